Background: an optimization exercise with open tools, aiming at small area. Do not read the settings as production practice. At most, simulation tests tie the RTL to the original design; equivalence was not proved. The runs stand in the order in which they began. Some may have run side by side, so a run need not build on the results above it, and the first need not be the original design. Some runs may be left out. An edit can pass the tests and still lose a function that they never use. Function not checked in run 9: the RTL went through the layout flow alone.

==> design.v <==
package ww_pkg;
	localparam int WORD_W = 16;
	localparam int ADDR_W = 11;
	localparam int OP_W = 5;
	localparam int TP_COUNT = 8;	 
	localparam logic [ADDR_W-1:0] MEM_BASE = 11'o3740;
	localparam int MEM_WORDS = 32;
	localparam int FF_WORDS = 5;	 
	localparam int MEM_IDX_W = 5;
	localparam logic [7:0] REG_CONTROL = 8'h00;
	localparam logic [7:0] REG_STATUS = 8'h04;
	localparam logic [7:0] REG_AC = 8'h08;
	localparam logic [7:0] REG_PC = 8'h0C;
	localparam logic [7:0] MEM_WINDOW = 8'h80;
	typedef enum logic [OP_W-1:0] {
		op_halt = 5'o00,
		op_ts = 5'o10,	 
		op_td = 5'o11,	 
		op_cp = 5'o16,	 
		op_sp = 5'o17,	 
		op_ca = 5'o20,
		op_cs = 5'o21,
		op_ad = 5'o22,
		op_su = 5'o23
	} ww_op_t;
	typedef struct packed {
		ww_op_t op;
		logic [ADDR_W-1:0] addr;
	} ww_instr_t;
	typedef struct packed {
		logic sign;
		logic [WORD_W-2:0] mag;
	} ww_data_t;
	typedef union packed {
		ww_instr_t instr;
		ww_data_t data;
	} ww_word_t;
	typedef struct packed {
		logic wr;
		logic addr_only;	 
		logic [ADDR_W-1:0] addr;
		ww_word_t data;
	} mem_req_t;
	typedef struct packed {
		logic wr;
		logic [MEM_IDX_W-1:0] idx;
		ww_word_t data;
	} panel_mem_t;
	typedef struct packed {
		logic go;
		ww_op_t op;
		ww_word_t operand;
	} ae_cmd_t;
endpackage
`timescale 1ns/1ps
import ww_pkg::*;
module ww_control_panel (
	input logic clk,
	input logic reset,
	input logic psel,
	input logic penable,
	input logic pwrite,
	input logic [7:0] paddr,
	input logic [WORD_W-1:0] pwdata,
	output logic [WORD_W-1:0] prdata,
	output logic pready,
	output logic pslverr,
	input logic running,
	input logic alarm,
	input ww_pkg::ww_word_t ac,
	input logic [ADDR_W-1:0] pc,
	output logic start,
	output logic [ADDR_W-1:0] start_pc,
	output ww_pkg::panel_mem_t mem,
	input ww_pkg::ww_word_t mem_rdata
);
	logic access;
	logic is_mem;
	logic is_ctrl;
	logic is_ro;
	logic err;
	logic wr_ok;
	logic [7:0] mem_off;
	logic [ADDR_W-1:0] start_sw;	 
	assign access = psel && penable;
	assign mem_off = paddr - MEM_WINDOW;
	assign is_mem = (paddr >= MEM_WINDOW) && (paddr[1:0] == 2'b00);
	assign is_ctrl = paddr == REG_CONTROL;
	assign is_ro = (paddr == REG_STATUS) || (paddr == REG_AC) || (paddr == REG_PC);
	assign err = !(is_mem || is_ctrl || is_ro) ||
		(pwrite && is_ro) ||
		(pwrite && running && (is_ctrl || is_mem));
	assign pready = 1'b1;	 
	assign pslverr = access && err;
	assign wr_ok = access && pwrite && !err;
	assign start = wr_ok && is_ctrl;	 
	assign start_pc = pwdata[ADDR_W-1:0];
	assign mem.wr = wr_ok && is_mem;
	assign mem.idx = mem_off[MEM_IDX_W+1:2];
	assign mem.data = pwdata;
	always_ff @(posedge clk or negedge reset) begin
		if (!reset) begin
			start_sw <= '0;
		end else if (start) begin
			start_sw <= start_pc;
		end
	end
	always_comb begin
		prdata = '0;
		if (is_mem) begin
			prdata = mem_rdata;
		end else begin
			case (paddr)
				REG_CONTROL: prdata = {{(WORD_W-ADDR_W){1'b0}}, start_sw};
				REG_STATUS: prdata = {{(WORD_W-2){1'b0}}, alarm, running};
				REG_AC: prdata = ac;
				REG_PC: prdata = {{(WORD_W-ADDR_W){1'b0}}, pc};
				default: prdata = '0;
			endcase
		end
	end
endmodule
`timescale 1ns/1ps
import ww_pkg::*;
module ww_sequencer (
	input logic clk,
	input logic reset,
	input logic start,
	input logic [ADDR_W-1:0] start_pc,
	output ww_pkg::mem_req_t mem,
	input ww_pkg::ww_word_t mem_rdata,
	output ww_pkg::ae_cmd_t cmd,
	input ww_pkg::ww_word_t ac,
	input logic overflow,
	output logic running,
	output logic alarm,
	output logic [ADDR_W-1:0] pc
);
	logic [$clog2(TP_COUNT)-1:0] tp_cnt;
	logic [TP_COUNT-1:0] tp;	 
	logic lead;	 
	logic [ADDR_W-1:0] ss;	 
	ww_pkg::ww_word_t pr;	 
	ww_pkg::ww_op_t op;
	logic is_arith;
	logic is_store;
	logic is_jump;
	logic stop_op;
	assign tp = (running && !lead) ? (TP_COUNT'(1) << tp_cnt) : '0;
	assign op = pr.instr.op;
	assign is_arith = (op == op_ca) || (op == op_cs) || (op == op_ad) || (op == op_su);
	assign is_store = (op == op_ts) || (op == op_td);
	assign is_jump = (op == op_sp) || (op == op_cp && ac.data.sign);	 
	assign stop_op = !(is_arith || is_store || (op == op_cp) || (op == op_sp));	 
	assign mem.wr = tp[5] && is_store;
	assign mem.addr_only = op == op_td;
	assign mem.addr = ss;
	assign mem.data = ac;
	assign cmd.go = tp[5] && is_arith;
	assign cmd.op = op;
	assign cmd.operand = mem_rdata;
	always_ff @(posedge clk or negedge reset) begin
		if (!reset) begin
			running <= 1'b0;
			alarm <= 1'b0;
			lead <= 1'b0;
			tp_cnt <= '0;
			pc <= '0;
			ss <= '0;
			pr <= '0;
		end else if (start) begin
			running <= 1'b1;
			alarm <= 1'b0;
			lead <= 1'b1;
			tp_cnt <= '0;
			pc <= start_pc;
		end else if (running) begin
			lead <= 1'b0;
			if (!lead) begin
				tp_cnt <= tp_cnt + 1'b1;	 
			end
			if (tp[0]) begin
				ss <= pc;
			end
			if (tp[1]) begin
				pr <= mem_rdata;
				pc <= pc + 1'b1;
			end
			if (tp[3]) begin
				ss <= pr.instr.addr;	 
			end
			if (tp[5] && is_jump) begin
				pc <= pr.instr.addr;
			end
			if (tp[5] && overflow) begin
				alarm <= 1'b1;
			end
			if (tp[7] && (stop_op || alarm)) begin
				running <= 1'b0;
			end
		end
	end
endmodule
`timescale 1ns/1ps
import ww_pkg::*;
module ww_storage (
	input logic clk,
	input logic reset,
	input ww_pkg::mem_req_t req,
	output ww_pkg::ww_word_t rdata,
	input ww_pkg::panel_mem_t panel,
	output ww_pkg::ww_word_t panel_rdata
);
	logic [WORD_W-1:0] mem [MEM_WORDS];	 
	logic [ADDR_W-1:0] offset;
	logic [MEM_IDX_W-1:0] prog_idx;
	logic in_range;
	logic prog_we;
	assign offset = req.addr - MEM_BASE;
	assign in_range = offset[ADDR_W-1:MEM_IDX_W] == '0;
	assign prog_idx = offset[MEM_IDX_W-1:0];
	assign prog_we = req.wr && in_range && (prog_idx < MEM_IDX_W'(FF_WORDS));
	assign rdata = in_range ? mem[prog_idx] : '0;
	assign panel_rdata = mem[panel.idx];
	always_ff @(posedge clk or negedge reset) begin
		if (!reset) begin
			for (int i = 0; i < FF_WORDS; i++) begin
				mem[i] <= '0;	 
			end
		end else begin
			for (int i = 0; i < FF_WORDS; i++) begin
				if (panel.wr) begin
					if (panel.idx == MEM_IDX_W'(i)) begin
						mem[i] <= panel.data;
					end
				end else if (prog_we && (prog_idx == MEM_IDX_W'(i))) begin
					if (req.addr_only) begin
						mem[i][ADDR_W-1:0] <= req.data.instr.addr;	 
					end else begin
						mem[i] <= req.data;
					end
				end
			end
		end
	end
	always_ff @(posedge clk) begin
		for (int i = FF_WORDS; i < MEM_WORDS; i++) begin
			if (reset && panel.wr && (panel.idx == MEM_IDX_W'(i))) begin
				mem[i] <= panel.data;
			end
		end
	end
endmodule
`timescale 1ns/1ps
import ww_pkg::*;
module ww_arith (
	input logic clk,
	input logic reset,
	input ww_pkg::ae_cmd_t cmd,
	output ww_pkg::ww_word_t ac,
	output logic overflow
);
	logic is_load;
	logic is_add;
	logic negate;
	logic [WORD_W-1:0] addend;
	logic [WORD_W:0] raw_sum;
	logic [WORD_W-1:0] sum;
	assign is_load = (cmd.op == op_ca) || (cmd.op == op_cs);
	assign is_add = (cmd.op == op_ad) || (cmd.op == op_su);
	assign negate = (cmd.op == op_cs) || (cmd.op == op_su);	 
	assign addend = negate ? ~cmd.operand : cmd.operand;
	assign raw_sum = {1'b0, ac} + {1'b0, addend};
	assign sum = raw_sum[WORD_W-1:0] + {{(WORD_W-1){1'b0}}, raw_sum[WORD_W]};
	assign overflow = cmd.go && is_add &&
		(ac.data.sign == addend[WORD_W-1]) &&
		(sum[WORD_W-1] != ac.data.sign);
	always_ff @(posedge clk or negedge reset) begin
		if (!reset) begin
			ac <= '0;
		end else if (cmd.go && is_load) begin
			ac <= addend;
		end else if (cmd.go && is_add) begin
			ac <= sum;	 
		end
	end
endmodule
`timescale 1ns/1ps
import ww_pkg::*;
module ww_top (
	input logic clk,
	input logic reset,
	input logic psel,
	input logic penable,
	input logic pwrite,
	input logic [7:0] paddr,
	input logic [WORD_W-1:0] pwdata,
	output logic [WORD_W-1:0] prdata,
	output logic pready,
	output logic pslverr
);
	logic start;
	logic [ADDR_W-1:0] start_pc;
	logic running;
	logic alarm;
	logic [ADDR_W-1:0] pc;
	ww_pkg::ww_word_t ac;
	logic overflow;
	ww_pkg::mem_req_t mem_req;
	ww_pkg::ww_word_t mem_rdata;
	ww_pkg::panel_mem_t panel_mem;
	ww_pkg::ww_word_t panel_rdata;
	ww_pkg::ae_cmd_t cmd;
	ww_control_panel u_panel (
		.clk(clk),
		.reset(reset),
		.psel(psel),
		.penable(penable),
		.pwrite(pwrite),
		.paddr(paddr),
		.pwdata(pwdata),
		.prdata(prdata),
		.pready(pready),
		.pslverr(pslverr),
		.running(running),
		.alarm(alarm),
		.ac(ac),
		.pc(pc),
		.start(start),
		.start_pc(start_pc),
		.mem(panel_mem),
		.mem_rdata(panel_rdata)
	);
	ww_sequencer u_seq (
		.clk(clk),
		.reset(reset),
		.start(start),
		.start_pc(start_pc),
		.mem(mem_req),
		.mem_rdata(mem_rdata),
		.cmd(cmd),
		.ac(ac),
		.overflow(overflow),
		.running(running),
		.alarm(alarm),
		.pc(pc)
	);
	ww_storage u_storage (
		.clk(clk),
		.reset(reset),
		.req(mem_req),
		.rdata(mem_rdata),
		.panel(panel_mem),
		.panel_rdata(panel_rdata)
	);
	ww_arith u_arith (
		.clk(clk),
		.reset(reset),
		.cmd(cmd),
		.ac(ac),
		.overflow(overflow)
	);
endmodule
==> run.sh <==
#!/bin/bash
# synth_recipe.tcl (not shown) runs the flow's synth.tcl, then flattens the netlist and writes it again
# the make line also repeats each setting of config.mk as NAME=value (left out here)
make -C /OpenROAD-flow-scripts/flow DESIGN_CONFIG=/design/flow/config.mk WORK_HOME=/design/flow/orfs CLKGATE_MAP_FILE= SYNTH_SCRIPT=/design/flow/synth_recipe.tcl finish
==> config.mk <==
export PLATFORM = sky130hd
export DESIGN_NAME = ww_top
export DESIGN_NICKNAME = ww_top
export VERILOG_FILES = /design/flow/design.v
export SDC_FILE = /design/flow/constraint.sdc
export NUM_CORES = 4
export LEC_CHECK = 0
export CAP_MARGIN = 20
export CORE_MARGIN = 2
export CORE_UTILIZATION = 40
export SLEW_MARGIN = 20
==> constraint.sdc <==
create_clock -name core_clock -period 9.0 [get_ports {clk}]
set_input_delay 1.8000 -clock core_clock [delete_from_list [all_inputs] [get_ports {clk}]]
set_output_delay 1.8000 -clock core_clock [all_outputs]
set_load 0.01 [all_outputs]
==> results of run 1 <==
metrics by stage:
stage / util (%) / setup WS (ns)
after floorplan: - / 3.39
after global placement: 44.2 / 1.32
after detailed placement: 44.2 / 1.47
after CTS: 47.5 / 1.45
after global routing: 47.5 / 1.10
final: 47.5 / 1.15
placed cells by master, fill, tap and decap left out, drive strengths merged, types with 26 or more instances in the layout:
cell           netlist  final
a21oi              136    136
a221oi              79     79
a22o                82     82
a22oi              287    287
buf                 33    183
clkbuf             121     94
clkdlybuf4s50        0     43
clkinv               0     26
dfrtp              151    151
edfxtp             432    432
mux2i               34     34
nand2              208    208
nand3               84     84
nand4               66     66
nor2               191    191
nor3                71     71
o21ai              101    101
worst max-delay path: stages:
cell and delay [ns]:
clkdlybuf4s50_1 0.60, nand2_1 0.66, nor2_1 0.27, buf_4 0.35
a22o_1 0.24, a221oi_1 0.29, nand4_1 0.14, nor3_1 0.81
o21ai_0 0.31, clkdlybuf4s50_1 0.55
final cells by class:
cell class / count / share of cell area (%)
flip-flops and latches: 583 / 51.5
multi-input cells: 1617 / 32.3
clock buffers: 94 / 6.07
repair buffers: 226 / 5.62
well taps: 882 / 3.39
clock inverters: 32 / 0.796
inverters: 22 / 0.254
diodes: 10 / 0.0769
sequential cells by signal (all words and copies together) (netlist names):
name              count
u_seq.pc             11
u_seq.pr             16
u_storage.mem       512
u_seq.lead            1
u_seq.running         1
u_panel.start_sw     11
u_seq.ss             11
u_seq.tp_cnt          3
u_arith.ac           16
u_seq.alarm           1
per-layer routing:
layer | GRT usage [%] | up-vias | wire length, microns
met5 | 0 | - | 24
met4 | 24.5 | 4 | 10200
met3 | 17.9 | 640 | 23300
met2 | 60.7 | 2494 | 63300
met1 | 53.5 | 12600 | 55300
li1 | - | 9705 | -
cell families after synthesis:
family,count (synthesis),synth area share (%)
xor gates and xnor gates,47,1.55
adders and majority gates,25,1.16
DFF,583,60.7
muxes,38,1.40
other,1,0.0136
buffers and inverters,176,2.52
AOI/OAI and AO/OA,775,20.1
and+or+nand+nor,731,12.6
final timing paths:
path,startpoint,end,slack (ns),depth (start not counted)
min in group asynchronous,reset,u_storage.mem[0][7]$_DFFE_PN0P_,1.17,1
max in group asynchronous,reset,u_storage.mem[3][8]$_DFFE_PN0P_,5.85,3
setup reg to reg,u_seq.ss[1]$_DFFE_PN0P_,u_arith.ac[12]$_DFFE_PN0P_,1.57,27
hold reg to reg,u_panel.start_sw[1]$_DFFE_PN0P_,u_panel.start_sw[1]$_DFFE_PN0P_,0.48,2
setup / recovery,paddr[3],prdata[7],1.15,10
hold / removal,u_panel.start_sw[1]$_DFFE_PN0P_,u_panel.start_sw[1]$_DFFE_PN0P_,0.48,2
==> out/results.tsv, run 1 <==
stage	metric	value	unit
layout	share of cells above drive strength 1	14.3	%
synth	EDFF count, synth	432	
clock_network	postcts setup bufs	0	
synth	top_reg_cell synth	edfxtp_1	
synth	top post-synthesis cells by area	edfxtp_1, dfrtp_1, a22oi_1	
synth	Synth top area share	47.0	%
synth	Mapped Cells	2376	
sta	Hold Worst Slack	0.480	ns
critical_path	Worst Path Arrival	6.05	ns
drt	1st-iter DRT viols	4962	
layout	post-layout net count	2573	
synth	most instantiated cells after synthesis	edfxtp_1, a22oi_1, nand2_1	
critical_path	Critical Path End Type	output port	
sta	relative slew slack	18.2	%
grt	GRT Residual Overflow	0	
grt	GRT Overall Usage	42.4	%
synth	FFs w/ async S/R, synth	25.9	%
floorplan	Horiz. Die Dim	267	microns
floorplan	die area	0.0711	sq mm
grt	initial antenna violation count	12	
clock_network	clock root cell	clkbuf_16	
clock_network	Post-CTS Resized	0	
drt	via count	25400	
sta	fin crit share	87.3	%
synth	syn_area_per_cell	11.6	sq um
layout	sequential standard cell area	0.0168	sq mm
placed_design	dpl hpwl	99200	microns
synth	Seq/Total Area, Yosys	60.7	%
drt	TritonRoute pass-1 iters	9	
placed_design	Cells after DPL	3330	
critical_path	maximum fanout along the worst path	15	
sta	Hold Fails Final Rpt	0	
drt	Routed WL	152000	microns
layout	area grow syn2layout	17.9	%
clock_network	Num CTS Buffers	69	
placed_design	# port buffers	45	
status	outcome	no timing/DRC/antenna violations	
critical_path	Worst Path Required	7.20	ns
layout	cell area after layout	0.0326	sq mm
floorplan	row count	96	
drt	post-route ant nets	0	
drt	routed wire length per instance	43.9	microns
placed_design	Placer Congestion	1.02	
clock_network	H-tree depth	3	
synth	count leader, synth	edfxtp_1	
clock_network	Clock Pin Slew Worst Setup and Hold Paths	0.06	ns
synth	Ys Warns	5	
layout	area of the multi-input gates	0.0105	sq mm
clock_network	Max Buffers Root-to-Sink	3	
layout	fin cells	3466	
synth	Post-Syn Nets	2430	
clock_network	clock latency (worst-skew pair)	0.62	ns
critical_path	Critical Path Start Type	input port	
grt	first-pass GRT wire length	203000	microns
critical_path	CP Class	input port to output port	
sta	RSZ-0062 raised after global routing	no	
synth	largest area contributor in the netlist	edfxtp_1	
sta	# setup viols final	0	
layout	Layout fillers	6175	
sta	actual slew at the worst max-slew pin	1.22	ns
sta	Worst Skew	0.0167	ns
sta	TNS Setup	0	ns
synth	flops & latches, synth	583	
sta	fmax	127	MHz
sta	fin crit period	7.85	ns
grt	largest net degree at the start of global routing	61	
clock_network	CTS tree	done	
grt	vias in the first global route	23800	
synth	synthesized area	0.0276	sq mm
drt	DR DRC count	0	
clock_network	clock sink count	583	
clock_network	hold buffers post-CTS	0	
placed_design	Cell Area, Placed	0.0303	sq mm
floorplan	core area	0.0685	sq mm
synth	Distinct cells, synth	79	
floorplan	# IOs	47	
sta	Slew Viols, Final	0	
job	max_cap viols	0	
floorplan	Die Y	267	microns
floorplan	initial core utilization	40.3	%
min_path	hold crit path type	register to register	
drt	Vias/cell	7.33	
Power of run 1 is not shown: the default activity estimate is doubtful for this run.
==> run 2: changes to the inputs <==
==> design.v (replaced) <==
package ww_pkg;
	localparam int WORD_W = 16;
	localparam int ADDR_W = 11;
	localparam int MEM_WORDS = 32;
	localparam int FF_WORDS = 5;	 
endpackage
`timescale 1ns/1ps
module ww_storage (
	input logic clk,
	input logic reset,
	input logic [4:0] sel,	 
	input logic we,	 
	input logic [1:0] wd,
	output logic [1:0] rd	 
);
	logic [63:0] heads;
	for (genvar w = 0; w < 5; w++) begin : g_ff
		logic [15:0] q;
		always_ff @(posedge clk or negedge reset) begin
			if (!reset) begin
				q <= '0;
			end else begin
				q <= {(we && sel == 5'(w)) ? wd : q[1:0], q[15:2]};
			end
		end
		assign heads[2*w +: 2] = q[1:0];
	end
	for (genvar w = 5; w < 32; w++) begin : g_tg
		logic [15:0] q;
		always_ff @(posedge clk) begin
			q <= {(we && reset && sel == 5'(w)) ? wd : q[1:0], q[15:2]};
		end
		assign heads[2*w +: 2] = q[1:0];
	end
	assign rd = heads[2*sel +: 2];
endmodule
`timescale 1ns/1ps
module ww_top (
	input logic clk,
	input logic reset,
	input logic psel,
	input logic penable,
	input logic pwrite,
	input logic [7:0] paddr,
	input logic [15:0] pwdata,
	output logic [15:0] prdata,
	output logic pready,
	output logic pslverr
);
	localparam logic [2:0] S_IDLE = 3'd0;
	localparam logic [2:0] S_ALIGN = 3'd1;	 
	localparam logic [2:0] S_FETCH = 3'd2;
	localparam logic [2:0] S_EXEC = 3'd3;
	localparam logic [2:0] S_CLEAN = 3'd4;	 
	localparam logic [2:0] S_PAD = 3'd5;	 
	logic [2:0] phi;	 
	logic [2:0] phi_n;
	logic [2:0] state;
	logic [2:0] pad_phi;
	logic running;
	logic alarm;
	logic [10:0] pc;
	logic [10:0] ctrl;	 
	logic [15:0] ir;	 
	logic [15:0] ac;	 
	logic pinc;	 
	logic acsign;	 
	logic car;
	logic icar;
	logic ones;
	logic [3:0] cnt;	 
	logic fetch;
	logic exec;
	logic last;
	logic first;
	assign phi_n = phi + 3'd1;
	always_ff @(posedge clk) begin
		phi <= phi_n;
	end
	assign running = state != S_IDLE;
	assign fetch = state == S_FETCH;
	assign exec = state == S_EXEC;
	assign first = phi == 3'd0;
	assign last = phi == 3'd7;
	logic access;
	logic is_mem;
	logic is_ctrl;
	logic is_stat;
	logic is_ac;
	logic is_pc;
	logic is_ro;
	logic err;
	logic need_wait;
	logic stream;
	logic start;
	assign access = psel && penable;
	assign is_mem = paddr[7] && (paddr[1:0] == 2'b00);
	assign is_ctrl = paddr == 8'h00;
	assign is_stat = paddr == 8'h04;
	assign is_ac = paddr == 8'h08;
	assign is_pc = paddr == 8'h0C;
	assign is_ro = is_stat || is_ac || is_pc;
	assign err = !(is_mem || is_ctrl || is_ro) ||
		(pwrite && is_ro) ||
		(pwrite && running && (is_ctrl || is_mem));
	assign need_wait = !running && !err && (is_mem || (is_ac && !pwrite));
	assign pready = !need_wait || cnt[3];
	assign pslverr = access && err;
	assign stream = access && need_wait;
	assign start = access && pwrite && !err && is_ctrl;
	always_ff @(posedge clk) begin
		if (access) begin
			cnt <= cnt + {3'b0, !cnt[3]};
		end else begin
			cnt <= '0;
		end
	end
	always_comb begin
		if (paddr[7]) begin
			prdata = ir;
		end else begin
			case (paddr[3:2])
				2'd0: prdata = {5'b0, ctrl};
				2'd1: prdata = {14'b0, alarm, running};
				2'd2: prdata = ir;
				default: prdata = {5'b0, pc};
			endcase
		end
	end
	logic [10:0] maddr;
	logic in_range;
	logic [4:0] sel;
	logic [1:0] head;
	logic [1:0] rd;
	logic mem_we;
	logic [1:0] wd;
	logic m_we;
	logic [1:0] m_wd;
	assign maddr = fetch ? pc : ir[10:0];
	assign in_range = !running || (maddr[10:5] == 6'h3f);
	assign sel = running ? maddr[4:0] : paddr[6:2];
	assign rd = in_range ? head : 2'b00;
	assign m_we = exec && !ir[15] && in_range && (ir[4:0] < 5'd5);
	assign m_wd[0] = (ir[11] && phi >= 3'd6) ? rd[0] : ac[0];
	assign m_wd[1] = (ir[11] && phi >= 3'd5) ? rd[1] : ac[1];
	assign mem_we = m_we || (stream && pwrite);
	assign wd = running ? m_wd : pwdata[2*phi +: 2];
	ww_storage u_storage (
		.clk(clk),
		.reset(reset),
		.sel(sel),
		.we(mem_we),
		.wd(wd),
		.rd(head)
	);
	logic ir_cap;
	logic [1:0] ir_src;
	assign ir_cap = fetch || (stream && !pwrite);
	assign ir_src = (!running && !paddr[7]) ? ac[1:0] : rd;
	for (genvar d = 0; d < 8; d++) begin : g_ir
		always_ff @(posedge clk) begin
			if (ir_cap && phi == 3'(d)) begin
				ir[2*d +: 2] <= ir_src;
			end
		end
	end
	logic [4:0] opf;
	logic f_exec;
	logic f_jump;
	logic f_go;
	assign opf = {rd, ir[13:11]};
	assign f_exec = (opf[4:2] == 3'b100) || (opf[4:1] == 4'b0100);
	assign f_jump = (opf[4:1] == 4'b0111) && (opf[0] || acsign);
	assign f_go = f_exec || (opf[4:1] == 4'b0111);
	logic norm;
	logic ic;
	logic [1:0] ac_t;
	logic ic_n;
	logic [1:0] b;
	logic [2:0] s;
	logic arith;
	logic is_add;
	logic res15;
	logic ovf;
	logic [1:0] ac_in;
	assign norm = fetch || (state == S_CLEAN);
	assign ic = first ? pinc : icar;
	assign ac_t[0] = ac[0] ^ ic;
	assign ac_t[1] = ac[1] ^ (ac[0] & ic);
	assign ic_n = ac[1] & ac[0] & ic;
	assign arith = ir[15];
	assign is_add = ir[12];
	assign b = rd ^ {2{ir[11]}};	 
	assign s = {1'b0, ac[1:0]} + {1'b0, b} + {2'b0, !first && car};
	assign res15 = s[1] ^ (s[2] && ones && s[0]);
	assign ovf = (ac[1] == b[1]) && (res15 != ac[1]);
	always_comb begin
		if (exec && arith) begin
			ac_in = is_add ? s[1:0] : b;
		end else if (norm) begin
			ac_in = ac_t;
		end else begin
			ac_in = ac[1:0];
		end
	end
	always_ff @(posedge clk) begin
		car <= s[2];
		icar <= ic_n;
		ones <= (first || ones) && s[0] && s[1];
	end
	always_ff @(posedge clk or negedge reset) begin
		if (!reset) begin
			ac <= '0;
			pinc <= 1'b0;
			acsign <= 1'b0;
		end else begin
			ac <= {ac_in, ac[15:2]};
			if (last && (norm || exec)) begin
				pinc <= exec && arith && is_add && s[2];
			end
			if (last && exec && arith) begin
				acsign <= is_add ? res15 : b[1];
			end
		end
	end
	always_ff @(posedge clk) begin
		if (start) begin
			pad_phi <= phi_n;
		end
	end
	always_ff @(posedge clk or negedge reset) begin
		if (!reset) begin
			state <= S_IDLE;
			alarm <= 1'b0;
			pc <= '0;
			ctrl <= '0;
		end else begin
			case (state)
				S_IDLE: begin
					if (start) begin
						state <= S_ALIGN;
						alarm <= 1'b0;
						pc <= pwdata[10:0];
						ctrl <= pwdata[10:0];
					end
				end
				S_ALIGN: begin
					if (last) begin
						state <= S_FETCH;
					end
				end
				S_FETCH: begin
					if (last) begin
						pc <= f_jump ? ir[10:0] : pc + 11'd1;
						state <= f_exec ? S_EXEC : (f_go ? S_FETCH : S_PAD);
					end
				end
				S_EXEC: begin
					if (last) begin
						if (arith && is_add && ovf) begin
							alarm <= 1'b1;
							state <= S_CLEAN;
						end else begin
							state <= S_FETCH;
						end
					end
				end
				S_CLEAN: begin
					if (last) begin
						state <= S_PAD;
					end
				end
				default: begin
					if (phi == pad_phi) begin
						state <= S_IDLE;
					end
				end
			endcase
		end
	end
endmodule
==> run 2 against run 1 <==
  * Still clean
  * Utilization shrank 0.43 points
  * Final cell count shrank 47%
  * Largest cell class unchanged
  * Worst setup slack gained 1.4 ns
  * Synthesized area shrank 41%
  * Clock skew shrank 0.0044 ns
==> out/results.tsv, run 2 <==
stage	metric	value	unit	change
drt	Routed WL	31500	microns	was 152000 microns
clock_network	Num CTS Buffers	53		was 69
placed_design	# port buffers	46		was 45
critical_path	Critical Path End Type	register		was output port
floorplan	# IOs	47		unchanged
sta	RSZ-0062 raised after global routing	no		unchanged
synth	top_reg_cell synth	dfxtp_1		was edfxtp_1
drt	post-route ant nets	0		unchanged
min_path	hold crit path type	register to register		unchanged
clock_network	clock sink count	585		was 583
critical_path	Worst Path Arrival	6.95	ns	was 6.05 ns
synth	Seq/Total Area, Yosys	76.5	%	was 60.7%
job	max_cap viols	0		unchanged
sta	TNS Setup	0	ns	unchanged
drt	routed wire length per instance	17.3	microns	was 43.9 microns
layout	n_diodes	0		was 10
critical_path	Critical Path Start Type	input port		unchanged
synth	synthesized area	0.0164	sq mm	was 0.0276 sq mm
sta	fin crit share	71.7	%	was 87.3%
synth	top post-synthesis cells by area	dfxtp_1, dfrtp_1, mux2_2		was edfxtp_1, dfrtp_1, a22oi_1
critical_path	worst reg2reg path depth	17		was 27
layout	most flop-heavy register	u_storage.g_tg.q		was u_storage.mem
min_path	hold path depth	0		was 2
synth	Synth top area share	54.0	%	was 47.0%
synth	Mapped Cells	1176		was 2376
sta	Slew Viols, Final	0		unchanged
synth	FFs w/ async S/R, synth	21.2	%	was 25.9%
clock_network	CTS tree	done		unchanged
sta	Worst Skew	0.0123	ns	was 0.0167 ns
floorplan	row count	74		was 96
floorplan	Horiz. Die Dim	206	microns	was 267 microns
placed_design	Placer Congestion	0.884		was 1.02
grt	largest net degree at the start of global routing	73		was 61
clock_network	postcts setup bufs	0		unchanged
drt	TritonRoute pass-1 iters	5		was 9
grt	GRT Residual Overflow	0		unchanged
sta	# setup viols final	0		unchanged
sta	actual slew at the worst max-slew pin	1.08	ns	was 1.22 ns
synth	Ys Warns	2		was 5
sta	fmax	155	MHz	was 127 MHz
clock_network	H-tree depth	2		was 3
synth	Post-Syn Nets	1218		was 2430
critical_path	maximum fanout along the worst path	32		was 15
synth	EDFF count, synth	19		was 432
placed_design	dpl hpwl	20900	microns	was 99200 microns
layout	area grow syn2layout	16.9	%	was 17.9%
grt	GRT Overall Usage	15.1	%	was 42.4%
clock_network	hold buffers post-CTS	0		unchanged
critical_path	CP Class	input port to register		was input port to output port
critical_path	FF-to-FF Start	state[2]$_DFFE_PN0P_		was u_seq.ss[1]$_DFFE_PN0P_
clock_network	clock latency (worst-skew pair)	0.57	ns	was 0.62 ns
drt	DR DRC count	0		unchanged
critical_path	worst setup path start	paddr[3]		unchanged
sta	Hold Worst Slack	0.319	ns	was 0.480 ns
grt	vias in the first global route	8621		was 23.8k
layout	share of cells above drive strength 1	13.2	%	was 14.3%
layout	max reg flops	432		was 512
drt	via count	8613		was 25.4k
critical_path	Worst Path Required	9.50	ns	was 7.20 ns
status	outcome	no timing/DRC/antenna violations		unchanged
synth	count leader, synth	dfxtp_1		was edfxtp_1
synth	syn_area_per_cell	13.9	sq um	was 11.6 sq um
layout	most common cell after layout, fill and taps aside	dfxtp_1		was edfxtp_1
floorplan	initial core utilization	40.3	%	about the same
drt	Vias/cell	4.73		was 7.33
layout	post-layout net count	1288		was 2573
floorplan	Die Y	206	microns	was 267 microns
floorplan	die area	0.0426	sq mm	was 0.0711 sq mm
synth	flops & latches, synth	585		was 583
synth	most instantiated cells after synthesis	dfxtp_1, nand2_1, dfrtp_1		was edfxtp_1, a22oi_1, nand2_1
synth	largest area contributor in the netlist	dfxtp_1		was edfxtp_1
clock_network	clock root cell	clkbuf_16		unchanged
layout	commonest cells after routing, fill and taps aside	dfxtp_1, nand2_1, dfrtp_1		was edfxtp_1, a22oi_1, nand2_1
synth	Distinct cells, synth	67		was 79
clock_network	Post-CTS Resized	0		unchanged
drt	1st-iter DRT viols	645		was 4962
sta	Hold Fails Final Rpt	0		unchanged
min_path	Hold Crit Start	u_storage.g_tg[12].q[4]$_DFF_P_		was u_panel.start_sw[1]$_DFFE_PN0P_
floorplan	core area	0.0406	sq mm	was 0.0685 sq mm
clock_network	Max Buffers Root-to-Sink	3		unchanged
sta	fin crit period	6.45	ns	was 7.85 ns
layout	top flop regs	u_storage.g_tg.q x432, u_storage.g_ff.q x80		was u_storage.mem x512, u_arith.ac x16, u_seq.pr x16
clock_network	Clock Pin Slew Worst Setup and Hold Paths	0.07	ns	was 0.06 ns
sta	relative slew slack	27.9	%	was 18.2%
grt	first-pass GRT wire length	49000	microns	was 203000 microns
grt	initial antenna violation count	0		was 12
[run 2: cell count changes after synthesis, moves of 102 or more]
cell      change
dfxtp_1     +442
edfxtp_1    -413
a22oi_1     -278
nor2_1      -149
a21oi_1     -116
clkbuf_1    -102
[run 2: cell families after synthesis]
family                   count (synthesis)  synth area share, %
AND/OR/NAND/NOR                        294                 8.04
XOR/XNOR                                18                0.963
multiplexers                            95                 6.69
AO/OA/AOI/OAI                          114                 5.03
buffers and inverters                   57                 1.73
adder cells (fa/ha/maj)                 13                 1.08
flip-flops                             585                 76.5
[run 2: path summary, 6_finish.rpt]
kind / endpoint / slack, ns
max: alarm$_DFFE_PN0P_ / 2.55
min: u_storage.g_tg[12].q[2]$_DFF_P_ / 0.32
max reg2reg: alarm$_DFFE_PN0P_ / 3.74
min reg2reg: u_storage.g_tg[12].q[2]$_DFF_P_ / 0.32
max in group asynchronous: ctrl[3]$_DFFE_PN0P_ / 6.29
min in group asynchronous: u_storage.g_ff[4].q[0]$_DFF_PN0_ / 1.26
[run 2: layout make-up]
class | instances | area, sq um
clock inverters | 22 | 220
fillers | 3577 | 21500
well taps | 532 | 666
inverters | 20 | 75.1
flip-flops and latches | 585 | 12500
repair buffers | 52 | 503
multi-input cells | 534 | 3570
clock buffers | 75 | 1590
[run 2: worst max-delay path: stages]
cell and delay [ns]:
clkdlybuf4s50_1 0.84, mux2i_1 0.22, a21boi_2 0.18, buf_4 0.34, mux2i_1 0.27, nor4_1 0.06
a2111oi_0 0.59, nand4_1 0.31, nand2_2 0.21, xor2_1 0.12, fa_1 0.40, inv_1 0.07
fa_1 0.46, xnor2_1 0.25, xnor2_1 0.09, nor4b_1 0.36, nand2_1 0.09, nor2_1 0.14
nor2_1 0.06, nor2_1 0.08
[run 2: stage by stage]
stage               area (sq um)  cells  util, %  worst slack [ns]
floorplan                  16400   1176        -              3.69
global placement           17300   1723     42.7              2.15
detailed placement         17300   1723     42.7              1.99
CTS                        19100   1820     47.1              2.57
global route               19100   1820     47.1              1.98
finish                     19100   1820     47.1              2.55
[run 2: routing by layer]
layer	part of all wire [%]	GRT usage [%]	wire length, microns	up-vias
li1	-	-	-	4112
met1	47	20.9	14800	4186
met2	44	23.4	14000	246
met3	5.4	3.12	1690	69
met4	3.3	5.79	1050	0
met5	0	0	0	-
Power of run 2 is not shown: the default activity estimate is doubtful for this run.
==> run 3: changes to the inputs <==
--- a/config.mk
+++ b/config.mk
@@ -7,5 +7,7 @@
 export LEC_CHECK = 0
 export CAP_MARGIN = 20
 export CORE_MARGIN = 2
-export CORE_UTILIZATION = 40
+export CORE_UTILIZATION = 70
+export CTS_BUF_LIST = sky130_fd_sc_hd__clkbuf_8
+export CTS_CLUSTER_SIZE = 30
 export SLEW_MARGIN = 20
==> run 3 against run 2 <==
  * Flip-flop and latch count unchanged
  * First-iteration DRC count up 20%
  * Die area down 42%
  * Via count up 6.6%
  * Sequential share of layout area up 1.6 points
  * Synthesized cell count unchanged
  * Wire length up 12%
  * Final cell count down 9.4%
  * Hold slack worse by 0.017 ns
  * Global-route usage up 15 points
  * Clock skew up 0.026 ns
  * Maximum frequency down 2.8%
==> out/results.tsv, run 3 <==
stage	metric	value	unit	change
sta	Worst Skew	0.0383	ns	was 0.0123 ns
critical_path	CP Class	input port to register		unchanged
sta	TNS Setup	0	ns	unchanged
drt	Vias/cell	5.57		was 4.73
clock_network	clock sink count	585		unchanged
layout	top flop regs	u_storage.g_tg.q x432, u_storage.g_ff.q x80		unchanged
sta	actual slew at the worst max-slew pin	1.08	ns	about the same
layout	n_diodes	0		unchanged
grt	initial antenna violation count	1		was 0
clock_network	postcts setup bufs	0		unchanged
synth	Mapped Cells	1176		unchanged
critical_path	Worst Path Arrival	7.19	ns	was 6.95 ns
synth	Ys Warns	2		unchanged
sta	Hold Fails Final Rpt	0		unchanged
clock_network	clock latency (worst-skew pair)	0.63	ns	was 0.57 ns
floorplan	# IOs	47		unchanged
drt	post-route ant nets	0		unchanged
clock_network	Max Buffers Root-to-Sink	3		unchanged
status	outcome	no timing/DRC/antenna violations		unchanged
clock_network	clock root cell	clkbuf_8		was clkbuf_16
layout	fin cells	1649		was 1820
synth	most instantiated cells after synthesis	dfxtp_1, nand2_1, dfrtp_1		unchanged
synth	top post-synthesis cells by area	dfxtp_1, dfrtp_1, mux2_2		unchanged
sta	RSZ-0062 raised after global routing	no		unchanged
sta	Slew Viols, Final	0		unchanged
drt	TritonRoute pass-1 iters	7		was 5
layout	cell area after layout	0.0187	sq mm	was 0.0191 sq mm
sta	# setup viols final	0		unchanged
layout	area grow syn2layout	14.1	%	was 16.9%
placed_design	# port buffers	46		unchanged
critical_path	Worst Path Required	9.55	ns	was 9.50 ns
clock_network	Clock Pin Slew Worst Setup and Hold Paths	0.06	ns	was 0.07 ns
grt	GRT Residual Overflow	0		unchanged
critical_path	maximum fanout along the worst path	32		unchanged
placed_design	Placer Congestion	0.863		was 0.884
grt	GRT Overall Usage	30.0	%	was 15.1%
synth	flops & latches, synth	585		unchanged
placed_design	Cells after DPL	1501		was 1723
synth	syn_area_per_cell	13.9	sq um	unchanged
clock_network	hold buffers post-CTS	0		unchanged
sta	fmax	151	MHz	was 155 MHz
drt	via count	9183		was 8613
floorplan	row count	55		was 74
synth	FFs w/ async S/R, synth	21.2	%	unchanged
sta	relative slew slack	27.5	%	was 27.9%
min_path	hold crit path type	register to register		unchanged
clock_network	Post-CTS Resized	0		unchanged
synth	synthesized area	0.0164	sq mm	unchanged
floorplan	Horiz. Die Dim	157	microns	was 206 microns
synth	top_reg_cell synth	dfxtp_1		unchanged
layout	most common cell after layout, fill and taps aside	dfxtp_1		unchanged
grt	largest net degree at the start of global routing	65		was 73
placed_design	Cell Area, Placed	0.0170	sq mm	was 0.0173 sq mm
layout	share of cells above drive strength 1	14.4	%	was 13.2%
clock_network	H-tree depth	3		was 2
grt	first-pass GRT wire length	54300	microns	was 49000 microns
job	max_cap viols	0		unchanged
layout	commonest cells after routing, fill and taps aside	dfxtp_1, nand2_1, dfrtp_1		unchanged
floorplan	Die Y	157	microns	was 206 microns
placed_design	pre-CTS WS	1.94	ns	was 1.99 ns
clock_network	Num CTS Buffers	82		was 53
drt	1st-iter DRT viols	774		was 645
clock_network	CTS tree	done		unchanged
synth	EDFF count, synth	19		unchanged
floorplan	die area	0.0246	sq mm	was 0.0426 sq mm
drt	DR DRC count	0		unchanged
synth	Seq/Total Area, Yosys	76.5	%	unchanged
floorplan	core area	0.0228	sq mm	was 0.0406 sq mm
synth	Synth top area share	54.0	%	unchanged
layout	max reg flops	432		unchanged
grt	vias in the first global route	9768		was 8621
synth	Post-Syn Nets	1218		unchanged
drt	Routed WL	35300	microns	was 31500 microns
critical_path	Critical Path End Type	register		unchanged
floorplan	initial core utilization	71.9	%	was 40.3%
layout	post-layout net count	1314		was 1288
critical_path	Critical Path Start Type	input port		unchanged
synth	largest area contributor in the netlist	dfxtp_1		unchanged
synth	count leader, synth	dfxtp_1		unchanged
synth	Distinct cells, synth	67		unchanged
layout	most flop-heavy register	u_storage.g_tg.q		unchanged
drt	routed wire length per instance	21.4	microns	was 17.3 microns
placed_design	dpl hpwl	22300	microns	was 20900 microns
sta	fin crit period	6.64	ns	was 6.45 ns
sta	fin crit share	73.7	%	was 71.7%
sta	min setup slack post-route	2.36	ns	was 2.55 ns
==> run 3: cell counts after synthesis <==
Identical to the previous run, type by type.
==> run 3: cell type report <==
| cell class | count | area (sq um) |
|---|---|---|
| tap | 313 | 392 |
| multi-input combinational | 534 | 3580 |
| inverter | 20 | 75.1 |
| fill | 1114 | 4080 |
| clock buffer | 100 | 1380 |
| timing repair buffer | 49 | 480 |
| clock inverter | 48 | 273 |
| sequential | 585 | 12500 |
==> run 3: path summary, 6_finish.rpt <==
kind	startpoint	to	slack (ns)	cells past startpoint
worst min-delay path	u_storage.g_tg[11].q[2]$_DFF_P_	u_storage.g_tg[11].q[0]$_DFF_P_	0.30	0
worst min register to register	u_storage.g_tg[11].q[2]$_DFF_P_	u_storage.g_tg[11].q[0]$_DFF_P_	0.30	0
min in group asynchronous	reset	u_storage.g_ff[2].q[15]$_DFF_PN0_	1.27	1
worst max-delay path	paddr[3]	alarm$_DFFE_PN0P_	2.36	20
worst max register to register	state[1]$_DFFE_PN0P_	alarm$_DFFE_PN0P_	3.44	17
max in group asynchronous	reset	ctrl[1]$_DFFE_PN0P_	6.40	2
==> run 3: cells by family after synthesis <==
kind of cell,Yosys count,share of synthesized area [%]
AND/OR/NAND/NOR,294,8.04
AO/OA/AOI/OAI,114,5.03
buffers and inverters,57,1.73
XOR/XNOR,18,0.963
adder cells (fa/ha/maj),13,1.08
multiplexers,95,6.69
flip-flops,585,76.5
==> run 3: per-layer routing <==
metal  up-vias  global-route usage, %  routed length (microns)
met1      4457                   37.1                    14100
met2       410                   49.1                    17200
met4         2                   15.8                     1630
met3       131                   7.30                     2440
met5         -                      0                       13
li1       4183                      -                        -
==> run 3: metrics by stage <==
stage / hold WS, ns / util (%)
6_report: 0.302 / 82.1
3_3_place_gp: 0.309 / 74.8
5_1_grt: 0.295 / 82.1
2_1_floorplan: 0.310 / -
3_5_place_dp: 0.312 / 74.8
4_1_cts: 0.305 / 82.1
==> run 3: worst max-delay path, cell delays in order <==
cell and delay (ns):
clkdlybuf4s50_1 0.86, mux2i_1 0.21, a21boi_2 0.17, buf_4 0.35, mux2i_1 0.32, nor4_1 0.10, a2111oi_0 0.57, nand4_1 0.35
nand2_2 0.23, xor2_1 0.13, fa_1 0.40, inv_1 0.08, fa_1 0.47, xnor2_1 0.29, xnor2_1 0.10, nor4b_1 0.37
nand2_1 0.09, nor2_1 0.15, nor2_1 0.05, nor2_1 0.08
Power of run 3 is not shown: the default activity estimate is doubtful for this run.
==> run 4: changes to the inputs <==
--- a/config.mk
+++ b/config.mk
@@ -7,7 +7,6 @@
 export LEC_CHECK = 0
 export CAP_MARGIN = 20
 export CORE_MARGIN = 2
-export CORE_UTILIZATION = 70
-export CTS_BUF_LIST = sky130_fd_sc_hd__clkbuf_8
-export CTS_CLUSTER_SIZE = 30
+export CORE_UTILIZATION = 40
+export CTS_BUF_LIST = sky130_fd_sc_hd__clkbuf_4
 export SLEW_MARGIN = 20
==> run 4 against run 3 <==
  * Final cell count grew 20%
  * Die area grew 73%
  * Clock skew is 0.018 ns higher
  * Critical path depth stayed put
  * First-iteration DRC count fell by 8.3%
  * Count of clock-buffer cells in the layout grew 116
  * Still clean
  * Synthesized area stayed put
  * Via count is 0.72% lower
==> out/results.tsv, run 4 <==
stage	metric	value	unit	change
status	outcome	no timing/DRC/antenna violations		unchanged
synth	XOR/XNOR Fraction of Synth Area	0.963	%	unchanged
drt	Vias/cell	4.62		was 5.57
layout	top flop regs	u_storage.g_tg.q x432, u_storage.g_ff.q x80		unchanged
grt	initial antenna violation count	1		unchanged
critical_path	crit-path cells	clkdlybuf4s50_1, mux2i_1, a21boi_2, buf_4, mux2i_1, nor4_1, a2111oi_0, nand4_1, nand2_2, xor2_1, fa_1, inv_1, fa_1, xnor2_1, xnor2_1, nor4b_1, nand2_1, nor2_1, nor2_1, nor2_1		unchanged
synth	count leader, synth	dfxtp_1		unchanged
clock_network	clock root cell	clkbuf_4		was clkbuf_8
placed_design	pre-CTS WS	1.99	ns	was 1.94 ns
drt	DR DRC count	0		unchanged
clock_network	CTS tree	done		unchanged
clock_network	Num CTS Buffers	139		was 82
placed_design	# port buffers	46		unchanged
synth	Ys Warns	2		unchanged
synth	Distinct cells, synth	67		unchanged
min_path	hold crit path type	register to register		unchanged
sta	min setup slack post-route	2.75	ns	was 2.36 ns
synth	synthesized area	0.0164	sq mm	unchanged
synth	syn_area_per_cell	13.9	sq um	unchanged
sta	Slew Viols, Final	0		unchanged
layout	share of cells above drive strength 1	21.3	%	was 14.4%
job	max_cap viols	0		unchanged
critical_path	Crit path largest cell delay	0.86	ns	about the same
sta	# setup viols final	0		unchanged
drt	routed wire length per instance	16.3	microns	was 21.4 microns
floorplan	die area	0.0426	sq mm	was 0.0246 sq mm
layout	commonest cells after routing, fill and taps aside	dfxtp_1, clkbuf_4, nand2_1		was dfxtp_1, nand2_1, dfrtp_1
critical_path	Critical Path End Type	register		unchanged
layout	most common cell after layout, fill and taps aside	dfxtp_1		unchanged
drt	TritonRoute pass-1 iters	5		was 7
synth	top_reg_cell synth	dfxtp_1		unchanged
critical_path	Worst Path Arrival	6.97	ns	was 7.19 ns
grt	first-pass GRT wire length	50600	microns	was 54300 microns
floorplan	initial core utilization	40.3	%	was 71.9%
sta	TNS Setup	0	ns	unchanged
clock_network	Clock Pin Slew Worst Setup and Hold Paths	0.07	ns	was 0.06 ns
synth	adder-cell share of the synthesized area	1.08	%	unchanged
floorplan	core area	0.0406	sq mm	was 0.0228 sq mm
placed_design	Placer Congestion	0.884		was 0.863
critical_path	CP max-delay cell	clkdlybuf4s50_1		unchanged
drt	via count	9117		was 9183
sta	RSZ-0062 raised after global routing	no		unchanged
synth	FFs w/ async S/R, synth	21.2	%	unchanged
clock_network	Post-CTS Resized	0		unchanged
clock_network	clock latency (worst-skew pair)	0.80	ns	was 0.63 ns
sta	fin crit period	6.25	ns	was 6.64 ns
synth	simple-gate share of the synthesized area	8.04	%	unchanged
layout	post-layout net count	1374		was 1314
synth	most instantiated cells after synthesis	dfxtp_1, nand2_1, dfrtp_1		unchanged
synth	Post-Syn Nets	1218		unchanged
synth	largest area contributor in the netlist	dfxtp_1		unchanged
grt	GRT Overall Usage	15.7	%	was 30.0%
synth	post-synthesis mux area share	6.69	%	unchanged
layout	most flop-heavy register	u_storage.g_tg.q		unchanged
layout	max reg flops	432		unchanged
clock_network	hold buffers post-CTS	0		unchanged
drt	Routed WL	32200	microns	was 35300 microns
synth	Mapped Cells	1176		unchanged
sta	Hold Fails Final Rpt	0		unchanged
critical_path	Worst Path Required	9.72	ns	was 9.55 ns
placed_design	dpl hpwl	20900	microns	was 22300 microns
floorplan	row count	74		was 55
floorplan	Die Y	206	microns	was 157 microns
synth	Seq/Total Area, Yosys	76.5	%	unchanged
critical_path	maximum fanout along the worst path	32		unchanged
synth	flops & latches, synth	585		unchanged
min_path	hold path depth	0		unchanged
grt	largest net degree at the start of global routing	73		was 65
critical_path	Worst path most repeated cell	nor2_1		unchanged
sta	relative slew slack	25.8	%	was 27.5%
drt	post-route ant nets	0		unchanged
sta	actual slew at the worst max-slew pin	1.11	ns	was 1.08 ns
synth	top post-synthesis cells by area	dfxtp_1, dfrtp_1, mux2_2		unchanged
synth	EDFF count, synth	19		unchanged
critical_path	Critical Path Start Type	input port		unchanged
layout	cell area after layout	0.0191	sq mm	was 0.0187 sq mm
sta	fmax	160	MHz	was 151 MHz
floorplan	Horiz. Die Dim	206	microns	was 157 microns
critical_path	CP bufs+invs	3		unchanged
placed_design	Cells after DPL	1723		was 1501
grt	vias in the first global route	9367		was 9768
layout	fin cells	1973		was 1649
grt	GRT Residual Overflow	0		unchanged
floorplan	# IOs	47		unchanged
synth	largest family of logic cells by synthesized area	simple AND/OR/NAND/NOR gates		unchanged
drt	1st-iter DRT viols	710		was 774
clock_network	clock sink count	585		unchanged
critical_path	CP top delay family	simple AND/OR/NAND/NOR gates		unchanged
critical_path	worst reg2reg path depth	19		was 17
clock_network	Max Buffers Root-to-Sink	3		unchanged
sta	Worst Skew	0.0564	ns	was 0.0383 ns
placed_design	Cell Area, Placed	0.0173	sq mm	was 0.0170 sq mm
layout	Layout fillers	3643		was 1114
clock_network	postcts setup bufs	0		unchanged
critical_path	CP Class	input port to register		unchanged
clock_network	H-tree depth	4		was 3
sta	fin crit share	69.4	%	was 73.7%
layout	area grow syn2layout	16.7	%	was 14.1%
synth	post-synthesis compound-gate area fraction	5.03	%	unchanged
synth	Synth top area share	54.0	%	unchanged
critical_path	Crit. path cell count	20		unchanged
critical_path	flop2flop setup slack	3.73	ns	was 3.44 ns
## run 4: worst reg2reg max path, delay by kind of cell (launching register included)
kind / cells / cell delay [ns]
AO/OA/AOI/OAI: 2 / 0.76
XOR/XNOR: 3 / 0.47
adder cells (fa/ha/maj): 2 / 0.86
buffers and inverters: 2 / 0.41
flip-flops: 1 / 0.87
multiplexers: 2 / 0.52
AND/OR/NAND/NOR: 8 / 1.31
## run 4: cell type report
type / instances / area [sq um] / area share [%]
Tap cell: 532 / 666 / 3.48
Multi-Input combinational cell: 534 / 3570 / 18.7
Timing Repair Buffer: 52 / 503 / 2.63
Sequential cell: 585 / 12500 / 65.5
Clock inverter: 32 / 148 / 0.773
Antenna cell: 2 / 5.00 / 0.0262
Inverter: 20 / 75.1 / 0.393
Clock buffer: 216 / 1620 / 8.48
## run 4: logic make-up after synthesis
logic type	Yosys count
flops	585
simple gates	294
compound gates	114
mux	95
buf+inv	57
xor+xnor	18
fa+ha+maj	13
## run 4: final timing paths
check,start,end
worst max-delay path,paddr[3],alarm$_DFFE_PN0P_
worst min register to register,u_storage.g_tg[12].q[2]$_DFF_P_,u_storage.g_tg[12].q[0]$_DFF_P_
max in group asynchronous,reset,ctrl[4]$_DFFE_PN0P_
worst max register to register,state[1]$_DFFE_PN0P_,alarm$_DFFE_PN0P_
worst min-delay path,u_storage.g_tg[12].q[2]$_DFF_P_,u_storage.g_tg[12].q[0]$_DFF_P_
min in group asynchronous,reset,u_storage.g_ff[3].q[6]$_DFF_PN0_
## run 4: metal layers
layer / part of all wire (%) / vias up / track usage (%)
met3: 6.6 / 54 / 5.39
li1: - / 4385 / -
met4: 2.3 / 0 / 7.35
met1: 46 / 4387 / 20.5
met5: 0 / - / 0
met2: 45 / 291 / 23.6
## run 4: metrics by stage
step                      hold slack [ns]  utilization [%]
after floorplan                     0.310                -
after global placement              0.309             42.7
after detailed placement            0.312             42.7
after CTS                           0.276             47.0
after global routing                0.288             47.0
final                               0.290             47.0
Power of run 4 is not shown: the default activity estimate is doubtful for this run.
==> run 5: changes to the inputs <==
--- a/design.v
+++ b/design.v
@@ -11,19 +11,24 @@
 	input logic [4:0] sel,	 
 	input logic we,	 
 	input logic [1:0] wd,
+	input logic last,	 
 	output logic [1:0] rd	 
 );
 	logic [63:0] heads;
 	for (genvar w = 0; w < 5; w++) begin : g_ff
 		logic [15:0] q;
+		logic v;
+		always_ff @(posedge clk) begin
+			q <= {(we && sel == 5'(w)) ? wd : q[1:0], q[15:2]};
+		end
 		always_ff @(posedge clk or negedge reset) begin
 			if (!reset) begin
-				q <= '0;
-			end else begin
-				q <= {(we && sel == 5'(w)) ? wd : q[1:0], q[15:2]};
-			end
-		end
-		assign heads[2*w +: 2] = q[1:0];
+				v <= 1'b0;
+			end else if (we && sel == 5'(w) && last) begin
+				v <= 1'b1;
+			end
+		end
+		assign heads[2*w +: 2] = q[1:0] & {2{v}};
 	end
 	for (genvar w = 5; w < 32; w++) begin : g_tg
 		logic [15:0] q;
@@ -63,6 +68,9 @@
 	logic [10:0] ctrl;	 
 	logic [15:0] ir;	 
 	logic [15:0] ac;	 
+	logic acv;	 
+	logic [1:0] ach;	 
+	logic started;	 
 	logic pinc;	 
 	logic acsign;	 
 	logic car;
@@ -120,10 +128,10 @@
 			prdata = ir;
 		end else begin
 			case (paddr[3:2])
-				2'd0: prdata = {5'b0, ctrl};
+				2'd0: prdata = {5'b0, ctrl & {11{started}}};
 				2'd1: prdata = {14'b0, alarm, running};
 				2'd2: prdata = ir;
-				default: prdata = {5'b0, pc};
+				default: prdata = {5'b0, pc & {11{started}}};
 			endcase
 		end
 	end
@@ -141,8 +149,8 @@
 	assign sel = running ? maddr[4:0] : paddr[6:2];
 	assign rd = in_range ? head : 2'b00;
 	assign m_we = exec && !ir[15] && in_range && (ir[4:0] < 5'd5);
-	assign m_wd[0] = (ir[11] && phi >= 3'd6) ? rd[0] : ac[0];
-	assign m_wd[1] = (ir[11] && phi >= 3'd5) ? rd[1] : ac[1];
+	assign m_wd[0] = (ir[11] && phi >= 3'd6) ? rd[0] : ach[0];
+	assign m_wd[1] = (ir[11] && phi >= 3'd5) ? rd[1] : ach[1];
 	assign mem_we = m_we || (stream && pwrite);
 	assign wd = running ? m_wd : pwdata[2*phi +: 2];
 	ww_storage u_storage (
@@ -151,12 +159,13 @@
 		.sel(sel),
 		.we(mem_we),
 		.wd(wd),
+		.last(last),
 		.rd(head)
 	);
 	logic ir_cap;
 	logic [1:0] ir_src;
 	assign ir_cap = fetch || (stream && !pwrite);
-	assign ir_src = (!running && !paddr[7]) ? ac[1:0] : rd;
+	assign ir_src = (!running && !paddr[7]) ? ach : rd;
 	for (genvar d = 0; d < 8; d++) begin : g_ir
 		always_ff @(posedge clk) begin
 			if (ir_cap && phi == 3'(d)) begin
@@ -183,17 +192,18 @@
 	logic res15;
 	logic ovf;
 	logic [1:0] ac_in;
+	assign ach = ac[1:0] & {2{acv}};
 	assign norm = fetch || (state == S_CLEAN);
 	assign ic = first ? pinc : icar;
-	assign ac_t[0] = ac[0] ^ ic;
-	assign ac_t[1] = ac[1] ^ (ac[0] & ic);
-	assign ic_n = ac[1] & ac[0] & ic;
+	assign ac_t[0] = ach[0] ^ ic;
+	assign ac_t[1] = ach[1] ^ (ach[0] & ic);
+	assign ic_n = ach[1] & ach[0] & ic;
 	assign arith = ir[15];
 	assign is_add = ir[12];
 	assign b = rd ^ {2{ir[11]}};	 
-	assign s = {1'b0, ac[1:0]} + {1'b0, b} + {2'b0, !first && car};
+	assign s = {1'b0, ach} + {1'b0, b} + {2'b0, !first && car};
 	assign res15 = s[1] ^ (s[2] && ones && s[0]);
-	assign ovf = (ac[1] == b[1]) && (res15 != ac[1]);
+	assign ovf = (ach[1] == b[1]) && (res15 != ach[1]);
 	always_comb begin
 		if (exec && arith) begin
 			ac_in = is_add ? s[1:0] : b;
@@ -208,13 +218,18 @@
 		icar <= ic_n;
 		ones <= (first || ones) && s[0] && s[1];
 	end
+	always_ff @(posedge clk) begin
+		ac <= {ac_in, ac[15:2]};
+	end
 	always_ff @(posedge clk or negedge reset) begin
 		if (!reset) begin
-			ac <= '0;
+			acv <= 1'b0;
 			pinc <= 1'b0;
 			acsign <= 1'b0;
 		end else begin
-			ac <= {ac_in, ac[15:2]};
+			if (last && exec && arith) begin
+				acv <= 1'b1;
+			end
 			if (last && (norm || exec)) begin
 				pinc <= exec && arith && is_add && s[2];
 			end
@@ -226,22 +241,26 @@
 	always_ff @(posedge clk) begin
 		if (start) begin
 			pad_phi <= phi_n;
+			ctrl <= pwdata[10:0];
+		end
+		if (start) begin
+			pc <= pwdata[10:0];
+		end else if (fetch && last) begin
+			pc <= f_jump ? ir[10:0] : pc + 11'd1;
 		end
 	end
 	always_ff @(posedge clk or negedge reset) begin
 		if (!reset) begin
 			state <= S_IDLE;
 			alarm <= 1'b0;
-			pc <= '0;
-			ctrl <= '0;
+			started <= 1'b0;
 		end else begin
 			case (state)
 				S_IDLE: begin
 					if (start) begin
 						state <= S_ALIGN;
 						alarm <= 1'b0;
-						pc <= pwdata[10:0];
-						ctrl <= pwdata[10:0];
+						started <= 1'b1;
 					end
 				end
 				S_ALIGN: begin
@@ -251,7 +270,6 @@
 				end
 				S_FETCH: begin
 					if (last) begin
-						pc <= f_jump ? ir[10:0] : pc + 11'd1;
 						state <= f_exec ? S_EXEC : (f_go ? S_FETCH : S_PAD);
 					end
 				end
==> flow/run.sh (new file) <==
#!/bin/bash
# Layout flow: the standard ORFS flow (standard.sh, unchanged synthesis),
# with two knobs changed:
#  - port buffers use the smallest buffer cell instead of the default choice;
#  - clock tree synthesis clusters sinks into smaller groups driven by
#    clkbuf_8 cells and inserts no dummy loads.
# make's full output goes to flow_make.log here; ORFS's per-step logs are
# under orfs/logs/.
set -euo pipefail
CTS="-sink_clustering_enable -repair_clock_nets -dont_use_dummy_load"
CTS="$CTS -buf_list sky130_fd_sc_hd__clkbuf_8"
CTS="$CTS -sink_clustering_size 20 -sink_clustering_max_diameter 50"
bash standard.sh \
	"BUFFER_PORTS_ARGS=-buffer_cell sky130_fd_sc_hd__buf_1" \
	"CTS_ARGS=$CTS" \
	finish > flow_make.log 2>&1
==> standard.sh (new file) <==
#!/bin/bash
# synth_recipe.tcl (not shown) runs the flow's synth.tcl, then flattens the netlist and writes it again
# the make line also repeats each setting of config.mk as NAME=value (left out here)
make -C /OpenROAD-flow-scripts/flow DESIGN_CONFIG=/design/flow/config.mk WORK_HOME=/design/flow/orfs CLKGATE_MAP_FILE= SYNTH_SCRIPT=/design/flow/synth_recipe.tcl "${@:-finish}"
--- a/config.mk
+++ b/config.mk
@@ -8,5 +8,4 @@
 export CAP_MARGIN = 20
 export CORE_MARGIN = 2
 export CORE_UTILIZATION = 40
-export CTS_BUF_LIST = sky130_fd_sc_hd__clkbuf_4
 export SLEW_MARGIN = 20
removed: run.sh
==> run 5 against run 4 <==
  * Still clean on timing, DRC and antenna
  * Wire length fell by 9.3%
  * Hold slack got worse by 0.030 ns
  * Clock skew rose by 0.0073 ns
  * Largest cell class unchanged
  * Highest routed layer unchanged
==> out/results.tsv, run 5 <==
stage	metric	value	unit	change
grt	GRT Residual Overflow	0		unchanged
synth	Synth top area share	67.1	%	was 54.0%
grt	first-pass GRT wire length	45000	microns	was 50600 microns
drt	uppermost layer routed	met4		unchanged
drt	Vias/cell	4.75		was 4.62
synth	Seq/Total Area, Yosys	76.8	%	was 76.5%
clock_network	postcts setup bufs	0		unchanged
floorplan	die area	0.0417	sq mm	was 0.0426 sq mm
clock_network	H-tree depth	2		was 4
drt	1st-iter DRT viols	540		was 710
sta	fin crit share	63.7	%	was 69.4%
sta	# setup viols final	0		unchanged
sta	RSZ-0062 raised after global routing	no		unchanged
floorplan	Die Y	204	microns	was 206 microns
layout	most flop-heavy register	u_storage.g_tg.q		unchanged
sta	fmax	174	MHz	was 160 MHz
floorplan	Horiz. Die Dim	204	microns	was 206 microns
layout	commonest cells after routing, fill and taps aside	dfxtp_1, nand2_1, mux2_2		was dfxtp_1, clkbuf_4, nand2_1
status	outcome	no timing/DRC/antenna violations		unchanged
drt	Met3 Wirelength	1680	microns	was 2110 microns
synth	Distinct cells, synth	64		was 67
clock_network	hold buffers post-CTS	0		unchanged
placed_design	dpl hpwl	20200	microns	was 20900 microns
sta	relative slew slack	25.4	%	was 25.8%
clock_network	Num CTS Buffers	41		was 139
critical_path	Critical Path Start Type	input port		unchanged
floorplan	core area	0.0396	sq mm	was 0.0406 sq mm
critical_path	CP Class	input port to register		unchanged
critical_path	Crit path largest cell delay	0.59	ns	was 0.86 ns
floorplan	row count	73		was 74
synth	Ys Warns	2		unchanged
synth	syn_area_per_cell	14.1	sq um	was 13.9 sq um
sta	Slew Viols, Final	0		unchanged
drt	post-route ant nets	0		unchanged
clock_network	clock latency (worst-skew pair)	0.61	ns	was 0.80 ns
placed_design	Cells after DPL	1684		was 1723
layout	n_diodes	0		was 2
critical_path	Critical Path End Type	register		unchanged
critical_path	maximum fanout along the worst path	19		was 32
floorplan	# IOs	47		unchanged
drt	DR DRC count	0		unchanged
clock_network	Post-CTS Resized	0		unchanged
synth	flops & latches, synth	592		was 585
synth	EDFF count, synth	41		was 19
sta	Hold Fails Final Rpt	0		unchanged
layout	max reg flops	432		unchanged
layout	share of cells above drive strength 1	11.0	%	was 21.3%
layout	post-layout net count	1248		was 1374
clock_network	Max Buffers Root-to-Sink	3		unchanged
synth	Mapped Cells	1140		was 1176
synth	top_reg_cell synth	dfxtp_1		unchanged
layout	fin cells	1725		was 1973
grt	initial antenna violation count	0		was 1
drt	TritonRoute pass-1 iters	5		unchanged
synth	synthesized area	0.0160	sq mm	was 0.0164 sq mm
sta	Worst Skew	0.0637	ns	was 0.0564 ns
synth	Post-Syn Nets	1186		was 1218
drt	routed wire length per instance	16.9	microns	was 16.3 microns
placed_design	Placer Congestion	0.862		was 0.884
placed_design	pre-CTS WS	2.77	ns	was 1.99 ns
grt	largest net degree at the start of global routing	31		was 73
clock_network	CTS tree	done		unchanged
synth	largest area contributor in the netlist	dfxtp_1		unchanged
synth	count leader, synth	dfxtp_1		unchanged
placed_design	# port buffers	46		unchanged
grt	vias in the first global route	8128		was 9367
layout	top flop regs	u_storage.g_tg.q x432, u_storage.g_ff.q x80		unchanged
critical_path	Worst Path Required	9.44	ns	was 9.72 ns
sta	TNS Setup	0	ns	unchanged
drt	met2 WL	12400	microns	was 14600 microns
sta	actual slew at the worst max-slew pin	1.11	ns	about the same
clock_network	Clock Pin Slew Worst Setup and Hold Paths	0.11	ns	was 0.07 ns
grt	GRT Overall Usage	14.2	%	was 15.7%
synth	most instantiated cells after synthesis	dfxtp_1, nand2_1, mux2_2		was dfxtp_1, nand2_1, dfrtp_1
drt	via count	8202		was 9117
sta	fin crit period	5.73	ns	was 6.25 ns
critical_path	CP max-delay cell	a21o_1		was clkdlybuf4s50_1
layout	area grow syn2layout	8.08	%	was 16.7%
min_path	hold crit path type	register to register		unchanged
clock_network	clock root cell	clkbuf_8		was clkbuf_4
sta	min setup slack post-route	3.27	ns	was 2.75 ns
clock_network	clock sink count	592		was 585
floorplan	initial core utilization	40.5	%	was 40.3%
job	max_cap viols	0		unchanged
critical_path	crit-path cells	buf_1, mux2i_1, a21o_1, nand2_1, o22ai_1, a22o_1, o22a_1, xnor2_1, fa_1, inv_1, fa_1, xor2_1, xnor2_1, nor3_1, nand3_1, o22ai_1, nor2_1, o31a_1		was clkdlybuf4s50_1, mux2i_1, a21boi_2, buf_4, mux2i_1, nor4_1, a2111oi_0, nand4_1, nand2_2, xor2_1, fa_1, inv_1, fa_1, xnor2_1, xnor2_1, nor4b_1, nand2_1, nor2_1, nor2_1, nor2_1
drt	met1 WL	14000	microns	was 14700 microns
synth	top post-synthesis cells by area	dfxtp_1, edfxtp_1, mux2_2		was dfxtp_1, dfrtp_1, mux2_2
synth	FFs w/ async S/R, synth	2.20	%	was 21.2%
critical_path	Worst Path Arrival	6.18	ns	was 6.97 ns
drt	Routed WL	29200	microns	was 32200 microns
layout	most common cell after layout, fill and taps aside	dfxtp_1		unchanged
[run 5: changes by cell type after synthesis, sizes merged, moves of 16 or more]
cell and change:
dfrtp -111, dfxtp +96, o21ai +16, edfxtp +22, nor2 +16, nand2 -77
[run 5: final cells by class]
class	count	area (sq um)
clock buffers	41	564
fillers	3618	22300
inverters	18	67.6
multi-input cells	499	3530
flip-flops and latches	592	12300
well taps	525	657
repair buffers	50	203
[run 5: per-stage QoR]
step	utilization, %	hold slack [ns]	area, sq um
finish	43.8	0.260	17300
global route	43.8	0.260	17300
CTS	43.7	0.264	17300
detailed placement	42.3	0.312	16800
global placement	42.3	0.310	16800
floorplan	-	0.310	16000
[run 5: worst paths after layout]
path                       cells after the start                               to                            start  slack [ns]
setup / recovery                              18             state[1]$_DFFE_PN0P_                         paddr[3]        3.27
hold reg to reg                                0  u_storage.g_tg[26].q[1]$_DFF_P_  u_storage.g_tg[26].q[3]$_DFF_P_        0.26
hold / removal                                 0  u_storage.g_tg[26].q[1]$_DFF_P_  u_storage.g_tg[26].q[3]$_DFF_P_        0.26
min in group asynchronous                      2               acsign$_DFFE_PN0P_                            reset        1.14
max in group asynchronous                      2             state[0]$_DFFE_PN0P_                            reset        7.59
setup reg to reg                              17             state[1]$_DFFE_PN0P_             state[1]$_DFFE_PN0P_        3.69
[run 5: routing by layer]
metal	track usage (%)	vias to the layer above
li1	-	3949
met1	19.2	3946
met2	21.6	235
met3	2.87	72
met4	6.96	0
met5	0	-
[run 5: critical path: cells and delay by family]
kind / cells / cell delay (ns)
compound gates: 6 / 1.59
xor+xnor: 3 / 0.47
mux: 1 / 0.42
simple gates: 4 / 0.82
buf+inv: 2 / 0.21
fa+ha+maj: 2 / 0.86
[run 5: cell families (layout without fill, tap and decap cells)]
logic type | after synthesis | count (layout) | share of synthesized area, %
adder cells (fa/ha/maj) | 17 | 17 | 1.42
multiplexers | 108 | 108 | 7.66
AO/OA/AOI/OAI | 131 | 131 | 5.33
AND/OR/NAND/NOR | 225 | 225 | 6.47
XOR/XNOR | 18 | 18 | 0.982
buffers and inverters | 49 | 109 | 1.33
flip-flops | 592 | 592 | 76.8
Power of run 5 is not shown: the default activity estimate is doubtful for this run.
==> run 6: changes to the inputs <==
==> design.v: back to that of run 2 <==
==> run 6 against run 5 <==
  * Hold slack better by 0.030 ns
  * Utilization down 0.34 points
  * Maximum frequency down 8.7%
  * Register-to-register slack worse by 0.13 ns
  * Clock skew up 0.020 ns
  * Flip-flop and latch count down 7
  * Synthesized area up 2.1%
==> out/results.tsv, run 6 <==
stage	metric	value	unit	change
synth	top post-synthesis cells by area	dfxtp_1, dfrtp_1, mux2_2		was dfxtp_1, edfxtp_1, mux2_2
sta	fin crit share	69.7	%	was 63.7%
drt	DR DRC count	0		unchanged
placed_design	# port buffers	46		unchanged
synth	synthesized area	0.0164	sq mm	was 0.0160 sq mm
critical_path	R2R Path End	alarm$_DFFE_PN0P_		was state[1]$_DFFE_PN0P_
grt	vias in the first global route	8089		was 8128
clock_network	Max Buffers Root-to-Sink	3		unchanged
floorplan	die area	0.0426	sq mm	was 0.0417 sq mm
drt	post-route ant nets	0		unchanged
clock_network	clock latency (worst-skew pair)	0.63	ns	was 0.61 ns
placed_design	Placer Congestion	0.890		was 0.862
grt	first-pass GRT wire length	47200	microns	was 45000 microns
critical_path	Setup crit end	alarm$_DFFE_PN0P_		was state[1]$_DFFE_PN0P_
clock_network	hold buffers post-CTS	0		unchanged
sta	fmax	159	MHz	was 174 MHz
grt	initial antenna violation count	0		unchanged
critical_path	FF-to-FF Start	state[2]$_DFFE_PN0P_		was state[1]$_DFFE_PN0P_
layout	commonest cells after routing, fill and taps aside	dfxtp_1, nand2_1, dfrtp_1		was dfxtp_1, nand2_1, mux2_2
drt	Vias/cell	4.75		about the same
clock_network	CTS tree	done		unchanged
layout	sequential standard cell area	0.0125	sq mm	was 0.0123 sq mm
critical_path	Critical Path End Type	register		unchanged
sta	Hold Fails Final Rpt	0		unchanged
layout	n_diodes	0		unchanged
floorplan	row count	74		was 73
critical_path	CP Class	input port to register		unchanged
synth	Distinct cells, synth	67		was 64
grt	largest net degree at the start of global routing	68		was 31
layout	top flop regs	u_storage.g_tg.q x432, u_storage.g_ff.q x80		unchanged
floorplan	Horiz. Die Dim	206	microns	was 204 microns
critical_path	maximum fanout along the worst path	32		was 19
sta	actual slew at the worst max-slew pin	1.11	ns	about the same
layout	share of cells above drive strength 1	9.89	%	was 11.0%
layout	Layout fillers	3708		was 3618
drt	TritonRoute pass-1 iters	5		unchanged
sta	relative slew slack	25.5	%	was 25.4%
synth	Synth top area share	54.0	%	was 67.1%
floorplan	Die Y	206	microns	was 204 microns
clock_network	Clock Pin Slew Worst Setup and Hold Paths	0.11	ns	about the same
min_path	hold path depth	0		unchanged
floorplan	# IOs	47		unchanged
synth	most instantiated cells after synthesis	dfxtp_1, nand2_1, dfrtp_1		was dfxtp_1, nand2_1, mux2_2
synth	FFs w/ async S/R, synth	21.2	%	was 2.20%
layout	most flop-heavy register	u_storage.g_tg.q		unchanged
synth	flops & latches, synth	585		was 592
layout	area of the multi-input gates	0.00358	sq mm	was 0.00353 sq mm
synth	largest area contributor in the netlist	dfxtp_1		unchanged
sta	RSZ-0062 raised after global routing	no		unchanged
layout	post-layout net count	1277		was 1248
min_path	hold crit path type	register to register		unchanged
synth	top_reg_cell synth	dfxtp_1		unchanged
critical_path	Crit path largest cell delay	0.60	ns	was 0.59 ns
synth	Mapped Cells	1176		was 1140
critical_path	worst reg2reg path depth	19		was 17
sta	Worst Skew	0.0840	ns	was 0.0637 ns
clock_network	clock sink count	585		was 592
synth	EDFF count, synth	19		was 41
critical_path	CP max-delay cell	a2111oi_0		was a21o_1
critical_path	Worst Path Required	9.49	ns	was 9.44 ns
synth	Ys Warns	2		unchanged
grt	GRT Residual Overflow	0		unchanged
clock_network	postcts setup bufs	0		unchanged
drt	via count	8388		was 8202
sta	Slew Viols, Final	0		unchanged
grt	GRT Overall Usage	14.7	%	was 14.2%
critical_path	flop2flop setup slack	3.56	ns	was 3.69 ns
sta	fin crit period	6.28	ns	was 5.73 ns
floorplan	initial core utilization	40.3	%	was 40.5%
clock_network	clock root cell	clkbuf_8		unchanged
synth	count leader, synth	dfxtp_1		unchanged
critical_path	Worst path most repeated cell	nor2_1		
critical_path	Critical Path Start Type	input port		unchanged
clock_network	Post-CTS Resized	0		unchanged
layout	most common cell after layout, fill and taps aside	dfxtp_1		unchanged
critical_path	worst setup path start	paddr[3]		unchanged
synth	Post-Syn Nets	1218		was 1186
clock_network	Num CTS Buffers	43		was 41
drt	Routed WL	30900	microns	was 29200 microns
layout	area grow syn2layout	7.74	%	was 8.08%
floorplan	core area	0.0406	sq mm	was 0.0396 sq mm
sta	# setup viols final	0		unchanged
synth	Seq/Total Area, Yosys	76.5	%	was 76.8%
drt	1st-iter DRT viols	707		was 540
critical_path	crit-path cells	buf_1, mux2i_1, a21boi_2, buf_4, mux2i_1, nor4_1, a2111oi_0, nand4_1, nand2_2, xor2_1, fa_1, inv_1, fa_1, xnor2_1, xnor2_1, nor4b_1, nand2_1, nor2_1, nor2_1, nor2_1		was buf_1, mux2i_1, a21o_1, nand2_1, o22ai_1, a22o_1, o22a_1, xnor2_1, fa_1, inv_1, fa_1, xor2_1, xnor2_1, nor3_1, nand3_1, o22ai_1, nor2_1, o31a_1
synth	syn_area_per_cell	13.9	sq um	was 14.1 sq um
placed_design	dpl hpwl	20700	microns	was 20200 microns
drt	routed wire length per instance	17.5	microns	was 16.9 microns
sta	TNS Setup	0	ns	unchanged
critical_path	Worst Path Arrival	6.77	ns	was 6.18 ns
layout	max reg flops	432		unchanged
clock_network	H-tree depth	2		unchanged
status	outcome	no timing/DRC/antenna violations		unchanged
job	max_cap viols	0		unchanged
==> run 6: cell count changes in the layout (fill, tap and decap cells not counted), sizes merged, moves of 5 or more <==
cell,before,now
a211oi,13,4
nand2,82,159
mux2i,35,24
o21bai,6,1
edfxtp,41,19
dfrtp,13,124
a21oi,25,20
nor2,59,43
a31oi,3,8
dfxtp,538,442
a22oi,2,9
o21ai,42,26
==> run 6: cell type report <==
type                    instances  share of cell area (%)
clock buffers                  43                    3.35
well taps                     532                    3.77
multi-input cells             534                    20.3
repair buffers                 51                    1.21
inverters                      20                   0.425
flip-flops and latches        585                    71.0
==> run 6: metal layers <==
layer  up-vias  track usage, %  wire (microns)
met5         -               0               0
met4         0            5.08             902
met3        65            3.53            1620
met2       223            22.3           13800
met1      4070            20.5           14600
li1       4030               -               -
==> run 6: cells by family after synthesis <==
group / Yosys count / share of synthesized area (%)
AO/OA/AOI/OAI: 114 / 5.03
XOR/XNOR: 18 / 0.963
adder cells (fa/ha/maj): 13 / 1.08
buffers and inverters: 57 / 1.73
flip-flops: 585 / 76.5
multiplexers: 95 / 6.69
AND/OR/NAND/NOR: 294 / 8.04
==> run 6: worst max-delay path: cells and delay by family <==
| kind | cells | cell delay [ns] |
|---|---|---|
| AND/OR/NAND/NOR | 8 | 1.38 |
| buffers and inverters | 3 | 0.93 |
| adder cells (fa/ha/maj) | 2 | 0.87 |
| AO/OA/AOI/OAI | 2 | 0.78 |
| XOR/XNOR | 3 | 0.49 |
| multiplexers | 2 | 0.48 |
==> run 6: through the flow <==
step | hold slack, ns | cells | instance area [sq um] | utilization (%) | setup slack (ns)
after floorplan | 0.310 | 1176 | 16400 | - | 3.69
after global placement | 0.310 | 1722 | 17000 | 41.9 | 2.49
after detailed placement | 0.312 | 1722 | 17000 | 41.9 | 2.31
after CTS | 0.284 | 1765 | 17600 | 43.4 | 2.88
after global routing | 0.282 | 1765 | 17600 | 43.4 | 2.34
final | 0.290 | 1765 | 17600 | 43.4 | 2.72
==> run 6: worst min-delay path by stage <==
stage	from	to	slack, ns
detailed placement	u_storage.g_tg[10].q[15]$_DFF_P_	u_storage.g_tg[10].q[13]$_DFF_P_	0.31
finish	u_storage.g_tg[22].q[3]$_DFF_P_	u_storage.g_tg[22].q[1]$_DFF_P_	0.29
global placement	u_storage.g_tg[18].q[10]$_DFF_P_	u_storage.g_tg[18].q[8]$_DFF_P_	0.31
floorplan	u_storage.g_tg[10].q[2]$_DFF_P_	u_storage.g_tg[10].q[0]$_DFF_P_	0.31
CTS	u_storage.g_tg[22].q[3]$_DFF_P_	u_storage.g_tg[22].q[1]$_DFF_P_	0.28
global route	u_storage.g_tg[22].q[3]$_DFF_P_	u_storage.g_tg[22].q[1]$_DFF_P_	0.28
Power of run 6 is not shown: the default activity estimate is doubtful for this run.
==> run 7: changes to the inputs <==
==> design.v: back to that of run 5 <==
==> flow/run.sh (replaced) <==
#!/bin/bash
# Layout flow: the standard ORFS flow (standard.sh) with these changes:
#  - ORFS's scripts are copied to ./scripts and its ABC mapping script
#    (abc_speed.script) is replaced by flow/abc.script, an area-oriented
#    mapping; everything else in synthesis (registers, flattening, renaming
#    via synth_recipe.tcl) is unchanged;
#  - port buffers use the smallest buffer cell instead of the default choice;
#  - clock tree synthesis clusters sinks into smaller groups driven by
#    clkbuf_8 cells and inserts no dummy loads.
# make's full output goes to flow_make.log here; ORFS's per-step logs are
# under orfs/logs/.
set -euo pipefail
rm -rf scripts
cp -r "$FLOW_HOME/scripts" scripts
cp flow/abc.script scripts/abc_speed.script
CTS="-sink_clustering_enable -repair_clock_nets -dont_use_dummy_load"
CTS="$CTS -buf_list sky130_fd_sc_hd__clkbuf_8"
CTS="$CTS -sink_clustering_size 20 -sink_clustering_max_diameter 50"
bash standard.sh \
	"SCRIPTS_DIR=$PWD/scripts" \
	"BUFFER_PORTS_ARGS=-buffer_cell sky130_fd_sc_hd__buf_1" \
	"CTS_ARGS=$CTS" \
	finish > flow_make.log 2>&1
==> flow/abc.script (new file) <==
strash
&get -n
&fraig -x
&put
dc2
strash
dch -f
map -a
==> run 7 against run 6 <==
  * Still clean
  * Clock skew decreased by 0.015 ns
  * Flip-flop and latch count rose by 7
  * Sequential share of layout area grew 1.5 points
  * Design area is 3.6% lower
  * Count of clock-buffer cells in the layout is 2 lower
  * Utilization is 0.79 points higher
  * Die area down 5.1%
  * Maximum frequency increased by 3.2%
  * Synthesized cell count grew 5.1%
  * Final cell count increased by 4.8%
  * First-iteration DRC count down 21%
  * Non-clock buffer count is 4 higher
==> out/results.tsv, run 7 <==
stage	metric	value	unit	change
drt	post-route ant nets	0		unchanged
drt	DR DRC count	0		unchanged
grt	vias in the first global route	8143		was 8089
floorplan	die area	0.0404	sq mm	was 0.0426 sq mm
synth	Distinct cells, synth	33		was 67
status	outcome	no timing/DRC/antenna violations		unchanged
min_path	hold path depth	0		unchanged
critical_path	Worst Path Arrival	6.53	ns	was 6.77 ns
clock_network	CTS tree	done		unchanged
layout	max reg flops	432		unchanged
synth	top post-synthesis cells by area	dfxtp_1, edfxtp_1, o21ai_0		was dfxtp_1, dfrtp_1, mux2_2
layout	Layout fillers	3572		was 3708
clock_network	Num CTS Buffers	41		was 43
sta	TNS Setup	0	ns	unchanged
synth	Mapped Cells	1236		was 1176
clock_network	clock latency (worst-skew pair)	0.59	ns	was 0.63 ns
grt	initial antenna violation count	0		unchanged
clock_network	clock sink count	592		was 585
sta	fin crit share	67.6	%	was 69.7%
layout	share of cells above drive strength 1	4.43	%	was 9.89%
synth	EDFF count, synth	41		was 19
synth	most instantiated cells after synthesis	dfxtp_1, nor2_1, nand2_1		was dfxtp_1, nand2_1, dfrtp_1
placed_design	Placer Congestion	0.835		was 0.890
synth	top_reg_cell synth	dfxtp_1		unchanged
drt	Vias/cell	4.57		was 4.75
synth	Post-Syn Nets	1282		was 1218
floorplan	initial core utilization	40.4	%	was 40.3%
floorplan	core area	0.0385	sq mm	was 0.0406 sq mm
placed_design	# port buffers	46		unchanged
synth	flops & latches, synth	592		was 585
floorplan	Horiz. Die Dim	201	microns	was 206 microns
clock_network	Clock Pin Slew Worst Setup and Hold Paths	0.11	ns	about the same
layout	sequential standard cell area	0.0123	sq mm	was 0.0125 sq mm
critical_path	maximum fanout along the worst path	18		was 32
synth	Ys Warns	2		unchanged
critical_path	R2R Path End	state[2]$_DFFE_PN0P_		was alarm$_DFFE_PN0P_
clock_network	H-tree depth	2		unchanged
sta	fin crit period	6.08	ns	was 6.28 ns
clock_network	clock root cell	clkbuf_8		unchanged
sta	# setup viols final	0		unchanged
grt	largest net degree at the start of global routing	33		was 68
drt	routed wire length per instance	15.1	microns	was 17.5 microns
layout	area grow syn2layout	9.49	%	was 7.74%
synth	Synth top area share	69.4	%	was 54.0%
drt	via count	8456		was 8388
drt	1st-iter DRT viols	561		was 707
floorplan	row count	72		was 74
layout	most flop-heavy register	u_storage.g_tg.q		unchanged
floorplan	# IOs	47		unchanged
min_path	Hold Crit Start	u_storage.g_tg[24].q[10]$_DFF_P_		was u_storage.g_tg[22].q[3]$_DFF_P_
grt	GRT Overall Usage	13.8	%	was 14.7%
synth	count leader, synth	dfxtp_1		unchanged
sta	relative slew slack	30.9	%	was 25.5%
layout	post-layout net count	1380		was 1277
clock_network	Post-CTS Resized	0		unchanged
layout	top flop regs	u_storage.g_tg.q x432, u_storage.g_ff.q x80		unchanged
critical_path	CP Class	input port to register		unchanged
clock_network	Max Buffers Root-to-Sink	3		unchanged
sta	Hold Fails Final Rpt	0		unchanged
job	max_cap viols	0		unchanged
critical_path	Critical Path End Type	register		unchanged
critical_path	worst reg2reg path depth	26		was 19
layout	area of the multi-input gates	0.00285	sq mm	was 0.00358 sq mm
sta	RSZ-0062 raised after global routing	no		unchanged
critical_path	FF-to-FF Start	state[1]$_DFFE_PN0P_		was state[2]$_DFFE_PN0P_
synth	FFs w/ async S/R, synth	2.20	%	was 21.2%
floorplan	Die Y	201	microns	was 206 microns
clock_network	hold buffers post-CTS	0		unchanged
grt	GRT Residual Overflow	0		unchanged
drt	Routed WL	27900	microns	was 30900 microns
sta	Worst Skew	0.0685	ns	was 0.0840 ns
sta	Slew Viols, Final	0		unchanged
clock_network	postcts setup bufs	0		unchanged
placed_design	dpl hpwl	19300	microns	was 20700 microns
critical_path	Critical Path Start Type	input port		unchanged
critical_path	flop2flop setup slack	2.96	ns	was 3.56 ns
layout	most common cell after layout, fill and taps aside	dfxtp_1		unchanged
grt	first-pass GRT wire length	43700	microns	was 47200 microns
min_path	Hold EP	u_storage.g_tg[24].q[8]$_DFF_P_		was u_storage.g_tg[22].q[1]$_DFF_P_
layout	fin cells	1850		was 1765
min_path	hold crit path type	register to register		unchanged
synth	largest area contributor in the netlist	dfxtp_1		unchanged
layout	commonest cells after routing, fill and taps aside	dfxtp_1, nor2_1, nand2_1		was dfxtp_1, nand2_1, dfrtp_1
placed_design	Cells after DPL	1809		was 1722
sta	actual slew at the worst max-slew pin	1.03	ns	was 1.11 ns
layout	n_diodes	0		unchanged
drt	TritonRoute pass-1 iters	5		unchanged
synth	Seq/Total Area, Yosys	79.4	%	was 76.5%
critical_path	Worst Path Required	9.45	ns	was 9.49 ns
synth	syn_area_per_cell	12.6	sq um	was 13.9 sq um
sta	fmax	164	MHz	was 159 MHz
synth	synthesized area	0.0155	sq mm	was 0.0164 sq mm
## run 7: cell types whose count changed after synthesis, moves of 20 or more
cell	delta
inv_1	-20
mux2_2	-52
o22ai_1	+24
dfrtp_1	-111
a21oi_1	+36
nor2_1	+68
edfxtp_1	+22
dfxtp_1	+96
o21ai_0	+79
mux2i_1	-24
nand2_1	-48
clkinv_1	+101
## run 7: final cells by class
cell class | count | share of cell area [%]
flip-flops and latches | 592 | 72.5
multi-input cells | 543 | 16.7
well taps | 518 | 3.81
clock buffers | 41 | 3.32
inverters | 101 | 2.23
repair buffers | 55 | 1.41
## run 7: how the worst max path moves through the flow
stage	start	end	slack, ns	depth (start not counted)
finish	paddr[3]	state[2]$_DFFE_PN0P_	2.92	23
global route	state[1]$_DFFE_PN0P_	alarm$_DFFE_PN0P_	2.32	28
CTS	state[1]$_DFFE_PN0P_	state[2]$_DFFE_PN0P_	2.99	26
detailed placement	paddr[3]	state[2]$_DFFE_PN0P_	2.42	23
global placement	paddr[3]	state[2]$_DFFE_PN0P_	2.68	23
floorplan	paddr[2]	pc[0]$_DFFE_PP_	3.36	9
## run 7: routing by layer
layer | track usage [%] | up-vias | share of wire (%)
met3 | 3.00 | 70 | 4.7
li1 | - | 4261 | -
met1 | 18.9 | 3940 | 48
met4 | 5.87 | 0 | 3.6
met5 | 0 | - | 0
met2 | 21.2 | 185 | 43
## run 7: cells by family (layout without fill, tap and decap cells)
kind of cell / Yosys count / count (layout) / share of synthesized area, %
adder cells (fa/ha/maj): 17 / 17 / 1.47
buffers and inverters: 101 / 197 / 2.44
flip-flops: 592 / 592 / 79.4
AO/OA/AOI/OAI: 233 / 233 / 8.60
XOR/XNOR: 14 / 14 / 0.790
AND/OR/NAND/NOR: 279 / 279 / 7.33
## run 7: critical path: stages
cell and delay, ns:
buf_1 0.13, clkinv_1 0.13, o21ai_0 0.45, clkinv_1 0.17, nor2_1 0.25, clkinv_1 0.47
nor2_1 0.30, clkinv_1 0.14, a21oi_1 0.14, nor4_1 0.07, nand3_1 0.09, o21ai_0 0.19
nand2_1 0.19, xor2_1 0.27, fa_1 0.22, clkinv_1 0.09, fa_1 0.55, xor2_1 0.25
xor2_1 0.18, nand2_1 0.09, nor2_1 0.13, nor2_1 0.06, a31oi_1 0.17
## run 7: per-stage QoR
stage               setup WS (ns)  area, sq um  utilization [%]  hold slack, ns
floorplan                    3.36        15500                -           0.310
finish                       2.92        17000             44.2           0.268
global placement             2.68        16400             42.7           0.309
detailed placement           2.42        16400             42.7           0.312
CTS                          2.99        17000             44.2           0.272
global route                 2.32        17000             44.2           0.265
Power of run 7 is not shown: the default activity estimate is doubtful for this run.
==> run 8: changes to the inputs <==
==> flow/abc.script (replaced) <==
strash
&get -n
&fraig -x
&put
dc2
strash
dch -f
amap
==> run 8 against run 7 <==
  * Still clean
  * Sequential share of layout area rose by 0.27 points
  * Non-clock buffer count shrank 1
  * Utilization rose by 0.56 points
  * Count of clock-buffer cells in the layout is 2 higher
  * Final cell count shrank 1.9%
  * Critical path depth up 1
  * Register-to-register slack worse by 1.0 ns
  * Global-route usage increased by 0.31 points
  * Clock skew rose by 0.023 ns
  * Largest cell class unchanged
==> out/results.tsv, run 8 <==
stage	metric	value	unit	change
status	outcome	no timing/DRC/antenna violations		unchanged
sta	min setup slack post-route	1.96	ns	was 2.92 ns
synth	largest area contributor in the netlist	dfxtp_1		unchanged
clock_network	clock root cell	clkbuf_8		unchanged
layout	post-layout net count	1351		was 1380
job	max_cap viols	0		unchanged
sta	fmax	142	MHz	was 164 MHz
clock_network	CTS tree	done		unchanged
clock_network	postcts setup bufs	0		unchanged
critical_path	crit-path cells	clkinv_1, nand2_1, nor2_1, clkinv_1, o22ai_1, clkinv_1, nand2_1, nor2_1, nor4_1, o22ai_1, o32ai_1, nand2b_1, o21ai_0, clkinv_1, fa_1, clkinv_1, fa_1, a21oi_1, a21oi_1, nor4_1, nor2_1, nor3_1, o21ai_0, o21a_1		was buf_1, clkinv_1, o21ai_0, clkinv_1, nor2_1, clkinv_1, nor2_1, clkinv_1, a21oi_1, nor4_1, nand3_1, o21ai_0, nand2_1, xor2_1, fa_1, clkinv_1, fa_1, xor2_1, xor2_1, nand2_1, nor2_1, nor2_1, a31oi_1
sta	TNS Setup	0	ns	unchanged
floorplan	die area	0.0402	sq mm	was 0.0404 sq mm
critical_path	Worst Path Required	9.42	ns	was 9.45 ns
critical_path	maximum fanout along the worst path	15		was 18
grt	initial antenna violation count	0		unchanged
synth	flops & latches, synth	592		unchanged
synth	top post-synthesis cells by area	dfxtp_1, edfxtp_1, nor2_1		was dfxtp_1, edfxtp_1, o21ai_0
critical_path	Worst Path Arrival	7.46	ns	was 6.53 ns
layout	commonest cells after routing, fill and taps aside	dfxtp_1, nor2_1, a21oi_1		was dfxtp_1, nor2_1, nand2_1
sta	actual slew at the worst max-slew pin	0.909	ns	was 1.03 ns
synth	syn_area_per_cell	12.8	sq um	was 12.6 sq um
sta	fin crit period	7.04	ns	was 6.08 ns
clock_network	H-tree depth	2		unchanged
floorplan	Horiz. Die Dim	201	microns	about the same
layout	share of cells above drive strength 1	4.14	%	was 4.43%
synth	top_reg_cell synth	dfxtp_1		unchanged
floorplan	# IOs	47		unchanged
synth	Synth top area share	69.7	%	was 69.4%
sta	Hold Fails Final Rpt	0		unchanged
critical_path	Critical Path Start Type	register		was input port
synth	FFs w/ async S/R, synth	2.20	%	unchanged
grt	GRT Overall Usage	14.1	%	was 13.8%
clock_network	Max Buffers Root-to-Sink	3		unchanged
synth	count leader, synth	dfxtp_1		unchanged
placed_design	# port buffers	46		unchanged
clock_network	clock sink count	592		unchanged
drt	DR DRC count	0		unchanged
grt	vias in the first global route	7849		was 8143
layout	most flop-heavy register	u_storage.g_tg.q		unchanged
synth	Ys Warns	2		unchanged
drt	Routed WL	28600	microns	was 27900 microns
synth	most instantiated cells after synthesis	dfxtp_1, nor2_1, a21oi_1		was dfxtp_1, nor2_1, nand2_1
critical_path	Worst path most repeated cell	clkinv_1		unchanged
placed_design	pre-CTS WS	1.75	ns	was 2.42 ns
critical_path	CP max-delay cell	o22ai_1		was fa_1
synth	synthesized area	0.0154	sq mm	was 0.0155 sq mm
drt	Vias/cell	4.68		was 4.57
drt	post-route ant nets	0		unchanged
layout	n_diodes	0		unchanged
synth	Seq/Total Area, Yosys	79.8	%	was 79.4%
sta	relative slew slack	39.4	%	was 30.9%
clock_network	Clock Pin Slew Worst Setup and Hold Paths	0.11	ns	about the same
clock_network	clock latency (worst-skew pair)	0.61	ns	was 0.59 ns
min_path	hold crit path type	register to register		unchanged
drt	1st-iter DRT viols	698		was 561
placed_design	Placer Congestion	0.885		was 0.835
floorplan	Die Y	201	microns	about the same
floorplan	core area	0.0378	sq mm	was 0.0385 sq mm
layout	top flop regs	u_storage.g_tg.q x432, u_storage.g_ff.q x80		unchanged
layout	most common cell after layout, fill and taps aside	dfxtp_1		unchanged
synth	Distinct cells, synth	39		was 33
clock_network	hold buffers post-CTS	0		unchanged
sta	RSZ-0062 raised after global routing	no		unchanged
drt	via count	8497		was 8456
sta	# setup viols final	0		unchanged
critical_path	Crit path largest cell delay	0.63	ns	was 0.55 ns
synth	Post-Syn Nets	1252		was 1282
grt	largest net degree at the start of global routing	33		unchanged
layout	max reg flops	432		unchanged
layout	area grow syn2layout	9.65	%	was 9.49%
synth	EDFF count, synth	41		unchanged
sta	fin crit share	78.2	%	was 67.6%
drt	TritonRoute pass-1 iters	6		was 5
placed_design	Cell Area, Placed	0.0163	sq mm	was 0.0164 sq mm
critical_path	CP Class	register to register		was input port to register
sta	Slew Viols, Final	0		unchanged
layout	cell area after layout	0.0169	sq mm	was 0.0170 sq mm
clock_network	Post-CTS Resized	0		unchanged
placed_design	dpl hpwl	19900	microns	was 19300 microns
synth	Mapped Cells	1206		was 1236
floorplan	initial core utilization	40.8	%	was 40.4%
floorplan	row count	71		was 72
sta	Worst Skew	0.0916	ns	was 0.0685 ns
grt	first-pass GRT wire length	44500	microns	was 43700 microns
clock_network	Num CTS Buffers	43		was 41
critical_path	Critical Path End Type	register		unchanged
drt	routed wire length per instance	15.8	microns	was 15.1 microns
grt	GRT Residual Overflow	0		unchanged
[run 8: final timing paths]
kind                                                  from                               to  slack [ns]  cells after the start
max reg2reg                           state[1]$_DFFE_PN0P_             state[1]$_DFFE_PN0P_        1.96                     24
max in group asynchronous                            reset             state[2]$_DFFE_PN0P_        7.59                      2
min in group asynchronous                            reset  u_storage.g_ff[4].v$_DFFE_PN0P_        1.14                      2
min                        u_storage.g_tg[14].q[6]$_DFF_P_  u_storage.g_tg[14].q[4]$_DFF_P_        0.27                      0
min reg2reg                u_storage.g_tg[14].q[6]$_DFF_P_  u_storage.g_tg[14].q[4]$_DFF_P_        0.27                      0
max                                   state[1]$_DFFE_PN0P_             state[1]$_DFFE_PN0P_        1.96                     24
[run 8: cell type report]
cell class	count	area, sq um
sequential	592	12300
tap	511	639
inverter	77	289
clock buffer	43	592
fill	3555	20900
multi-input combinational	537	2860
timing repair buffer	54	233
[run 8: kinds of logic (layout without fill, tap and decap cells)]
family,after synthesis,in the layout,share of synthesized area [%]
buf+inv,77,174,1.87
compound gates,217,217,8.64
simple gates,303,303,8.22
flops,592,592,79.8
fa+ha+maj,17,17,1.47
[run 8: critical path: cells and delay by family (launching register included)]
kind	cells	cell delay, ns
buf+inv	5	1.25
compound gates	8	2.25
simple gates	9	2.17
flops	1	0.39
fa+ha+maj	2	0.87
[run 8: per-layer routing]
metal | up-vias | share of wire, % | global-route usage (%)
met5 | - | 0 | 0
met4 | 0 | 2.5 | 4.81
met3 | 53 | 5.3 | 2.63
met2 | 225 | 40 | 19.9
met1 | 3991 | 52 | 21.6
li1 | 4228 | - | -
[run 8: metrics by stage]
step | cells | hold slack (ns) | utilization [%]
finish | 1814 | 0.267 | 44.8
global route | 1814 | 0.262 | 44.8
CTS | 1814 | 0.266 | 44.8
detailed placement | 1771 | 0.312 | 43.2
global placement | 1771 | 0.310 | 43.2
floorplan | 1206 | 0.310 | -
Power of run 8 is not shown: the default activity estimate is doubtful for this run.
==> run 9: changes to the inputs <==
--- a/design.v
+++ b/design.v
@@ -12,14 +12,19 @@
 	input logic we,	 
 	input logic [1:0] wd,
 	input logic last,	 
+	input logic pol,	 
 	output logic [1:0] rd	 
 );
 	logic [63:0] heads;
+	logic [4:0] valid;
+	logic [1:0] wdp;
+	logic rd_ok;
+	assign wdp = wd ^ {2{pol}};
 	for (genvar w = 0; w < 5; w++) begin : g_ff
 		logic [15:0] q;
 		logic v;
 		always_ff @(posedge clk) begin
-			q <= {(we && sel == 5'(w)) ? wd : q[1:0], q[15:2]};
+			q <= {~((we && sel == 5'(w)) ? wdp : q[1:0]), q[15:2]};
 		end
 		always_ff @(posedge clk or negedge reset) begin
 			if (!reset) begin
@@ -28,16 +33,18 @@
 				v <= 1'b1;
 			end
 		end
-		assign heads[2*w +: 2] = q[1:0] & {2{v}};
+		assign heads[2*w +: 2] = q[1:0];
+		assign valid[w] = v;
 	end
 	for (genvar w = 5; w < 32; w++) begin : g_tg
 		logic [15:0] q;
 		always_ff @(posedge clk) begin
-			q <= {(we && reset && sel == 5'(w)) ? wd : q[1:0], q[15:2]};
+			q <= {~((we && reset && sel == 5'(w)) ? wdp : q[1:0]), q[15:2]};
 		end
 		assign heads[2*w +: 2] = q[1:0];
 	end
-	assign rd = heads[2*sel +: 2];
+	assign rd_ok = (sel >= 5'd5) || valid[sel[2:0]];
+	assign rd = (heads[2*sel +: 2] ^ {2{pol}}) & {2{rd_ok}};
 endmodule
 `timescale 1ns/1ps
 module ww_top (
@@ -58,8 +65,8 @@
 	localparam logic [2:0] S_EXEC = 3'd3;
 	localparam logic [2:0] S_CLEAN = 3'd4;	 
 	localparam logic [2:0] S_PAD = 3'd5;	 
-	logic [2:0] phi;	 
-	logic [2:0] phi_n;
+	logic [3:0] phi;	 
+	logic [3:0] phi_n;
 	logic [2:0] state;
 	logic [2:0] pad_phi;
 	logic running;
@@ -81,15 +88,15 @@
 	logic exec;
 	logic last;
 	logic first;
-	assign phi_n = phi + 3'd1;
+	assign phi_n = phi + 4'd1;
 	always_ff @(posedge clk) begin
 		phi <= phi_n;
 	end
 	assign running = state != S_IDLE;
 	assign fetch = state == S_FETCH;
 	assign exec = state == S_EXEC;
-	assign first = phi == 3'd0;
-	assign last = phi == 3'd7;
+	assign first = phi[2:0] == 3'd0;
+	assign last = phi[2:0] == 3'd7;
 	logic access;
 	logic is_mem;
 	logic is_ctrl;
@@ -149,10 +156,10 @@
 	assign sel = running ? maddr[4:0] : paddr[6:2];
 	assign rd = in_range ? head : 2'b00;
 	assign m_we = exec && !ir[15] && in_range && (ir[4:0] < 5'd5);
-	assign m_wd[0] = (ir[11] && phi >= 3'd6) ? rd[0] : ach[0];
-	assign m_wd[1] = (ir[11] && phi >= 3'd5) ? rd[1] : ach[1];
+	assign m_wd[0] = (ir[11] && phi[2:0] >= 3'd6) ? rd[0] : ach[0];
+	assign m_wd[1] = (ir[11] && phi[2:0] >= 3'd5) ? rd[1] : ach[1];
 	assign mem_we = m_we || (stream && pwrite);
-	assign wd = running ? m_wd : pwdata[2*phi +: 2];
+	assign wd = running ? m_wd : pwdata[2*phi[2:0] +: 2];
 	ww_storage u_storage (
 		.clk(clk),
 		.reset(reset),
@@ -160,6 +167,7 @@
 		.we(mem_we),
 		.wd(wd),
 		.last(last),
+		.pol(phi[3]),
 		.rd(head)
 	);
 	logic ir_cap;
@@ -168,7 +176,7 @@
 	assign ir_src = (!running && !paddr[7]) ? ach : rd;
 	for (genvar d = 0; d < 8; d++) begin : g_ir
 		always_ff @(posedge clk) begin
-			if (ir_cap && phi == 3'(d)) begin
+			if (ir_cap && phi[2:0] == 3'(d)) begin
 				ir[2*d +: 2] <= ir_src;
 			end
 		end
@@ -192,7 +200,7 @@
 	logic res15;
 	logic ovf;
 	logic [1:0] ac_in;
-	assign ach = ac[1:0] & {2{acv}};
+	assign ach = (ac[1:0] ^ {2{phi[3]}}) & {2{acv}};
 	assign norm = fetch || (state == S_CLEAN);
 	assign ic = first ? pinc : icar;
 	assign ac_t[0] = ach[0] ^ ic;
@@ -210,7 +218,7 @@
 		end else if (norm) begin
 			ac_in = ac_t;
 		end else begin
-			ac_in = ac[1:0];
+			ac_in = ac[1:0] ^ {2{phi[3]}};
 		end
 	end
 	always_ff @(posedge clk) begin
@@ -219,7 +227,7 @@
 		ones <= (first || ones) && s[0] && s[1];
 	end
 	always_ff @(posedge clk) begin
-		ac <= {ac_in, ac[15:2]};
+		ac <= {~(ac_in ^ {2{phi[3]}}), ac[15:2]};	 
 	end
 	always_ff @(posedge clk or negedge reset) begin
 		if (!reset) begin
@@ -240,7 +248,7 @@
 	end
 	always_ff @(posedge clk) begin
 		if (start) begin
-			pad_phi <= phi_n;
+			pad_phi <= phi_n[2:0];
 			ctrl <= pwdata[10:0];
 		end
 		if (start) begin
@@ -289,7 +297,7 @@
 					end
 				end
 				default: begin
-					if (phi == pad_phi) begin
+					if (phi[2:0] == pad_phi) begin
 						state <= S_IDLE;
 					end
 				end
==> run 9 against run 8 <==
  * Register-to-register slack gained 0.11 ns
  * Maximum frequency grew 1.6%
  * Clock skew grew 0.0082 ns
  * Highest routed layer unchanged
  * Die area is essentially flat
  * Critical path depth grew 2
  * Hold slack gained 0.011 ns
  * Sequential share of layout area grew 0.054 points
  * Synthesized area is essentially flat
  * Synthesized cell count shrank 3.5%
==> out/results.tsv, run 9 <==
stage	metric	value	unit	change
synth	top_reg_cell synth	dfxtp_1		unchanged
critical_path	Worst Path Arrival	7.36	ns	was 7.46 ns
floorplan	Horiz. Die Dim	200	microns	was 201 microns
min_path	hold crit path type	register to register		unchanged
synth	count leader, synth	dfxtp_1		unchanged
grt	first-pass GRT wire length	43700	microns	was 44500 microns
clock_network	clock sink count	593		was 592
sta	Slew Viols, Final	0		unchanged
synth	Distinct cells, synth	36		was 39
layout	area grow syn2layout	9.82	%	was 9.65%
sta	Worst Skew	0.0998	ns	was 0.0916 ns
critical_path	Critical Path Start Type	register		unchanged
synth	syn_area_per_cell	13.3	sq um	was 12.8 sq um
sta	Hold Fails Final Rpt	0		unchanged
synth	top post-synthesis cells by area	dfxtp_1, edfxtp_1, o22ai_1		was dfxtp_1, edfxtp_1, nor2_1
synth	largest area contributor in the netlist	dfxtp_1		unchanged
job	max_cap viols	0		unchanged
layout	Layout fillers	3504		was 3555
clock_network	postcts setup bufs	0		unchanged
floorplan	die area	0.0402	sq mm	about the same
synth	Mapped Cells	1164		was 1206
synth	Post-Syn Nets	1210		was 1252
sta	fmax	144	MHz	was 142 MHz
sta	fin crit share	76.9	%	was 78.2%
sta	Hold Worst Slack	0.278	ns	was 0.267 ns
grt	vias in the first global route	8200		was 7849
clock_network	clock latency (worst-skew pair)	0.61	ns	about the same
critical_path	Critical Path End Type	register		unchanged
grt	met2 Track Usage GR	20.7	%	was 19.9%
clock_network	H-tree depth	2		unchanged
layout	post-layout net count	1313		was 1351
sta	# setup viols final	0		unchanged
sta	actual slew at the worst max-slew pin	1.04	ns	was 0.909 ns
drt	DR DRC count	0		unchanged
synth	Ys Warns	2		unchanged
sta	relative slew slack	30.5	%	was 39.4%
grt	initial antenna violation count	0		unchanged
status	outcome	no timing/DRC/antenna violations		unchanged
synth	FFs w/ async S/R, synth	2.19	%	was 2.20%
clock_network	CTS tree	done		unchanged
clock_network	clock root cell	clkbuf_8		unchanged
synth	Synth top area share	69.9	%	was 69.7%
layout	fin cells	1776		was 1814
placed_design	dpl hpwl	19000	microns	was 19900 microns
synth	Seq/Total Area, Yosys	80.0	%	was 79.8%
layout	top flop regs	u_storage.g_tg.q x432, u_storage.g_ff.q x80		unchanged
clock_network	Post-CTS Resized	0		unchanged
synth	synthesized area	0.0154	sq mm	about the same
floorplan	Die Y	200	microns	was 201 microns
placed_design	Placer Congestion	0.875		was 0.885
grt	largest net degree at the start of global routing	33		unchanged
layout	commonest cells after routing, fill and taps aside	dfxtp_1, o22ai_1, nor2_1		was dfxtp_1, nor2_1, a21oi_1
layout	most flop-heavy register	u_storage.g_tg.q		unchanged
drt	post-route ant nets	0		unchanged
layout	max reg flops	432		unchanged
placed_design	# port buffers	46		unchanged
drt	1st-iter DRT viols	506		was 698
floorplan	row count	71		unchanged
grt	GR Util met1	19.4	%	was 21.6%
grt	most used routing layer	met2		was met1
floorplan	initial core utilization	40.8	%	about the same
floorplan	# IOs	47		unchanged
clock_network	Max Buffers Root-to-Sink	3		unchanged
synth	most instantiated cells after synthesis	dfxtp_1, o22ai_1, nor2_1		was dfxtp_1, nor2_1, a21oi_1
layout	most common cell after layout, fill and taps aside	dfxtp_1		unchanged
clock_network	Clock Pin Slew Worst Setup and Hold Paths	0.09	ns	was 0.11 ns
drt	Routed WL	27700	microns	was 28600 microns
clock_network	Num CTS Buffers	43		unchanged
sta	fin crit period	6.93	ns	was 7.04 ns
synth	EDFF count, synth	41		unchanged
grt	GR Layer Usage met3	2.60	%	was 2.63%
drt	via count	8565		was 8497
drt	routed wire length per instance	15.6	microns	was 15.8 microns
sta	TNS Setup	0	ns	unchanged
sta	RSZ-0062 raised after global routing	no		unchanged
layout	n_diodes	0		unchanged
drt	Vias/cell	4.82		was 4.68
critical_path	Worst Path Required	9.44	ns	was 9.42 ns
placed_design	Cells after DPL	1732		was 1771
synth	flops & latches, synth	593		was 592
clock_network	hold buffers post-CTS	0		unchanged
layout	share of cells above drive strength 1	4.66	%	was 4.14%
grt	GRT Overall Usage	13.7	%	was 14.1%
floorplan	core area	0.0378	sq mm	unchanged
grt	GRT Residual Overflow	0		unchanged
critical_path	maximum fanout along the worst path	14		was 15
critical_path	CP Class	register to register		unchanged
drt	TritonRoute pass-1 iters	5		was 6
==> run 9: final timing paths <==
kind	start	endpoint	slack (ns)	depth (start not counted)
max in group asynchronous	reset	alarm$_DFFE_PN0P_	7.59	2
min in group asynchronous	reset	pinc$_DFFE_PN0P_	1.19	2
max reg2reg	state[1]$_DFFE_PN0P_	state[2]$_DFFE_PN0P_	2.07	26
max	state[1]$_DFFE_PN0P_	state[2]$_DFFE_PN0P_	2.07	26
min reg2reg	u_storage.g_ff[3].q[14]$_DFF_P_	u_storage.g_ff[3].q[12]$_DFF_P_	0.28	0
min	u_storage.g_ff[3].q[14]$_DFF_P_	u_storage.g_ff[3].q[12]$_DFF_P_	0.28	0
==> run 9: routing by layer <==
metal  vias up  share of wire (%)
met1      4068                 49
met3        70                5.0
met5         -                  0
met2       210                 43
met4         0                3.3
li1       4217                  -
==> run 9: layout make-up <==
| class | count | area [sq um] | share of cell area [%] |
|---|---|---|---|
| sequential | 593 | 12300 | 72.8 |
| multi-input combinational | 472 | 2750 | 16.2 |
| clock buffer | 43 | 592 | 3.49 |
| inverter | 99 | 372 | 2.19 |
| tap | 511 | 639 | 3.77 |
| timing repair buffer | 58 | 260 | 1.53 |
==> run 9: cell families after synthesis <==
family,after synthesis,share of synthesized area (%)
compound gates,229,9.67
buf+inv,99,2.41
flops,593,80.0
simple gates,225,6.42
fa+ha+maj,17,1.48
xor+xnor,1,0.0567
==> run 9: worst max-delay path, cell delays in order, from the launching register on <==
cell and delay [ns]:
dfrtp_1 0.43, nor2_1 0.18, clkinv_1 0.14, nor2_1 0.54, clkinv_1 0.53, o22ai_1 0.41
or2_0 0.69, buf_4 0.31, nor2_1 0.05, nor4_1 0.21, o221ai_1 0.24, o32ai_1 0.25
nor2_1 0.07, a21oi_1 0.19, nor2_1 0.10, clkinv_1 0.08, o22ai_1 0.10, fa_1 0.45
fa_1 0.44, nor3_1 0.25, xor2_1 0.29, clkinv_1 0.10, o221ai_1 0.25, nor2_1 0.09
nor3_1 0.18, o31ai_1 0.10, o21a_1 0.12
==> run 9: stage by stage <==
step / utilization, % / area, sq um / setup slack (ns)
2_1_floorplan: - / 15400 / 2.79
3_3_place_gp: 43.2 / 16400 / 2.21
3_5_place_dp: 43.2 / 16400 / 1.99
4_1_cts: 44.8 / 17000 / 1.95
5_1_grt: 44.8 / 17000 / 1.51
6_report: 44.8 / 17000 / 2.07
Power of run 9 is not shown: the default activity estimate is doubtful for this run.
==> run 10: changes to the inputs <==
==> design.v: back to that of run 5 <==
--- a/config.mk
+++ b/config.mk
@@ -7,5 +7,5 @@
 export LEC_CHECK = 0
 export CAP_MARGIN = 20
 export CORE_MARGIN = 2
-export CORE_UTILIZATION = 40
+export CORE_UTILIZATION = 60
 export SLEW_MARGIN = 20
==> run 10 against run 9 <==
  * Worst setup slack got worse by 0.024 ns
  * Critical path depth fell by 1
  * Die area is 33% lower
  * Clock skew fell by 0.022 ns
  * Maximum frequency down 0.35%
  * Hold slack worse by 0.0029 ns
==> out/results.tsv, run 10 <==
stage	metric	value	unit	change
synth	syn_area_per_cell	12.8	sq um	was 13.3 sq um
synth	Mapped Cells	1206		was 1164
drt	via count	8492		was 8565
critical_path	Critical Path Start Type	register		unchanged
clock_network	clock latency (worst-skew pair)	0.56	ns	was 0.61 ns
sta	actual slew at the worst max-slew pin	0.883	ns	was 1.04 ns
clock_network	clock sink count	592		was 593
clock_network	clock root cell	clkbuf_8		unchanged
placed_design	Placer Congestion	0.943		was 0.875
grt	vias in the first global route	8027		was 8200
critical_path	CP Class	register to register		unchanged
grt	GRT Overall Usage	21.3	%	was 13.7%
grt	initial antenna violation count	0		unchanged
clock_network	Clock Pin Slew Worst Setup and Hold Paths	0.10	ns	was 0.09 ns
floorplan	Die Y	164	microns	was 200 microns
sta	RSZ-0062 raised after global routing	no		unchanged
layout	share of cells above drive strength 1	3.99	%	was 4.66%
grt	GRT Residual Overflow	0		unchanged
synth	Distinct cells, synth	39		was 36
synth	Post-Syn Nets	1252		was 1210
synth	Seq/Total Area, Yosys	79.8	%	was 80.0%
placed_design	# port buffers	46		unchanged
critical_path	Worst Path Required	9.40	ns	was 9.44 ns
grt	first-pass GRT wire length	43400	microns	was 43700 microns
sta	# setup viols final	0		unchanged
clock_network	Max Buffers Root-to-Sink	3		unchanged
clock_network	Post-CTS Resized	0		unchanged
placed_design	Cells after DPL	1591		was 1732
critical_path	Critical Path End Type	register		unchanged
synth	EDFF count, synth	41		unchanged
critical_path	maximum fanout along the worst path	15		was 14
sta	Worst Skew	0.0775	ns	was 0.0998 ns
layout	commonest cells after routing, fill and taps aside	dfxtp_1, nor2_1, a21oi_1		was dfxtp_1, o22ai_1, nor2_1
drt	DR DRC count	0		unchanged
clock_network	CTS tree	done		unchanged
synth	top post-synthesis cells by area	dfxtp_1, edfxtp_1, nor2_1		was dfxtp_1, edfxtp_1, o22ai_1
clock_network	postcts setup bufs	0		unchanged
drt	Vias/cell	5.20		was 4.82
placed_design	dpl hpwl	19500	microns	was 19000 microns
synth	most instantiated cells after synthesis	dfxtp_1, nor2_1, a21oi_1		was dfxtp_1, o22ai_1, nor2_1
sta	TNS Setup	0	ns	unchanged
floorplan	# IOs	47		unchanged
clock_network	Num CTS Buffers	41		was 43
layout	n_diodes	0		unchanged
drt	post-route ant nets	0		unchanged
synth	flops & latches, synth	592		was 593
sta	fmax	144	MHz	about the same
min_path	hold crit path type	register to register		unchanged
synth	top_reg_cell synth	dfxtp_1		unchanged
synth	synthesized area	0.0154	sq mm	about the same
sta	Hold Worst Slack	0.275	ns	was 0.278 ns
layout	max reg flops	432		unchanged
synth	largest area contributor in the netlist	dfxtp_1		unchanged
drt	TritonRoute pass-1 iters	5		unchanged
synth	Synth top area share	69.7	%	was 69.9%
drt	routed wire length per instance	17.2	microns	was 15.6 microns
layout	most common cell after layout, fill and taps aside	dfxtp_1		unchanged
status	outcome	no timing/DRC/antenna violations		unchanged
drt	1st-iter DRT viols	787		was 506
floorplan	core area	0.0253	sq mm	was 0.0378 sq mm
drt	Routed WL	28100	microns	was 27700 microns
sta	fin crit share	77.2	%	was 76.9%
sta	fin crit period	6.95	ns	was 6.93 ns
layout	area grow syn2layout	8.03	%	was 9.82%
floorplan	row count	58		was 71
clock_network	hold buffers post-CTS	0		unchanged
layout	post-layout net count	1350		was 1313
synth	Ys Warns	2		unchanged
clock_network	H-tree depth	2		unchanged
synth	FFs w/ async S/R, synth	2.20	%	was 2.19%
floorplan	die area	0.0270	sq mm	was 0.0402 sq mm
floorplan	initial core utilization	61.2	%	was 40.8%
job	max_cap viols	0		unchanged
grt	largest net degree at the start of global routing	33		unchanged
sta	Hold Fails Final Rpt	0		unchanged
synth	count leader, synth	dfxtp_1		unchanged
floorplan	Horiz. Die Dim	164	microns	was 200 microns
layout	fin cells	1632		was 1776
sta	relative slew slack	41.2	%	was 30.5%
critical_path	Worst Path Arrival	7.35	ns	was 7.36 ns
layout	top flop regs	u_storage.g_tg.q x432, u_storage.g_ff.q x80		unchanged
layout	most flop-heavy register	u_storage.g_tg.q		unchanged
sta	Slew Viols, Final	0		unchanged
==> run 10: cells by family (layout without fill, tap and decap cells) <==
group | Yosys count | count (layout) | synth area share, %
flops | 592 | 592 | 79.8
compound gates | 217 | 217 | 8.64
buf+inv | 77 | 173 | 1.87
fa+ha+maj | 17 | 17 | 1.47
simple gates | 303 | 303 | 8.22
==> run 10: per-stage QoR <==
| step | area, sq um | setup slack, ns | utilization [%] |
|---|---|---|---|
| after floorplan | 15400 | 3.12 | - |
| after global placement | 16100 | 2.04 | 63.9 |
| after detailed placement | 16100 | 1.86 | 63.9 |
| after CTS | 16700 | 2.06 | 66.1 |
| after global routing | 16700 | 1.25 | 66.1 |
| final | 16700 | 2.05 | 66.1 |
==> run 10: final timing paths <==
check,from,end,slack [ns],cells after the start
worst max-delay path,state[1]$_DFFE_PN0P_,state[1]$_DFFE_PN0P_,2.05,25
worst min-delay path,u_storage.g_ff[3].q[12]$_DFF_P_,u_storage.g_ff[3].q[10]$_DFF_P_,0.28,0
worst max register to register,state[1]$_DFFE_PN0P_,state[1]$_DFFE_PN0P_,2.05,25
worst min register to register,u_storage.g_ff[3].q[12]$_DFF_P_,u_storage.g_ff[3].q[10]$_DFF_P_,0.28,0
max in group asynchronous,reset,state[2]$_DFFE_PN0P_,7.59,2
min in group asynchronous,reset,u_storage.g_ff[1].v$_DFFE_PN0P_,1.16,2
==> run 10: routing by layer <==
| metal | share of wire, % | global-route usage (%) | vias to the layer above |
|---|---|---|---|
| met1 | 51 | 32.9 | 3966 |
| met4 | 2.8 | 7.27 | 0 |
| met3 | 5.0 | 3.31 | 54 |
| li1 | - | - | 4236 |
| met2 | 41 | 30.6 | 236 |
| met5 | 0 | 0 | - |
==> run 10: critical path, cell delays in order, from the launching register on <==
cell	delay, ns
dfrtp_1	0.39
clkinv_1	0.08
nand2_1	0.09
nor2_1	0.41
clkinv_1	0.57
o22ai_1	0.61
clkinv_1	0.39
nand2_1	0.50
nor2_1	0.08
nor4_1	0.29
o22ai_1	0.12
o32ai_1	0.52
nand2b_1	0.22
o21ai_0	0.37
clkinv_1	0.15
fa_1	0.52
clkinv_1	0.10
nor3_1	0.28
nor2_1	0.07
a21oi_1	0.22
a21oi_1	0.10
nor4_1	0.28
nor2_1	0.08
nor3_1	0.15
o21ai_0	0.10
o21a_1	0.11
==> run 10: cell type report <==
type                       instances  area (sq um)
clock buffer                      41           564
fill                            1920          8560
inverter                          77           289
multi-input combinational        537          2860
sequential                       592         12300
tap                              330           413
timing repair buffer              55           240
Power of run 10 is not shown: the default activity estimate is doubtful for this run.
==> run 11: changes to the inputs <==
--- a/config.mk
+++ b/config.mk
@@ -7,5 +7,5 @@
 export LEC_CHECK = 0
 export CAP_MARGIN = 20
 export CORE_MARGIN = 2
-export CORE_UTILIZATION = 60
+export CORE_UTILIZATION = 75
 export SLEW_MARGIN = 20
==> run 11 against run 10 <==
  * Hold slack improved by 0.012 ns
  * Utilization increased by 16 points
  * Synthesized area unchanged
  * Critical path type unchanged
==> out/results.tsv, run 11 <==
stage	metric	value	unit	change
status	outcome	no timing/DRC/antenna violations		unchanged
synth	post-synthesis compound-gate area fraction	8.64	%	unchanged
floorplan	die area	0.0218	sq mm	was 0.0270 sq mm
critical_path	worst reg2reg path depth	26		was 25
drt	routed wire length per instance	20.5	microns	was 17.2 microns
drt	TritonRoute pass-1 iters	7		was 5
sta	RSZ-0062 raised after global routing	no		unchanged
synth	Synth top area share	69.7	%	unchanged
synth	count leader, synth	dfxtp_1		unchanged
layout	most common cell after layout, fill and taps aside	dfxtp_1		unchanged
synth	adder-cell share of the synthesized area	1.47	%	unchanged
sta	Hold Fails Final Rpt	0		unchanged
clock_network	postcts setup bufs	0		unchanged
synth	flops & latches, synth	592		unchanged
floorplan	# IOs	47		unchanged
floorplan	initial core utilization	76.3	%	was 61.2%
synth	EDFF count, synth	41		unchanged
sta	relative slew slack	50.1	%	was 41.2%
synth	Ys Warns	2		unchanged
synth	simple-gate share of the synthesized area	8.22	%	unchanged
sta	fin crit share	81.5	%	was 77.2%
layout	post-layout net count	1347		was 1350
synth	XOR/XNOR Fraction of Synth Area	0	%	unchanged
min_path	hold crit path type	register to register		unchanged
layout	top flop regs	u_storage.g_tg.q x432, u_storage.g_ff.q x80		unchanged
layout	cell area after layout	0.0166	sq mm	was 0.0167 sq mm
clock_network	clock sink count	592		unchanged
synth	syn_area_per_cell	12.8	sq um	unchanged
clock_network	clock latency (worst-skew pair)	0.57	ns	was 0.56 ns
placed_design	# port buffers	46		unchanged
synth	Mapped Cells	1206		unchanged
sta	actual slew at the worst max-slew pin	0.748	ns	was 0.883 ns
clock_network	Max Buffers Root-to-Sink	3		unchanged
placed_design	Placer Congestion	0.921		was 0.943
grt	first-pass GRT wire length	49300	microns	was 43400 microns
layout	most flop-heavy register	u_storage.g_tg.q		unchanged
clock_network	hold buffers post-CTS	0		unchanged
floorplan	Die Y	148	microns	was 164 microns
critical_path	FF-to-FF Start	state[1]$_DFFE_PN0P_		unchanged
sta	min setup slack post-route	1.67	ns	was 2.05 ns
grt	largest net degree at the start of global routing	33		unchanged
synth	top_reg_cell synth	dfxtp_1		unchanged
synth	largest family of logic cells by synthesized area	compound AO/OA/AOI/OAI gates		unchanged
critical_path	Critical Path End Type	register		unchanged
layout	max reg flops	432		unchanged
sta	fmax	136	MHz	was 144 MHz
clock_network	Num CTS Buffers	38		was 41
synth	post-synthesis mux area share	0	%	unchanged
critical_path	CP Class	register to register		unchanged
layout	fin cells	1570		was 1632
min_path	hold path depth	0		unchanged
sta	TNS Setup	0	ns	unchanged
layout	commonest cells after routing, fill and taps aside	dfxtp_1, nor2_1, a21oi_1		unchanged
floorplan	Horiz. Die Dim	148	microns	was 164 microns
critical_path	R2R Path End	state[1]$_DFFE_PN0P_		unchanged
placed_design	pre-CTS WS	1.85	ns	was 1.86 ns
synth	Seq/Total Area, Yosys	79.8	%	unchanged
synth	Post-Syn Nets	1252		unchanged
synth	most instantiated cells after synthesis	dfxtp_1, nor2_1, a21oi_1		unchanged
critical_path	Worst Path Required	9.43	ns	was 9.40 ns
placed_design	Cells after DPL	1531		was 1591
drt	Routed WL	32100	microns	was 28100 microns
placed_design	dpl hpwl	22700	microns	was 19500 microns
critical_path	flop2flop setup slack	1.67	ns	was 2.05 ns
grt	initial antenna violation count	2		was 0
layout	share of cells above drive strength 1	3.77	%	was 3.99%
synth	top post-synthesis cells by area	dfxtp_1, edfxtp_1, nor2_1		unchanged
grt	vias in the first global route	9058		was 8027
sta	fin crit period	7.33	ns	was 6.95 ns
clock_network	Post-CTS Resized	0		unchanged
drt	Vias/cell	5.87		was 5.20
clock_network	CTS tree	done		unchanged
placed_design	Cell Area, Placed	0.0161	sq mm	about the same
drt	1st-iter DRT viols	1098		was 787
layout	area grow syn2layout	7.30	%	was 8.03%
grt	GRT Residual Overflow	0		unchanged
min_path	Hold Crit Start	u_storage.g_ff[2].q[7]$_DFF_P_		was u_storage.g_ff[3].q[12]$_DFF_P_
synth	largest area contributor in the netlist	dfxtp_1		unchanged
floorplan	core area	0.0202	sq mm	was 0.0253 sq mm
job	max_cap viols	0		unchanged
sta	Slew Viols, Final	0		unchanged
clock_network	Clock Pin Slew Worst Setup and Hold Paths	0.10	ns	about the same
sta	Worst Skew	0.0472	ns	was 0.0775 ns
synth	Distinct cells, synth	39		unchanged
min_path	Hold EP	u_storage.g_ff[2].q[5]$_DFF_P_		was u_storage.g_ff[3].q[10]$_DFF_P_
grt	GRT Overall Usage	29.8	%	was 21.3%
critical_path	maximum fanout along the worst path	15		unchanged
drt	DR DRC count	0		unchanged
clock_network	H-tree depth	2		unchanged
drt	via count	9219		was 8492
synth	FFs w/ async S/R, synth	2.20	%	unchanged
critical_path	Critical Path Start Type	register		unchanged
sta	# setup viols final	0		unchanged
synth	synthesized area	0.0154	sq mm	unchanged
drt	post-route ant nets	0		unchanged
critical_path	Worst Path Arrival	7.77	ns	was 7.35 ns
clock_network	clock root cell	clkbuf_8		unchanged
floorplan	row count	52		was 58
## run 11: cell types whose count changed in the layout (fill, tap and decap cells not counted)
cell      delta
clkbuf_8     -3
diode_2      +1
## run 11: stage by stage
step	utilization [%]	hold slack (ns)
6_report	81.9	0.287
5_1_grt	81.9	0.295
4_1_cts	81.9	0.288
3_5_place_dp	79.3	0.312
3_3_place_gp	79.3	0.309
2_1_floorplan	-	0.310
## run 11: worst max-delay path by stage
stage / start / endpoint / slack [ns] / cells past startpoint
detailed placement: paddr[2] / state[1]$_DFFE_PN0P_ / 1.85 / 23
finish: state[1]$_DFFE_PN0P_ / state[1]$_DFFE_PN0P_ / 1.67 / 26
CTS: state[1]$_DFFE_PN0P_ / state[1]$_DFFE_PN0P_ / 1.93 / 26
floorplan: paddr[3] / state[1]$_DFFE_PN0P_ / 3.12 / 22
global route: state[1]$_DFFE_PN0P_ / state[1]$_DFFE_PN0P_ / 1.0 / 25
global placement: paddr[2] / state[1]$_DFFE_PN0P_ / 2.16 / 21
## run 11: cell families after synthesis
group                      count (synthesis)
DFF                                      592
and+or+nand+nor                          303
AOI/OAI and AO/OA                        217
buffers and inverters                     77
adders and majority gates                 17
## run 11: layout make-up
| class | instances | area, sq um |
|---|---|---|
| Clock buffer | 38 | 523 |
| Multi-Input combinational cell | 537 | 2860 |
| Timing Repair Buffer | 55 | 240 |
| Fill cell | 1016 | 3660 |
| Inverter | 77 | 289 |
| Antenna cell | 1 | 2.50 |
| Sequential cell | 592 | 12300 |
| Tap cell | 270 | 338 |
## run 11: critical path: stages, from the launching register on
cell	delay (ns)
dfrtp_1	0.42
clkinv_1	0.09
nand2_1	0.11
nor2_1	0.49
clkinv_1	0.63
o22ai_1	0.63
clkinv_1	0.39
nor2_1	0.35
clkinv_1	0.48
nor2_1	0.22
nor4_1	0.08
o22ai_1	0.18
nor4_1	0.09
a41oi_1	0.39
nor2_1	0.13
o22ai_1	0.31
clkinv_1	0.19
fa_1	0.50
nor3_1	0.24
nor2_1	0.08
a21oi_1	0.26
a21oi_1	0.13
nor4_1	0.30
nor2_1	0.07
nor3_1	0.19
o21ai_0	0.14
o21a_1	0.14
## run 11: layer usage
metal | global-route usage [%] | share of wire, %
met1 | 41.5 | 42
met2 | 47.1 | 45
met3 | 5.31 | 8.1
met4 | 12.6 | 4.6
met5 | 0 | 0.040
Power of run 11 is not shown: the default activity estimate is doubtful for this run.
==> run 12: changes to the inputs <==
--- a/design.v
+++ b/design.v
@@ -15,6 +15,8 @@
 	output logic [1:0] rd	 
 );
 	logic [63:0] heads;
+	logic [4:0] valid;
+	logic rd_ok;
 	for (genvar w = 0; w < 5; w++) begin : g_ff
 		logic [15:0] q;
 		logic v;
@@ -28,7 +30,8 @@
 				v <= 1'b1;
 			end
 		end
-		assign heads[2*w +: 2] = q[1:0] & {2{v}};
+		assign heads[2*w +: 2] = q[1:0];
+		assign valid[w] = v;
 	end
 	for (genvar w = 5; w < 32; w++) begin : g_tg
 		logic [15:0] q;
@@ -37,7 +40,8 @@
 		end
 		assign heads[2*w +: 2] = q[1:0];
 	end
-	assign rd = heads[2*sel +: 2];
+	assign rd_ok = (sel >= 5'd5) || valid[sel[2:0]];
+	assign rd = heads[2*sel +: 2] & {2{rd_ok}};
 endmodule
 `timescale 1ns/1ps
 module ww_top (
@@ -61,7 +65,7 @@
 	logic [2:0] phi;	 
 	logic [2:0] phi_n;
 	logic [2:0] state;
-	logic [2:0] pad_phi;
+	logic [2:0] pad_phi;	 
 	logic running;
 	logic alarm;
 	logic [10:0] pc;
@@ -76,7 +80,7 @@
 	logic car;
 	logic icar;
 	logic ones;
-	logic [3:0] cnt;	 
+	logic busy;	 
 	logic fetch;
 	logic exec;
 	logic last;
@@ -101,6 +105,8 @@
 	logic need_wait;
 	logic stream;
 	logic start;
+	logic done;
+	logic stop;
 	assign access = psel && penable;
 	assign is_mem = paddr[7] && (paddr[1:0] == 2'b00);
 	assign is_ctrl = paddr == 8'h00;
@@ -111,17 +117,14 @@
 	assign err = !(is_mem || is_ctrl || is_ro) ||
 		(pwrite && is_ro) ||
 		(pwrite && running && (is_ctrl || is_mem));
-	assign need_wait = !running && !err && (is_mem || (is_ac && !pwrite));
-	assign pready = !need_wait || cnt[3];
+	assign need_wait = !running && !err && (is_mem || (is_ac && !pwrite) || (is_ctrl && pwrite));
+	assign done = busy && (phi == pad_phi);
+	assign pready = !need_wait || done;
 	assign pslverr = access && err;
 	assign stream = access && need_wait;
-	assign start = access && pwrite && !err && is_ctrl;
+	assign start = stream && pwrite && is_ctrl && done;
 	always_ff @(posedge clk) begin
-		if (access) begin
-			cnt <= cnt + {3'b0, !cnt[3]};
-		end else begin
-			cnt <= '0;
-		end
+		busy <= access;
 	end
 	always_comb begin
 		if (paddr[7]) begin
@@ -151,7 +154,7 @@
 	assign m_we = exec && !ir[15] && in_range && (ir[4:0] < 5'd5);
 	assign m_wd[0] = (ir[11] && phi >= 3'd6) ? rd[0] : ach[0];
 	assign m_wd[1] = (ir[11] && phi >= 3'd5) ? rd[1] : ach[1];
-	assign mem_we = m_we || (stream && pwrite);
+	assign mem_we = m_we || (stream && pwrite && paddr[7]);
 	assign wd = running ? m_wd : pwdata[2*phi +: 2];
 	ww_storage u_storage (
 		.clk(clk),
@@ -164,8 +167,8 @@
 	);
 	logic ir_cap;
 	logic [1:0] ir_src;
-	assign ir_cap = fetch || (stream && !pwrite);
-	assign ir_src = (!running && !paddr[7]) ? ach : rd;
+	assign ir_cap = fetch || (stream && !(pwrite && paddr[7]));
+	assign ir_src = (running || paddr[7]) ? rd : (pwrite ? wd : ach);
 	for (genvar d = 0; d < 8; d++) begin : g_ir
 		always_ff @(posedge clk) begin
 			if (ir_cap && phi == 3'(d)) begin
@@ -238,15 +241,16 @@
 			end
 		end
 	end
+	assign stop = (state == S_PAD) && (phi == pad_phi);
 	always_ff @(posedge clk) begin
-		if (start) begin
+		if (start || stop || (!running && !access)) begin
 			pad_phi <= phi_n;
-			ctrl <= pwdata[10:0];
 		end
 		if (start) begin
-			pc <= pwdata[10:0];
-		end else if (fetch && last) begin
-			pc <= f_jump ? ir[10:0] : pc + 11'd1;
+			ctrl <= pwdata[10:0];
+		end
+		if (start || (fetch && last)) begin
+			pc <= (start || f_jump) ? ir[10:0] : pc + 11'd1;
 		end
 	end
 	always_ff @(posedge clk or negedge reset) begin
@@ -289,7 +293,7 @@
 					end
 				end
 				default: begin
-					if (phi == pad_phi) begin
+					if (stop) begin
 						state <= S_IDLE;
 					end
 				end
==> run 12 against run 11 <==
  * Still clean on timing, DRC and antenna
  * Register-to-register slack improved by 1.1 ns
  * Maximum frequency is 16% higher
  * Non-clock buffer count fell by 4
  * Clock skew rose by 0.018 ns
  * Critical path type is now input port to register
  * Largest cell class unchanged
==> out/results.tsv, run 12 <==
stage	metric	value	unit	change
sta	fin crit period	6.33	ns	was 7.33 ns
layout	share of cells above drive strength 1	3.48	%	was 3.77%
critical_path	worst reg2reg path depth	28		was 26
placed_design	Placer Congestion	0.902		was 0.921
clock_network	postcts setup bufs	0		unchanged
synth	Synth top area share	70.1	%	was 69.7%
floorplan	Die Y	147	microns	was 148 microns
layout	commonest cells after routing, fill and taps aside	dfxtp_1, nor2_1, nand2_1		was dfxtp_1, nor2_1, a21oi_1
min_path	Hold Crit Start	u_storage.g_ff[3].q[8]$_DFF_P_		was u_storage.g_ff[2].q[7]$_DFF_P_
drt	Vias/cell	5.71		was 5.87
drt	DR DRC count	0		unchanged
sta	Worst Skew	0.0648	ns	was 0.0472 ns
synth	EDFF count, synth	41		unchanged
layout	max reg flops	432		unchanged
sta	Hold Fails Final Rpt	0		unchanged
synth	most instantiated cells after synthesis	dfxtp_1, nor2_1, nand2_1		was dfxtp_1, nor2_1, a21oi_1
synth	largest area contributor in the netlist	dfxtp_1		unchanged
drt	post-route ant nets	0		unchanged
job	max_cap viols	0		unchanged
clock_network	Post-CTS Resized	0		unchanged
synth	syn_area_per_cell	13.0	sq um	was 12.8 sq um
clock_network	hold buffers post-CTS	0		unchanged
synth	Distinct cells, synth	38		was 39
layout	most common cell after layout, fill and taps aside	dfxtp_1		unchanged
floorplan	initial core utilization	76.0	%	was 76.3%
floorplan	core area	0.0201	sq mm	was 0.0202 sq mm
clock_network	clock root cell	clkbuf_8		unchanged
critical_path	R2R Path End	alarm$_DFFE_PN0P_		was state[1]$_DFFE_PN0P_
placed_design	pre-CTS WS	2.45	ns	was 1.85 ns
placed_design	# port buffers	46		unchanged
clock_network	clock latency (worst-skew pair)	0.57	ns	about the same
synth	Seq/Total Area, Yosys	80.2	%	was 79.8%
sta	relative slew slack	32.5	%	was 50.1%
synth	Post-Syn Nets	1219		was 1252
critical_path	Worst Path Arrival	6.63	ns	was 7.77 ns
floorplan	die area	0.0215	sq mm	was 0.0218 sq mm
synth	flops & latches, synth	589		was 592
critical_path	Critical Path Start Type	input port		was register
min_path	Hold EP	u_storage.g_ff[3].q[6]$_DFF_P_		was u_storage.g_ff[2].q[5]$_DFF_P_
floorplan	row count	52		unchanged
grt	first-pass GRT wire length	45300	microns	was 49300 microns
clock_network	clock sink count	589		was 592
placed_design	Cells after DPL	1496		was 1531
clock_network	H-tree depth	2		unchanged
drt	via count	8754		was 9219
layout	most flop-heavy register	u_storage.g_tg.q		unchanged
drt	routed wire length per instance	19.0	microns	was 20.5 microns
layout	n_diodes	0		was 1
min_path	hold crit path type	register to register		unchanged
sta	Slew Viols, Final	0		unchanged
sta	fmax	158	MHz	was 136 MHz
grt	largest net degree at the start of global routing	33		unchanged
critical_path	CP Class	input port to register		was register to register
floorplan	Horiz. Die Dim	147	microns	was 148 microns
sta	min setup slack post-route	2.67	ns	was 1.67 ns
status	outcome	no timing/DRC/antenna violations		unchanged
synth	Ys Warns	2		unchanged
clock_network	CTS tree	done		unchanged
drt	TritonRoute pass-1 iters	5		was 7
synth	FFs w/ async S/R, synth	2.21	%	was 2.20%
sta	# setup viols final	0		unchanged
critical_path	Worst Path Required	9.30	ns	was 9.43 ns
synth	top_reg_cell synth	dfxtp_1		unchanged
critical_path	maximum fanout along the worst path	26		was 15
synth	count leader, synth	dfxtp_1		unchanged
drt	Routed WL	29100	microns	was 32100 microns
placed_design	dpl hpwl	19600	microns	was 22700 microns
floorplan	# IOs	47		unchanged
grt	GRT Residual Overflow	0		unchanged
layout	area grow syn2layout	7.03	%	was 7.30%
synth	synthesized area	0.0153	sq mm	was 0.0154 sq mm
critical_path	FF-to-FF Start	state[0]$_DFFE_PN0P_		was state[1]$_DFFE_PN0P_
min_path	hold path depth	0		unchanged
sta	TNS Setup	0	ns	unchanged
grt	initial antenna violation count	0		was 2
clock_network	Max Buffers Root-to-Sink	3		unchanged
drt	1st-iter DRT viols	857		was 1098
layout	Layout fillers	1031		was 1016
layout	fin cells	1534		was 1570
layout	top flop regs	u_storage.g_tg.q x432, u_storage.g_ff.q x80		unchanged
sta	RSZ-0062 raised after global routing	no		unchanged
grt	GRT Overall Usage	27.4	%	was 29.8%
synth	Mapped Cells	1175		was 1206
layout	post-layout net count	1310		was 1347
critical_path	flop2flop setup slack	2.72	ns	was 1.67 ns
sta	actual slew at the worst max-slew pin	1.01	ns	was 0.748 ns
clock_network	Clock Pin Slew Worst Setup and Hold Paths	0.11	ns	was 0.10 ns
sta	fin crit share	70.3	%	was 81.5%
critical_path	Critical Path End Type	register		unchanged
clock_network	Num CTS Buffers	38		unchanged
synth	top post-synthesis cells by area	dfxtp_1, edfxtp_1, nor2_1		unchanged
grt	vias in the first global route	8439		was 9058
-- run 12: cell types whose count changed after synthesis, moves of 6 or more --
cell      change
nor2_1       -84
a21oi_1      -75
o21ai_0      +69
nand2_1      +55
or3_1        +29
nand3_1      -11
o22ai_1      +10
o22a_1        -9
clkinv_1      -6
nor4_1        -6
o21bai_1      +6
-- run 12: logic make-up after synthesis --
family	after synthesis	share of synthesized area [%]
AO/OA/AOI/OAI	210	8.34
flip-flops	589	80.2
adder cells (fa/ha/maj)	15	1.33
AND/OR/NAND/NOR	290	8.36
buffers and inverters	71	1.74
-- run 12: worst max-delay path by stage --
| stage | from | end | depth (start not counted) |
|---|---|---|---|
| after CTS | paddr[3] | alarm$_DFFE_PN0P_ | 24 |
| after floorplan | paddr[3] | alarm$_DFFE_PN0P_ | 24 |
| after detailed placement | paddr[3] | pc[5]$_DFFE_PP_ | 18 |
| final | paddr[3] | pc[5]$_DFFE_PP_ | 18 |
| after global routing | state[0]$_DFFE_PN0P_ | alarm$_DFFE_PN0P_ | 28 |
| after global placement | paddr[3] | pc[5]$_DFFE_PP_ | 18 |
-- run 12: cell type report --
type	instances	area, sq um	share of cell area [%]
sequential	589	12300	75.0
multi-input combinational	515	2760	16.9
clock buffer	38	523	3.20
tap	270	338	2.06
inverter	71	267	1.63
timing repair buffer	51	210	1.28
-- run 12: per-stage QoR --
step	hold slack [ns]	instance area [sq um]	utilization, %
global placement	0.310	15800	78.8
CTS	0.284	16400	81.4
floorplan	0.310	15300	-
detailed placement	0.312	15800	78.8
global route	0.286	16400	81.4
finish	0.297	16400	81.4
-- run 12: layer usage --
layer  track usage, %  part of all wire, %
met1             39.9                   44
met2             43.0                   46
met3             4.63                  7.3
met4             8.59                  2.3
met5                0                    0
-- run 12: critical path: stages --
cell and delay (ns):
buf_1 0.15, clkinv_1 0.14, o22ai_1 0.25, clkinv_1 0.13
nand2_1 0.76, o22ai_1 0.18, nor2_1 0.14, nor2_1 0.05
nor4_1 0.48, o22ai_1 0.14, nor2_1 0.24, clkinv_1 0.17
nand2_1 0.11, nor3_1 0.07, o21a_1 0.11, nor2_1 0.71
clkinv_1 0.55, o32ai_1 0.42
Power of run 12 is not shown: the default activity estimate is doubtful for this run.
==> run 13: changes to the inputs <==
--- a/flow/run.sh
+++ b/flow/run.sh
@@ -15,7 +15,7 @@
 cp flow/abc.script scripts/abc_speed.script
 CTS="-sink_clustering_enable -repair_clock_nets -dont_use_dummy_load"
 CTS="$CTS -buf_list sky130_fd_sc_hd__clkbuf_8"
-CTS="$CTS -sink_clustering_size 20 -sink_clustering_max_diameter 50"
+CTS="$CTS -sink_clustering_size 18 -sink_clustering_max_diameter 45"
 bash standard.sh \
 	"SCRIPTS_DIR=$PWD/scripts" \
 	"BUFFER_PORTS_ARGS=-buffer_cell sky130_fd_sc_hd__buf_1" \
==> run 13 against run 12 <==
  * Still clean on timing, DRC and antenna
  * Worst setup slack worse by 0.16 ns
  * Count of clock-buffer cells in the layout is 2 higher
  * Final cell count is 0.13% higher
  * Maximum frequency is 2.4% lower
  * Die area stayed put
  * Utilization is 0.14 points higher
  * Critical path depth stayed put
  * Wire length is 0.65% lower
  * Flip-flop and latch count stayed put
  * Critical endpoint unchanged
  * Highest routed layer unchanged
==> out/results.tsv, run 13 <==
stage	metric	value	unit	change
floorplan	row count	52		unchanged
drt	TritonRoute pass-1 iters	7		was 5
sta	relative slew slack	33.1	%	was 32.5%
critical_path	Crit path largest cell delay	0.72	ns	was 0.76 ns
layout	top flop regs	u_storage.g_tg.q x432, u_storage.g_ff.q x80		unchanged
drt	Routed WL	28900	microns	was 29100 microns
grt	GRT Residual Overflow	0		unchanged
drt	post-route ant nets	0		unchanged
layout	max reg flops	432		unchanged
sta	Hold Fails Final Rpt	0		unchanged
floorplan	die area	0.0215	sq mm	unchanged
job	max_cap viols	0		unchanged
floorplan	core area	0.0201	sq mm	unchanged
synth	Post-Syn Nets	1219		unchanged
clock_network	Post-CTS Resized	0		unchanged
sta	fin crit period	6.49	ns	was 6.33 ns
clock_network	Num CTS Buffers	40		was 38
synth	top post-synthesis cells by area	dfxtp_1, edfxtp_1, nor2_1		unchanged
grt	largest net degree at the start of global routing	33		unchanged
clock_network	clock root cell	clkbuf_8		unchanged
critical_path	CP max-delay cell	nand2_1		unchanged
synth	flops & latches, synth	589		unchanged
grt	vias in the first global route	8551		was 8439
synth	count leader, synth	dfxtp_1		unchanged
critical_path	crit-path cells	buf_1, clkinv_1, o22ai_1, clkinv_1, nand2_1, o22ai_1, nor2_1, nor2_1, nor4_1, o22ai_1, nor2_1, clkinv_1, nand2_1, nor3_1, o21a_1, nor2_1, clkinv_1, o32ai_1		unchanged
critical_path	CP top delay family	simple AND/OR/NAND/NOR gates		unchanged
floorplan	initial core utilization	76.0	%	unchanged
synth	Mapped Cells	1175		unchanged
synth	EDFF count, synth	41		unchanged
status	outcome	no timing/DRC/antenna violations		unchanged
synth	Ys Warns	2		unchanged
floorplan	Horiz. Die Dim	147	microns	unchanged
clock_network	hold buffers post-CTS	0		unchanged
sta	Slew Viols, Final	0		unchanged
drt	routed wire length per instance	18.8	microns	was 19.0 microns
sta	fmax	154	MHz	was 158 MHz
placed_design	# port buffers	46		unchanged
drt	1st-iter DRT viols	893		was 857
layout	commonest cells after routing, fill and taps aside	dfxtp_1, nor2_1, nand2_1		unchanged
synth	most instantiated cells after synthesis	dfxtp_1, nor2_1, nand2_1		unchanged
floorplan	Die Y	147	microns	unchanged
floorplan	# IOs	47		unchanged
grt	first-pass GRT wire length	44600	microns	was 45300 microns
min_path	hold crit path type	register to register		unchanged
drt	via count	8766		was 8754
layout	post-layout net count	1312		was 1310
critical_path	Critical Path Start Type	input port		unchanged
layout	final core area utilization	81.5	%	was 81.4%
layout	n_diodes	0		unchanged
clock_network	postcts setup bufs	0		unchanged
critical_path	maximum fanout along the worst path	26		unchanged
grt	GRT Overall Usage	26.8	%	was 27.4%
synth	Distinct cells, synth	38		unchanged
clock_network	clock latency (worst-skew pair)	0.58	ns	was 0.57 ns
synth	syn_area_per_cell	13.0	sq um	unchanged
synth	FFs w/ async S/R, synth	2.21	%	unchanged
critical_path	Critical Path End Type	register		unchanged
placed_design	dpl hpwl	19600	microns	unchanged
clock_network	Max Buffers Root-to-Sink	3		unchanged
critical_path	flop2flop setup slack	2.66	ns	was 2.72 ns
synth	Seq/Total Area, Yosys	80.2	%	unchanged
synth	top_reg_cell synth	dfxtp_1		unchanged
sta	# setup viols final	0		unchanged
clock_network	clock sink count	589		unchanged
sta	TNS Setup	0	ns	unchanged
sta	Worst Skew	0.108	ns	was 0.0648 ns
clock_network	Clock Pin Slew Worst Setup and Hold Paths	0.11	ns	about the same
critical_path	Worst Path Required	9.27	ns	was 9.30 ns
layout	most flop-heavy register	u_storage.g_tg.q		unchanged
synth	synthesized area	0.0153	sq mm	unchanged
layout	share of cells above drive strength 1	3.63	%	was 3.48%
critical_path	CP bufs+invs	5		unchanged
grt	initial antenna violation count	0		unchanged
sta	fin crit share	72.1	%	was 70.3%
clock_network	CTS tree	done		unchanged
sta	RSZ-0062 raised after global routing	no		unchanged
synth	largest area contributor in the netlist	dfxtp_1		unchanged
critical_path	Worst Path Arrival	6.76	ns	was 6.63 ns
drt	DR DRC count	0		unchanged
layout	area grow syn2layout	7.21	%	was 7.03%
drt	Vias/cell	5.71		about the same
sta	actual slew at the worst max-slew pin	1.00	ns	was 1.01 ns
layout	most common cell after layout, fill and taps aside	dfxtp_1		unchanged
clock_network	H-tree depth	2		unchanged
critical_path	CP Class	input port to register		unchanged
synth	Synth top area share	70.1	%	unchanged
placed_design	Placer Congestion	0.902		unchanged
==> run 13: cell counts after synthesis <==
Identical to the previous run, type by type.
==> run 13: final timing paths <==
path                                                 from                         endpoint  depth (start not counted)
hold / removal             u_storage.g_ff[3].q[8]$_DFF_P_   u_storage.g_ff[3].q[6]$_DFF_P_                          0
setup / recovery                                 paddr[3]                  pc[5]$_DFFE_PP_                         18
hold reg to reg            u_storage.g_ff[3].q[8]$_DFF_P_   u_storage.g_ff[3].q[6]$_DFF_P_                          0
min in group asynchronous                           reset  u_storage.g_ff[0].v$_DFFE_PN0P_                          2
max in group asynchronous                           reset              started$_DFFE_PN0P_                          2
setup reg to reg                     state[0]$_DFFE_PN0P_                  pc[5]$_DFFE_PP_                         21
==> run 13: final cells by class <==
type | count | area, sq um
Tap cell | 270 | 338
Sequential cell | 589 | 12300
Multi-Input combinational cell | 515 | 2760
Fill cell | 1034 | 3710
Inverter | 71 | 267
Timing Repair Buffer | 51 | 210
Clock buffer | 40 | 551
==> run 13: per-layer routing <==
metal	up-vias	track usage, %	wire length [microns]
met3	81	5.03	2380
met5	-	0	0
met1	4139	38.8	12700
met2	419	41.7	13000
li1	4127	-	-
met4	0	8.93	884
==> run 13: through the flow <==
step | instances | setup WS (ns) | instance area [sq um] | hold WS, ns
floorplan | 1175 | 3.61 | 15300 | 0.310
finish | 1536 | 2.51 | 16400 | 0.263
CTS | 1536 | 2.80 | 16400 | 0.254
global placement | 1496 | 2.72 | 15800 | 0.310
detailed placement | 1496 | 2.45 | 15800 | 0.312
global route | 1536 | 2.07 | 16400 | 0.244
==> run 13: kinds of logic (layout without fill, tap and decap cells) <==
kind of cell | count (synthesis) | in the layout | share of synthesized area (%)
adders and majority gates | 15 | 15 | 1.33
DFF | 589 | 589 | 80.2
AOI/OAI and AO/OA | 210 | 210 | 8.34
buffers and inverters | 71 | 162 | 1.74
and+or+nand+nor | 290 | 290 | 8.36
==> run 13: worst register-to-register path, delay by kind of cell (launching register included) <==
kind,cells,cell delay [ns]
AOI/OAI and AO/OA,5,1.32
buffers and inverters,6,1.53
DFF,1,0.42
and+or+nand+nor,10,2.79
Power of run 13 is not shown: the default activity estimate is doubtful for this run.
==> run 14: changes to the inputs <==
--- a/flow/run.sh
+++ b/flow/run.sh
@@ -15,7 +15,7 @@
 cp flow/abc.script scripts/abc_speed.script
 CTS="-sink_clustering_enable -repair_clock_nets -dont_use_dummy_load"
 CTS="$CTS -buf_list sky130_fd_sc_hd__clkbuf_8"
-CTS="$CTS -sink_clustering_size 18 -sink_clustering_max_diameter 45"
+CTS="$CTS -sink_clustering_size 20 -sink_clustering_max_diameter 50"
 bash standard.sh \
 	"SCRIPTS_DIR=$PWD/scripts" \
 	"BUFFER_PORTS_ARGS=-buffer_cell sky130_fd_sc_hd__buf_1" \
--- a/config.mk
+++ b/config.mk
@@ -7,5 +7,5 @@
 export LEC_CHECK = 0
 export CAP_MARGIN = 20
 export CORE_MARGIN = 2
-export CORE_UTILIZATION = 75
+export CORE_UTILIZATION = 65
 export SLEW_MARGIN = 20
==> run 14 against run 13 <==
  * Utilization down 11 points
  * Flip-flop and latch count unchanged
  * Count of clock-buffer cells in the layout down 2
  * Global-route usage down 5.1 points
  * Maximum frequency up 2.2%
  * Worst setup slack better by 0.14 ns
  * Sequential share of layout area down 0.19 points
  * Final cell count up 3.1%
  * Synthesized area unchanged
  * Clock skew down 0.042 ns
  * Critical path type unchanged
==> out/results.tsv, run 14 <==
stage	metric	value	unit	change
status	outcome	no timing/DRC/antenna violations		unchanged
critical_path	Crit. path cell count	18		unchanged
critical_path	CP max-delay cell	nand2_1		unchanged
placed_design	dpl hpwl	18000	microns	was 19600 microns
min_path	hold crit path type	register to register		unchanged
sta	fin crit period	6.35	ns	was 6.49 ns
sta	Hold Fails Final Rpt	0		unchanged
sta	# setup viols final	0		unchanged
critical_path	FF-to-FF Start	state[1]$_DFFE_PN0P_		was state[0]$_DFFE_PN0P_
clock_network	CTS tree	done		unchanged
clock_network	Max Buffers Root-to-Sink	3		unchanged
synth	FFs w/ async S/R, synth	2.21	%	unchanged
layout	post-layout net count	1311		was 1312
synth	Mapped Cells	1175		unchanged
critical_path	maximum fanout along the worst path	25		was 26
layout	share of cells above drive strength 1	3.56	%	was 3.63%
floorplan	die area	0.0248	sq mm	was 0.0215 sq mm
placed_design	# port buffers	46		unchanged
grt	largest net degree at the start of global routing	33		unchanged
sta	TNS Setup	0	ns	unchanged
floorplan	Die Y	157	microns	was 147 microns
clock_network	clock sink count	589		unchanged
grt	first-pass GRT wire length	40800	microns	was 44600 microns
floorplan	# IOs	47		unchanged
drt	via count	8295		was 8766
critical_path	R2R Path End	pc[5]$_DFFE_PP_		unchanged
sta	actual slew at the worst max-slew pin	1.11	ns	was 1.00 ns
sta	Worst Skew	0.0659	ns	was 0.108 ns
critical_path	CP Class	input port to register		unchanged
critical_path	crit-path cells	buf_1, clkinv_1, o22ai_1, clkinv_1, nand2_1, nor2_1, nor4_1, nor2_1, nor4_1, o22ai_1, nor2_1, clkinv_1, nand2_1, nor3_1, o21a_1, nor2_1, clkinv_1, o32ai_1		was buf_1, clkinv_1, o22ai_1, clkinv_1, nand2_1, o22ai_1, nor2_1, nor2_1, nor4_1, o22ai_1, nor2_1, clkinv_1, nand2_1, nor3_1, o21a_1, nor2_1, clkinv_1, o32ai_1
floorplan	initial core utilization	65.7	%	was 76.0%
clock_network	H-tree depth	2		unchanged
critical_path	Setup crit end	pc[5]$_DFFE_PP_		unchanged
synth	top_reg_cell synth	dfxtp_1		unchanged
placed_design	Placer Congestion	0.882		was 0.902
critical_path	Critical Path End Type	register		unchanged
sta	RSZ-0062 raised after global routing	no		unchanged
layout	top flop regs	u_storage.g_tg.q x432, u_storage.g_ff.q x80		unchanged
sta	Slew Viols, Final	0		unchanged
critical_path	CP bufs+invs	5		unchanged
synth	syn_area_per_cell	13.0	sq um	unchanged
synth	Distinct cells, synth	38		unchanged
clock_network	clock latency (worst-skew pair)	0.57	ns	was 0.58 ns
synth	largest area contributor in the netlist	dfxtp_1		unchanged
clock_network	hold buffers post-CTS	0		unchanged
floorplan	Horiz. Die Dim	157	microns	was 147 microns
clock_network	Clock Pin Slew Worst Setup and Hold Paths	0.11	ns	about the same
critical_path	worst reg2reg path depth	22		was 21
synth	EDFF count, synth	41		unchanged
drt	DR DRC count	0		unchanged
synth	most instantiated cells after synthesis	dfxtp_1, nor2_1, nand2_1		unchanged
sta	fin crit share	70.5	%	was 72.1%
layout	area grow syn2layout	7.48	%	was 7.21%
critical_path	Crit path largest cell delay	0.69	ns	was 0.72 ns
drt	TritonRoute pass-1 iters	5		was 7
drt	routed wire length per instance	16.7	microns	was 18.8 microns
clock_network	Num CTS Buffers	38		was 40
synth	Seq/Total Area, Yosys	80.2	%	unchanged
layout	most common cell after layout, fill and taps aside	dfxtp_1		unchanged
grt	GRT Residual Overflow	0		unchanged
clock_network	Post-CTS Resized	0		unchanged
critical_path	CP top delay family	simple AND/OR/NAND/NOR gates		unchanged
drt	post-route ant nets	0		unchanged
floorplan	core area	0.0233	sq mm	was 0.0201 sq mm
sta	fmax	158	MHz	was 154 MHz
drt	Routed WL	26500	microns	was 28900 microns
synth	top post-synthesis cells by area	dfxtp_1, edfxtp_1, nor2_1		unchanged
critical_path	Worst Path Arrival	6.69	ns	was 6.76 ns
critical_path	worst setup path start	paddr[3]		unchanged
clock_network	clock root cell	clkbuf_8		unchanged
grt	initial antenna violation count	1		was 0
layout	commonest cells after routing, fill and taps aside	dfxtp_1, nor2_1, nand2_1		unchanged
job	max_cap viols	0		unchanged
layout	max reg flops	432		unchanged
layout	n_diodes	0		unchanged
clock_network	postcts setup bufs	0		unchanged
synth	Post-Syn Nets	1219		unchanged
synth	Ys Warns	2		unchanged
drt	1st-iter DRT viols	681		was 893
sta	relative slew slack	25.8	%	was 33.1%
critical_path	Critical Path Start Type	input port		unchanged
floorplan	row count	56		was 52
grt	GRT Overall Usage	21.7	%	was 26.8%
synth	count leader, synth	dfxtp_1		unchanged
synth	synthesized area	0.0153	sq mm	unchanged
grt	vias in the first global route	7751		was 8551
layout	most flop-heavy register	u_storage.g_tg.q		unchanged
layout	Layout fillers	1620		was 1034
drt	Vias/cell	5.24		was 5.71
synth	flops & latches, synth	589		unchanged
critical_path	Worst Path Required	9.34	ns	was 9.27 ns
synth	Synth top area share	70.1	%	unchanged
placed_design	pre-CTS WS	2.28	ns	was 2.45 ns
critical_path	flop2flop setup slack	2.77	ns	was 2.66 ns
sta	min setup slack post-route	2.65	ns	was 2.51 ns
## run 14: area by class of cell
cell class | count | area (sq um) | share of cell area (%)
multi-input combinational | 515 | 2760 | 16.8
clock buffer | 38 | 523 | 3.18
timing repair buffer | 52 | 218 | 1.32
sequential | 589 | 12300 | 74.7
tap | 319 | 399 | 2.43
inverter | 71 | 267 | 1.62
## run 14: layer usage
metal / share of wire (%) / up-vias / track usage, % / routed length, microns
li1: - / 4126 / - / -
met1: 47 / 3832 / 31.0 / 12400
met2: 43 / 258 / 33.3 / 11500
met3: 6.4 / 77 / 3.96 / 1700
met4: 3.4 / 2 / 7.97 / 911
met5: 0.026 / - / 0 / 7
## run 14: worst min path at each step
stage / startpoint / endpoint / slack [ns] / cells past startpoint
detailed placement: u_storage.g_tg[25].q[3]$_DFF_P_ / u_storage.g_tg[25].q[1]$_DFF_P_ / 0.31 / 0
global placement: ac[11]$_DFF_P_ / ac[9]$_DFF_P_ / 0.31 / 0
finish: u_storage.g_tg[27].q[4]$_DFF_P_ / u_storage.g_tg[27].q[2]$_DFF_P_ / 0.27 / 0
CTS: u_storage.g_tg[27].q[4]$_DFF_P_ / u_storage.g_tg[27].q[2]$_DFF_P_ / 0.27 / 0
floorplan: ac[2]$_DFF_P_ / ac[0]$_DFF_P_ / 0.31 / 0
global route: u_storage.g_tg[21].q[11]$_DFF_P_ / u_storage.g_tg[21].q[9]$_DFF_P_ / 0.27 / 0
## run 14: kinds of logic after synthesis
kind of cell               Yosys count  share of synthesized area [%]
DFF                                589                           80.2
AOI/OAI and AO/OA                  210                           8.34
adders and majority gates           15                           1.33
and+or+nand+nor                    290                           8.36
buffers and inverters               71                           1.74
## run 14: stage by stage
| stage | utilization (%) | instances | area, sq um | hold WS, ns |
|---|---|---|---|---|
| finish | 70.6 | 1584 | 16400 | 0.272 |
| detailed placement | 68.4 | 1546 | 15900 | 0.312 |
| global route | 70.6 | 1584 | 16400 | 0.272 |
| CTS | 70.6 | 1584 | 16400 | 0.274 |
| global placement | 68.4 | 1546 | 15900 | 0.309 |
| floorplan | - | 1175 | 15300 | 0.310 |
Power of run 14 is not shown: the default activity estimate is doubtful for this run.
==> run 15: changes to the inputs <==
--- a/design.v
+++ b/design.v
@@ -148,7 +148,7 @@
 	logic m_we;
 	logic [1:0] m_wd;
 	assign maddr = fetch ? pc : ir[10:0];
-	assign in_range = !running || (maddr[10:5] == 6'h3f);
+	assign in_range = !running || (fetch ? (&pc[10:5]) : (&ir[10:5]));
 	assign sel = running ? maddr[4:0] : paddr[6:2];
 	assign rd = in_range ? head : 2'b00;
 	assign m_we = exec && !ir[15] && in_range && (ir[4:0] < 5'd5);
==> flow/abc.script (replaced) <==
strash
&get -n
&fraig -x
&put
dc2
strash
dch -f
amap -F 4 -A 10 -E 0.01
==> run 15 against run 14 <==
  * Die area is 0.51% lower
  * Critical path depth is 5 higher
  * First-iteration DRC count shrank 8.8%
  * Synthesized cell count is 4.3% lower
  * Count of clock-buffer cells in the layout is 2 higher
  * Design area down 0.24%
  * Non-clock buffer count increased by 2
  * Sequential share of layout area up 0.18 points
  * Via count decreased by 0.51%
  * Flip-flop and latch count unchanged
  * Critical path type is now register to register
  * Clock skew increased by 0.027 ns
  * Global-route usage is 0.93 points higher
==> out/results.tsv, run 15 <==
stage	metric	value	unit	change
clock_network	Num CTS Buffers	40		was 38
clock_network	CTS tree	done		unchanged
sta	fin crit period	6.58	ns	was 6.35 ns
placed_design	Cell Area, Placed	0.0158	sq mm	was 0.0159 sq mm
placed_design	Placer Congestion	0.959		was 0.882
layout	max reg flops	432		unchanged
synth	most instantiated cells after synthesis	dfxtp_1, o21ai_0, nand2_1		was dfxtp_1, nor2_1, nand2_1
clock_network	clock root cell	clkbuf_8		unchanged
critical_path	Crit path largest cell delay	0.68	ns	was 0.69 ns
drt	post-route ant nets	0		unchanged
sta	fmax	152	MHz	was 158 MHz
grt	initial antenna violation count	0		was 1
status	outcome	no timing/DRC/antenna violations		unchanged
synth	Post-Syn Nets	1168		was 1219
critical_path	flop2flop setup slack	2.42	ns	was 2.77 ns
synth	top post-synthesis cells by area	dfxtp_1, edfxtp_1, o22ai_1		was dfxtp_1, edfxtp_1, nor2_1
layout	area of the multi-input gates	0.00273	sq mm	was 0.00276 sq mm
critical_path	Critical Path Start Type	register		was input port
grt	GRT Residual Overflow	0		unchanged
critical_path	maximum fanout along the worst path	25		unchanged
layout	commonest cells after routing, fill and taps aside	dfxtp_1, o21ai_0, nand2_1		was dfxtp_1, nor2_1, nand2_1
synth	Mapped Cells	1124		was 1175
critical_path	CP Class	register to register		was input port to register
critical_path	CP max-delay cell	nand2_1		unchanged
grt	largest net degree at the start of global routing	34		was 33
drt	DR DRC count	0		unchanged
placed_design	Cells after DPL	1490		was 1546
critical_path	Worst Path Required	9.43	ns	was 9.34 ns
sta	TNS Setup	0	ns	unchanged
layout	most flop-heavy register	u_storage.g_tg.q		unchanged
layout	fin cells	1531		was 1584
synth	syn_area_per_cell	13.5	sq um	was 13.0 sq um
clock_network	H-tree depth	2		unchanged
layout	Layout fillers	1532		was 1620
floorplan	Horiz. Die Dim	157	microns	about the same
sta	fin crit share	73.1	%	was 70.5%
layout	top flop regs	u_storage.g_tg.q x432, u_storage.g_ff.q x80		unchanged
critical_path	crit-path cells	nor2_1, clkinv_1, nor2_1, clkinv_1, o22ai_1, clkinv_1, nand2_1, o22ai_1, nor2_1, nor2_1, nor4_1, o221ai_1, clkinv_1, o22ai_1, fa_1, fa_1, clkinv_1, a2bb2oi_1, xor2_1, nor4_1, nand2_1, o21a_1, o21ai_0		was buf_1, clkinv_1, o22ai_1, clkinv_1, nand2_1, nor2_1, nor4_1, nor2_1, nor4_1, o22ai_1, nor2_1, clkinv_1, nand2_1, nor3_1, o21a_1, nor2_1, clkinv_1, o32ai_1
layout	post-layout net count	1264		was 1311
sta	Hold Fails Final Rpt	0		unchanged
critical_path	FF-to-FF Start	state[1]$_DFFE_PN0P_		unchanged
clock_network	clock sink count	589		unchanged
sta	Slew Viols, Final	0		unchanged
clock_network	clock latency (worst-skew pair)	0.59	ns	was 0.57 ns
critical_path	R2R Path End	state[2]$_DFFE_PN0P_		was pc[5]$_DFFE_PP_
clock_network	Max Buffers Root-to-Sink	3		unchanged
clock_network	Post-CTS Resized	0		unchanged
drt	Routed WL	27500	microns	was 26500 microns
clock_network	hold buffers post-CTS	0		unchanged
synth	largest family of logic cells by synthesized area	compound AO/OA/AOI/OAI gates		was simple AND/OR/NAND/NOR gates
synth	Distinct cells, synth	41		was 38
min_path	hold path depth	0		unchanged
synth	Ys Warns	2		unchanged
drt	1st-iter DRT viols	621		was 681
drt	routed wire length per instance	18.0	microns	was 16.7 microns
job	max_cap viols	0		unchanged
drt	Vias/cell	5.39		was 5.24
floorplan	Die Y	157	microns	about the same
layout	cell area after layout	0.0164	sq mm	about the same
layout	n_diodes	0		unchanged
synth	FFs w/ async S/R, synth	2.21	%	unchanged
sta	RSZ-0062 raised after global routing	no		unchanged
synth	top_reg_cell synth	dfxtp_1		unchanged
synth	XOR/XNOR Fraction of Synth Area	0.173	%	was 0%
floorplan	core area	0.0228	sq mm	was 0.0233 sq mm
drt	via count	8253		was 8295
floorplan	# IOs	47		unchanged
clock_network	postcts setup bufs	0		unchanged
critical_path	worst reg2reg path depth	23		was 22
synth	Synth top area share	70.4	%	was 70.1%
synth	synthesized area	0.0152	sq mm	was 0.0153 sq mm
synth	count leader, synth	dfxtp_1		unchanged
min_path	hold crit path type	register to register		unchanged
synth	post-synthesis compound-gate area fraction	9.45	%	was 8.34%
layout	sequential standard cell area	0.0123	sq mm	unchanged
floorplan	die area	0.0246	sq mm	was 0.0248 sq mm
critical_path	Critical Path End Type	register		unchanged
grt	GRT Overall Usage	22.6	%	was 21.7%
synth	adder-cell share of the synthesized area	1.33	%	about the same
synth	post-synthesis mux area share	0	%	unchanged
grt	vias in the first global route	7969		was 7751
floorplan	initial core utilization	66.8	%	was 65.7%
sta	relative slew slack	25.8	%	about the same
sta	Hold Worst Slack	0.241	ns	was 0.272 ns
drt	TritonRoute pass-1 iters	5		unchanged
synth	Seq/Total Area, Yosys	80.7	%	was 80.2%
placed_design	# port buffers	46		unchanged
synth	simple-gate share of the synthesized area	6.90	%	was 8.36%
critical_path	Worst Path Arrival	7.01	ns	was 6.69 ns
clock_network	Clock Pin Slew Worst Setup and Hold Paths	0.12	ns	was 0.11 ns
layout	share of cells above drive strength 1	4.11	%	was 3.56%
critical_path	Worst path most repeated cell	clkinv_1		
grt	first-pass GRT wire length	42400	microns	was 40800 microns
min_path	Hold Crit Start	u_storage.g_ff[2].q[10]$_DFF_P_		was u_storage.g_tg[27].q[4]$_DFF_P_
synth	flops & latches, synth	589		unchanged
synth	EDFF count, synth	41		unchanged
floorplan	row count	55		was 56
layout	area grow syn2layout	7.79	%	was 7.48%
min_path	Hold EP	u_storage.g_ff[2].q[8]$_DFF_P_		was u_storage.g_tg[27].q[2]$_DFF_P_
placed_design	dpl hpwl	18400	microns	was 18000 microns
synth	largest area contributor in the netlist	dfxtp_1		unchanged
sta	actual slew at the worst max-slew pin	1.10	ns	was 1.11 ns
critical_path	worst setup path start	state[1]$_DFFE_PN0P_		was paddr[3]
sta	Worst Skew	0.0928	ns	was 0.0659 ns
layout	most common cell after layout, fill and taps aside	dfxtp_1		unchanged
sta	# setup viols final	0		unchanged
run 15: cell count changes after synthesis, moves of 4 or more:
| cell | change |
|---|---|
| o221ai_1 | +6 |
| o21ai_0 | -4 |
| nand2_1 | -8 |
| a22oi_1 | +7 |
| o211ai_1 | +4 |
| a21oi_1 | -5 |
| clkinv_1 | -11 |
| nor2_1 | -54 |
| a2bb2oi_1 | +4 |
| o2bb2ai_1 | +6 |
| o22ai_1 | +9 |
run 15: kinds of logic after synthesis:
group                    after synthesis
AO/OA/AOI/OAI                        229
XOR/XNOR                               3
adder cells (fa/ha/maj)               15
buffers and inverters                 60
flip-flops                           589
AND/OR/NAND/NOR                      228
run 15: final cells by class:
class / instances / area share, %
clock buffers: 40 / 3.36
inverters: 60 / 1.37
multi-input cells: 475 / 16.6
flip-flops and latches: 589 / 74.8
well taps: 313 / 2.39
repair buffers: 54 / 1.42
run 15: worst max-delay path by stage:
stage | cells after the start | end
after CTS | 23 | state[2]$_DFFE_PN0P_
after global routing | 23 | state[2]$_DFFE_PN0P_
after global placement | 21 | state[1]$_DFFE_PN0P_
after floorplan | 19 | state[1]$_DFFE_PN0P_
final | 23 | state[2]$_DFFE_PN0P_
after detailed placement | 21 | state[1]$_DFFE_PN0P_
run 15: worst max-delay path, delay by kind of cell, from the launching register on:
| kind | cells | cell delay, ns |
|---|---|---|
| buffers and inverters | 5 | 1.01 |
| xor gates and xnor gates | 1 | 0.11 |
| and+or+nand+nor | 8 | 2.45 |
| AOI/OAI and AO/OA | 7 | 1.48 |
| DFF | 1 | 0.43 |
| adders and majority gates | 2 | 0.94 |
run 15: metal layers:
metal	vias up	global-route usage, %	wire [microns]
met5	-	0	0
met4	0	7.34	654
met3	55	3.61	1440
met2	246	35.6	12500
met1	3905	32.5	12900
li1	4047	-	-
run 15: per-stage QoR:
stage	setup WS (ns)	utilization (%)
finish	2.42	72.0
floorplan	3.21	-
detailed placement	2.38	69.5
CTS	2.49	71.9
global placement	2.54	69.5
global route	1.75	72.0
Power of run 15 is not shown: the default activity estimate is doubtful for this run.
==> run 16: changes to the inputs <==
--- a/design.v
+++ b/design.v
@@ -72,13 +72,9 @@
 	logic [10:0] ctrl;	 
 	logic [15:0] ir;	 
 	logic [15:0] ac;	 
-	logic acv;	 
 	logic [1:0] ach;	 
 	logic started;	 
-	logic pinc;	 
-	logic acsign;	 
 	logic car;
-	logic icar;
 	logic ones;
 	logic busy;	 
 	logic fetch;
@@ -131,7 +127,7 @@
 			prdata = ir;
 		end else begin
 			case (paddr[3:2])
-				2'd0: prdata = {5'b0, ctrl & {11{started}}};
+				2'd0: prdata = {5'b0, ctrl & {11{started || running}}};
 				2'd1: prdata = {14'b0, alarm, running};
 				2'd2: prdata = ir;
 				default: prdata = {5'b0, pc & {11{started}}};
@@ -182,7 +178,7 @@
 	logic f_go;
 	assign opf = {rd, ir[13:11]};
 	assign f_exec = (opf[4:2] == 3'b100) || (opf[4:1] == 4'b0100);
-	assign f_jump = (opf[4:1] == 4'b0111) && (opf[0] || acsign);
+	assign f_jump = (opf[4:1] == 4'b0111) && (opf[0] || ac_t[1]);
 	assign f_go = f_exec || (opf[4:1] == 4'b0111);
 	logic norm;
 	logic ic;
@@ -195,16 +191,16 @@
 	logic res15;
 	logic ovf;
 	logic [1:0] ac_in;
-	assign ach = ac[1:0] & {2{acv}};
+	assign ach = ac[1:0] & {2{started}};
 	assign norm = fetch || (state == S_CLEAN);
-	assign ic = first ? pinc : icar;
+	assign ic = car;
 	assign ac_t[0] = ach[0] ^ ic;
 	assign ac_t[1] = ach[1] ^ (ach[0] & ic);
 	assign ic_n = ach[1] & ach[0] & ic;
 	assign arith = ir[15];
 	assign is_add = ir[12];
 	assign b = rd ^ {2{ir[11]}};	 
-	assign s = {1'b0, ach} + {1'b0, b} + {2'b0, !first && car};
+	assign s = {1'b0, ach} + {1'b0, b} + {2'b0, !first && car};	 
 	assign res15 = s[1] ^ (s[2] && ones && s[0]);
 	assign ovf = (ach[1] == b[1]) && (res15 != ach[1]);
 	always_comb begin
@@ -217,29 +213,17 @@
 		end
 	end
 	always_ff @(posedge clk) begin
-		car <= s[2];
-		icar <= ic_n;
+		if (norm) begin
+			car <= ic_n;	 
+		end else if (exec && arith && is_add) begin
+			car <= s[2];
+		end else begin
+			car <= 1'b0;
+		end
 		ones <= (first || ones) && s[0] && s[1];
 	end
 	always_ff @(posedge clk) begin
 		ac <= {ac_in, ac[15:2]};
-	end
-	always_ff @(posedge clk or negedge reset) begin
-		if (!reset) begin
-			acv <= 1'b0;
-			pinc <= 1'b0;
-			acsign <= 1'b0;
-		end else begin
-			if (last && exec && arith) begin
-				acv <= 1'b1;
-			end
-			if (last && (norm || exec)) begin
-				pinc <= exec && arith && is_add && s[2];
-			end
-			if (last && exec && arith) begin
-				acsign <= is_add ? res15 : b[1];
-			end
-		end
 	end
 	assign stop = (state == S_PAD) && (phi == pad_phi);
 	always_ff @(posedge clk) begin
@@ -264,16 +248,16 @@
 					if (start) begin
 						state <= S_ALIGN;
 						alarm <= 1'b0;
+					end
+				end
+				S_ALIGN: begin
+					if (last) begin
+						state <= S_FETCH;
+					end
+				end
+				S_FETCH: begin
+					if (last) begin
 						started <= 1'b1;
-					end
-				end
-				S_ALIGN: begin
-					if (last) begin
-						state <= S_FETCH;
-					end
-				end
-				S_FETCH: begin
-					if (last) begin
 						state <= f_exec ? S_EXEC : (f_go ? S_FETCH : S_PAD);
 					end
 				end
==> run 16 against run 15 <==
  * Global-route usage increased by 0.57 points
  * Utilization down 0.69 points
  * Wire length is 0.47% higher
==> out/results.tsv, run 16 <==
stage	metric	value	unit	change
layout	max reg flops	432		unchanged
sta	Hold Fails Final Rpt	0		unchanged
layout	most common cell after layout, fill and taps aside	dfxtp_1		unchanged
floorplan	Horiz. Die Dim	156	microns	was 157 microns
grt	GRT Overall Usage	23.2	%	was 22.6%
clock_network	H-tree depth	2		unchanged
synth	Mapped Cells	1113		was 1124
floorplan	Die Y	156	microns	was 157 microns
job	max_cap viols	0		unchanged
sta	# setup viols final	0		unchanged
synth	most instantiated cells after synthesis	dfxtp_1, nor2_1, a21oi_1		was dfxtp_1, o21ai_0, nand2_1
placed_design	dpl hpwl	19200	microns	was 18400 microns
floorplan	row count	55		unchanged
clock_network	Max Buffers Root-to-Sink	3		unchanged
drt	DR DRC count	0		unchanged
sta	fmax	144	MHz	was 152 MHz
synth	count leader, synth	dfxtp_1		unchanged
sta	actual slew at the worst max-slew pin	0.950	ns	was 1.10 ns
critical_path	Crit path largest cell delay	0.64	ns	was 0.68 ns
layout	Layout fillers	1547		was 1532
grt	initial antenna violation count	0		unchanged
drt	via count	8190		was 8253
synth	syn_area_per_cell	13.5	sq um	about the same
synth	top post-synthesis cells by area	dfxtp_1, edfxtp_1, nor2_1		was dfxtp_1, edfxtp_1, o22ai_1
sta	fin crit period	6.96	ns	was 6.58 ns
synth	flops & latches, synth	585		was 589
drt	TritonRoute pass-1 iters	6		was 5
sta	fin crit share	77.3	%	was 73.1%
critical_path	crit-path cells	clkinv_1, nand3_1, clkinv_1, o22a_1, o22ai_1, clkinv_1, nand2_1, o22a_1, o221ai_1, a222oi_1, a31oi_1, nor2b_1, clkinv_1, o22ai_1, fa_1, fa_1, clkinv_1, o22ai_1, a2111oi_0, o21ai_0, a211oi_1, o21ai_0, o21a_1		was nor2_1, clkinv_1, nor2_1, clkinv_1, o22ai_1, clkinv_1, nand2_1, o22ai_1, nor2_1, nor2_1, nor4_1, o221ai_1, clkinv_1, o22ai_1, fa_1, fa_1, clkinv_1, a2bb2oi_1, xor2_1, nor4_1, nand2_1, o21a_1, o21ai_0
clock_network	clock latency (worst-skew pair)	0.57	ns	was 0.59 ns
clock_network	CTS tree	done		unchanged
sta	Slew Viols, Final	0		unchanged
floorplan	die area	0.0243	sq mm	was 0.0246 sq mm
placed_design	Placer Congestion	0.878		was 0.959
critical_path	Critical Path Start Type	register		unchanged
clock_network	clock root cell	clkbuf_8		unchanged
grt	first-pass GRT wire length	42700	microns	was 42400 microns
sta	Hold Worst Slack	0.265	ns	was 0.241 ns
synth	Synth top area share	71.2	%	was 70.4%
synth	EDFF count, synth	41		unchanged
critical_path	Worst Path Arrival	7.39	ns	was 7.01 ns
synth	FFs w/ async S/R, synth	1.71	%	was 2.21%
sta	relative slew slack	36.0	%	was 25.8%
layout	top flop regs	u_storage.g_tg.q x432, u_storage.g_ff.q x80		unchanged
critical_path	maximum fanout along the worst path	20		was 25
synth	Seq/Total Area, Yosys	81.1	%	was 80.7%
clock_network	hold buffers post-CTS	0		unchanged
drt	routed wire length per instance	18.5	microns	was 18.0 microns
drt	Routed WL	27600	microns	was 27500 microns
clock_network	postcts setup bufs	0		unchanged
drt	Vias/cell	5.49		was 5.39
grt	largest net degree at the start of global routing	33		was 34
layout	share of cells above drive strength 1	3.98	%	was 4.11%
floorplan	# IOs	47		unchanged
layout	commonest cells after routing, fill and taps aside	dfxtp_1, nor2_1, a21oi_1		was dfxtp_1, o21ai_0, nand2_1
sta	RSZ-0062 raised after global routing	no		unchanged
synth	Ys Warns	2		unchanged
synth	synthesized area	0.0150	sq mm	was 0.0152 sq mm
grt	vias in the first global route	7876		was 7969
grt	GRT Residual Overflow	0		unchanged
layout	n_diodes	0		unchanged
sta	Worst Skew	0.0909	ns	was 0.0928 ns
clock_network	Post-CTS Resized	0		unchanged
synth	top_reg_cell synth	dfxtp_1		unchanged
layout	most flop-heavy register	u_storage.g_tg.q		unchanged
sta	TNS Setup	0	ns	unchanged
synth	Distinct cells, synth	42		was 41
layout	area grow syn2layout	7.53	%	was 7.79%
critical_path	Worst Path Required	9.43	ns	about the same
min_path	hold crit path type	register to register		unchanged
floorplan	initial core utilization	66.3	%	was 66.8%
drt	post-route ant nets	0		unchanged
synth	largest area contributor in the netlist	dfxtp_1		unchanged
critical_path	CP Class	register to register		unchanged
layout	post-layout net count	1248		was 1264
clock_network	clock sink count	585		was 589
clock_network	Clock Pin Slew Worst Setup and Hold Paths	0.11	ns	was 0.12 ns
synth	Post-Syn Nets	1153		was 1168
critical_path	Critical Path End Type	register		unchanged
floorplan	core area	0.0226	sq mm	was 0.0228 sq mm
drt	1st-iter DRT viols	626		was 621
critical_path	CP max-delay cell	nand2_1		unchanged
clock_network	Num CTS Buffers	39		was 40
critical_path	Worst path most repeated cell	clkinv_1		unchanged
status	outcome	no timing/DRC/antenna violations		unchanged
placed_design	# port buffers	46		unchanged
[run 16: cell types whose count changed in the layout (fill, tap and decap cells not counted), moves of 5 or more]
| cell | previous run | this run |
|---|---|---|
| nor2_1 | 62 | 144 |
| a21oi_1 | 8 | 69 |
| o21bai_1 | 6 | 0 |
| or3_1 | 33 | 1 |
| nor3_1 | 15 | 27 |
| a32oi_1 | 1 | 12 |
| o22ai_1 | 74 | 64 |
| nand2_1 | 80 | 14 |
| nor4_1 | 10 | 5 |
| nand3_1 | 3 | 17 |
| o211ai_1 | 5 | 0 |
| o21ai_0 | 81 | 15 |
| a21o_1 | 0 | 5 |
[run 16: metrics by stage]
stage | instance area (sq um) | setup WS [ns] | std cells | util [%]
after floorplan | 15000 | 2.92 | 1113 | -
after global placement | 15600 | 1.96 | 1452 | 68.9
after detailed placement | 15600 | 1.63 | 1452 | 68.9
after CTS | 16100 | 2.15 | 1491 | 71.3
after global routing | 16100 | 1.32 | 1491 | 71.3
final | 16100 | 2.04 | 1491 | 71.3
[run 16: metal layers]
| layer | up-vias | GRT usage [%] | wire length (microns) |
|---|---|---|---|
| li1 | 4013 | - | - |
| met1 | 3835 | 34.6 | 13500 |
| met2 | 288 | 34.9 | 11800 |
| met3 | 54 | 4.39 | 1630 |
| met4 | 0 | 6.95 | 665 |
| met5 | - | 0 | 0 |
[run 16: critical path, delay by kind of cell (launching register included)]
kind                       cells  cell delay (ns)
AOI/OAI and AO/OA             13             3.13
and+or+nand+nor                3             1.41
buffers and inverters          5             1.22
adders and majority gates      2             0.69
DFF                            1             0.38
[run 16: path summary, 6_finish.rpt]
kind                                                 from                               to  slack, ns  cells past startpoint
setup / recovery                     state[2]$_DFFE_PN0P_             state[1]$_DFFE_PN0P_       2.04                     23
hold / removal             u_storage.g_ff[2].q[3]$_DFF_P_   u_storage.g_ff[2].q[1]$_DFF_P_       0.26                      0
setup reg to reg                     state[2]$_DFFE_PN0P_             state[1]$_DFFE_PN0P_       2.04                     23
hold reg to reg            u_storage.g_ff[2].q[3]$_DFF_P_   u_storage.g_ff[2].q[1]$_DFF_P_       0.26                      0
max in group asynchronous                           reset              started$_DFFE_PN0P_       7.25                      1
min in group asynchronous                           reset  u_storage.g_ff[2].v$_DFFE_PN0P_       1.27                      1
[run 16: cells by family after synthesis]
family          share of synthesized area (%)
flops                                    81.1
simple gates                             6.52
compound gates                           9.70
buf+inv                                  1.55
fa+ha+maj                                1.02
xor+xnor                                0.117
[run 16: layout make-up]
cell class                 count  area, sq um  share of cell area, %
sequential                   585        12200                   75.4
multi-input combinational    466         2610                   16.2
clock buffer                  39          537                   3.33
tap                          285          357                   2.21
timing repair buffer          54          233                   1.44
inverter                      62          233                   1.44
Power of run 16 is not shown: the default activity estimate is doubtful for this run.
==> run 17: changes to the inputs <==
--- a/design.v
+++ b/design.v
@@ -56,12 +56,14 @@
 	output logic pready,
 	output logic pslverr
 );
-	localparam logic [2:0] S_IDLE = 3'd0;
-	localparam logic [2:0] S_ALIGN = 3'd1;	 
-	localparam logic [2:0] S_FETCH = 3'd2;
-	localparam logic [2:0] S_EXEC = 3'd3;
-	localparam logic [2:0] S_CLEAN = 3'd4;	 
-	localparam logic [2:0] S_PAD = 3'd5;	 
+	localparam logic [2:0] S_IDLE = 3'b000;
+	localparam logic [2:0] S_IDLE_A = 3'b001;	 
+	localparam logic [2:0] S_ALIGN = 3'b010;	 
+	localparam logic [2:0] S_PAD = 3'b011;	 
+	localparam logic [2:0] S_FETCH = 3'b100;
+	localparam logic [2:0] S_EXEC = 3'b101;
+	localparam logic [2:0] S_CLEAN = 3'b110;	 
+	localparam logic [2:0] S_PAD_A = 3'b111;	 
 	logic [2:0] phi;	 
 	logic [2:0] phi_n;
 	logic [2:0] state;
@@ -85,7 +87,8 @@
 	always_ff @(posedge clk) begin
 		phi <= phi_n;
 	end
-	assign running = state != S_IDLE;
+	assign running = state[2:1] != 2'b00;
+	assign alarm = !running && state[0];	 
 	assign fetch = state == S_FETCH;
 	assign exec = state == S_EXEC;
 	assign first = phi == 3'd0;
@@ -225,7 +228,7 @@
 	always_ff @(posedge clk) begin
 		ac <= {ac_in, ac[15:2]};
 	end
-	assign stop = (state == S_PAD) && (phi == pad_phi);
+	assign stop = ((state == S_PAD) || (state == S_PAD_A)) && (phi == pad_phi);
 	always_ff @(posedge clk) begin
 		if (start || stop || (!running && !access)) begin
 			pad_phi <= phi_n;
@@ -240,14 +243,12 @@
 	always_ff @(posedge clk or negedge reset) begin
 		if (!reset) begin
 			state <= S_IDLE;
-			alarm <= 1'b0;
 			started <= 1'b0;
 		end else begin
 			case (state)
-				S_IDLE: begin
+				S_IDLE, S_IDLE_A: begin
 					if (start) begin
 						state <= S_ALIGN;
-						alarm <= 1'b0;
 					end
 				end
 				S_ALIGN: begin
@@ -264,7 +265,6 @@
 				S_EXEC: begin
 					if (last) begin
 						if (arith && is_add && ovf) begin
-							alarm <= 1'b1;
 							state <= S_CLEAN;
 						end else begin
 							state <= S_FETCH;
@@ -273,12 +273,12 @@
 				end
 				S_CLEAN: begin
 					if (last) begin
-						state <= S_PAD;
+						state <= S_PAD_A;
 					end
 				end
 				default: begin
 					if (stop) begin
-						state <= S_IDLE;
+						state <= {2'b00, state[2]};	 
 					end
 				end
 			endcase
==> run 17 against run 16 <==
  * Register-to-register slack better by 1.3 ns
  * Design area decreased by 0.36%
  * Hold slack improved by 0.012 ns
  * Count of clock-buffer cells in the layout up 1
  * Non-clock buffer count fell by 2
  * Final cell count decreased by 0.60%
  * Critical path depth shrank 7
  * First-iteration DRC count decreased by 22%
  * Wire length shrank 6.0%
  * Global-route usage fell by 1.2 points
  * Largest cell class unchanged
==> out/results.tsv, run 17 <==
stage	metric	value	unit	change
grt	GRT Overall Usage	22.0	%	was 23.2%
placed_design	dpl hpwl	17600	microns	was 19200 microns
clock_network	hold buffers post-CTS	0		unchanged
synth	Seq/Total Area, Yosys	81.3	%	was 81.1%
layout	n_diodes	0		unchanged
clock_network	CTS tree	done		unchanged
drt	post-route ant nets	0		unchanged
synth	syn_area_per_cell	13.5	sq um	about the same
drt	Routed WL	26000	microns	was 27600 microns
synth	count leader, synth	dfxtp_1		unchanged
drt	TritonRoute pass-1 iters	5		was 6
sta	Slew Viols, Final	0		unchanged
layout	fin cells	1482		was 1491
synth	Synth top area share	71.5	%	was 71.2%
critical_path	maximum fanout along the worst path	23		was 20
critical_path	R2R Path End	pc[3]$_DFFE_PP_		was state[1]$_DFFE_PN0P_
sta	actual slew at the worst max-slew pin	0.960	ns	was 0.950 ns
sta	fin crit share	70.2	%	was 77.3%
synth	Mapped Cells	1105		was 1113
grt	largest net degree at the start of global routing	34		was 33
critical_path	Worst Path Required	9.23	ns	was 9.43 ns
synth	synthesized area	0.0149	sq mm	was 0.0150 sq mm
critical_path	worst setup path start	paddr[3]		was state[2]$_DFFE_PN0P_
layout	area grow syn2layout	7.59	%	was 7.53%
layout	final core area utilization	71.2	%	was 71.3%
clock_network	Max Buffers Root-to-Sink	3		unchanged
clock_network	clock latency (worst-skew pair)	0.58	ns	was 0.57 ns
synth	top_reg_cell synth	dfxtp_1		unchanged
sta	Hold Fails Final Rpt	0		unchanged
floorplan	core area	0.0226	sq mm	about the same
drt	1st-iter DRT viols	488		was 626
grt	GRT Residual Overflow	0		unchanged
clock_network	clock root cell	clkbuf_8		unchanged
critical_path	flop2flop setup slack	3.32	ns	was 2.04 ns
clock_network	clock sink count	584		was 585
clock_network	Num CTS Buffers	40		was 39
drt	DR DRC count	0		unchanged
sta	TNS Setup	0	ns	unchanged
min_path	hold crit path type	register to register		unchanged
critical_path	CP Class	input port to register		was register to register
critical_path	Setup crit end	pc[3]$_DFFE_PP_		was state[1]$_DFFE_PN0P_
placed_design	Placer Congestion	0.933		was 0.878
synth	top post-synthesis cells by area	dfxtp_1, edfxtp_1, o22ai_1		was dfxtp_1, edfxtp_1, nor2_1
synth	largest area contributor in the netlist	dfxtp_1		unchanged
drt	via count	7985		was 8190
drt	routed wire length per instance	17.5	microns	was 18.5 microns
layout	cell area after layout	0.0161	sq mm	about the same
synth	FFs w/ async S/R, synth	1.54	%	was 1.71%
sta	relative slew slack	35.7	%	was 36.0%
synth	most instantiated cells after synthesis	dfxtp_1, nor2_1, o22ai_1		was dfxtp_1, nor2_1, a21oi_1
sta	fmax	158	MHz	was 144 MHz
synth	Ys Warns	2		unchanged
critical_path	Critical Path Start Type	input port		was register
floorplan	die area	0.0242	sq mm	was 0.0243 sq mm
floorplan	Die Y	156	microns	about the same
job	max_cap viols	0		unchanged
clock_network	Post-CTS Resized	0		unchanged
placed_design	# port buffers	46		unchanged
floorplan	Horiz. Die Dim	156	microns	about the same
critical_path	FF-to-FF Start	state[2]$_DFFE_PN0P_		unchanged
synth	EDFF count, synth	41		unchanged
synth	Post-Syn Nets	1145		was 1153
critical_path	worst reg2reg path depth	18		was 23
floorplan	initial core utilization	66.2	%	was 66.3%
grt	initial antenna violation count	0		unchanged
drt	Vias/cell	5.39		was 5.49
synth	flops & latches, synth	584		was 585
layout	max reg flops	432		unchanged
layout	most common cell after layout, fill and taps aside	dfxtp_1		unchanged
sta	RSZ-0062 raised after global routing	no		unchanged
status	outcome	no timing/DRC/antenna violations		unchanged
sta	# setup viols final	0		unchanged
clock_network	H-tree depth	2		unchanged
critical_path	Worst Path Arrival	6.55	ns	was 7.39 ns
layout	commonest cells after routing, fill and taps aside	dfxtp_1, nor2_1, o22ai_1		was dfxtp_1, nor2_1, a21oi_1
layout	most flop-heavy register	u_storage.g_tg.q		unchanged
clock_network	Clock Pin Slew Worst Setup and Hold Paths	0.11	ns	about the same
floorplan	row count	55		unchanged
sta	Worst Skew	0.100	ns	was 0.0909 ns
placed_design	Cell Area, Placed	0.0155	sq mm	was 0.0156 sq mm
floorplan	# IOs	47		unchanged
layout	share of cells above drive strength 1	4.01	%	was 3.98%
synth	Distinct cells, synth	40		was 42
sta	fin crit period	6.32	ns	was 6.96 ns
grt	vias in the first global route	7698		was 7876
critical_path	Critical Path End Type	register		unchanged
layout	top flop regs	u_storage.g_tg.q x432, u_storage.g_ff.q x80		unchanged
layout	post-layout net count	1239		was 1248
clock_network	postcts setup bufs	0		unchanged
placed_design	Cells after DPL	1442		was 1452
grt	first-pass GRT wire length	40900	microns	was 42700 microns
==> run 17: changes by cell type in the layout (fill, tap and decap cells not counted), moves of 4 or more <==
cell	change
o21ai_0	+19
nand3_1	-4
nor2_1	-36
or3_1	+14
nand2_1	+30
a21oi_1	-25
==> run 17: worst min-delay path by stage <==
stage / startpoint / end / cells after the start
CTS: ac[10]$_DFF_P_ / ac[8]$_DFF_P_ / 0
global placement: u_storage.g_tg[12].q[13]$_DFF_P_ / u_storage.g_tg[12].q[11]$_DFF_P_ / 0
floorplan: ac[2]$_DFF_P_ / ac[0]$_DFF_P_ / 0
finish: u_storage.g_ff[1].q[6]$_DFF_P_ / u_storage.g_ff[1].q[4]$_DFF_P_ / 0
global route: ac[10]$_DFF_P_ / ac[8]$_DFF_P_ / 0
detailed placement: ac[13]$_DFF_P_ / ac[11]$_DFF_P_ / 0
==> run 17: cell families (layout without fill, tap and decap cells) <==
family	count (synthesis)	after routing	share of synthesized area [%]
DFF	584	584	81.3
buffers and inverters	60	152	1.51
and+or+nand+nor	226	226	6.57
xor gates and xnor gates	1	1	0.0586
AOI/OAI and AO/OA	223	223	9.57
adders and majority gates	11	11	1.02
==> run 17: critical path: stages <==
cell and delay (ns):
buf_1 0.19, clkinv_1 0.22, o22ai_1 0.33, clkinv_1 0.21
nand2_1 0.67, o22ai_1 0.16, nor2_1 0.15, nor2_1 0.05
nor4_1 0.46, o221ai_1 0.32, clkinv_1 0.15, nor4_1 0.08
o21a_1 0.15, nor2_1 0.72, clkinv_1 0.54, o22a_1 0.33
==> run 17: final cells by class <==
| cell class | count | area [sq um] |
|---|---|---|
| Clock buffer | 40 | 551 |
| Fill cell | 1581 | 6490 |
| Inverter | 60 | 225 |
| Multi-Input combinational cell | 461 | 2580 |
| Sequential cell | 584 | 12100 |
| Tap cell | 285 | 357 |
| Timing Repair Buffer | 52 | 218 |
==> run 17: stage by stage <==
| step | setup slack (ns) | hold slack [ns] |
|---|---|---|
| after global placement | 2.55 | 0.309 |
| after detailed placement | 2.31 | 0.312 |
| after CTS | 2.84 | 0.266 |
| final | 2.68 | 0.276 |
| after floorplan | 3.25 | 0.310 |
| after global routing | 2.28 | 0.268 |
==> run 17: routing by layer <==
layer,global-route usage (%),part of all wire [%],up-vias
met2,33.5,44,198
met4,8.26,3.2,0
met3,3.86,4.6,61
met1,31.8,49,3740
li1,-,-,3986
met5,0,0,-
Power of run 17 is not shown: the default activity estimate is doubtful for this run.
==> run 18: changes to the inputs <==
--- a/config.mk
+++ b/config.mk
@@ -5,7 +5,7 @@
 export SDC_FILE = /design/flow/constraint.sdc
 export NUM_CORES = 4
 export LEC_CHECK = 0
-export CAP_MARGIN = 20
+export CAP_MARGIN = 5
 export CORE_MARGIN = 2
 export CORE_UTILIZATION = 65
-export SLEW_MARGIN = 20
+export SLEW_MARGIN = 5
==> run 18 against run 17 <==
  * Worst setup slack improved by 0.0070 ns
  * Synthesized area stayed put
  * Register-to-register slack hardly changed
  * Design area is the same
  * Via count is the same
  * Global-route usage stayed put
  * First-iteration DRC count rose by 1.0%
  * Clock skew increased by 0.00063 ns
  * Synthesized cell count did not move
  * Utilization is the same
  * Die area did not move
  * Critical endpoint unchanged
  * Largest cell class unchanged
  * Highest routed layer unchanged
==> out/results.tsv, run 18 <==
stage	metric	value	unit	change
sta	RSZ-0062 raised after global routing	no		unchanged
layout	most flop-heavy register	u_storage.g_tg.q		unchanged
grt	GR Util met1	31.8	%	unchanged
synth	Distinct cells, synth	40		unchanged
sta	fmax	158	MHz	about the same
layout	share of cells above drive strength 1	4.01	%	unchanged
clock_network	clock root cell	clkbuf_8		unchanged
grt	met2 Track Usage GR	33.5	%	unchanged
sta	min setup slack post-route	2.69	ns	was 2.68 ns
floorplan	die area	0.0242	sq mm	unchanged
critical_path	CP Class	input port to register		unchanged
drt	TritonRoute pass-1 iters	4		was 5
synth	largest area contributor in the netlist	dfxtp_1		unchanged
critical_path	crit-path cells	buf_1, clkinv_1, o22ai_1, clkinv_1, nand2_1, o22ai_1, nor2_1, nor2_1, nor4_1, o221ai_1, clkinv_1, nor4_1, o21a_1, nor2_1, clkinv_1, o22a_1		unchanged
layout	fin cells	1482		unchanged
grt	initial antenna violation count	0		unchanged
layout	top flop regs	u_storage.g_tg.q x432, u_storage.g_ff.q x80		unchanged
floorplan	core area	0.0226	sq mm	unchanged
sta	Slew Viols, Final	0		unchanged
clock_network	hold buffers post-CTS	0		unchanged
clock_network	postcts setup bufs	0		unchanged
status	outcome	no timing/DRC/antenna violations		unchanged
grt	GRT Overall Usage	22.0	%	unchanged
layout	Layout fillers	1581		unchanged
synth	FFs w/ async S/R, synth	1.54	%	unchanged
drt	routed wire length per instance	17.5	microns	about the same
critical_path	Critical Path End Type	register		unchanged
sta	actual slew at the worst max-slew pin	1.18	ns	was 0.960 ns
min_path	hold path depth	0		unchanged
synth	top post-synthesis cells by area	dfxtp_1, edfxtp_1, o22ai_1		unchanged
clock_network	Max Buffers Root-to-Sink	3		unchanged
critical_path	CP bufs+invs	5		unchanged
clock_network	Post-CTS Resized	0		unchanged
drt	1st-iter DRT viols	493		was 488
critical_path	Worst Path Required	9.23	ns	about the same
layout	cell area after layout	0.0161	sq mm	unchanged
clock_network	CTS tree	done		unchanged
critical_path	Worst Path Arrival	6.54	ns	was 6.55 ns
layout	n_diodes	0		unchanged
critical_path	worst reg2reg path depth	18		unchanged
layout	commonest cells after routing, fill and taps aside	dfxtp_1, nor2_1, o22ai_1		unchanged
clock_network	Clock Pin Slew Worst Setup and Hold Paths	0.11	ns	about the same
floorplan	initial core utilization	66.2	%	unchanged
synth	Post-Syn Nets	1145		unchanged
grt	vias in the first global route	7698		unchanged
sta	Worst Skew	0.101	ns	was 0.100 ns
layout	most common cell after layout, fill and taps aside	dfxtp_1		unchanged
critical_path	CP top delay family	simple AND/OR/NAND/NOR gates		unchanged
placed_design	Cell Area, Placed	0.0155	sq mm	unchanged
synth	count leader, synth	dfxtp_1		unchanged
clock_network	Num CTS Buffers	40		unchanged
layout	post-layout net count	1239		unchanged
grt	largest net degree at the start of global routing	34		unchanged
drt	Routed WL	26000	microns	about the same
layout	area grow syn2layout	7.59	%	unchanged
critical_path	Crit. path cell count	16		unchanged
critical_path	maximum fanout along the worst path	23		unchanged
job	max_cap viols	0		unchanged
drt	post-route ant nets	0		unchanged
drt	DR DRC count	0		unchanged
placed_design	Cells after DPL	1442		unchanged
synth	syn_area_per_cell	13.5	sq um	unchanged
sta	fin crit share	70.1	%	was 70.2%
sta	relative slew slack	20.7	%	was 35.7%
sta	TNS Setup	0	ns	unchanged
critical_path	Crit path largest cell delay	0.72	ns	about the same
synth	flops & latches, synth	584		unchanged
placed_design	# port buffers	46		unchanged
grt	first-pass GRT wire length	40900	microns	unchanged
critical_path	Critical Path Start Type	input port		unchanged
clock_network	clock latency (worst-skew pair)	0.58	ns	about the same
sta	# setup viols final	0		unchanged
floorplan	# IOs	47		unchanged
placed_design	pre-CTS WS	2.31	ns	unchanged
drt	via count	7985		unchanged
synth	Ys Warns	2		unchanged
grt	GR Layer Usage met3	3.86	%	unchanged
floorplan	Horiz. Die Dim	156	microns	unchanged
placed_design	dpl hpwl	17600	microns	unchanged
critical_path	Worst path most repeated cell	clkinv_1		unchanged
placed_design	Placer Congestion	0.933		unchanged
floorplan	row count	55		unchanged
synth	most instantiated cells after synthesis	dfxtp_1, nor2_1, o22ai_1		unchanged
synth	Seq/Total Area, Yosys	81.3	%	unchanged
sta	fin crit period	6.31	ns	was 6.32 ns
critical_path	CP max-delay cell	nor2_1		unchanged
synth	EDFF count, synth	41		unchanged
floorplan	Die Y	156	microns	unchanged
layout	max reg flops	432		unchanged
drt	Vias/cell	5.39		unchanged
min_path	hold crit path type	register to register		unchanged
synth	Mapped Cells	1105		unchanged
grt	GRT Residual Overflow	0		unchanged
synth	synthesized area	0.0149	sq mm	unchanged
synth	top_reg_cell synth	dfxtp_1		unchanged
synth	Synth top area share	71.5	%	unchanged
clock_network	clock sink count	584		unchanged
grt	most used routing layer	met2		unchanged
sta	Hold Fails Final Rpt	0		unchanged
clock_network	H-tree depth	2		unchanged
-- run 18: cell counts after synthesis --
No cell type changed its count.
-- run 18: cells by family (layout without fill, tap and decap cells) --
kind of cell | Yosys count | in the layout | share of synthesized area, %
AOI/OAI and AO/OA | 223 | 223 | 9.57
xor gates and xnor gates | 1 | 1 | 0.0586
adders and majority gates | 11 | 11 | 1.02
buffers and inverters | 60 | 152 | 1.51
DFF | 584 | 584 | 81.3
and+or+nand+nor | 226 | 226 | 6.57
-- run 18: area by class of cell --
| class | instances | area [sq um] | share of cell area [%] |
|---|---|---|---|
| sequential | 584 | 12100 | 75.5 |
| multi-input combinational | 461 | 2580 | 16.1 |
| clock buffer | 40 | 551 | 3.42 |
| tap | 285 | 357 | 2.22 |
| inverter | 60 | 225 | 1.40 |
| timing repair buffer | 52 | 218 | 1.35 |
-- run 18: final timing paths --
kind	start	endpoint	slack (ns)
min reg2reg	u_storage.g_ff[1].q[6]$_DFF_P_	u_storage.g_ff[1].q[4]$_DFF_P_	0.27
min	u_storage.g_ff[1].q[6]$_DFF_P_	u_storage.g_ff[1].q[4]$_DFF_P_	0.27
max in group asynchronous	reset	started$_DFFE_PN0P_	7.23
min in group asynchronous	reset	u_storage.g_ff[3].v$_DFFE_PN0P_	1.23
max	paddr[3]	pc[3]$_DFFE_PP_	2.69
max reg2reg	state[2]$_DFFE_PN0P_	pc[3]$_DFFE_PP_	3.32
-- run 18: layer usage --
metal | up-vias | part of all wire, %
li1 | 3984 | -
met1 | 3738 | 48
met2 | 202 | 44
met3 | 61 | 4.8
met4 | 0 | 3.2
met5 | - | 0
-- run 18: stage by stage --
step	util [%]	hold slack [ns]
global placement	68.8	0.309
CTS	71.2	0.266
global route	71.2	0.268
finish	71.2	0.274
floorplan	-	0.310
detailed placement	68.8	0.312
Power of run 18 is not shown: the default activity estimate is doubtful for this run.
==> run 19: changes to the inputs <==
==> config.mk (replaced) <==
export PLATFORM = sky130hd
export DESIGN_NAME = ww_top
export DESIGN_NICKNAME = ww_top
export VERILOG_FILES = /design/flow/design.v
export SDC_FILE = /design/flow/constraint.sdc
export NUM_CORES = 4
export LEC_CHECK = 0
export CAP_MARGIN = 20
export CORE_MARGIN = 2
export CORE_UTILIZATION = 60
export SLEW_MARGIN = 20
==> run 19 against run 18 <==
  * Still clean
  * Sequential share of layout area down 0.23 points
  * Worst setup slack worse by 0.11 ns
  * Die area up 8.1%
  * Utilization down 5.1 points
  * Clock skew down 0.022 ns
  * Non-clock buffer count unchanged
  * First-iteration DRC count up 34%
  * Via count up 1.9%
  * Count of clock-buffer cells in the layout unchanged
  * Critical path depth unchanged
  * Global-route usage down 1.4 points
  * Flip-flop and latch count unchanged
==> out/results.tsv, run 19 <==
stage	metric	value	unit	change
status	outcome	no timing/DRC/antenna violations		unchanged
floorplan	row count	57		was 55
critical_path	Worst Path Required	9.26	ns	was 9.23 ns
synth	count leader, synth	dfxtp_1		unchanged
layout	commonest cells after routing, fill and taps aside	dfxtp_1, nor2_1, o22ai_1		unchanged
job	max_cap viols	0		unchanged
grt	GRT Overall Usage	20.6	%	was 22.0%
min_path	hold crit path type	register to register		unchanged
clock_network	H-tree depth	2		unchanged
sta	fmax	156	MHz	was 158 MHz
synth	flops & latches, synth	584		unchanged
sta	actual slew at the worst max-slew pin	0.917	ns	was 1.18 ns
sta	Hold Fails Final Rpt	0		unchanged
clock_network	clock sink count	584		unchanged
critical_path	worst setup path start	paddr[3]		unchanged
floorplan	initial core utilization	61.3	%	was 66.2%
clock_network	postcts setup bufs	0		unchanged
layout	Layout fillers	1831		was 1581
clock_network	hold buffers post-CTS	0		unchanged
drt	DR DRC count	0		unchanged
grt	GR Util met1	29.5	%	was 31.8%
layout	area grow syn2layout	7.92	%	was 7.59%
grt	initial antenna violation count	0		unchanged
synth	largest area contributor in the netlist	dfxtp_1		unchanged
critical_path	Critical Path Start Type	input port		unchanged
sta	fin crit period	6.43	ns	was 6.31 ns
layout	share of cells above drive strength 1	4.01	%	unchanged
synth	Post-Syn Nets	1145		unchanged
grt	met2 Track Usage GR	32.2	%	was 33.5%
grt	most used routing layer	met2		unchanged
placed_design	# port buffers	46		unchanged
drt	1st-iter DRT viols	661		was 493
critical_path	R2R Path End	pc[5]$_DFFE_PP_		was pc[3]$_DFFE_PP_
layout	sequential standard cell area	0.0121	sq mm	unchanged
clock_network	Max Buffers Root-to-Sink	3		unchanged
critical_path	Critical Path End Type	register		unchanged
min_path	Hold Crit Start	u_storage.g_tg[23].q[5]$_DFF_P_		was u_storage.g_ff[1].q[6]$_DFF_P_
drt	Routed WL	26400	microns	was 26000 microns
sta	Slew Viols, Final	0		unchanged
critical_path	CP Class	input port to register		unchanged
floorplan	core area	0.0244	sq mm	was 0.0226 sq mm
sta	Worst Skew	0.0792	ns	was 0.101 ns
grt	GR Layer Usage met3	3.24	%	was 3.86%
min_path	hold path depth	0		unchanged
floorplan	# IOs	47		unchanged
layout	most flop-heavy register	u_storage.g_tg.q		unchanged
synth	Ys Warns	2		unchanged
synth	most instantiated cells after synthesis	dfxtp_1, nor2_1, o22ai_1		unchanged
drt	routed wire length per instance	17.4	microns	was 17.5 microns
synth	Distinct cells, synth	40		unchanged
clock_network	Clock Pin Slew Worst Setup and Hold Paths	0.10	ns	was 0.11 ns
synth	Seq/Total Area, Yosys	81.3	%	unchanged
clock_network	clock latency (worst-skew pair)	0.57	ns	was 0.58 ns
layout	max reg flops	432		unchanged
clock_network	clock root cell	clkbuf_8		unchanged
critical_path	flop2flop setup slack	3.08	ns	was 3.32 ns
sta	RSZ-0062 raised after global routing	no		unchanged
layout	n_diodes	0		unchanged
grt	largest net degree at the start of global routing	34		unchanged
floorplan	Die Y	162	microns	was 156 microns
sta	relative slew slack	38.2	%	was 20.7%
grt	first-pass GRT wire length	41800	microns	was 40900 microns
synth	top post-synthesis cells by area	dfxtp_1, edfxtp_1, o22ai_1		unchanged
grt	vias in the first global route	7937		was 7698
placed_design	dpl hpwl	18000	microns	was 17600 microns
clock_network	Num CTS Buffers	40		unchanged
floorplan	die area	0.0262	sq mm	was 0.0242 sq mm
drt	Vias/cell	5.35		was 5.39
clock_network	CTS tree	done		unchanged
drt	TritonRoute pass-1 iters	5		was 4
drt	post-route ant nets	0		unchanged
placed_design	Placer Congestion	0.942		was 0.933
synth	top_reg_cell synth	dfxtp_1		unchanged
synth	syn_area_per_cell	13.5	sq um	unchanged
synth	EDFF count, synth	41		unchanged
sta	fin crit share	71.4	%	was 70.1%
layout	top flop regs	u_storage.g_tg.q x432, u_storage.g_ff.q x80		unchanged
layout	post-layout net count	1239		unchanged
drt	via count	8133		was 7985
critical_path	FF-to-FF Start	state[2]$_DFFE_PN0P_		unchanged
synth	synthesized area	0.0149	sq mm	unchanged
synth	FFs w/ async S/R, synth	1.54	%	unchanged
sta	TNS Setup	0	ns	unchanged
critical_path	maximum fanout along the worst path	23		unchanged
critical_path	Worst Path Arrival	6.68	ns	was 6.54 ns
floorplan	Horiz. Die Dim	162	microns	was 156 microns
layout	most common cell after layout, fill and taps aside	dfxtp_1		unchanged
layout	area of the multi-input gates	0.00258	sq mm	unchanged
clock_network	Post-CTS Resized	0		unchanged
synth	Mapped Cells	1105		unchanged
sta	# setup viols final	0		unchanged
grt	GRT Residual Overflow	0		unchanged
min_path	Hold EP	u_storage.g_tg[23].q[3]$_DFF_P_		was u_storage.g_ff[1].q[4]$_DFF_P_
synth	Synth top area share	71.5	%	unchanged
critical_path	worst reg2reg path depth	18		unchanged
==> run 19: cell counts in the layout (fill, tap and decap cells not counted) <==
No cell type changed its count.
==> run 19: worst max path at each step <==
stage / endpoint / depth (start not counted)
6_report: pc[5]$_DFFE_PP_ / 16
5_1_grt: pc[5]$_DFFE_PP_ / 16
2_1_floorplan: ir[0]$_DFFE_PP_ / 13
3_3_place_gp: pc[5]$_DFFE_PP_ / 16
3_5_place_dp: pc[3]$_DFFE_PP_ / 16
4_1_cts: pc[5]$_DFFE_PP_ / 16
==> run 19: kinds of logic after synthesis <==
logic type | share of synthesized area (%)
AOI/OAI and AO/OA | 9.57
buffers and inverters | 1.51
and+or+nand+nor | 6.57
DFF | 81.3
adders and majority gates | 1.02
xor gates and xnor gates | 0.0586
==> run 19: stage by stage <==
step                hold slack, ns  utilization (%)  std cells  worst slack, ns  instance area (sq um)
CTS                          0.307             66.1       1521             2.82                  16100
finish                       0.304             66.1       1521             2.57                  16100
floorplan                    0.310                -       1105             3.25                  14900
global placement             0.310             63.9       1481             2.43                  15600
detailed placement           0.312             63.9       1481             2.28                  15600
global route                 0.307             66.1       1521             2.24                  16100
==> run 19: area by class of cell <==
type	instances	share of cell area (%)
sequential	584	75.3
multi-input combinational	461	16.0
clock buffer	40	3.41
tap	324	2.51
inverter	60	1.40
timing repair buffer	52	1.35
==> run 19: critical path, stage by stage <==
cell and delay (ns):
buf_1 0.18, clkinv_1 0.20, o22ai_1 0.32, clkinv_1 0.22, nand2_1 0.69, o22ai_1 0.17
nor2_1 0.16, nor2_1 0.06, nor4_1 0.61, o221ai_1 0.36, clkinv_1 0.16, nor4_1 0.09
o21a_1 0.16, nor2_1 0.67, clkinv_1 0.51, o22a_1 0.32
==> run 19: layer usage <==
layer  up-vias  share of wire, %
met4         0               2.9
li1       3974                 -
met3        61               4.4
met5         -                 0
met1      3870                49
met2       228                44
Power of run 19 is not shown: the default activity estimate is doubtful for this run.
==> run 20: changes to the inputs <==
--- a/config.mk
+++ b/config.mk
@@ -7,5 +7,5 @@
 export LEC_CHECK = 0
 export CAP_MARGIN = 20
 export CORE_MARGIN = 2
-export CORE_UTILIZATION = 60
+export CORE_UTILIZATION = 72
 export SLEW_MARGIN = 20
==> run 20 against run 19 <==
  * Hold slack worse by 0.059 ns
  * Count of clock-buffer cells in the layout down 1
  * Register-to-register slack worse by 0.10 ns
  * Non-clock buffer count unchanged
  * Maximum frequency rose by 1.7%
  * Critical path depth rose by 5
  * Utilization rose by 13 points
  * Clock skew is 0.037 ns higher
  * Global-route usage grew 8.0 points
  * Highest routed layer unchanged
==> out/results.tsv, run 20 <==
stage	metric	value	unit	change
status	outcome	no timing/DRC/antenna violations		unchanged
synth	syn_area_per_cell	13.5	sq um	unchanged
synth	simple-gate share of the synthesized area	6.57	%	unchanged
sta	relative slew slack	32.9	%	was 38.2%
clock_network	postcts setup bufs	0		unchanged
placed_design	Placer Congestion	0.906		was 0.942
drt	1st-iter DRT viols	779		was 661
synth	post-synthesis compound-gate area fraction	9.57	%	unchanged
synth	flops & latches, synth	584		unchanged
synth	post-synthesis mux area share	0	%	unchanged
synth	Post-Syn Nets	1145		unchanged
clock_network	clock root cell	clkbuf_8		unchanged
critical_path	CP max-delay cell	nand2_1		unchanged
placed_design	Cells after DPL	1427		was 1481
layout	most common cell after layout, fill and taps aside	dfxtp_1		unchanged
clock_network	Max Buffers Root-to-Sink	3		unchanged
layout	n_diodes	0		unchanged
critical_path	Crit. path cell count	21		was 16
sta	RSZ-0062 raised after global routing	no		unchanged
layout	commonest cells after routing, fill and taps aside	dfxtp_1, nor2_1, o22ai_1		unchanged
sta	fin crit period	6.32	ns	was 6.43 ns
synth	top post-synthesis cells by area	dfxtp_1, edfxtp_1, o22ai_1		unchanged
sta	Hold Worst Slack	0.245	ns	was 0.304 ns
grt	largest net degree at the start of global routing	34		unchanged
critical_path	CP bufs+invs	5		unchanged
drt	Vias/cell	5.77		was 5.35
grt	first-pass GRT wire length	47800	microns	was 41800 microns
floorplan	initial core utilization	73.6	%	was 61.3%
synth	largest area contributor in the netlist	dfxtp_1		unchanged
sta	Worst Skew	0.116	ns	was 0.0792 ns
critical_path	Critical Path Start Type	input port		unchanged
clock_network	clock sink count	584		unchanged
clock_network	hold buffers post-CTS	0		unchanged
clock_network	clock latency (worst-skew pair)	0.60	ns	was 0.57 ns
floorplan	die area	0.0219	sq mm	was 0.0262 sq mm
synth	synthesized area	0.0149	sq mm	unchanged
synth	EDFF count, synth	41		unchanged
placed_design	Cell Area, Placed	0.0155	sq mm	was 0.0156 sq mm
synth	largest family of logic cells by synthesized area	compound AO/OA/AOI/OAI gates		unchanged
layout	post-layout net count	1238		was 1239
floorplan	# IOs	47		unchanged
sta	# setup viols final	0		unchanged
clock_network	CTS tree	done		unchanged
layout	area of the multi-input gates	0.00258	sq mm	unchanged
floorplan	core area	0.0203	sq mm	was 0.0244 sq mm
placed_design	# port buffers	46		unchanged
layout	share of cells above drive strength 1	3.93	%	was 4.01%
synth	top_reg_cell synth	dfxtp_1		unchanged
drt	post-route ant nets	0		unchanged
drt	Routed WL	30600	microns	was 26400 microns
sta	fmax	158	MHz	was 156 MHz
layout	fin cells	1466		was 1521
placed_design	dpl hpwl	19800	microns	was 18000 microns
min_path	hold path depth	0		unchanged
critical_path	Critical Path End Type	register		unchanged
grt	GRT Residual Overflow	0		unchanged
drt	DR DRC count	0		unchanged
layout	Layout fillers	1124		was 1831
synth	XOR/XNOR Fraction of Synth Area	0.0586	%	unchanged
layout	max reg flops	432		unchanged
synth	adder-cell share of the synthesized area	1.02	%	unchanged
floorplan	Horiz. Die Dim	148	microns	was 162 microns
drt	TritonRoute pass-1 iters	5		unchanged
synth	count leader, synth	dfxtp_1		unchanged
clock_network	Clock Pin Slew Worst Setup and Hold Paths	0.11	ns	was 0.10 ns
floorplan	row count	52		was 57
synth	most instantiated cells after synthesis	dfxtp_1, nor2_1, o22ai_1		unchanged
layout	most flop-heavy register	u_storage.g_tg.q		unchanged
drt	via count	8453		was 8133
sta	fin crit share	70.2	%	was 71.4%
grt	vias in the first global route	8648		was 7937
clock_network	Post-CTS Resized	0		unchanged
critical_path	maximum fanout along the worst path	23		unchanged
critical_path	CP top delay family	compound AO/OA/AOI/OAI gates		was simple AND/OR/NAND/NOR gates
critical_path	Crit path largest cell delay	0.72	ns	was 0.69 ns
floorplan	Die Y	148	microns	was 162 microns
grt	GRT Overall Usage	28.6	%	was 20.6%
layout	top flop regs	u_storage.g_tg.q x432, u_storage.g_ff.q x80		unchanged
grt	initial antenna violation count	0		unchanged
synth	Ys Warns	2		unchanged
sta	Hold Fails Final Rpt	0		unchanged
sta	actual slew at the worst max-slew pin	0.996	ns	was 0.917 ns
layout	sequential standard cell area	0.0121	sq mm	unchanged
synth	Synth top area share	71.5	%	unchanged
critical_path	crit-path cells	buf_1, clkinv_1, o22ai_1, clkinv_1, nand2_1, o22ai_1, nor2_1, o22ai_1, nor3_1, o221ai_1, clkinv_1, o22ai_1, fa_1, fa_1, clkinv_1, o2bb2ai_1, a211oi_1, o21ai_0, nand2_1, nor3_1, a21oi_1		was buf_1, clkinv_1, o22ai_1, clkinv_1, nand2_1, o22ai_1, nor2_1, nor2_1, nor4_1, o221ai_1, clkinv_1, nor4_1, o21a_1, nor2_1, clkinv_1, o22a_1
critical_path	Worst Path Arrival	6.82	ns	was 6.68 ns
critical_path	Worst Path Required	9.50	ns	was 9.26 ns
sta	TNS Setup	0	ns	unchanged
min_path	hold crit path type	register to register		unchanged
synth	Seq/Total Area, Yosys	81.3	%	unchanged
synth	FFs w/ async S/R, synth	1.54	%	unchanged
job	max_cap viols	0		unchanged
synth	Distinct cells, synth	40		unchanged
critical_path	worst reg2reg path depth	17		was 18
clock_network	Num CTS Buffers	39		was 40
clock_network	H-tree depth	2		unchanged
drt	routed wire length per instance	20.9	microns	was 17.4 microns
sta	Slew Viols, Final	0		unchanged
layout	cell area after layout	0.0160	sq mm	was 0.0161 sq mm
synth	Mapped Cells	1105		unchanged
critical_path	CP Class	input port to register		unchanged
critical_path	flop2flop setup slack	2.98	ns	was 3.08 ns
layout	area grow syn2layout	7.38	%	was 7.92%
run 20: path summary, 6_finish.rpt:
check                                                 from                               to
min                        u_storage.g_ff[4].q[14]$_DFF_P_  u_storage.g_ff[4].q[12]$_DFF_P_
min reg2reg                u_storage.g_ff[4].q[14]$_DFF_P_  u_storage.g_ff[4].q[12]$_DFF_P_
min in group asynchronous                            reset  u_storage.g_ff[1].v$_DFFE_PN0P_
max in group asynchronous                            reset             state[2]$_DFFE_PN0P_
max                                               paddr[3]             state[1]$_DFFE_PN0P_
max reg2reg                           state[1]$_DFFE_PN0P_                  pc[8]$_DFFE_PP_
run 20: area by class of cell:
cell class | instances | area share (%)
flip-flops and latches | 584 | 75.7
inverters | 60 | 1.40
well taps | 270 | 2.11
multi-input cells | 461 | 16.1
repair buffers | 52 | 1.36
clock buffers | 39 | 3.34
run 20: cells by family after synthesis:
kind of cell    count (synthesis)
simple gates                  226
compound gates                223
xor+xnor                        1
buf+inv                        60
flops                         584
fa+ha+maj                      11
run 20: layer usage:
| layer | share of wire, % | track usage (%) |
|---|---|---|
| met5 | 0 | 0 |
| met3 | 6.5 | 4.29 |
| met2 | 48 | 47.1 |
| met1 | 42 | 38.8 |
| met4 | 3.3 | 11.2 |
run 20: metrics by stage:
| stage | util, % | worst slack, ns |
|---|---|---|
| global route | 79.1 | 2.29 |
| detailed placement | 76.4 | 2.24 |
| finish | 79.1 | 2.68 |
| floorplan | - | 3.25 |
| CTS | 79.1 | 2.85 |
| global placement | 76.4 | 2.53 |
run 20: worst register-to-register path: cells and delay by family (launching register included):
family | cells | cell delay, ns
buf+inv | 4 | 1.19
flops | 1 | 0.43
compound gates | 7 | 2.16
simple gates | 6 | 1.98
Power of run 20 is not shown: the default activity estimate is doubtful for this run.

## port drivers added, routing unchanged
The results above use ideal ports. As a check the final layouts listed here were re-extracted and re-timed, cells and wires unchanged.
Step 1 (the two cells are an assumption about what drives the block):
set clk [get_ports {clk}]
set_driving_cell -lib_cell sky130_fd_sc_hd__clkbuf_16 $clk
set_driving_cell -lib_cell sky130_fd_sc_hd__buf_2 [delete_from_list [all_inputs] $clk]
Step 2 times the ports against the registers' clock, not the clock port: input delays grow and output delays shrink by t, the midpoint of the rising clock arrivals with the driver on.
a / b / c = ideal ports / drivers / drivers and shift; a / b = the first two.
run	shift t [ns]	slack for setup (ns)	worst setup path after step 2
run 1	0.675	1.147 / 1.114 / 1.114	input to output
run 2	0.615	2.546 / 2.562 / 1.947	input to register
run 3	0.661	2.364 / 2.376 / 1.716	input to register
run 4	0.819	2.755 / 2.766 / 1.948	input to register
run 5	0.619	3.269 / 3.280 / 2.661	input to register
run 6	0.631	2.725 / 2.736 / 2.105	input to register
run 7	0.611	2.917 / 2.935 / 2.324	input to register
run 8	0.608	1.964 / 1.964 / 1.639	input to register
run 9	0.611	2.075 / 2.075 / 1.945	input to register
run 10	0.576	2.051 / 2.051 / 1.762	input to register
run 11	0.587	1.665 / 1.665 / 1.605	input to register
run 12	0.584	2.669 / 2.674 / 2.090	input to register
run 13	0.575	2.513 / 2.516 / 1.941	input to register
run 14	0.576	2.654 / 2.657 / 2.081	input to register
run 15	0.583	2.421 / 2.421 / 2.325	input to register
run 16	0.576	2.043 / 2.043 / 1.512	input to register
run 17	0.571	2.680 / 2.695 / 2.124	input to register
run 18	0.572	2.687 / 2.702 / 2.131	input to register
run 19	0.571	2.573 / 2.593 / 2.023	input to register
run 20	0.593	2.683 / 2.708 / 2.115	input to register
After both steps every run listed still meets setup and hold. For run 4, which loses most, drivers alone change the setup slack by +0.011 ns; drivers and shift together by -0.807 ns.
